This design comes from an exercise in tuning for small area and a short achievable clock period on the open sky130 flow, not from production work.
Where RTL was checked, it was by simulation tests only, not by an equivalence proof against the original.
Order is by start time. A run may have started before the one above it ended, and the first run may already hold edits.
The series may have gaps, and a smaller design here may also do less where the tests do not look.
Function not checked in runs 3 to 5: the RTL went through the layout flow alone.
Power figures rest on the tool's default switching activity, not on a simulated workload.

==> design.v <==
module fft_peak_detector #(
  parameter int FRAME_BEATS = 32,
  parameter int IDX_W       = 9
) (
  input  logic                clk,
  input  logic                rstn,
  input  logic                valid_in,
  input  logic [16*13-1:0]    din_re,
  input  logic [16*13-1:0]    din_im,
  output logic                peak_valid_o,
  output logic [IDX_W-1:0]    peak_idx_o,
  output logic [13:0]         peak_mag_o,
  output logic [15:0]         frame_cnt_o
);
  localparam int                  LANES     = 16;
  localparam int                  BEAT_W    = $clog2(FRAME_BEATS);
  localparam logic [BEAT_W-1:0]   LAST_BEAT = BEAT_W'(FRAME_BEATS - 1);
  function automatic logic [13:0] lane_mag(input logic signed [12:0] re,
                                           input logic signed [12:0] im);
    logic signed [13:0] sre;
    logic signed [13:0] sim;
    logic [13:0]        a_re;
    logic [13:0]        a_im;
    sre  = {re[12], re};
    sim  = {im[12], im};
    a_re = sre[13] ? $unsigned(-sre) : $unsigned(sre);
    a_im = sim[13] ? $unsigned(-sim) : $unsigned(sim);
    lane_mag = a_re + a_im;
  endfunction
  logic [BEAT_W-1:0] beat_cnt;
  logic              s1_valid;
  logic              s1_first;
  logic              s1_last;
  logic [BEAT_W-1:0] s1_beat;
  logic [13:0]       s1_mag [LANES];
  logic [13:0]       best_mag;
  logic [3:0]        best_lane;
  logic              s2_valid;
  logic              s2_first;
  logic              s2_last;
  logic [13:0]       s2_mag;
  logic [IDX_W-1:0]  s2_idx;
  logic              s3_done;
  logic [13:0]       run_mag;
  logic [IDX_W-1:0]  run_idx;
  logic              peak_valid;
  logic [IDX_W-1:0]  peak_idx;
  logic [13:0]       peak_mag;
  logic [15:0]       frame_cnt;
  always_ff @(posedge clk or negedge rstn) begin
    if (!rstn) begin
      beat_cnt <= '0;
    end else if (valid_in) begin
      beat_cnt <= (beat_cnt == LAST_BEAT) ? '0 : beat_cnt + 1'b1;
    end
  end
  always_ff @(posedge clk or negedge rstn) begin
    if (!rstn) begin
      s1_valid <= 1'b0;
      s1_first <= 1'b0;
      s1_last  <= 1'b0;
      s1_beat  <= '0;
      for (int l = 0; l < LANES; l++) s1_mag[l] <= '0;
    end else begin
      s1_valid <= valid_in;
      if (valid_in) begin
        for (int l = 0; l < LANES; l++) s1_mag[l] <= lane_mag(din_re[13*l +: 13], din_im[13*l +: 13]);
        s1_beat  <= beat_cnt;
        s1_first <= (beat_cnt == '0);
        s1_last  <= (beat_cnt == LAST_BEAT);
      end
    end
  end
  always_comb begin
    best_mag  = s1_mag[0];
    best_lane = '0;
    for (int l = 1; l < LANES; l++) begin
      if (s1_mag[l] > best_mag) begin
        best_mag  = s1_mag[l];
        best_lane = 4'(l);
      end
    end
  end
  always_ff @(posedge clk or negedge rstn) begin
    if (!rstn) begin
      s2_valid <= 1'b0;
      s2_first <= 1'b0;
      s2_last  <= 1'b0;
      s2_mag   <= '0;
      s2_idx   <= '0;
    end else begin
      s2_valid <= s1_valid;
      if (s1_valid) begin
        s2_first <= s1_first;
        s2_last  <= s1_last;
        s2_mag   <= best_mag;
        s2_idx   <= IDX_W'({s1_beat, best_lane});
      end
    end
  end
  always_ff @(posedge clk or negedge rstn) begin
    if (!rstn) begin
      s3_done <= 1'b0;
      run_mag <= '0;
      run_idx <= '0;
    end else begin
      s3_done <= s2_valid && s2_last;
      if (s2_valid && (s2_first || (s2_mag > run_mag))) begin
        run_mag <= s2_mag;
        run_idx <= s2_idx;
      end
    end
  end
  always_ff @(posedge clk or negedge rstn) begin
    if (!rstn) begin
      peak_valid <= 1'b0;
      peak_idx   <= '0;
      peak_mag   <= '0;
      frame_cnt  <= '0;
    end else begin
      peak_valid <= s3_done;
      if (s3_done) begin
        peak_idx  <= run_idx;
        peak_mag  <= run_mag;
        frame_cnt <= frame_cnt + 16'd1;
      end
    end
  end
  assign peak_valid_o = peak_valid;
  assign peak_idx_o   = peak_idx;
  assign peak_mag_o   = peak_mag;
  assign frame_cnt_o  = frame_cnt;
endmodule
==> run.sh <==
#!/bin/bash
# synth_recipe.tcl (not shown) runs the flow's synth.tcl, then flattens the netlist and writes it again
# the make line also repeats each setting of config.mk as NAME=value (left out here)
make -C /OpenROAD-flow-scripts/flow DESIGN_CONFIG=/design/flow/config.mk WORK_HOME=/design/flow/orfs CLKGATE_MAP_FILE= SYNTH_SCRIPT=/design/flow/synth_recipe.tcl finish
==> config.mk <==
export PLATFORM = sky130hd
export DESIGN_NAME = fft_peak_detector
export DESIGN_NICKNAME = fft_peak_detector
export VERILOG_FILES = /design/flow/design.v
export SDC_FILE = /design/flow/constraint.sdc
export NUM_CORES = 4
export LEC_CHECK = 0
export CAP_MARGIN = 20
export CORE_MARGIN = 2
export CORE_UTILIZATION = 40
export SLEW_MARGIN = 20
==> constraint.sdc <==
create_clock -name core_clock -period 34.0 [get_ports {clk}]
set_input_delay 6.8000 -clock core_clock [delete_from_list [all_inputs] [get_ports {clk}]]
set_output_delay 6.8000 -clock core_clock [all_outputs]
set_load 0.01 [all_outputs]
==> flow_summary.json, run 1 <==
{
  "cp_max_fo": 16,
  "syn_area_sq_um": 37600,
  "finalCriticalPeriod_ns": 32.38,
  "ys_warn_count": 2,
  "arrival_ns": 32.81,
  "grt_pass1_wl_microns": 171000,
  "gp_congestion": 0.953,
  "area_delta_synth_final_pct": 23.3,
  "fmax_ghz": 0.0309,
  "finClkSkew_ns": 0.0176,
  "synth_top_cell_by_area": "dfrtp_1",
  "insertedDiodeCount": 0,
  "die_h_microns": 311,
  "synth_cells": 4435,
  "synth_area_leaders": "dfrtp_1 (22%), ha_1 (14%), xnor2_1 (9.7%)",
  "wire_per_inst_microns": 17.3,
  "setup_tns_ns": 0,
  "dieArea_sq_um": 96500,
  "antenna_found_initial": 0,
  "setup_slack_ns": 1.62,
  "grt_max_degree": 125,
  "synth_seq_cells": 327,
  "critPathCaptureType": "flop",
  "drv_slew": 0,
  "crit_family": "compound AO/OA/AOI/OAI gates",
  "grtUsageTotal": 0.213,
  "cts_buffer_depth": 3,
  "synth-async-reset-ratio": 1.00,
  "critPathSlowestCell": "a311oi_1",
  "clock-sinks": 327,
  "cp.buffers_inverters": 23,
  "yosysUniqueCellTypes": 122,
  "finalCritPeriodShare": 0.952,
  "wl_met3_microns": 5110,
  "syn_nets": 5302,
  "wirelength_met1_microns": 51200,
  "cts_buffers": 39,
  "min_path_type": "flop to flop",
  "synth_edf_count": 0,
  "fillers": 8981,
  "insertion_delay_ns": 0.56,
  "top_layer": "met4",
  "synth_top_area_share": 0.218,
  "drtAntennaViolNets": 0,
  "start_util": 0.404,
  "drc_errors": 0,
  "drv_cap": 0,
  "finalSetupViolations": 0,
  "drive_above_1_share": 0.132,
  "status": "timing/DRC/antenna clean",
  "slowest_delay_ns": 0.49,
  "numPortBuffers": 458,
  "syn_avg_cell_area_sq_um": 8.48,
  "critPathRequiredTime_ns": 34.43,
  "tightest_slew_ns": 0.924,
  "crit_path_start_kind": "flop",
  "htreeDepth": 2,
  "drt_iter0_drc": 1997,
  "final_common_cell": "clkdlybuf4s50_1",
  "root_buffer": "clkbuf_16",
  "most-common-layout-cells": "clkdlybuf4s50_1 (456), ha_1 (430), xnor2_1 (415), inv_1 (407), nand2_1 (369)",
  "core_area_sq_um": 93200,
  "cts_hold_buf": 0,
  "worst_path_most_repeated_cell": "ha_1",
  "overflow": 0,
  "wirelength_microns": 108000,
  "finalHoldViolCount": 0,
  "yosys_most_used_dff": "dfrtp_1",
  "route.met2.wl_microns": 49500,
  "viasPerCell": 5.43,
  "ys_seq_area_frac": 0.218,
  "clkTransAtPathRegs_ns": 0.06,
  "cts_tree": "built",
  "fp-row-count": 112,
  "relSlewSlack": 0.384,
  "place_ws_ns": -0.787,
  "first_global_vias": 32401,
  "boundaryPins": 459,
  "dp_hpwl_microns": 87400,
  "nets": 5818,
  "num_vias": 33813,
  "critical_path_class": "flop to flop",
  "die_x_microns": 311,
  "dr.pass1.iters": 6
}
[what timing repair did]
item                       4_1_cts  5_1_grt
gates cloned                     1        9
pin swaps                        5       47
resized for setup                9      154
setup endpoints to repair       18       18
setup buffers                    6       58
[sequential cells by signal (all words and copies together) (netlist names), 5 cells and up]
signal and cells:
s2_mag 14, s1_mag 224, run_idx 9, peak_mag 14, peak_idx 9, beat_cnt 5, run_mag 14, s2_idx 9
frame_cnt 16, s1_beat 5
[metrics by stage]
stage | cells | cell area, sq um | hold slack [ns] | util
final | 6231 | 46400 | 0.473 | 0.498
after global routing | 6231 | 46400 | 0.510 | 0.498
after CTS | 6164 | 45200 | 0.471 | 0.485
after detailed placement | 6090 | 43800 | 0.463 | 0.470
after global placement | 6090 | 43800 | 0.456 | 0.470
after floorplan | 4435 | 37700 | 0.352 | -
[path summary, 6_finish.rpt]
| check | startpoint | slack (ns) | to | cells past startpoint |
|---|---|---|---|---|
| worst min-delay path | frame_cnt[15] | 0.47 | frame_cnt[15] | 1 |
| max in group asynchronous | rstn | 25.74 | s1_mag[11][4] | 3 |
| worst max register to register | s1_mag[1][12] | 1.62 | s2_mag[11] | 172 |
| worst max-delay path | s1_mag[1][12] | 1.62 | s2_mag[11] | 172 |
| worst min register to register | frame_cnt[15] | 0.47 | frame_cnt[15] | 1 |
| min in group asynchronous | rstn | 6.28 | s1_mag[2][9] | 1 |
[layer usage]
metal / track usage / vias to the layer above
met1: 0.300 / 15961
met3: 0.0259 / 117
met5: 0 / -
met4: 0.0441 / 0
met2: 0.351 / 813
li1: - / 16922
[area by class of cell]
| class | instances | area, sq um | area share |
|---|---|---|---|
| tap | 1254 | 1570 | 0.0338 |
| clock inverter | 15 | 183 | 0.00394 |
| inverter | 407 | 1530 | 0.0330 |
| timing repair buffer | 603 | 5770 | 0.124 |
| multi-input combinational | 3573 | 28000 | 0.605 |
| sequential | 327 | 8180 | 0.176 |
| clock buffer | 52 | 1100 | 0.0238 |
[cell usage after synthesis (107+ instances only)]
cell type  number
dfrtp_1       327
inv_1         407
o31ai_1       112
a21o_1        107
a21oi_1       254
mux2_2        258
o21ai_0       298
nor2_1        182
nand2_1       371
xnor2_1       415
ha_1          432
xor2_1        116
[cell families (layout without fill, tap and decap cells)]
group / Yosys count / in the layout / share of synthesized area
AO/OA/AOI/OAI: 1149 / 1154 / 0.201
XOR/XNOR: 532 / 532 / 0.124
adder cells (fa/ha/maj): 450 / 450 / 0.153
buffers and inverters: 542 / 1077 / 0.0569
flip-flops: 327 / 327 / 0.218
multiplexers: 327 / 327 / 0.0962
AND/OR/NAND/NOR: 1108 / 1110 / 0.151
Power of run 1 is not shown: default switching activity piles up to over one toggle a cycle in this logic, so the estimate is an artifact.
==> run 2: changes to the inputs <==
==> design.v (replaced) <==
module fft_peak_detector (
  input  logic                clk,
  input  logic                rstn,
  input  logic                valid_in,
  input  logic [16*13-1:0]    din_re,
  input  logic [16*13-1:0]    din_im,
  output logic                peak_valid_o,
  output logic [8:0]          peak_idx_o,
  output logic [13:0]         peak_mag_o,
  output logic [15:0]         frame_cnt_o
);
  function automatic logic [13:0] lane_mag(input logic [12:0] re, input logic [12:0] im);
    logic [11:0] a;
    logic [11:0] b;
    logic [12:0] c;
    logic [12:0] p;
    logic [13:0] k;
    logic [13:0] m;
    a = re[11:0] ^ {12{re[12]}};
    b = im[11:0] ^ {12{im[12]}};
    c[0] = re[12];
    for (int i = 0; i < 12; i++) begin
      p[i]   = a[i] ^ b[i] ^ c[i];
      c[i+1] = (a[i] & b[i]) | (a[i] & c[i]) | (b[i] & c[i]);
    end
    p[12] = c[12];
    k[0] = im[12];
    for (int i = 0; i < 13; i++) begin
      m[i]   = p[i] ^ k[i];
      k[i+1] = p[i] & k[i];
    end
    m[13] = k[13];
    lane_mag = m;
  endfunction
  logic        x_valid;
  logic [13:0] x_mag [16];
  logic        y_valid;
  logic [13:0] y_mag;
  logic [3:0]  y_lane;
  logic [4:0]  beat;         
  logic        done;
  logic [13:0] run_mag;
  logic [8:0]  run_idx;
  logic        peak_valid;
  logic [8:0]  peak_idx;
  logic [13:0] peak_mag;
  logic [15:0] frame_cnt;
  always_ff @(posedge clk) begin
    for (int l = 0; l < 16; l++) x_mag[l] <= lane_mag(din_re[13*l +: 13], din_im[13*l +: 13]);
  end
  logic [15:0] alive;
  logic [15:0] alive_b;
  logic [13:0] max_mag;
  logic [3:0]  max_lane;
  always_comb begin
    alive = 16'hffff;
    for (int b = 13; b >= 0; b--) begin
      max_mag[b] = 1'b0;
      for (int l = 0; l < 16; l++) max_mag[b] = max_mag[b] | (alive[l] & x_mag[l][b]);
      for (int l = 0; l < 16; l++) alive_b[l] = alive[l] & (x_mag[l][b] | ~max_mag[b]);
      alive = alive_b;
    end
    max_lane = 4'd0;
    for (int l = 15; l >= 0; l--) if (alive[l]) max_lane = 4'(l);
  end
  always_ff @(posedge clk) begin
    y_mag  <= max_mag;
    y_lane <= max_lane;
  end
  always_ff @(posedge clk or negedge rstn) begin
    if (!rstn) begin
      x_valid <= 1'b0;
      y_valid <= 1'b0;
      beat    <= '0;
      done    <= 1'b0;
    end else begin
      x_valid <= valid_in;
      y_valid <= x_valid;
      if (y_valid) beat <= beat + 5'd1;
      done <= y_valid && (beat == 5'd31);
    end
  end
  always_ff @(posedge clk) begin
    if (y_valid && (beat == 5'd0 || y_mag > run_mag)) begin
      run_mag <= y_mag;
      run_idx <= {beat, y_lane};
    end
  end
  always_ff @(posedge clk or negedge rstn) begin
    if (!rstn) begin
      peak_valid <= 1'b0;
      peak_idx   <= '0;
      peak_mag   <= '0;
      frame_cnt  <= '0;
    end else begin
      peak_valid <= done;
      if (done) begin
        peak_idx  <= run_idx;
        peak_mag  <= run_mag;
        frame_cnt <= frame_cnt + 16'd1;
      end
    end
  end
  assign peak_valid_o = peak_valid;
  assign peak_idx_o   = peak_idx;
  assign peak_mag_o   = peak_mag;
  assign frame_cnt_o  = frame_cnt;
endmodule
--- a/config.mk
+++ b/config.mk
@@ -7,2 +7,3 @@
 export LEC_CHECK = 0
+export ABC_AREA = 1
 export CAP_MARGIN = 20
==> flow_summary.json, run 2 <==
{
  "grt_pass1_wl_microns": 107000,
  "drv_cap": 0,
  "drc_errors": 0,
  "top_layer": "met5",
  "wire_per_inst_microns": 16.6,
  "finalSetupViolations": 0,
  "synthMuxAreaShare": 0,
  "grt_setup_unrepaired": "no",
  "hold_ws_ns": 0.346,
  "ys_seq_area_frac": 0.273,
  "arrival_ns": 15.03,
  "synth_seq_cells": 313,
  "p_sw_uw": 1290,
  "finalHoldViolCount": 0,
  "final_common_cell": "inv_1",
  "finalCritPeriodShare": 0.430,
  "synth_fa_ha_area_frac": 0.257,
  "cts_buffer_depth": 3,
  "critical_path_class": "flop to flop",
  "grt_max_degree": 49,
  "num_vias": 18483,
  "reg_top3": "x_mag (224), frame_cnt (16)",
  "dp_hpwl_microns": 58700,
  "critPathRequiredTime_ns": 34.42,
  "core_area_sq_um": 61400,
  "power.static_leakage_uw": 0.0157,
  "fp-row-count": 91,
  "overflow": 0,
  "synth-async-reset-ratio": 0.153,
  "yosys.area_share.simple": 0.184,
  "post_cts_buffers": 0,
  "min_path_type": "flop to flop",
  "intPower_uw": 1290,
  "synth.most_common_cell": "inv_1",
  "place_ws_ns": 19.19,
  "cts_hold_buf": 0,
  "largest_reg_flops": 224,
  "die_x_microns": 253,
  "htreeDepth": 2,
  "p_seq_frac": 0.242,
  "fillers": 5742,
  "synth_edf_count": 23,
  "finalCriticalPeriod_ns": 14.61,
  "power_frac_comb": 0.598,
  "cp_max_fo": 17,
  "wirelength_microns": 68700,
  "antenna_found_initial": 14,
  "dr.pass1.iters": 7,
  "cts_repair_resize_count": 0,
  "syn_avg_cell_area_sq_um": 8.62,
  "drive_above_1_share": 0.0872,
  "gp_congestion": 0.858,
  "cts_buffers": 38,
  "clock-sinks": 313,
  "numPortBuffers": 458,
  "setup_tns_ns": 0,
  "root_buffer": "clkbuf_16",
  "drv_slew": 0,
  "start_util": 0.403,
  "p_per_area_nw_per_um2": 82.7,
  "slowest_delay_ns": 0.45,
  "area_delta_synth_final_pct": 26.2,
  "wl_met3_microns": 3300,
  "first_global_vias": 20058,
  "route.met2.wl_microns": 33800,
  "drt_iter0_drc": 804,
  "vdd_ir_drop_max_mv": 0.142,
  "fmax_ghz": 0.0684,
  "tightest_slew_ns": 0.967,
  "synth_top_cell_by_area": "dfxtp_1",
  "die_h_microns": 253,
  "worst_path_most_repeated_cell": "nand2_1",
  "ys_warn_count": 2,
  "finClkSkew_ns": 0.0193,
  "relSlewSlack": 0.353,
  "most-common-layout-cells": "inv_1 (639), nand2_1 (506), clkdlybuf4s50_1 (457), xnor2_1 (390), dfxtp_1 (242)",
  "critPathCaptureType": "flop",
  "synth_area_leaders": "dfxtp_1 (20%), fa_1 (14%), xnor2_1 (14%)",
  "p_clk_frac": 0.160,
  "grtUsageTotal": 0.219,
  "cts_tree": "built",
  "syn_nets": 3689,
  "dieArea_sq_um": 63800,
  "boundaryPins": 459,
  "critPathSlowestCell": "o21ai_0",
  "top_register": "x_mag",
  "final_cell_count_no_fill": 4125,
  "syn_area_sq_um": 24700,
  "clkTransAtPathRegs_ns": 0.06,
  "synth_compound_area_frac": 0.0161,
  "wirelength_met1_microns": 30000,
  "drtAntennaViolNets": 0,
  "viasPerCell": 4.48,
  "synth-xor-area-share": 0.153,
  "synth_comb_area_leader": "adder cells",
  "crit_path_start_kind": "flop",
  "status": "timing/DRC/antenna clean",
  "yosysUniqueCellTypes": 41,
  "insertion_delay_ns": 0.55,
  "yosys_most_used_dff": "dfxtp_1",
  "synth_cells": 2868,
  "swShare": 0.498,
  "placed_cells": 4049,
  "synthTopCellsByCount": "inv_1 (639), nand2_1 (506), xnor2_1 (390), dfxtp_1 (242), ha_1 (226)",
  "synth_top_area_share": 0.196,
  "nets": 4121,
  "setup_slack_ns": 19.39
}
run 2: kinds of logic (layout without fill, tap and decap cells):
family                   after synthesis  in the layout
adder cells (fa/ha/maj)              402            402
XOR/XNOR                             433            433
AND/OR/NAND/NOR                      918            918
flip-flops                           313            313
AO/OA/AOI/OAI                         75             75
other                                  0              8
buffers and inverters                727           1186
run 2: power by group through the flow:
stage / clock (uW) / combinational (uW) / sequential (uW)
floorplan: 0 / 1180 / 589
global placement: 0 / 1530 / 633
detailed placement: 0 / 1550 / 632
CTS: 422 / 1560 / 627
global route: 436 / 1750 / 637
finish: 412 / 1540 / 624
run 2: cell type report:
type                            instances  area [sq um]  area share
Inverter                              659          2470      0.0793
Antenna cell                            8          20.0    0.000642
Tap cell                              790           988      0.0317
Clock buffer                           51          1060      0.0340
Sequential cell                       313          6740       0.216
Timing Repair Buffer                  460          4620       0.148
Multi-Input combinational cell       1828         15100       0.484
Clock inverter                         16           208     0.00666
run 2: critical path, delay by kind of cell, from the launching register on:
| kind | cells | cell delay [ns] |
|---|---|---|
| AO/OA/AOI/OAI | 6 | 2.00 |
| buffers and inverters | 7 | 0.50 |
| flip-flops | 1 | 0.35 |
| AND/OR/NAND/NOR | 87 | 11.54 |
run 2: through the flow:
step / cell area (sq um) / total power (uW) / util
floorplan: 24700 / 1770 / -
global placement: 29900 / 2160 / 0.487
global route: 31200 / 2830 / 0.508
CTS: 31100 / 2610 / 0.507
finish: 31200 / 2580 / 0.508
detailed placement: 29900 / 2190 / 0.487
run 2: per-layer routing:
layer  up-vias  GRT usage
met5         -          0
met4         6     0.0593
met1      8576      0.279
met2       422      0.386
li1       9384          -
met3        95     0.0320
run 2: path summary, 6_finish.rpt:
| check | startpoint | slack, ns | cells after the start | endpoint |
|---|---|---|---|---|
| setup / recovery | x_mag[2][13] | 19.39 | 100 | y_lane[0] |
| hold / removal | x_valid | 0.35 | 0 | y_valid |
| setup reg to reg | x_mag[2][13] | 19.39 | 100 | y_lane[0] |
| hold reg to reg | x_valid | 0.35 | 0 | y_valid |
| max in group asynchronous | rstn | 27.33 | 1 | peak_idx[1] |
| min in group asynchronous | rstn | 6.27 | 1 | frame_cnt[3] |
==> run 3: changes to the inputs <==
==> design.v (replaced) <==
module fft_peak_detector (
  input  logic                clk,
  input  logic                rstn,
  input  logic                valid_in,
  input  logic [16*13-1:0]    din_re,
  input  logic [16*13-1:0]    din_im,
  output logic                peak_valid_o,
  output logic [8:0]          peak_idx_o,
  output logic [13:0]         peak_mag_o,
  output logic [15:0]         frame_cnt_o
);
  function automatic logic gt14(input logic [13:0] a, input logic [13:0] b);
    logic g;
    g = 1'b0;
    for (int i = 0; i < 14; i++) g = (a[i] & ~b[i]) | (a[i] & g) | (~b[i] & g);
    gt14 = g;
  endfunction
  logic        x_valid;
  logic [6:0]  x_lo [16];
  logic [6:0]  x_hi [16];
  logic [15:0] x_si;
  function automatic logic [6:0] add6(input logic [5:0] a, input logic [5:0] b, input logic ci);
    logic [6:0] c;
    logic [5:0] s;
    c[0] = ci;
    for (int i = 0; i < 6; i++) begin
      s[i]   = a[i] ^ b[i] ^ c[i];
      c[i+1] = (a[i] & b[i]) | (a[i] & c[i]) | (b[i] & c[i]);
    end
    add6 = {c[6], s};
  endfunction
  always_ff @(posedge clk) begin
    for (int l = 0; l < 16; l++) begin
      logic [12:0] re, im;
      logic [11:0] a, b;
      re = din_re[13*l +: 13];
      im = din_im[13*l +: 13];
      a = re[11:0] ^ {12{re[12]}};
      b = im[11:0] ^ {12{im[12]}};
      x_lo[l] <= add6(a[5:0], b[5:0], re[12]);
      x_hi[l] <= add6(a[11:6], b[11:6], 1'b0);
      x_si[l] <= im[12];
    end
  end
  function automatic logic [13:0] finish(input logic [6:0] lo, input logic [6:0] hi, input logic si);
    logic [13:0] v;
    logic [14:0] c;
    logic [13:0] m;
    v = {hi, lo[5:0]};
    c[0] = si;
    for (int i = 0; i < 14; i++) begin
      if (i == 6) begin
        m[i]   = v[i] ^ lo[6] ^ c[i];
        c[i+1] = (v[i] & lo[6]) | (v[i] & c[i]) | (lo[6] & c[i]);
      end else begin
        m[i]   = v[i] ^ c[i];
        c[i+1] = v[i] & c[i];
      end
    end
    finish = m;
  endfunction
  logic [13:0] m1 [16];
  logic [13:0] m2 [8];
  logic [0:0]  i2 [8];
  logic [13:0] m3 [4];
  logic [1:0]  i3 [4];
  logic [13:0] m4 [2];
  logic [2:0]  i4 [2];
  always_comb begin
    for (int l = 0; l < 16; l++) m1[l] = finish(x_lo[l], x_hi[l], x_si[l]);
    for (int l = 0; l < 8; l++) begin
      i2[l] = gt14(m1[2*l+1], m1[2*l]);
      m2[l] = i2[l] ? m1[2*l+1] : m1[2*l];
    end
    for (int l = 0; l < 4; l++) begin
      if (gt14(m2[2*l+1], m2[2*l])) begin
        m3[l] = m2[2*l+1]; i3[l] = {1'b1, i2[2*l+1]};
      end else begin
        m3[l] = m2[2*l];   i3[l] = {1'b0, i2[2*l]};
      end
    end
    for (int l = 0; l < 2; l++) begin
      if (gt14(m3[2*l+1], m3[2*l])) begin
        m4[l] = m3[2*l+1]; i4[l] = {1'b1, i3[2*l+1]};
      end else begin
        m4[l] = m3[2*l];   i4[l] = {1'b0, i3[2*l]};
      end
    end
  end
  logic        y_valid;
  logic [13:0] y_mag [2];
  logic [2:0]  y_lane [2];
  always_ff @(posedge clk) begin
    for (int h = 0; h < 2; h++) begin
      y_mag[h]  <= m4[h];
      y_lane[h] <= i4[h];
    end
  end
  logic [4:0]  beat;         
  logic        done;
  logic [13:0] run_mag;
  logic [8:0]  run_idx;
  logic        peak_valid;
  logic [8:0]  peak_idx;
  logic [13:0] peak_mag;
  logic [15:0] frame_cnt;
  always_ff @(posedge clk or negedge rstn) begin
    if (!rstn) begin
      x_valid <= 1'b0;
      y_valid <= 1'b0;
      beat    <= '0;
      done    <= 1'b0;
    end else begin
      x_valid <= valid_in;
      y_valid <= x_valid;
      if (y_valid) beat <= beat + 5'd1;
      done <= y_valid && (beat == 5'd31);
    end
  end
  logic g_ba, g_ar, g_br;
  always_comb begin
    g_ba = gt14(y_mag[1], y_mag[0]);
    g_ar = gt14(y_mag[0], run_mag);
    g_br = gt14(y_mag[1], run_mag);
  end
  always_ff @(posedge clk) begin
    if (y_valid && (beat == 5'd0 || (g_ba ? g_br : g_ar))) begin
      run_mag <= g_ba ? y_mag[1] : y_mag[0];
      run_idx <= {beat, g_ba, g_ba ? y_lane[1] : y_lane[0]};
    end
  end
  always_ff @(posedge clk or negedge rstn) begin
    if (!rstn) begin
      peak_valid <= 1'b0;
      peak_idx   <= '0;
      peak_mag   <= '0;
      frame_cnt  <= '0;
    end else begin
      peak_valid <= done;
      if (done) begin
        peak_idx  <= run_idx;
        peak_mag  <= run_mag;
        frame_cnt <= frame_cnt + 16'd1;
      end
    end
  end
  assign peak_valid_o = peak_valid;
  assign peak_idx_o   = peak_idx;
  assign peak_mag_o   = peak_mag;
  assign frame_cnt_o  = frame_cnt;
endmodule
==> flow/run.sh (new file) <==
#!/bin/bash
# The standard layout (standard.sh), with buf_1 cells as the input and output port buffers.
set -euo pipefail
export BUFFER_PORTS_ARGS="-buffer_cell sky130_fd_sc_hd__buf_1"
bash standard.sh > standard.log 2>&1
==> standard.sh (new file) <==
#!/bin/bash
# synth_recipe.tcl (not shown) runs the flow's synth.tcl, then flattens the netlist and writes it again
# the make line also repeats each setting of config.mk as NAME=value (left out here)
make -C /OpenROAD-flow-scripts/flow DESIGN_CONFIG=/design/flow/config.mk WORK_HOME=/design/flow/orfs CLKGATE_MAP_FILE= SYNTH_SCRIPT=/design/flow/synth_recipe.tcl "${@:-finish}"
removed: run.sh
==> flow_summary.json, run 3 <==
{
  "status": "timing/DRC/antenna clean",
  "yosys_most_used_dff": "dfxtp_1",
  "ys_warn_count": 12,
  "cts_buffers": 40,
  "finalCritPeriodShare": 0.278,
  "first_global_vias": 18274,
  "critPathSlowestCell": "buf_1",
  "arrival_ns": 9.87,
  "numPortBuffers": 458,
  "insertion_delay_ns": 0.57,
  "grt_setup_unrepaired": "no",
  "ys_seq_area_frac": 0.295,
  "wirelength_microns": 59900,
  "synth_edf_count": 23,
  "syn_avg_cell_area_sq_um": 8.87,
  "post_cts_buffers": 0,
  "wire_per_inst_microns": 14.6,
  "hold_ws_ns": 0.353,
  "drc_errors": 0,
  "worst_path_most_repeated_cell": "fa_1",
  "viasPerCell": 4.61,
  "synthTopCellsByCount": "nand2_1 (586), xor2_1 (398), inv_1 (367), dfxtp_1 (274), ha_1 (220)",
  "grt_pass1_wl_microns": 93800,
  "clock-sinks": 345,
  "synthMuxAreaShare": 0.00541,
  "yosys.area_share.simple": 0.127,
  "final_cell_count_no_fill": 4108,
  "finalHoldViolCount": 0,
  "grt_max_degree": 49,
  "drv_cap": 0,
  "dieArea_sq_um": 64500,
  "relSlewSlack": 0.353,
  "synth_cells": 2818,
  "fin_area_sq_um": 28700,
  "syn_nets": 3633,
  "grtUsageTotal": 0.184,
  "antenna_found_initial": 4,
  "reg_top3": "x_hi (112), x_lo (112), y_mag (28)",
  "cp_cell_sequence": "buf_1 > xor2_1 > ha_1 > fa_1 > fa_1 > fa_1 > fa_1 > fa_1",
  "synth-xor-area-share": 0.152,
  "setup_tns_ns": 0,
  "overflow": 0,
  "cts_tree": "built",
  "synth_fa_ha_area_frac": 0.251,
  "drive_above_1_share": 0.0554,
  "cp_max_fo": 14,
  "dr.pass1.iters": 5,
  "synth_top_area_share": 0.219,
  "finalCriticalPeriod_ns": 9.44,
  "most-common-layout-cells": "nand2_1 (586), buf_1 (457), xor2_1 (398), inv_1 (367), dfxtp_1 (274)",
  "min_path_type": "flop to flop",
  "core_area_sq_um": 61700,
  "fillers": 6127,
  "synth_compound_area_frac": 0.0878,
  "synth_seq_cells": 345,
  "fmax_ghz": 0.106,
  "drt_iter0_drc": 938,
  "final_common_cell": "nand2_1",
  "multi_input_area_sq_um": 15600,
  "finClkSkew_ns": 0.0331,
  "crit_path_start_kind": "primary input",
  "yosysUniqueCellTypes": 42,
  "dp_hpwl_microns": 49800,
  "root_buffer": "clkbuf_16",
  "tightest_slew_ns": 0.969,
  "critPathCaptureType": "flop",
  "gp_congestion": 0.857,
  "nets": 4051,
  "finalSetupViolations": 0,
  "fp-row-count": 91,
  "boundaryPins": 459,
  "die_x_microns": 254,
  "start_util": 0.405,
  "synth.most_common_cell": "nand2_1",
  "synth_comb_area_leader": "adder cells",
  "cts_hold_buf": 0,
  "htreeDepth": 2,
  "placed_cells": 4031,
  "die_h_microns": 254,
  "area_delta_synth_final_pct": 14.7,
  "syn_area_sq_um": 25000,
  "ff_latch_area_sq_um": 7380,
  "num_vias": 18925,
  "slowest_delay_ns": 0.65,
  "synth-async-reset-ratio": 0.139,
  "dpl_cell_area_sq_um": 27300,
  "clkTransAtPathRegs_ns": 0.06,
  "critPathRequiredTime_ns": 34.43,
  "synth_top_cell_by_area": "dfxtp_1",
  "drtAntennaViolNets": 0,
  "drv_slew": 0,
  "critical_path_class": "primary input to flop",
  "synth_area_leaders": "dfxtp_1 (22%), fa_1 (14%), xor2_1 (14%)",
  "cts_buffer_depth": 3,
  "cts_repair_resize_count": 0
}
[run 3: cell types whose count changed after synthesis, moves of 74 or more]
cell | before | now
nand2_2 | 122 | 21
inv_1 | 639 | 367
nand3_1 | 156 | 77
xnor2_1 | 390 | 36
xor2_1 | 43 | 398
o22ai_1 | 0 | 74
nand2_1 | 506 | 586
[run 3: path summary, 6_finish.rpt]
path | cells past startpoint | from | to | slack (ns)
setup / recovery | 8 | din_re[181] | x_hi[13][5] | 24.56
hold / removal | 0 | x_valid | y_valid | 0.35
setup reg to reg | 58 | x_si[5] | y_mag[0][11] | 26.78
hold reg to reg | 0 | x_valid | y_valid | 0.35
max in group asynchronous | 2 | rstn | frame_cnt[14] | 27.24
min in group asynchronous | 2 | rstn | frame_cnt[15] | 6.33
[run 3: cell families (layout without fill, tap and decap cells)]
logic type	count (synthesis)	in the layout
other	0	4
multiplexers	12	12
AND/OR/NAND/NOR	768	768
AO/OA/AOI/OAI	356	356
buffers and inverters	507	956
adder cells (fa/ha/maj)	396	396
flip-flops	345	345
XOR/XNOR	434	434
[run 3: cell type report]
class	instances	share of cell area
clock inverters	17	0.00554
multi-input cells	1966	0.544
well taps	837	0.0365
clock buffers	56	0.0402
inverters	421	0.0551
diodes	4	0.000349
repair buffers	462	0.0611
flip-flops and latches	345	0.257
[run 3: routing by layer]
metal,up-vias,routed length [microns],track usage
li1,9763,-,-
met1,8746,27400,0.245
met2,354,29000,0.313
met3,62,2300,0.0244
met4,0,1170,0.0477
met5,-,0,0
[run 3: stage by stage]
step,util,setup WS [ns]
after floorplan,-,24.14
after CTS,0.464,24.58
after detailed placement,0.443,23.97
after global placement,0.443,24.04
final,0.465,24.56
after global routing,0.465,24.38
[run 3: critical path, delay by kind of cell]
| kind | cells | cell delay (ns) |
|---|---|---|
| xor+xnor | 1 | 0.15 |
| buf+inv | 1 | 0.65 |
| fa+ha+maj | 6 | 2.27 |
Power of run 3 is not shown: the default activity estimate is doubtful for this run.
==> run 4: changes to the inputs <==
--- a/design.v
+++ b/design.v
@@ -66,4 +66,2 @@
   logic [1:0]  i3 [4];
-  logic [13:0] m4 [2];
-  logic [2:0]  i4 [2];
   always_comb begin
@@ -81,17 +79,10 @@
     end
-    for (int l = 0; l < 2; l++) begin
-      if (gt14(m3[2*l+1], m3[2*l])) begin
-        m4[l] = m3[2*l+1]; i4[l] = {1'b1, i3[2*l+1]};
-      end else begin
-        m4[l] = m3[2*l];   i4[l] = {1'b0, i3[2*l]};
-      end
-    end
   end
   logic        y_valid;
-  logic [13:0] y_mag [2];
-  logic [2:0]  y_lane [2];
+  logic [13:0] y_mag [4];
+  logic [1:0]  y_lane [4];
   always_ff @(posedge clk) begin
-    for (int h = 0; h < 2; h++) begin
-      y_mag[h]  <= m4[h];
-      y_lane[h] <= i4[h];
+    for (int q = 0; q < 4; q++) begin
+      y_mag[q]  <= m3[q];
+      y_lane[q] <= i3[q];
     end
@@ -119,12 +110,24 @@
   end
-  logic g_ba, g_ar, g_br;
+  logic [13:0] m4 [2];
+  logic [2:0]  i4 [2];
+  logic [13:0] best_mag;
+  logic [3:0]  best_lane;
   always_comb begin
-    g_ba = gt14(y_mag[1], y_mag[0]);
-    g_ar = gt14(y_mag[0], run_mag);
-    g_br = gt14(y_mag[1], run_mag);
+    for (int h = 0; h < 2; h++) begin
+      if (gt14(y_mag[2*h+1], y_mag[2*h])) begin
+        m4[h] = y_mag[2*h+1]; i4[h] = {1'b1, y_lane[2*h+1]};
+      end else begin
+        m4[h] = y_mag[2*h];   i4[h] = {1'b0, y_lane[2*h]};
+      end
+    end
+    if (gt14(m4[1], m4[0])) begin
+      best_mag = m4[1]; best_lane = {1'b1, i4[1]};
+    end else begin
+      best_mag = m4[0]; best_lane = {1'b0, i4[0]};
+    end
   end
   always_ff @(posedge clk) begin
-    if (y_valid && (beat == 5'd0 || (g_ba ? g_br : g_ar))) begin
-      run_mag <= g_ba ? y_mag[1] : y_mag[0];
-      run_idx <= {beat, g_ba, g_ba ? y_lane[1] : y_lane[0]};
+    if (y_valid && (beat == 5'd0 || gt14(best_mag, run_mag))) begin
+      run_mag <= best_mag;
+      run_idx <= {beat, best_lane};
     end
==> flow/run.sh (replaced) <==
#!/bin/bash
# The standard layout (standard.sh) with three changes: buf_1 cells as the port buffers, an
# area-oriented ABC mapping script (flow/abc_area.script) for synthesis, and repair_timing
# aiming for a setup slack margin well above zero.
set -euo pipefail
export BUFFER_PORTS_ARGS="-buffer_cell sky130_fd_sc_hd__buf_1"
cp -r "$FLOW_HOME/scripts" scripts_custom
cp flow/abc_area.script scripts_custom/abc_area.script
bash standard.sh SCRIPTS_DIR="$PWD/scripts_custom" SETUP_SLACK_MARGIN=25.5 finish > standard.log 2>&1
==> flow/abc_area.script (new file) <==
strash
&get -n
&fraig -x
&put
scorr
dc2
strash
&get -n
&dch -f
&nf -R 1000
&put
topo
stime -c
upsize -c -D 4000
dnsize -c -D 4000
==> flow_summary.json, run 4 <==
{
  "fmax_ghz": 0.114,
  "drtAntennaViolNets": 0,
  "drv_slew": 0,
  "critPathRequiredTime_ns": 34.50,
  "first_global_vias": 17800,
  "clkTransAtPathRegs_ns": 0.06,
  "critical_path_class": "primary input to flop",
  "synth-xor-area-share": 0.149,
  "worst_path_most_repeated_cell": "fa_2",
  "synth_area_leaders": "dfxtp_1 (26%), fa_1 (15%), xor2_1 (15%)",
  "most-common-layout-cells": "buf_1 (417), xor2_1 (350), dfxtp_1 (304), ha_1 (196), clkinv_1 (179)",
  "min_path_type": "flop to flop",
  "cts_tree": "built",
  "cp_max_fo": 5,
  "syn_area_sq_um": 23200,
  "status": "timing/DRC/antenna clean",
  "dieArea_sq_um": 60000,
  "synth_cells": 2090,
  "setup_slack_ns": 25.21,
  "vdd_ir_drop_max_mv": 0.0597,
  "min_from": "x_valid",
  "numPortBuffers": 458,
  "yosys.area_share.simple": 0.0424,
  "critPathCaptureType": "flop",
  "finalCriticalPeriod_ns": 8.79,
  "die_h_microns": 245,
  "synth_compound_area_frac": 0.0884,
  "dr.pass1.iters": 5,
  "synth.most_common_cell": "xor2_1",
  "clock-sinks": 375,
  "timing.rr.end": "y_mag[2][0]",
  "setup_tns_ns": 0,
  "final_common_cell": "buf_1",
  "cp_cell_sequence": "buf_12 > xor2_4 > mux2_4 > fa_2 > fa_2 > fa_2 > fa_2 > fa_2",
  "finalHoldViolCount": 0,
  "reg2reg_slack_ns": 25.93,
  "root_buffer": "clkbuf_16",
  "p_seq_frac": 0.269,
  "start_util": 0.403,
  "synth_comb_area_leader": "adder cells",
  "crit_family": "adder cells",
  "fp-row-count": 88,
  "power.static_leakage_uw": 0.0127,
  "synth_fa_ha_area_frac": 0.298,
  "whs_path_depth": 0,
  "core_area_sq_um": 57600,
  "relSlewSlack": 0.425,
  "yosys_most_used_dff": "dfxtp_1",
  "arrival_ns": 9.29,
  "antenna_found_initial": 2,
  "insertion_delay_ns": 0.56,
  "cts_buffers": 43,
  "dpl_cell_area_sq_um": 26600,
  "hold_ws_ns": 0.371,
  "gp_congestion": 0.901,
  "crit_path_start_kind": "primary input",
  "synth_top_area_share": 0.262,
  "wirelength_microns": 55700,
  "p_clk_frac": 0.184,
  "place_ws_ns": 24.01,
  "reg_top3": "x_hi (112), x_lo (112), y_mag (56)",
  "htreeDepth": 2,
  "cts_buffer_depth": 3,
  "intPower_uw": 1560,
  "grt_pass1_wl_microns": 88000,
  "ys_seq_area_frac": 0.343,
  "synthTopCellsByCount": "xor2_1 (388), dfxtp_1 (304), ha_1 (212), clkinv_1 (178), fa_1 (176)",
  "synth_seq_cells": 375,
  "area_delta_synth_final_pct": 29.4,
  "finClkSkew_ns": 0.0117,
  "grt_max_degree": 49,
  "drt_iter0_drc": 511,
  "syn_avg_cell_area_sq_um": 11.1,
  "synthMuxAreaShare": 0.0497,
  "p_sw_uw": 1120,
  "slowest_delay_ns": 0.54,
  "num_vias": 16844,
  "fin_area_sq_um": 30100,
  "grt_setup_unrepaired": "yes",
  "synth_top_cell_by_area": "dfxtp_1",
  "finalCritPeriodShare": 0.259,
  "drive_above_1_share": 0.194,
  "die_x_microns": 245,
  "wire_per_inst_microns": 15.8,
  "p_per_area_nw_per_um2": 88.9,
  "power_frac_comb": 0.546,
  "yosysUniqueCellTypes": 52,
  "dp_hpwl_microns": 44500,
  "drc_errors": 0,
  "hold_end": "y_valid",
  "fillers": 5085,
  "critPathSlowestCell": "fa_2",
  "swShare": 0.418,
  "synth-async-reset-ratio": 0.128,
  "ys_warn_count": 12,
  "grtUsageTotal": 0.185,
  "cp.buffers_inverters": 1,
  "finalSetupViolations": 0,
  "tightest_slew_ns": 0.862,
  "viasPerCell": 4.77,
  "synth_edf_count": 23,
  "r2r_start": "x_si[11]",
  "boundaryPins": 459,
  "overflow": 0,
  "r2r_cells": 34,
  "nets": 3538,
  "syn_nets": 2897,
  "drv_cap": 0
}
==> run 4: worst max path at each step <==
stage	start	end	slack (ns)	depth (start not counted)
3_5_place_dp	din_im[38]	x_lo[2][5]	24.01	8
4_1_cts	din_im[25]	x_hi[1][5]	25.23	8
2_1_floorplan	din_im[12]	x_lo[0][5]	24.89	7
3_3_place_gp	din_im[38]	x_lo[2][5]	24.10	8
6_report	din_im[25]	x_lo[1][5]	25.21	8
5_1_grt	din_im[25]	x_lo[1][5]	25.19	8
==> run 4: power by group through the flow <==
stage	Combinational, uW	Clock (uW)	Sequential [uW]
after global routing	1650	527	736
after global placement	1390	0	731
final	1460	493	720
after detailed placement	1420	0	731
after floorplan	1040	0	700
after CTS	1450	510	724
==> run 4: final cells by class <==
cell class	count	area (sq um)	area share
multi-input cells	1535	15500	0.515
flip-flops and latches	375	7980	0.265
repair buffers	595	3420	0.114
clock buffers	57	1250	0.0417
well taps	765	957	0.0318
inverters	181	679	0.0226
clock inverters	22	279	0.00928
diodes	2	5.00	0.000167
==> run 4: worst reg2reg max path, delay by kind of cell, from the launching register on <==
kind / cells / cell delay (ns)
fa+ha+maj: 16 / 5.15
buf+inv: 2 / 0.26
compound gates: 13 / 1.51
simple gates: 1 / 0.19
flops: 1 / 0.30
mux: 2 / 0.56
==> run 4: routing by layer <==
metal,vias up,track usage,part of all wire
met5,-,0,0
met4,0,0.0667,0.031
met3,95,0.0288,0.040
met2,343,0.337,0.52
met1,8058,0.219,0.41
li1,8348,-,-
==> run 4: through the flow <==
stage                     power [uW]   util  instances
final                           2670  0.522       3532
after CTS                       2680  0.515       3500
after global routing            2910  0.522       3532
after detailed placement        2150  0.462       3324
after floorplan                 1740      -       2090
after global placement          2120  0.462       3323
==> run 4: timing repair <==
action,in CTS,in global routing
hold buffers,0,0
endpoints found under the setup margin,121,101
pin swaps,7,8
gates cloned,1,1
gates resized for setup,248,26
setup buffers,96,29
==> run 4: cells by family after synthesis <==
kind of cell | count (synthesis)
mux | 110
simple gates | 234
buf+inv | 181
fa+ha+maj | 459
compound gates | 337
xor+xnor | 394
flops | 375
==> run 5: changes to the inputs <==
==> flow/run.sh (replaced) <==
#!/bin/bash
# The standard layout (standard.sh), with buf_1 cells as the port buffers and repair_timing
# aiming for a setup slack margin well above zero.
set -euo pipefail
export BUFFER_PORTS_ARGS="-buffer_cell sky130_fd_sc_hd__buf_1"
bash standard.sh SETUP_SLACK_MARGIN=25.5 finish > standard.log 2>&1
removed: flow/abc_area.script
==> flow_summary.json, run 5 <==
{
  "first_global_vias": 18395,
  "p_seq_frac": 0.252,
  "p_clk_frac": 0.160,
  "grt_pass1_wl_microns": 91100,
  "core_area_sq_um": 61700,
  "numPortBuffers": 458,
  "dieArea_sq_um": 64500,
  "dr.pass1.iters": 5,
  "grt_busiest_layer": "met2",
  "syn_avg_cell_area_sq_um": 9.10,
  "placed_cells": 3960,
  "drv_slew": 0,
  "synth.most_common_cell": "nand2_1",
  "relSlewSlack": 0.286,
  "fp-row-count": 91,
  "whs_path_depth": 0,
  "synth_cells": 2747,
  "final_common_cell": "nand2_1",
  "cts_hold_buf": 0,
  "die_x_microns": 254,
  "finalCriticalPeriod_ns": 8.84,
  "critPathCaptureType": "flop",
  "finalHoldViolCount": 0,
  "gp_congestion": 0.867,
  "cts_buffer_depth": 3,
  "dp_hpwl_microns": 46100,
  "final_cell_count_no_fill": 4177,
  "synth_top_area_share": 0.244,
  "grt_max_degree": 49,
  "syn_area_sq_um": 25000,
  "htreeDepth": 2,
  "drtAntennaViolNets": 0,
  "yosysUniqueCellTypes": 44,
  "hold_ws_ns": 0.377,
  "insertion_delay_ns": 0.57,
  "synthTopCellsByCount": "nand2_1 (585), xor2_1 (397), inv_1 (339), dfxtp_1 (304), ha_1 (212)",
  "swShare": 0.466,
  "fin_area_sq_um": 31800,
  "fillers": 5702,
  "clock-sinks": 375,
  "wire_per_inst_microns": 14.3,
  "synth_edf_count": 23,
  "ys_warn_count": 12,
  "drt_iter0_drc": 828,
  "finalSetupViolations": 0,
  "cts_buffers": 43,
  "nets": 4114,
  "die_h_microns": 254,
  "cp_max_fo": 6,
  "crit_path_start_kind": "primary input",
  "critPathRequiredTime_ns": 34.51,
  "syn_nets": 3554,
  "reg_top3": "x_hi (112), x_lo (112), y_mag (56)",
  "synth-async-reset-ratio": 0.128,
  "viasPerCell": 4.56,
  "p_sw_uw": 1350,
  "tightest_slew_ns": 1.06,
  "fmax_ghz": 0.113,
  "p_total_uw": 2890,
  "antenna_found_initial": 1,
  "critical_path_class": "primary input to flop",
  "status": "timing/DRC/antenna clean",
  "finClkSkew_ns": 0.0153,
  "grt_setup_unrepaired": "yes",
  "met2_usage": 0.291,
  "grt_util_met3": 0.0251,
  "num_vias": 19033,
  "start_util": 0.405,
  "dpl_cell_area_sq_um": 28000,
  "root_buffer": "clkbuf_16",
  "insertedDiodeCount": 0,
  "r2r_cells": 37,
  "most-common-layout-cells": "nand2_1 (585), buf_1 (413), xor2_1 (375), inv_1 (339), dfxtp_1 (304)",
  "yosys_most_used_dff": "dfxtp_1",
  "power_frac_comb": 0.588,
  "arrival_ns": 9.35,
  "grtUsageTotal": 0.177,
  "finalCritPeriodShare": 0.260,
  "drc_errors": 0,
  "drv_cap": 0,
  "gr-usage-met1": 0.243,
  "drive_above_1_share": 0.168,
  "ys_seq_area_frac": 0.319,
  "min_path_type": "flop to flop",
  "synth_seq_cells": 375,
  "boundaryPins": 459,
  "p_per_area_nw_per_um2": 90.9,
  "power.static_leakage_uw": 0.0150,
  "synth_area_leaders": "dfxtp_1 (24%), fa_1 (14%), xor2_1 (14%)",
  "setup_tns_ns": 0,
  "overflow": 0,
  "clkTransAtPathRegs_ns": 0.06,
  "cts_tree": "built",
  "intPower_uw": 1540,
  "vdd_ir_drop_max_mv": 0.0737,
  "synth_top_cell_by_area": "dfxtp_1",
  "wirelength_microns": 59700,
  "area_delta_synth_final_pct": 27.3
}
-- run 5: path summary, 6_finish.rpt --
path | from | end | slack, ns
worst min-delay path | x_valid | y_valid | 0.38
max in group asynchronous | rstn | beat[1] | 27.27
worst min register to register | x_valid | y_valid | 0.38
worst max-delay path | din_im[155] | x_hi[11][5] | 25.16
min in group asynchronous | rstn | frame_cnt[12] | 6.33
worst max register to register | x_si[5] | y_lane[1][0] | 27.40
-- run 5: layer usage --
layer	vias to the layer above	share of wire
met5	-	0.00017
met4	2	0.022
met3	80	0.043
met2	388	0.47
met1	8710	0.47
li1	9853	-
-- run 5: critical path, cell delays in order --
cell and delay (ns):
buf_1 0.08, buf_6 0.14, xor2_1 0.14, ha_2 0.19, fa_2 0.39, fa_2 0.36, fa_2 0.36, fa_2 0.35
fa_2 0.53
-- run 5: kinds of logic after synthesis --
kind of cell	Yosys count	share of synthesized area
and+or+nand+nor	782	0.129
AOI/OAI and AO/OA	317	0.0776
xor gates and xnor gates	433	0.152
DFF	375	0.319
buffers and inverters	435	0.0682
adders and majority gates	388	0.247
muxes	17	0.00756
-- run 5: stage by stage --
stage / utilization / setup WS, ns
floorplan: - / 24.65
global placement: 0.453 / 24.14
detailed placement: 0.453 / 24.04
CTS: 0.496 / 25.21
global route: 0.516 / 25.15
finish: 0.516 / 25.16
-- run 5: timing repair --
| item | 4_1_cts | 5_1_grt |
|---|---|---|
| pin swaps | 34 | 18 |
| gates cloned | 0 | 12 |
| endpoints found under the setup margin | 110 | 55 |
| resized for setup | 235 | 48 |
| setup buffers | 45 | 82 |
-- run 5: layout make-up --
class | count | area [sq um] | area share
multi-input cells | 1937 | 16400 | 0.514
inverters | 346 | 1300 | 0.0408
clock buffers | 60 | 1230 | 0.0387
clock inverters | 18 | 185 | 0.00582
flip-flops and latches | 375 | 7980 | 0.251
repair buffers | 604 | 3720 | 0.117
well taps | 837 | 1050 | 0.0329
-- run 5: power by group through the flow --
stage               Clock [uW]  Combinational [uW]  Sequential, uW
global placement             0                1660             737
global route               497                1990             745
CTS                        478                1700             731
finish                     462                1700             728
detailed placement           0                1670             737
floorplan                    0                1320             713
==> run 6: changes to the inputs <==
--- a/design.v
+++ b/design.v
@@ -18,10 +18,11 @@
   logic        x_valid;
-  logic [6:0]  x_lo [16];
-  logic [6:0]  x_hi [16];
+  logic [4:0]  x_s0 [16];
+  logic [4:0]  x_s1 [16];
+  logic [4:0]  x_s2 [16];
   logic [15:0] x_si;
-  function automatic logic [6:0] add6(input logic [5:0] a, input logic [5:0] b, input logic ci);
-    logic [6:0] c;
-    logic [5:0] s;
+  function automatic logic [4:0] add4(input logic [3:0] a, input logic [3:0] b, input logic ci);
+    logic [4:0] c;
+    logic [3:0] s;
     c[0] = ci;
-    for (int i = 0; i < 6; i++) begin
+    for (int i = 0; i < 4; i++) begin
       s[i]   = a[i] ^ b[i] ^ c[i];
@@ -29,3 +30,3 @@
     end
-    add6 = {c[6], s};
+    add4 = {c[4], s};
   endfunction
@@ -39,4 +40,5 @@
       b = im[11:0] ^ {12{im[12]}};
-      x_lo[l] <= add6(a[5:0], b[5:0], re[12]);
-      x_hi[l] <= add6(a[11:6], b[11:6], 1'b0);
+      x_s0[l] <= add4(a[3:0], b[3:0], re[12]);
+      x_s1[l] <= add4(a[7:4], b[7:4], 1'b0);
+      x_s2[l] <= add4(a[11:8], b[11:8], 1'b0);
       x_si[l] <= im[12];
@@ -44,16 +46,14 @@
   end
-  function automatic logic [13:0] finish(input logic [6:0] lo, input logic [6:0] hi, input logic si);
+  function automatic logic [13:0] finish(input logic [4:0] s0, input logic [4:0] s1,
+                                         input logic [4:0] s2, input logic si);
     logic [13:0] v;
+    logic [13:0] w;
     logic [14:0] c;
     logic [13:0] m;
-    v = {hi, lo[5:0]};
+    v = {1'b0, s2[4], s2[3:0], s1[3:0], s0[3:0]};
+    w = {5'd0, s1[4], 3'd0, s0[4], 4'd0};
     c[0] = si;
     for (int i = 0; i < 14; i++) begin
-      if (i == 6) begin
-        m[i]   = v[i] ^ lo[6] ^ c[i];
-        c[i+1] = (v[i] & lo[6]) | (v[i] & c[i]) | (lo[6] & c[i]);
-      end else begin
-        m[i]   = v[i] ^ c[i];
-        c[i+1] = v[i] & c[i];
-      end
+      m[i]   = v[i] ^ w[i] ^ c[i];
+      c[i+1] = (v[i] & w[i]) | (v[i] & c[i]) | (w[i] & c[i]);
     end
@@ -67,3 +67,3 @@
   always_comb begin
-    for (int l = 0; l < 16; l++) m1[l] = finish(x_lo[l], x_hi[l], x_si[l]);
+    for (int l = 0; l < 16; l++) m1[l] = finish(x_s0[l], x_s1[l], x_s2[l], x_si[l]);
     for (int l = 0; l < 8; l++) begin
==> flow/run.sh (replaced) <==
#!/bin/bash
# The standard layout (standard.sh) with these changes: buf_1 cells as the port buffers, an
# area-oriented ABC mapping script (flow/abc_area.script) for synthesis.
set -euo pipefail
export BUFFER_PORTS_ARGS="-buffer_cell sky130_fd_sc_hd__buf_1"
cp -r "$FLOW_HOME/scripts" scripts_custom
cp flow/abc_area.script scripts_custom/abc_area.script
bash standard.sh SCRIPTS_DIR="$PWD/scripts_custom" finish > standard.log 2>&1
==> flow/abc_area.script (new file) <==
strash
&get -n
&fraig -x
&put
scorr
dc2
strash
&get -n
&dch -f
&nf -R 1000
&put
topo
stime -c
upsize -c -D 4000
dnsize -c -D 4000
==> flow_summary.json, run 6 <==
{
  "status": "timing/DRC/antenna clean",
  "root_buffer": "clkbuf_16",
  "critPathCaptureType": "flop",
  "start_util": 0.405,
  "intPower_uw": 1590,
  "p_sw_uw": 1210,
  "cts_buffer_depth": 3,
  "cts_tree": "built",
  "placed_cells": 3372,
  "post_cts_buffers": 0,
  "finalCriticalPeriod_ns": 8.80,
  "p_per_area_nw_per_um2": 101,
  "drtAntennaViolNets": 0,
  "arrival_ns": 9.23,
  "cts_hold_buf": 0,
  "fmax_ghz": 0.114,
  "num_vias": 16592,
  "ys_seq_area_frac": 0.353,
  "synth.most_common_cell": "xor2_1",
  "synth_area_leaders": "dfxtp_1 (27%), fa_1 (15%), xor2_1 (14%)",
  "die_x_microns": 246,
  "critPathRequiredTime_ns": 34.43,
  "dieArea_sq_um": 60700,
  "synth_top_cell_by_area": "dfxtp_1",
  "cts_buffers": 44,
  "cp_cell_sequence": "buf_1 > xor2_1 > mux2_1 > fa_1 > fa_1 > fa_1",
  "power.static_leakage_uw": 0.0122,
  "htreeDepth": 2,
  "drc_errors": 0,
  "wire_per_inst_microns": 15.7,
  "gp_congestion": 0.894,
  "drv_slew": 0,
  "synth-async-reset-ratio": 0.123,
  "clkTransAtPathRegs_ns": 0.06,
  "p_seq_frac": 0.264,
  "boundaryPins": 459,
  "synth_edf_count": 23,
  "power_frac_comb": 0.548,
  "grt_max_degree": 49,
  "relSlewSlack": 0.303,
  "yosys_most_used_dff": "dfxtp_1",
  "first_global_vias": 17359,
  "ff_latch_area_sq_um": 8300,
  "most-common-layout-cells": "buf_1 (457), xor2_1 (387), dfxtp_1 (320), ha_1 (212), fa_1 (176)",
  "p_clk_frac": 0.188,
  "wirelength_microns": 54100,
  "multi_input_area_sq_um": 14500,
  "dr.pass1.iters": 5,
  "syn_avg_cell_area_sq_um": 11.0,
  "synth_top_area_share": 0.273,
  "finalSetupViolations": 0,
  "insertedDiodeCount": 0,
  "vdd_ir_drop_max_mv": 0.0608,
  "crit_family": "adder cells",
  "die_h_microns": 246,
  "yosysUniqueCellTypes": 51,
  "final_cell_count_no_fill": 3453,
  "critical_path_class": "primary input to flop",
  "tightest_slew_ns": 1.04,
  "clock-sinks": 391,
  "cp_max_fo": 13,
  "synthTopCellsByCount": "xor2_1 (387), dfxtp_1 (320), ha_1 (212), fa_1 (176), a21oi_1 (136)",
  "slowest_delay_ns": 0.65,
  "final_common_cell": "buf_1",
  "core_area_sq_um": 57900,
  "reg_top3": "x_s0 (80), x_s1 (80), x_s2 (80)",
  "drv_cap": 0,
  "insertion_delay_ns": 0.56,
  "syn_area_sq_um": 23500,
  "nets": 3460,
  "grt_setup_unrepaired": "no",
  "numPortBuffers": 458,
  "setup_tns_ns": 0,
  "fillers": 5397,
  "crit_path_start_kind": "primary input",
  "fp-row-count": 88,
  "drive_above_1_share": 0.0539,
  "fin_util": 0.482,
  "cp.buffers_inverters": 1,
  "overflow": 0,
  "synth_cells": 2137,
  "finalCritPeriodShare": 0.259,
  "viasPerCell": 4.81,
  "syn_nets": 2944,
  "critPathSlowestCell": "buf_1",
  "grt_pass1_wl_microns": 87100,
  "finClkSkew_ns": 0.0121,
  "grtUsageTotal": 0.180,
  "antenna_found_initial": 0,
  "finalHoldViolCount": 0,
  "ys_warn_count": 13,
  "swShare": 0.432,
  "worst_path_most_repeated_cell": "fa_1",
  "min_path_type": "flop to flop",
  "area_delta_synth_final_pct": 18.9,
  "synth_seq_cells": 391,
  "drt_iter0_drc": 645,
  "dp_hpwl_microns": 45500,
  "cts_repair_resize_count": 0
}
## run 6: path summary, 6_finish.rpt
path | start | endpoint | slack (ns) | cells after the start
max | din_im[194] | x_s0[14][3] | 25.20 | 6
min in group asynchronous | rstn | peak_idx[1] | 6.35 | 2
max reg2reg | x_si[4] | y_mag[1][0] | 25.40 | 29
max in group asynchronous | rstn | peak_mag[1] | 27.23 | 2
min | x_valid | y_valid | 0.39 | 0
min reg2reg | x_valid | y_valid | 0.39 | 0
## run 6: routing by layer
| layer | track usage | routed length [microns] |
|---|---|---|
| met3 | 0.0251 | 2280 |
| met2 | 0.305 | 25900 |
| met1 | 0.241 | 24900 |
| met4 | 0.0485 | 1110 |
| met5 | 0 | 0 |
## run 6: logic make-up after synthesis
| logic type | count (synthesis) | synth area share |
|---|---|---|
| multiplexers | 86 | 0.0388 |
| AO/OA/AOI/OAI | 359 | 0.0926 |
| AND/OR/NAND/NOR | 267 | 0.0459 |
| buffers and inverters | 184 | 0.0294 |
| adder cells (fa/ha/maj) | 455 | 0.292 |
| flip-flops | 391 | 0.353 |
| XOR/XNOR | 395 | 0.147 |
## run 6: area by class of cell
class / count / area share
multi-input cells: 1562 / 0.520
flip-flops and latches: 391 / 0.297
repair buffers: 470 / 0.0648
clock buffers: 65 / 0.0485
well taps: 765 / 0.0343
inverters: 184 / 0.0247
clock inverters: 16 / 0.0108
## run 6: metrics by stage
step	total power, uW	hold slack [ns]	setup slack (ns)	area, sq um
floorplan	1840	0.331	25.44	23500
global placement	2250	0.385	24.62	26300
detailed placement	2290	0.348	24.59	26300
CTS	2830	0.382	25.20	27900
global route	3060	0.393	25.03	27900
finish	2810	0.391	25.20	27900
## run 6: power groups by stage
stage / sequential (uW) / combinational (uW) / clock, uW
after floorplan: 725 / 1110 / 0
after global placement: 749 / 1510 / 0
after detailed placement: 752 / 1530 / 0
after CTS: 744 / 1550 / 544
after global routing: 759 / 1740 / 562
final: 742 / 1540 / 528
==> run 7: changes to the inputs <==
==> flow/run.sh (replaced) <==
#!/bin/bash
# The standard layout (standard.sh) with these changes: buf_1 cells as the port buffers, an
# area-oriented ABC mapping script (flow/abc_area.script) for synthesis, and repair_timing
# aiming for a setup slack margin of 24.8 ns.
set -euo pipefail
export BUFFER_PORTS_ARGS="-buffer_cell sky130_fd_sc_hd__buf_1"
cp -r "$FLOW_HOME/scripts" scripts_custom
cp flow/abc_area.script scripts_custom/abc_area.script
bash standard.sh SCRIPTS_DIR="$PWD/scripts_custom" SETUP_SLACK_MARGIN=24.8 finish > standard.log 2>&1
==> flow_summary.json, run 7 <==
{
  "status": "timing/DRC/antenna clean",
  "crit_path_start_kind": "primary input",
  "yosysUniqueCellTypes": 51,
  "fp-row-count": 88,
  "grtUsageTotal": 0.180,
  "arrival_ns": 9.23,
  "cp_cell_sequence": "buf_1 > xor2_1 > mux2_1 > fa_1 > fa_1 > fa_1",
  "numPortBuffers": 458,
  "nets": 3460,
  "p_clk_frac": 0.188,
  "setup_tns_ns": 0,
  "htreeDepth": 2,
  "critPathRequiredTime_ns": 34.43,
  "core_area_sq_um": 57900,
  "multi_input_area_sq_um": 14500,
  "dp_hpwl_microns": 45500,
  "syn_avg_cell_area_sq_um": 11.0,
  "dieArea_sq_um": 60700,
  "drive_above_1_share": 0.0539,
  "syn_nets": 2944,
  "critPathCaptureType": "flop",
  "die_h_microns": 246,
  "synth-async-reset-ratio": 0.123,
  "dr.pass1.iters": 5,
  "grt_setup_unrepaired": "no",
  "synth_area_leaders": "dfxtp_1 (27%), fa_1 (15%), xor2_1 (14%)",
  "ff_latch_area_sq_um": 8300,
  "swShare": 0.432,
  "antenna_found_initial": 0,
  "intPower_uw": 1590,
  "clkTransAtPathRegs_ns": 0.06,
  "cts_hold_buf": 0,
  "viasPerCell": 4.81,
  "post_cts_buffers": 0,
  "cts_buffers": 44,
  "root_buffer": "clkbuf_16",
  "wire_per_inst_microns": 15.7,
  "worst_path_most_repeated_cell": "fa_1",
  "relSlewSlack": 0.303,
  "cp.buffers_inverters": 1,
  "finalCriticalPeriod_ns": 8.80,
  "yosys_most_used_dff": "dfxtp_1",
  "p_seq_frac": 0.264,
  "start_util": 0.405,
  "finalCritPeriodShare": 0.259,
  "p_sw_uw": 1210,
  "grt_max_degree": 49,
  "power.static_leakage_uw": 0.0122,
  "insertedDiodeCount": 0,
  "ys_seq_area_frac": 0.353,
  "crit_family": "adder cells",
  "fmax_ghz": 0.114,
  "min_path_type": "flop to flop",
  "finalSetupViolations": 0,
  "power_frac_comb": 0.548,
  "synth.most_common_cell": "xor2_1",
  "overflow": 0,
  "p_total_uw": 2810,
  "tightest_slew_ns": 1.04,
  "synth_seq_cells": 391,
  "cts_buffer_depth": 3,
  "clock-sinks": 391,
  "syn_area_sq_um": 23500,
  "num_vias": 16592,
  "synthTopCellsByCount": "xor2_1 (387), dfxtp_1 (320), ha_1 (212), fa_1 (176), a21oi_1 (136)",
  "synth_top_area_share": 0.273,
  "first_global_vias": 17359,
  "synth_cells": 2137,
  "vdd_ir_drop_max_mv": 0.0608,
  "gp_congestion": 0.894,
  "most-common-layout-cells": "buf_1 (457), xor2_1 (387), dfxtp_1 (320), ha_1 (212), fa_1 (176)",
  "insertion_delay_ns": 0.56,
  "area_delta_synth_final_pct": 18.9,
  "synth_top_cell_by_area": "dfxtp_1",
  "critPathSlowestCell": "buf_1",
  "grt_pass1_wl_microns": 87100,
  "die_x_microns": 246,
  "p_per_area_nw_per_um2": 101,
  "synth_edf_count": 23,
  "cts_tree": "built",
  "reg_top3": "x_s0 (80), x_s1 (80), x_s2 (80)",
  "drt_iter0_drc": 645,
  "drv_slew": 0,
  "finalHoldViolCount": 0,
  "finClkSkew_ns": 0.0121,
  "fillers": 5397,
  "final_common_cell": "buf_1",
  "drv_cap": 0,
  "slowest_delay_ns": 0.65,
  "wirelength_microns": 54100,
  "drc_errors": 0,
  "drtAntennaViolNets": 0,
  "cp_max_fo": 13,
  "cts_repair_resize_count": 0,
  "critical_path_class": "primary input to flop",
  "boundaryPins": 459,
  "ys_warn_count": 13
}
==> run 7: cell counts after synthesis <==
No cell type changed its count.
==> run 7: cells by family after synthesis <==
kind of cell             Yosys count  synth area share
buffers and inverters            184            0.0294
AND/OR/NAND/NOR                  267            0.0459
XOR/XNOR                         395             0.147
multiplexers                      86            0.0388
AO/OA/AOI/OAI                    359            0.0926
flip-flops                       391             0.353
adder cells (fa/ha/maj)          455             0.292
==> run 7: final cells by class <==
class,count,area share
multi-input cells,1562,0.520
flip-flops and latches,391,0.297
repair buffers,470,0.0648
clock buffers,65,0.0485
well taps,765,0.0343
inverters,184,0.0247
clock inverters,16,0.0108
==> run 7: worst paths after layout <==
check                              end  cells after the start  slack (ns)   startpoint
min reg2reg                    y_valid                      0        0.39      x_valid
max reg2reg                y_mag[1][0]                     29       25.40      x_si[4]
max in group asynchronous  peak_mag[1]                      2       27.23         rstn
min in group asynchronous  peak_idx[1]                      2        6.35         rstn
max                        x_s0[14][3]                      6       25.20  din_im[194]
min                            y_valid                      0        0.39      x_valid
==> run 7: through the flow <==
step	setup slack [ns]	utilization	cells	area [sq um]	hold slack (ns)
final	25.20	0.482	3453	27900	0.391
after global routing	25.03	0.482	3453	27900	0.393
after CTS	25.20	0.482	3453	27900	0.382
after detailed placement	24.59	0.453	3372	26300	0.348
after global placement	24.62	0.453	3372	26300	0.385
after floorplan	25.44	-	2137	23500	0.331
==> run 7: power groups by stage <==
stage	Combinational [uW]	Sequential, uW	Clock [uW]
after floorplan	1110	725	0
after detailed placement	1530	752	0
after global routing	1740	759	562
after global placement	1510	749	0
final	1540	742	528
after CTS	1550	744	544
==> run 7: per-layer routing <==
metal	part of all wire	routed length, microns	track usage
met2	0.48	25900	0.305
met5	0	0	0
met4	0.021	1110	0.0485
met1	0.46	24900	0.241
met3	0.042	2280	0.0251
==> run 8: changes to the inputs <==
==> flow/run.sh (replaced) <==
#!/bin/bash
# The standard layout (standard.sh) with these changes: buf_1 cells as the port buffers, an
# area-oriented ABC mapping script (flow/abc_area.script) for synthesis.
set -euo pipefail
export BUFFER_PORTS_ARGS="-buffer_cell sky130_fd_sc_hd__buf_1"
cp -r "$FLOW_HOME/scripts" scripts_custom
cp flow/abc_area.script scripts_custom/abc_area.script
bash standard.sh SCRIPTS_DIR="$PWD/scripts_custom" finish > standard.log 2>&1
--- a/config.mk
+++ b/config.mk
@@ -11,2 +11,3 @@
 export CORE_UTILIZATION = 40
+export CTS_BUF_LIST = sky130_fd_sc_hd__clkbuf_4 sky130_fd_sc_hd__clkbuf_8
 export SLEW_MARGIN = 20
==> flow_summary.json, run 8 <==
{
  "status": "timing/DRC/antenna clean",
  "final_common_cell": "buf_1",
  "dieArea_sq_um": 60700,
  "power.static_leakage_uw": 0.0122,
  "grt_pass1_wl_microns": 87800,
  "tightest_slew_ns": 1.03,
  "dr.pass1.iters": 8,
  "die_x_microns": 246,
  "syn_area_sq_um": 23500,
  "start_util": 0.405,
  "clkTransAtPathRegs_ns": 0.06,
  "synth_top_area_share": 0.273,
  "numPortBuffers": 458,
  "viasPerCell": 4.78,
  "relSlewSlack": 0.310,
  "drv_cap": 0,
  "vdd_ir_drop_max_mv": 0.0515,
  "antenna_found_initial": 1,
  "boundaryPins": 459,
  "fillers": 5443,
  "nets": 3485,
  "critPathCaptureType": "flop",
  "root_buffer": "clkbuf_8",
  "place_ws_ns": 24.59,
  "grtUsageTotal": 0.183,
  "grt_setup_unrepaired": "no",
  "ys_warn_count": 13,
  "min_path_type": "flop to flop",
  "drv_slew": 0,
  "area_delta_synth_final_pct": 18.4,
  "insertion_delay_ns": 0.63,
  "fp-row-count": 88,
  "arrival_ns": 9.23,
  "finalCriticalPeriod_ns": 8.73,
  "drt_iter0_drc": 631,
  "setup_slack_ns": 25.27,
  "finalHoldViolCount": 0,
  "synth.most_common_cell": "xor2_1",
  "cts_repair_resize_count": 0,
  "cts_buffers": 69,
  "finalCritPeriodShare": 0.257,
  "finalSetupViolations": 0,
  "wire_per_inst_microns": 15.6,
  "reg_top3": "x_s0 (80), x_s1 (80), x_s2 (80)",
  "cp_max_fo": 13,
  "wirelength_microns": 54600,
  "p_per_area_nw_per_um2": 99.1,
  "dp_hpwl_microns": 45500,
  "cts_hold_buf": 0,
  "yosys_most_used_dff": "dfxtp_1",
  "ys_seq_area_frac": 0.353,
  "drtAntennaViolNets": 0,
  "setup_tns_ns": 0,
  "gp_congestion": 0.894,
  "crit_path_start_kind": "primary input",
  "drc_errors": 0,
  "synth_seq_cells": 391,
  "die_h_microns": 246,
  "synth_top_cell_by_area": "dfxtp_1",
  "core_area_sq_um": 57900,
  "num_vias": 16700,
  "post_cts_buffers": 0,
  "synth-async-reset-ratio": 0.123,
  "syn_nets": 2944,
  "finClkSkew_ns": 0.0182,
  "critical_path_class": "primary input to flop",
  "syn_avg_cell_area_sq_um": 11.0,
  "synth_edf_count": 23,
  "drive_above_1_share": 0.0704,
  "clock-sinks": 391,
  "cts_tree": "built",
  "synth_area_leaders": "dfxtp_1 (27%), fa_1 (15%), xor2_1 (14%)",
  "placed_cells": 3372,
  "yosysUniqueCellTypes": 51,
  "critPathRequiredTime_ns": 34.50,
  "first_global_vias": 17605,
  "fmax_ghz": 0.115,
  "htreeDepth": 3,
  "grt_max_degree": 49,
  "most-common-layout-cells": "buf_1 (457), xor2_1 (387), dfxtp_1 (320), ha_1 (212), fa_1 (176)",
  "synth_cells": 2137,
  "cts_buffer_depth": 3,
  "overflow": 0,
  "final_cell_count_no_fill": 3495,
  "synthTopCellsByCount": "xor2_1 (387), dfxtp_1 (320), ha_1 (212), fa_1 (176), a21oi_1 (136)"
}
==> run 8: through the flow <==
step                cell area, sq um  total power (uW)  hold WS, ns  utilization
finish                         27800              2760        0.384        0.480
global route                   27800              3010        0.393        0.480
CTS                            27800              2780        0.382        0.480
detailed placement             26300              2290        0.348        0.453
global placement               26300              2250        0.385        0.453
floorplan                      23500              1840        0.331            -
==> run 8: layout make-up <==
type / count / area (sq um) / area share
Timing Repair Buffer: 470 / 1810 / 0.0651
Clock buffer: 104 / 1300 / 0.0468
Antenna cell: 1 / 2.50 / 0.0000900
Multi-Input combinational cell: 1562 / 14500 / 0.522
Tap cell: 765 / 957 / 0.0344
Clock inverter: 18 / 221 / 0.00797
Inverter: 184 / 691 / 0.0248
Sequential cell: 391 / 8300 / 0.299
==> run 8: cell families after synthesis <==
kind of cell | share of synthesized area
adder cells (fa/ha/maj) | 0.292
buffers and inverters | 0.0294
multiplexers | 0.0388
XOR/XNOR | 0.147
AO/OA/AOI/OAI | 0.0926
flip-flops | 0.353
AND/OR/NAND/NOR | 0.0459
==> run 8: metal layers <==
layer  vias to the layer above  global-route usage  wire length, microns
met5                         -                   0                     0
met4                         0              0.0526                  1180
met3                        92              0.0350                  2410
met1                      7917               0.239                 24900
met2                       375               0.307                 26100
li1                       8316                   -                     -
==> run 8: path summary, 6_finish.rpt <==
path,startpoint,end,slack [ns],depth (start not counted)
worst max-delay path,din_im[194],x_s0[14][3],25.27,6
worst min-delay path,x_valid,y_valid,0.38,0
worst max register to register,x_si[4],y_mag[1][0],25.40,29
worst min register to register,x_valid,y_valid,0.38,0
max in group asynchronous,rstn,beat[4],27.30,2
min in group asynchronous,rstn,peak_idx[5],6.28,2
==> run 8: power by group <==
group / internal, uW / switching [uW]
registers: 662 / 80.6
clock network: 282 / 193
logic: 596 / 942
==> run 8: worst max-delay path: stages <==
cell and delay [ns]:
buf_1 0.64, xor2_1 0.21, mux2_1 0.36, fa_1 0.39, fa_1 0.39, fa_1 0.43
==> run 9: changes to the inputs <==
==> flow/run.sh (replaced) <==
#!/bin/bash
# The standard layout (standard.sh) with these changes: buf_1 cells as the port buffers, an
# area-oriented ABC mapping script (flow/abc_area.script) for synthesis, and repair_timing
# aiming for a setup slack margin of 25.6 ns.
set -euo pipefail
export BUFFER_PORTS_ARGS="-buffer_cell sky130_fd_sc_hd__buf_1"
cp -r "$FLOW_HOME/scripts" scripts_custom
cp flow/abc_area.script scripts_custom/abc_area.script
bash standard.sh SCRIPTS_DIR="$PWD/scripts_custom" SETUP_SLACK_MARGIN=25.6 finish > standard.log 2>&1
--- a/config.mk
+++ b/config.mk
@@ -11,3 +11,2 @@
 export CORE_UTILIZATION = 40
-export CTS_BUF_LIST = sky130_fd_sc_hd__clkbuf_4 sky130_fd_sc_hd__clkbuf_8
 export SLEW_MARGIN = 20
==> flow_summary.json, run 9 <==
{
  "cts_tree": "built",
  "wirelength_microns": 55100,
  "yosys_most_used_dff": "dfxtp_1",
  "dr.pass1.iters": 5,
  "finalCritPeriodShare": 0.246,
  "yosys.area_share.simple": 0.0459,
  "wire_per_inst_microns": 15.9,
  "synth_top_cell_by_area": "dfxtp_1",
  "root_buffer": "clkbuf_16",
  "finalSetupViolations": 0,
  "num_vias": 16721,
  "r2r_start": "x_s0[5][0]",
  "grtUsageTotal": 0.182,
  "drive_above_1_share": 0.104,
  "synth_compound_area_frac": 0.0926,
  "reg2reg_slack_ns": 25.84,
  "ys_seq_area_frac": 0.353,
  "min_path_type": "flop to flop",
  "syn_avg_cell_area_sq_um": 11.0,
  "cts_buffers": 43,
  "slowest_delay_ns": 0.42,
  "status": "timing/DRC/antenna clean",
  "power.static_leakage_uw": 0.0122,
  "p_per_area_nw_per_um2": 100,
  "synth_comb_area_leader": "adder cells",
  "synth-xor-area-share": 0.147,
  "drv_slew": 0,
  "drv_cap": 0,
  "r2r_cells": 32,
  "reg_top3": "x_s0 (80), x_s1 (80), x_s2 (80)",
  "drtAntennaViolNets": 0,
  "cp_max_fo": 13,
  "die_x_microns": 246,
  "final_common_cell": "buf_1",
  "finalHoldViolCount": 0,
  "antenna_found_initial": 2,
  "critPathSlowestCell": "fa_1",
  "cts_buffer_depth": 3,
  "synth_seq_cells": 391,
  "start_util": 0.405,
  "cp_cell_sequence": "clkdlybuf4s15_2 > xor2_1 > mux2_4 > fa_2 > fa_2 > fa_1",
  "grt_max_degree": 49,
  "worst_path_most_repeated_cell": "fa_2",
  "dieArea_sq_um": 60700,
  "fp-row-count": 88,
  "crit_path_start_kind": "primary input",
  "syn_nets": 2944,
  "setup_slack_ns": 25.63,
  "clkTransAtPathRegs_ns": 0.06,
  "critPathCapture": "x_s0[11][3]",
  "finClkSkew_ns": 0.0164,
  "synth_edf_count": 23,
  "synth.most_common_cell": "xor2_1",
  "htreeDepth": 2,
  "finalCriticalPeriod_ns": 8.37,
  "synth_cells": 2137,
  "gp_congestion": 0.889,
  "critical_path_class": "primary input to flop",
  "clock-sinks": 391,
  "critPathCaptureType": "flop",
  "place_ws_ns": 24.64,
  "area_delta_synth_final_pct": 20.0,
  "viasPerCell": 4.83,
  "timing.rr.end": "y_mag[1][5]",
  "setup_tns_ns": 0,
  "die_h_microns": 246,
  "core_area_sq_um": 57900,
  "cp-startpoint": "din_im[155]",
  "grt_setup_unrepaired": "no",
  "relSlewSlack": 0.283,
  "synthTopCellsByCount": "xor2_1 (387), dfxtp_1 (320), ha_1 (212), fa_1 (176), a21oi_1 (136)",
  "drt_iter0_drc": 732,
  "tightest_slew_ns": 1.07,
  "first_global_vias": 17575,
  "grt_pass1_wl_microns": 87900,
  "fin_util": 0.486,
  "synthMuxAreaShare": 0.0388,
  "fillers": 5360,
  "syn_area_sq_um": 23500,
  "fmax_ghz": 0.120,
  "arrival_ns": 8.81,
  "overflow": 0,
  "synth_top_area_share": 0.273,
  "yosysUniqueCellTypes": 51,
  "insertion_delay_ns": 0.56,
  "most-common-layout-cells": "buf_1 (425), xor2_1 (387), dfxtp_1 (319), ha_1 (208), a21oi_1 (131)",
  "drc_errors": 0,
  "synth_fa_ha_area_frac": 0.292,
  "ys_warn_count": 13,
  "boundaryPins": 459,
  "synth-async-reset-ratio": 0.123,
  "critPathRequiredTime_ns": 34.44,
  "synth_area_leaders": "dfxtp_1 (27%), fa_1 (15%), xor2_1 (14%)",
  "vdd_ir_drop_max_mv": 0.0573,
  "dp_hpwl_microns": 45800,
  "numPortBuffers": 458,
  "nets": 3473
}
-- run 9: changes by cell type in the layout (fill, tap and decap cells not counted), moves of 32 or more --
cell	change
clkbuf_8	-78
fa_1	-64
fa_2	+64
clkbuf_16	+43
buf_1	-32
buf_2	+32
-- run 9: metal layers --
metal / GRT usage / routed length [microns]
met1: 0.241 / 24800
met2: 0.307 / 26300
met3: 0.0267 / 2640
met4: 0.0519 / 1340
met5: 0 / 13
-- run 9: worst min path at each step --
| stage | startpoint | end | slack [ns] | depth (start not counted) |
|---|---|---|---|---|
| 2_1_floorplan | x_valid | y_valid | 0.33 | 0 |
| 3_3_place_gp | x_valid | y_valid | 0.38 | 0 |
| 3_5_place_dp | x_valid | y_valid | 0.36 | 0 |
| 4_1_cts | x_valid | y_valid | 0.39 | 0 |
| 5_1_grt | x_valid | y_valid | 0.40 | 0 |
| 6_report | x_valid | y_valid | 0.39 | 0 |
-- run 9: cell type report --
cell class / instances / area [sq um] / area share
Timing Repair Buffer: 481 / 1950 / 0.0693
Inverter: 184 / 691 / 0.0245
Tap cell: 765 / 957 / 0.0340
Clock buffer: 60 / 1190 / 0.0422
Sequential cell: 391 / 8300 / 0.295
Multi-Input combinational cell: 1565 / 14900 / 0.529
Antenna cell: 1 / 2.50 / 0.0000888
Clock inverter: 15 / 164 / 0.00582
-- run 9: cell families after synthesis --
group,after synthesis
AO/OA/AOI/OAI,359
flip-flops,391
multiplexers,86
AND/OR/NAND/NOR,267
adder cells (fa/ha/maj),455
buffers and inverters,184
XOR/XNOR,395
-- run 9: power breakdown --
part | internal (uW) | total (uW) | switching, uW | leakage (uW)
Sequential | 661 | 742 | 80.9 | 0.00356
Combinational | 654 | 1630 | 978 | 0.00798
Clock | 266 | 450 | 184 | 0.000660
-- run 9: repair_timing --
item / 4_1_cts / 5_1_grt
setup endpoints to repair: 111 / 61
pin swaps: 6 / 19
setup buffers: 8 / 3
gates resized for setup: 43 / 33
gates cloned: 3 / 0
hold buffers: 0 / 0
-- run 9: metrics by stage --
step	instance area (sq um)	power, uW	cells	hold WS [ns]
2_1_floorplan	23700	1840	2137	0.331
3_3_place_gp	26500	2270	3372	0.379
3_5_place_dp	26500	2300	3372	0.355
4_1_cts	28000	2810	3458	0.389
5_1_grt	28200	3090	3461	0.403
6_report	28200	2820	3462	0.388
-- run 9: critical path, delay by kind of cell --
family     cells  cell delay (ns)
buf+inv        1             0.36
xor+xnor       1             0.26
mux            1             0.29
fa+ha+maj      3             1.10
==> run 10: changes to the inputs <==
==> flow/run.sh (replaced) <==
#!/bin/bash
# The standard layout (standard.sh) with these changes: buf_1 cells as the port buffers, an
# area-oriented ABC mapping script (flow/abc_area.script) for synthesis, and repair_timing
# aiming for a setup slack margin of 25.9 ns.
set -euo pipefail
export BUFFER_PORTS_ARGS="-buffer_cell sky130_fd_sc_hd__buf_1"
cp -r "$FLOW_HOME/scripts" scripts_custom
cp flow/abc_area.script scripts_custom/abc_area.script
bash standard.sh SCRIPTS_DIR="$PWD/scripts_custom" SETUP_SLACK_MARGIN=25.9 finish > standard.log 2>&1
--- a/config.mk
+++ b/config.mk
@@ -11,2 +11,3 @@
 export CORE_UTILIZATION = 40
+export CTS_BUF_LIST = sky130_fd_sc_hd__clkbuf_4 sky130_fd_sc_hd__clkbuf_8
 export SLEW_MARGIN = 20
==> flow_summary.json, run 10 <==
{
  "nets": 3513,
  "crit_path_start_kind": "flop",
  "power.static_leakage_uw": 0.0124,
  "reg_top3": "x_s0 (80), x_s1 (80), x_s2 (80)",
  "finalSetupViolations": 0,
  "drtAntennaViolNets": 0,
  "syn_avg_cell_area_sq_um": 11.0,
  "drv_slew": 0,
  "cts_tree": "built",
  "drt_iter0_drc": 717,
  "ys_warn_count": 13,
  "grt_setup_unrepaired": "yes",
  "fmax_ghz": 0.122,
  "boundaryPins": 459,
  "die_h_microns": 246,
  "root_buffer": "clkbuf_8",
  "p_per_area_nw_per_um2": 99.4,
  "syn_area_sq_um": 23500,
  "synth_fa_ha_area_frac": 0.292,
  "ys_seq_area_frac": 0.353,
  "p_clk_frac": 0.167,
  "grtUsageTotal": 0.187,
  "synth.most_common_cell": "xor2_1",
  "fin_area_sq_um": 28900,
  "tightest_slew_ns": 0.940,
  "status": "timing/DRC/antenna clean",
  "drv_cap": 0,
  "p_sw_uw": 1270,
  "yosys.area_share.simple": 0.0459,
  "finalCriticalPeriod_ns": 8.23,
  "finalHoldViolCount": 0,
  "fillers": 5320,
  "critPathSlowestCell": "maj3_2",
  "most-common-layout-cells": "buf_1 (416), xor2_1 (371), dfxtp_1 (318), ha_1 (177), a21oi_1 (132)",
  "clkTransAtPathRegs_ns": 0.06,
  "vdd_ir_drop_max_mv": 0.0612,
  "first_global_vias": 17753,
  "setup_tns_ns": 0,
  "wire_per_inst_microns": 16.0,
  "htreeDepth": 3,
  "clock-sinks": 391,
  "intPower_uw": 1610,
  "synth_top_area_share": 0.273,
  "grt_pass1_wl_microns": 89800,
  "cts_buffer_depth": 3,
  "power_frac_comb": 0.574,
  "synth_edf_count": 23,
  "swShare": 0.442,
  "core_area_sq_um": 57900,
  "dieArea_sq_um": 60700,
  "synth_top_cell_by_area": "dfxtp_1",
  "insertion_delay_ns": 0.65,
  "dp_hpwl_microns": 46100,
  "viasPerCell": 4.82,
  "wirelength_microns": 56400,
  "arrival_ns": 8.78,
  "start_util": 0.405,
  "ff_latch_area_sq_um": 8300,
  "gp_congestion": 0.897,
  "syn_nets": 2944,
  "grt_max_degree": 49,
  "synth-async-reset-ratio": 0.123,
  "numPortBuffers": 458,
  "dpl_cell_area_sq_um": 26900,
  "synth-xor-area-share": 0.147,
  "finClkSkew_ns": 0.0317,
  "die_x_microns": 246,
  "min_path_type": "flop to flop",
  "finalCritPeriodShare": 0.242,
  "cts_buffers": 70,
  "antenna_found_initial": 2,
  "area_delta_synth_final_pct": 23.3,
  "synth_compound_area_frac": 0.0926,
  "yosys_most_used_dff": "dfxtp_1",
  "relSlewSlack": 0.368,
  "critPathRequiredTime_ns": 34.55,
  "drc_errors": 0,
  "synth_area_leaders": "dfxtp_1 (27%), fa_1 (15%), xor2_1 (14%)",
  "yosysUniqueCellTypes": 51,
  "overflow": 0,
  "synth_comb_area_leader": "adder cells",
  "critPathCaptureType": "flop",
  "worst_path_most_repeated_cell": "maj3_2",
  "dr.pass1.iters": 6,
  "cp_max_fo": 8,
  "cts_hold_buf": 0,
  "synthTopCellsByCount": "xor2_1 (387), dfxtp_1 (320), ha_1 (212), fa_1 (176), a21oi_1 (136)",
  "synth_seq_cells": 391,
  "p_seq_frac": 0.259,
  "drive_above_1_share": 0.175,
  "synth_cells": 2137,
  "num_vias": 16995,
  "final_common_cell": "buf_1",
  "fp-row-count": 88,
  "slowest_delay_ns": 0.34,
  "synthMuxAreaShare": 0.0388,
  "multi_input_area_sq_um": 15300,
  "critical_path_class": "flop to flop"
}
[run 10: area by class of cell]
cell class | count | area share
inverter | 184 | 0.0239
sequential | 391 | 0.287
multi-input combinational | 1566 | 0.529
clock buffer | 107 | 0.0468
timing repair buffer | 493 | 0.0732
tap | 765 | 0.0331
antenna | 3 | 0.000259
clock inverter | 18 | 0.00700
[run 10: path summary, 6_finish.rpt]
path / start / endpoint / slack (ns) / cells past startpoint
worst min-delay path: x_valid / y_valid / 0.34 / 0
min in group asynchronous: rstn / y_valid / 6.26 / 2
worst max register to register: x_s0[5][0] / y_mag[1][10] / 25.77 / 31
worst min register to register: x_valid / y_valid / 0.34 / 0
worst max-delay path: x_s0[5][0] / y_mag[1][10] / 25.77 / 31
max in group asynchronous: rstn / frame_cnt[5] / 27.28 / 2
[run 10: per-stage QoR]
stage | std cells | worst slack, ns | util | power (uW) | hold WS [ns]
6_report | 3527 | 25.77 | 0.500 | 2880 | 0.344
5_1_grt | 3526 | 25.53 | 0.500 | 3140 | 0.360
4_1_cts | 3513 | 25.89 | 0.496 | 2880 | 0.349
3_5_place_dp | 3374 | 24.70 | 0.464 | 2310 | 0.360
3_3_place_gp | 3374 | 24.78 | 0.464 | 2280 | 0.342
2_1_floorplan | 2137 | 25.56 | - | 1850 | 0.331
[run 10: per-layer routing]
| metal | global-route usage | vias to the layer above | wire length (microns) |
|---|---|---|---|
| li1 | - | 8397 | - |
| met1 | 0.251 | 8114 | 25800 |
| met2 | 0.309 | 402 | 26800 |
| met3 | 0.0328 | 82 | 2700 |
| met4 | 0.0540 | 0 | 1120 |
| met5 | 0 | - | 0 |
[run 10: logic make-up (layout without fill, tap and decap cells)]
logic type | after synthesis | after routing
adder cells (fa/ha/maj) | 455 | 455
XOR/XNOR | 395 | 395
flip-flops | 391 | 391
AO/OA/AOI/OAI | 359 | 363
AND/OR/NAND/NOR | 267 | 267
buffers and inverters | 184 | 802
multiplexers | 86 | 86
other | 0 | 3
[run 10: critical path: cells and delay by family (launching register included)]
family	cells	cell delay (ns)
multiplexers	1	0.26
adder cells (fa/ha/maj)	20	6.01
AND/OR/NAND/NOR	1	0.10
AO/OA/AOI/OAI	7	1.19
buffers and inverters	2	0.25
flip-flops	1	0.33
[run 10: power by group through the flow]
stage | registers (uW) | clock network (uW) | logic, uW
floorplan | 725 | 0 | 1120
global placement | 751 | 0 | 1530
detailed placement | 754 | 0 | 1550
CTS | 747 | 497 | 1630
global route | 761 | 518 | 1870
finish | 745 | 481 | 1650
[run 10: repair_timing]
action                                  in CTS  in global routing
endpoints found under the setup margin     136                 73
setup buffers                               10                 11
resized for setup                          101                 43
pin swaps                                   24                 10
cloned                                       4                  0
==> run 11: changes to the inputs <==
==> flow/run.sh (replaced) <==
#!/bin/bash
# The standard layout (standard.sh) with these changes: buf_1 cells as the port buffers, an
# area-oriented ABC mapping script (flow/abc_area.script) for synthesis, and repair_timing
# aiming for a setup slack margin of 26.2 ns.
set -euo pipefail
export BUFFER_PORTS_ARGS="-buffer_cell sky130_fd_sc_hd__buf_1"
cp -r "$FLOW_HOME/scripts" scripts_custom
cp flow/abc_area.script scripts_custom/abc_area.script
bash standard.sh SCRIPTS_DIR="$PWD/scripts_custom" SETUP_SLACK_MARGIN=26.2 finish > standard.log 2>&1
==> flow_summary.json, run 11 <==
{
  "tightest_slew_ns": 0.867,
  "antenna_found_initial": 2,
  "final_common_cell": "buf_1",
  "finalCritPeriodShare": 0.238,
  "synth_top_area_share": 0.273,
  "finalHoldViolCount": 0,
  "critPathRequiredTime_ns": 34.52,
  "viasPerCell": 4.81,
  "met2_usage": 0.318,
  "start_util": 0.405,
  "grtUsageTotal": 0.190,
  "drv_slew": 0,
  "clkTransAtPathRegs_ns": 0.06,
  "drt_iter0_drc": 708,
  "overflow": 0,
  "dr.pass1.iters": 5,
  "wire_per_inst_microns": 16.2,
  "core_area_sq_um": 57900,
  "crit_family": "adder cells",
  "synth_top_cell_by_area": "dfxtp_1",
  "wirelength_microns": 59000,
  "critPathCaptureType": "flop",
  "synth_area_leaders": "dfxtp_1 (27%), fa_1 (15%), xor2_1 (14%)",
  "cts_buffers": 69,
  "num_vias": 17550,
  "root_buffer": "clkbuf_8",
  "drc_errors": 0,
  "synth_edf_count": 23,
  "syn_area_sq_um": 23500,
  "yosys_most_used_dff": "dfxtp_1",
  "ys_warn_count": 13,
  "boundaryPins": 459,
  "p_total_uw": 2950,
  "most-common-layout-cells": "buf_1 (368), xor2_1 (356), dfxtp_1 (318), ha_1 (175), fa_2 (144)",
  "reg_top3": "x_s0 (80), x_s1 (80), x_s2 (80)",
  "fin_util": 0.535,
  "syn_avg_cell_area_sq_um": 11.0,
  "htreeDepth": 3,
  "power.static_leakage_uw": 0.0135,
  "fillers": 5108,
  "nets": 3637,
  "insertion_delay_ns": 0.63,
  "critical_path_class": "flop to flop",
  "fmax_ghz": 0.124,
  "finalCriticalPeriod_ns": 8.09,
  "grt_pass1_wl_microns": 91400,
  "dp_hpwl_microns": 45900,
  "area_delta_synth_final_pct": 31.9,
  "worst_path_most_repeated_cell": "maj3_2",
  "synth-async-reset-ratio": 0.123,
  "gp_congestion": 0.874,
  "p_per_area_nw_per_um2": 95.4,
  "finClkSkew_ns": 0.0173,
  "synth_seq_cells": 391,
  "grt_util_met3": 0.0336,
  "fp-row-count": 88,
  "slowest_delay_ns": 0.33,
  "cp_max_fo": 7,
  "die_x_microns": 246,
  "drive_above_1_share": 0.243,
  "cp.buffers_inverters": 2,
  "cts_buffer_depth": 3,
  "vdd_ir_drop_max_mv": 0.0521,
  "drv_cap": 0,
  "setup_tns_ns": 0,
  "hold_ws_ns": 0.352,
  "drtAntennaViolNets": 0,
  "die_h_microns": 246,
  "critPathSlowestCell": "dfxtp_2",
  "status": "timing/DRC/antenna clean",
  "clock-sinks": 391,
  "numPortBuffers": 458,
  "grt_setup_unrepaired": "yes",
  "finalSetupViolations": 0,
  "relSlewSlack": 0.417,
  "syn_nets": 2944,
  "crit_path_start_kind": "flop",
  "min_path_type": "flop to flop",
  "ys_seq_area_frac": 0.353,
  "yosysUniqueCellTypes": 51,
  "first_global_vias": 18103,
  "reg2reg_slack_ns": 25.91,
  "dieArea_sq_um": 60700,
  "synth.most_common_cell": "xor2_1",
  "grt_max_degree": 49,
  "cts_tree": "built",
  "synthTopCellsByCount": "xor2_1 (387), dfxtp_1 (320), ha_1 (212), fa_1 (176), a21oi_1 (136)",
  "synth_cells": 2137,
  "grt_busiest_layer": "met2",
  "gr-usage-met1": 0.253,
  "arrival_ns": 8.60
}
[run 11: cell types whose count changed in the layout (fill, tap and decap cells not counted), sizes merged]
cell | previous run | this run
bufinv | 4 | 2
bufbuf | 0 | 4
clkinvlp | 2 | 5
o32a | 1 | 4
clkbuf | 118 | 120
diode | 3 | 2
buf | 482 | 594
o2bb2ai | 18 | 17
[run 11: logic make-up (layout without fill, tap and decap cells)]
group                      count (synthesis)  after routing  synth area share
AOI/OAI and AO/OA                        359            365            0.0926
buffers and inverters                    184            921            0.0294
other                                      0              2                 0
xor gates and xnor gates                 395            395             0.147
adders and majority gates                455            455             0.292
DFF                                      391            391             0.353
muxes                                     86             86            0.0388
and+or+nand+nor                          267            267            0.0459
[run 11: layer usage]
layer  part of all wire  up-vias
li1                   -     8618
met1               0.45     8438
met2               0.49      410
met3              0.045       84
met4              0.018        0
met5                  0        -
[run 11: metrics by stage]
step / worst slack [ns] / instances / cell area, sq um
floorplan: 25.56 / 2137 / 24100
global route: 25.63 / 3647 / 31000
CTS: 25.82 / 3593 / 30100
finish: 25.91 / 3647 / 31000
global placement: 24.77 / 3372 / 26900
detailed placement: 24.70 / 3372 / 26900
[run 11: layout make-up]
class / instances / area [sq um] / area share
Clock buffer: 102 / 1280 / 0.0413
Clock inverter: 19 / 161 / 0.00521
Tap cell: 765 / 957 / 0.0309
Timing Repair Buffer: 616 / 3920 / 0.127
Inverter: 184 / 691 / 0.0223
Antenna cell: 2 / 5.00 / 0.000162
Multi-Input combinational cell: 1568 / 15600 / 0.505
Sequential cell: 391 / 8300 / 0.268
[run 11: final timing paths]
check | startpoint | end | cells after the start
worst max-delay path | x_si[5] | y_mag[1][0] | 32
worst min-delay path | x_valid | y_valid | 0
worst max register to register | x_si[5] | y_mag[1][0] | 32
worst min register to register | x_valid | y_valid | 0
max in group asynchronous | rstn | peak_mag[5] | 2
min in group asynchronous | rstn | peak_idx[6] | 2
[run 11: repair_timing]
action                                  CTS  global route
cloned                                    7             7
gates resized for setup                 305            96
pin swaps                                47            38
endpoints found under the setup margin  219           180
hold buffers                              0             0
setup buffers                            93            45
endpoints found under the hold margin     0             0
[run 11: where the power goes]
group	internal (uW)	switching [uW]	total, uW
Clock	256	191	447
Combinational	741	1020	1760
Sequential	661	83.5	745
==> run 12: changes to the inputs <==
==> flow/run.sh (replaced) <==
#!/bin/bash
# The standard layout (standard.sh) with these changes: buf_1 cells as the port buffers, an
# area-oriented ABC mapping script (flow/abc_area.script) for synthesis, and repair_timing
# aiming for a setup slack margin of 25.6 ns.
set -euo pipefail
export BUFFER_PORTS_ARGS="-buffer_cell sky130_fd_sc_hd__buf_1"
cp -r "$FLOW_HOME/scripts" scripts_custom
cp flow/abc_area.script scripts_custom/abc_area.script
bash standard.sh SCRIPTS_DIR="$PWD/scripts_custom" SETUP_SLACK_MARGIN=25.6 finish > standard.log 2>&1
==> flow_summary.json, run 12 <==
{
  "status": "timing/DRC/antenna clean",
  "r2r_start": "x_si[5]",
  "reg_top3": "x_s0 (80), x_s1 (80), x_s2 (80)",
  "ff_latch_area_sq_um": 8300,
  "root_buffer": "clkbuf_8",
  "synth_seq_cells": 391,
  "final_cell_count_no_fill": 3521,
  "tightest_slew_ns": 1.08,
  "hold_end": "y_valid",
  "first_global_vias": 17859,
  "placed_cells": 3372,
  "synth_edf_count": 23,
  "fin_util": 0.491,
  "synth.most_common_cell": "xor2_1",
  "cp_max_fo": 13,
  "grtUsageTotal": 0.185,
  "dr.pass1.iters": 5,
  "synth_area_leaders": "dfxtp_1 (27%), fa_1 (15%), xor2_1 (14%)",
  "clock-sinks": 391,
  "drtAntennaViolNets": 0,
  "final_common_cell": "buf_1",
  "multi_input_area_sq_um": 14900,
  "drv_slew": 0,
  "gp_congestion": 0.889,
  "finClkSkew_ns": 0.0241,
  "hold_ws_ns": 0.386,
  "drt_iter0_drc": 752,
  "wirelength_microns": 55700,
  "synth-xor-area-share": 0.147,
  "grt_max_degree": 49,
  "fp-row-count": 88,
  "htreeDepth": 3,
  "r2r_cells": 32,
  "die_h_microns": 246,
  "overflow": 0,
  "syn_avg_cell_area_sq_um": 11.0,
  "syn_area_sq_um": 23500,
  "ys_seq_area_frac": 0.353,
  "arrival_ns": 8.88,
  "synth_fa_ha_area_frac": 0.292,
  "crit_path_start_kind": "primary input",
  "clkTransAtPathRegs_ns": 0.06,
  "p_total_uw": 2850,
  "yosys_most_used_dff": "dfxtp_1",
  "ys_warn_count": 13,
  "whs_path_depth": 0,
  "dp_hpwl_microns": 45800,
  "syn_nets": 2944,
  "wire_per_inst_microns": 15.8,
  "area_delta_synth_final_pct": 21.2,
  "drive_above_1_share": 0.127,
  "min_from": "x_valid",
  "finalCriticalPeriod_ns": 8.38,
  "num_vias": 16963,
  "drc_errors": 0,
  "vdd_ir_drop_max_mv": 0.0532,
  "p_per_area_nw_per_um2": 100,
  "synth_top_cell_by_area": "dfxtp_1",
  "synthMuxAreaShare": 0.0388,
  "antenna_found_initial": 4,
  "numPortBuffers": 458,
  "cts_buffers": 71,
  "finalSetupViolations": 0,
  "synth_comb_area_leader": "adder cells",
  "min_path_type": "flop to flop",
  "finalCritPeriodShare": 0.247,
  "synth-async-reset-ratio": 0.123,
  "timing.rr.end": "y_mag[1][0]",
  "power.static_leakage_uw": 0.0124,
  "critPathCaptureType": "flop",
  "die_x_microns": 246,
  "grt_pass1_wl_microns": 88800,
  "fillers": 5384,
  "relSlewSlack": 0.281,
  "yosys.area_share.simple": 0.0459,
  "insertion_delay_ns": 0.63,
  "nets": 3506,
  "start_util": 0.405,
  "drv_cap": 0,
  "finalHoldViolCount": 0,
  "critical_path_class": "primary input to flop",
  "critPathRequiredTime_ns": 34.50,
  "viasPerCell": 4.82,
  "synth_top_area_share": 0.273,
  "cts_buffer_depth": 3,
  "boundaryPins": 459,
  "fmax_ghz": 0.119,
  "most-common-layout-cells": "buf_1 (425), xor2_1 (387), dfxtp_1 (318), ha_1 (208), a21oi_1 (131)",
  "cts_hold_buf": 0,
  "synthTopCellsByCount": "xor2_1 (387), dfxtp_1 (320), ha_1 (212), fa_1 (176), a21oi_1 (136)",
  "grt_setup_unrepaired": "no",
  "synth_compound_area_frac": 0.0926,
  "dieArea_sq_um": 60700,
  "synth_cells": 2137,
  "reg2reg_slack_ns": 25.87,
  "yosysUniqueCellTypes": 51,
  "cts_tree": "built",
  "setup_tns_ns": 0,
  "core_area_sq_um": 57900
}
-- run 12: cell types whose count changed in the layout (fill, tap and decap cells not counted), sizes merged, moves of 2 or more --
cell	change
buf	-121
clkbuf	-4
bufbuf	-4
clkdlybuf4s15	+5
o32a	-3
clkinvlp	-3
clkinv	+2
-- run 12: worst max path at each step --
stage / from / endpoint / cells after the start
global route: x_si[5] / y_mag[1][0] / 32
floorplan: din_im[12] / x_s0[0][3] / 5
CTS: din_re[64] / x_s1[4][3] / 6
detailed placement: din_im[194] / x_s0[14][3] / 6
global placement: din_im[194] / x_s0[14][3] / 6
finish: din_im[194] / x_s0[14][3] / 6
-- run 12: logic make-up (layout without fill, tap and decap cells) --
logic type / after synthesis / in the layout
buffers and inverters: 184 / 797
muxes: 86 / 86
adders and majority gates: 455 / 455
xor gates and xnor gates: 395 / 395
DFF: 391 / 391
other: 0 / 3
and+or+nand+nor: 267 / 267
AOI/OAI and AO/OA: 359 / 362
-- run 12: power by group --
part / switching, uW / internal, uW / total (uW)
clock network: 194 / 283 / 477
logic: 976 / 659 / 1630
registers: 80.7 / 661 / 742
-- run 12: final cells by class --
type                       instances  area share
inverter                         184      0.0243
sequential                       391       0.292
clock buffer                     108      0.0487
timing repair buffer             486      0.0710
tap                              765      0.0336
clock inverter                    19     0.00629
multi-input combinational       1565       0.524
antenna                            3    0.000264
-- run 12: repair_timing --
| action | CTS | global route |
|---|---|---|
| gates cloned | 3 | 0 |
| endpoints found under the setup margin | 70 | 77 |
| endpoints found under the hold margin | 0 | 0 |
| pin swaps | 7 | 24 |
| gates resized for setup | 36 | 28 |
| setup buffers | 8 | 8 |
-- run 12: worst max-delay path: stages --
cell and delay [ns]:
clkdlybuf4s15_2 0.38, xor2_1 0.28, mux2_4 0.29, fa_2 0.34, fa_2 0.34, fa_1 0.43
-- run 12: stage by stage --
| step | area, sq um | worst slack (ns) |
|---|---|---|
| 2_1_floorplan | 23700 | 25.56 |
| 3_3_place_gp | 26500 | 24.74 |
| 3_5_place_dp | 26500 | 24.64 |
| 4_1_cts | 28300 | 25.61 |
| 5_1_grt | 28400 | 25.57 |
| 6_report | 28400 | 25.62 |
-- run 12: routing by layer --
metal / part of all wire / vias to the layer above / routed length (microns) / global-route usage
li1: - / 8392 / - / -
met1: 0.44 / 8078 / 24700 / 0.242
met2: 0.48 / 401 / 26800 / 0.309
met3: 0.051 / 90 / 2860 / 0.0345
met4: 0.023 / 2 / 1270 / 0.0574
met5: 0.00023 / - / 13 / 0
==> run 13: changes to the inputs <==
--- a/config.mk
+++ b/config.mk
@@ -11,3 +11,4 @@
 export CORE_UTILIZATION = 40
-export CTS_BUF_LIST = sky130_fd_sc_hd__clkbuf_4 sky130_fd_sc_hd__clkbuf_8
+export CTS_CLUSTER_DIAMETER = 80
+export CTS_CLUSTER_SIZE = 30
 export SLEW_MARGIN = 20
==> flow_summary.json, run 13 <==
{
  "fmax_ghz": 0.120,
  "critical_path_class": "primary input to flop",
  "root_buffer": "clkbuf_16",
  "dr.pass1.iters": 5,
  "synth_cells": 2137,
  "wirelength_microns": 54400,
  "gr-usage-met1": 0.243,
  "met2_usage": 0.304,
  "boundaryPins": 459,
  "timing.rr.end": "y_mag[1][3]",
  "clock-sinks": 391,
  "hold_end": "y_valid",
  "syn_nets": 2944,
  "dp_hpwl_microns": 45800,
  "grt_setup_unrepaired": "no",
  "grtUsageTotal": 0.178,
  "r2r_cells": 30,
  "synth_top_cell_by_area": "dfxtp_1",
  "synth_edf_count": 23,
  "placed_cells": 3372,
  "synth_area_leaders": "dfxtp_1 (27%), fa_1 (15%), xor2_1 (14%)",
  "cts_buffers": 23,
  "drc_errors": 0,
  "final_common_cell": "buf_1",
  "dpl_cell_area_sq_um": 26500,
  "cp_cell_sequence": "buf_2 > xor2_1 > mux2_4 > fa_2 > fa_2 > fa_1",
  "hold_ws_ns": 0.390,
  "yosysUniqueCellTypes": 51,
  "synthTopCellsByCount": "xor2_1 (387), dfxtp_1 (320), ha_1 (212), fa_1 (176), a21oi_1 (136)",
  "crit_family": "adder cells",
  "p_total_uw": 2690,
  "drive_above_1_share": 0.0976,
  "drtAntennaViolNets": 0,
  "nets": 3457,
  "overflow": 0,
  "drv_cap": 0,
  "viasPerCell": 4.82,
  "numPortBuffers": 458,
  "grt_util_met3": 0.0191,
  "gp_congestion": 0.889,
  "tightest_slew_ns": 1.07,
  "start_util": 0.405,
  "power.static_leakage_uw": 0.0119,
  "grt_pass1_wl_microns": 86700,
  "vdd_ir_drop_max_mv": 0.0565,
  "die_h_microns": 246,
  "setup_tns_ns": 0,
  "syn_avg_cell_area_sq_um": 11.0,
  "synth_seq_cells": 391,
  "status": "timing/DRC/antenna clean",
  "synth.most_common_cell": "xor2_1",
  "min_path_type": "flop to flop",
  "p_per_area_nw_per_um2": 97.4,
  "reg_top3": "x_s0 (80), x_s1 (80), x_s2 (80)",
  "die_x_microns": 246,
  "worst_path_most_repeated_cell": "fa_2",
  "htreeDepth": 1,
  "critPathSlowestCell": "fa_1",
  "clkTransAtPathRegs_ns": 0.09,
  "min_from": "x_valid",
  "final_cell_count_no_fill": 3431,
  "cp.buffers_inverters": 1,
  "cts_buffer_depth": 3,
  "fp-row-count": 88,
  "antenna_found_initial": 2,
  "cts_hold_buf": 0,
  "wire_per_inst_microns": 15.9,
  "finalCritPeriodShare": 0.244,
  "fin_area_sq_um": 27600,
  "finalHoldViolCount": 0,
  "first_global_vias": 17283,
  "relSlewSlack": 0.285,
  "insertion_delay_ns": 0.56,
  "syn_area_sq_um": 23500,
  "fillers": 5408,
  "arrival_ns": 8.73,
  "r2r_start": "x_si[5]",
  "area_delta_synth_final_pct": 17.7,
  "finalSetupViolations": 0,
  "grt_busiest_layer": "met2",
  "ys_seq_area_frac": 0.353,
  "reg2reg_slack_ns": 25.84,
  "slowest_delay_ns": 0.44,
  "finClkSkew_ns": 0.0202,
  "grt_max_degree": 49,
  "drt_iter0_drc": 816,
  "most-common-layout-cells": "buf_1 (425), xor2_1 (387), dfxtp_1 (318), ha_1 (208), a21oi_1 (131)",
  "core_area_sq_um": 57900,
  "cts_tree": "built",
  "finalCriticalPeriod_ns": 8.30,
  "ys_warn_count": 13,
  "critPathCaptureType": "flop",
  "num_vias": 16539,
  "yosys_most_used_dff": "dfxtp_1",
  "cp_max_fo": 13,
  "whs_path_depth": 0,
  "drv_slew": 0,
  "crit_path_start_kind": "primary input",
  "critPathRequiredTime_ns": 34.43,
  "synth-async-reset-ratio": 0.123,
  "dieArea_sq_um": 60700,
  "synth_top_area_share": 0.273
}
-- run 13: cell counts after synthesis --
Identical to the previous run, type by type.
-- run 13: final cells by class --
cell class | count | area, sq um | area share
flip-flops and latches | 391 | 8300 | 0.300
inverters | 184 | 691 | 0.0250
well taps | 765 | 957 | 0.0346
clock inverters | 14 | 201 | 0.00729
multi-input cells | 1565 | 14900 | 0.539
repair buffers | 485 | 1980 | 0.0717
diodes | 1 | 2.50 | 0.0000905
clock buffers | 26 | 597 | 0.0216
-- run 13: worst register-to-register path, delay by kind of cell, from the launching register on --
family | cells | cell delay, ns
AOI/OAI and AO/OA | 7 | 1.42
adders and majority gates | 20 | 5.93
buffers and inverters | 1 | 0.03
DFF | 1 | 0.34
muxes | 1 | 0.23
and+or+nand+nor | 1 | 0.09
-- run 13: cells by family (layout without fill, tap and decap cells) --
family / Yosys count / count (layout) / synth area share
AOI/OAI and AO/OA: 359 / 362 / 0.0926
xor gates and xnor gates: 395 / 395 / 0.147
adders and majority gates: 455 / 455 / 0.292
buffers and inverters: 184 / 709 / 0.0294
DFF: 391 / 391 / 0.353
muxes: 86 / 86 / 0.0388
other: 0 / 1 / 0
and+or+nand+nor: 267 / 267 / 0.0459
-- run 13: how the worst max path moves through the flow --
| stage | to | startpoint | slack (ns) | depth (start not counted) |
|---|---|---|---|---|
| 2_1_floorplan | x_s0[0][3] | din_im[12] | 25.56 | 5 |
| 3_3_place_gp | x_s0[14][3] | din_im[194] | 24.74 | 6 |
| 3_5_place_dp | x_s0[14][3] | din_im[194] | 24.64 | 6 |
| 4_1_cts | x_s0[14][3] | din_im[194] | 25.56 | 6 |
| 5_1_grt | y_mag[1][6] | x_si[5] | 25.57 | 32 |
| 6_report | x_s0[14][3] | din_im[194] | 25.70 | 6 |
-- run 13: stage by stage --
stage,setup slack [ns],util
2_1_floorplan,25.56,-
3_3_place_gp,24.74,0.457
3_5_place_dp,24.64,0.457
4_1_cts,25.56,0.475
5_1_grt,25.57,0.477
6_report,25.70,0.477
-- run 13: repair_timing --
action,in CTS,in global routing
cloned,3,0
setup endpoints to repair,111,61
setup buffers,8,7
resized for setup,43,32
pin swaps,7,23
-- run 13: routing by layer --
metal / up-vias / wire length (microns)
met1: 7879 / 25000
li1: 8255 / -
met3: 69 / 2040
met4: 2 / 1320
met2: 334 / 26100
met5: - / 13
-- run 13: power by group --
| part | leakage [uW] | total [uW] | switching, uW | internal, uW |
|---|---|---|---|---|
| Combinational | 0.00800 | 1630 | 977 | 658 |
| Clock | 0.000378 | 316 | 167 | 149 |
| Sequential | 0.00356 | 740 | 80.7 | 660 |
| Total | 0.0119 | 2690 | 1220 | 1470 |
==> run 14: changes to the inputs <==
--- a/flow/abc_area.script
+++ b/flow/abc_area.script
@@ -11,2 +11,7 @@
 &put
+strash
+dch -f
+&get -n
+&nf -R 1000
+&put
 topo
==> flow_summary.json, run 14 <==
{
  "viasPerCell": 4.86,
  "finalCriticalPeriod_ns": 8.37,
  "syn_avg_cell_area_sq_um": 11.2,
  "critPathSlowestCell": "fa_1",
  "vdd_ir_drop_max_mv": 0.0653,
  "dr.pass1.iters": 5,
  "finClkSkew_ns": 0.0210,
  "r2r_start": "x_si[3]",
  "arrival_ns": 8.82,
  "overflow": 0,
  "synth-async-reset-ratio": 0.123,
  "fp-row-count": 89,
  "cts_hold_buf": 0,
  "synth_top_area_share": 0.271,
  "core_area_sq_um": 58700,
  "multi_input_area_sq_um": 14800,
  "drv_cap": 0,
  "critical_path_class": "primary input to flop",
  "fmax_ghz": 0.119,
  "cp-startpoint": "din_im[25]",
  "grt_max_degree": 49,
  "clkTransAtPathRegs_ns": 0.11,
  "synth_cells": 2107,
  "wirelength_microns": 54200,
  "start_util": 0.402,
  "fillers": 5372,
  "die_h_microns": 247,
  "power.static_leakage_uw": 0.0117,
  "synth_top_cell_by_area": "dfxtp_1",
  "num_vias": 16494,
  "cts_buffers": 24,
  "synthTopCellsByCount": "xor2_1 (355), dfxtp_1 (320), ha_1 (212), clkinv_1 (186), fa_1 (176)",
  "whs_path_depth": 0,
  "root_buffer": "clkbuf_16",
  "drtAntennaViolNets": 0,
  "grtUsageTotal": 0.176,
  "relSlewSlack": 0.318,
  "worst_path_most_repeated_cell": "fa_1",
  "final_common_cell": "buf_1",
  "insertion_delay_ns": 0.59,
  "wire_per_inst_microns": 16.0,
  "tightest_slew_ns": 1.02,
  "placed_cells": 3347,
  "min_path_type": "flop to flop",
  "nets": 3407,
  "finalSetupViolations": 0,
  "numPortBuffers": 458,
  "slowest_delay_ns": 0.43,
  "p_per_area_nw_per_um2": 94.9,
  "dp_hpwl_microns": 45700,
  "r2r_cells": 32,
  "cts_tree": "built",
  "cts_repair_resize_count": 44,
  "post_cts_buffers": 0,
  "crit_path_start_kind": "primary input",
  "cts_buffer_depth": 3,
  "ys_warn_count": 13,
  "clock-sinks": 391,
  "syn_nets": 2914,
  "ff_latch_area_sq_um": 8300,
  "cp_cell_sequence": "clkdlybuf4s15_2 > xor2_1 > ha_1 > fa_1 > fa_2 > fa_1",
  "synth.most_common_cell": "xor2_1",
  "critPathCaptureType": "flop",
  "drv_slew": 0,
  "syn_area_sq_um": 23600,
  "synth_seq_cells": 391,
  "cp_max_fo": 13,
  "critPathRequiredTime_ns": 34.45,
  "antenna_found_initial": 0,
  "gp_congestion": 0.844,
  "first_global_vias": 17112,
  "dieArea_sq_um": 61000,
  "insertedDiodeCount": 0,
  "grt_setup_unrepaired": "no",
  "reg_top3": "x_s0 (80), x_s1 (80), x_s2 (80)",
  "drt_iter0_drc": 659,
  "finalCritPeriodShare": 0.246,
  "area_delta_synth_final_pct": 16.9,
  "yosysUniqueCellTypes": 56,
  "synth_area_leaders": "dfxtp_1 (27%), fa_1 (15%), xor2_1 (13%)",
  "synth_edf_count": 23,
  "final_cell_count_no_fill": 3391,
  "boundaryPins": 459,
  "finalHoldViolCount": 0,
  "setup_tns_ns": 0,
  "status": "timing/DRC/antenna clean",
  "min_from": "x_valid",
  "drive_above_1_share": 0.0581,
  "die_x_microns": 247,
  "drc_errors": 0,
  "ys_seq_area_frac": 0.351,
  "htreeDepth": 1,
  "yosys_most_used_dff": "dfxtp_1",
  "most-common-layout-cells": "buf_1 (425), xor2_1 (355), dfxtp_1 (320), ha_1 (212), clkinv_1 (186)",
  "grt_pass1_wl_microns": 85600
}
## run 14: power by group
| part | internal (uW) | switching (uW) |
|---|---|---|
| combinational | 618 | 918 |
| clock | 153 | 183 |
| sequential | 661 | 87.4 |
| total | 1430 | 1190 |
## run 14: stage by stage
step / util / worst slack, ns / hold slack (ns) / total power (uW) / area (sq um)
floorplan: - / 25.60 / 0.331 / 1850 / 23800
global placement: 0.453 / 24.86 / 0.336 / 2270 / 26600
detailed placement: 0.453 / 24.78 / 0.343 / 2300 / 26600
CTS: 0.470 / 25.60 / 0.364 / 2650 / 27600
global route: 0.470 / 25.61 / 0.369 / 2860 / 27600
finish: 0.470 / 25.63 / 0.360 / 2620 / 27600
## run 14: cells by family (layout without fill, tap and decap cells)
logic type | Yosys count | in the layout | share of synthesized area
and+or+nand+nor | 228 | 228 | 0.0405
xor gates and xnor gates | 396 | 396 | 0.147
DFF | 391 | 391 | 0.351
AOI/OAI and AO/OA | 358 | 358 | 0.100
adders and majority gates | 406 | 406 | 0.269
muxes | 139 | 139 | 0.0614
buffers and inverters | 189 | 700 | 0.0300
## run 14: worst max-delay path: cells and delay by family
family	cells	cell delay, ns
xor+xnor	1	0.25
fa+ha+maj	4	1.38
buf+inv	1	0.38
## run 14: metal layers
layer / vias up / share of wire / track usage
met5: - / 0 / 0
met3: 74 / 0.040 / 0.0231
met1: 7878 / 0.43 / 0.221
li1: 8214 / - / -
met4: 0 / 0.028 / 0.0477
met2: 328 / 0.50 / 0.315
## run 14: path summary, 6_finish.rpt
| check | slack (ns) | end |
|---|---|---|
| setup / recovery | 25.63 | x_s1[1][3] |
| hold / removal | 0.36 | y_valid |
| setup reg to reg | 26.44 | y_lane[0][0] |
| hold reg to reg | 0.36 | y_valid |
| max in group asynchronous | 27.21 | peak_idx[0] |
| min in group asynchronous | 6.33 | frame_cnt[3] |
## run 14: area by class of cell
class | instances | area share
clock buffers | 24 | 0.0218
clock inverters | 20 | 0.0107
inverters | 189 | 0.0257
multi-input cells | 1527 | 0.537
flip-flops and latches | 391 | 0.301
well taps | 773 | 0.0350
repair buffers | 467 | 0.0694
==> run 15: changes to the inputs <==
--- a/design.v
+++ b/design.v
@@ -18,11 +18,9 @@
   logic        x_valid;
-  logic [4:0]  x_s0 [16];
-  logic [4:0]  x_s1 [16];
-  logic [4:0]  x_s2 [16];
+  logic [3:0]  x_s [16][4];
   logic [15:0] x_si;
-  function automatic logic [4:0] add4(input logic [3:0] a, input logic [3:0] b, input logic ci);
-    logic [4:0] c;
-    logic [3:0] s;
+  function automatic logic [3:0] add3(input logic [2:0] a, input logic [2:0] b, input logic ci);
+    logic [3:0] c;
+    logic [2:0] s;
     c[0] = ci;
-    for (int i = 0; i < 4; i++) begin
+    for (int i = 0; i < 3; i++) begin
       s[i]   = a[i] ^ b[i] ^ c[i];
@@ -30,3 +28,3 @@
     end
-    add4 = {c[4], s};
+    add3 = {c[3], s};
   endfunction
@@ -40,5 +38,3 @@
       b = im[11:0] ^ {12{im[12]}};
-      x_s0[l] <= add4(a[3:0], b[3:0], re[12]);
-      x_s1[l] <= add4(a[7:4], b[7:4], 1'b0);
-      x_s2[l] <= add4(a[11:8], b[11:8], 1'b0);
+      for (int k = 0; k < 4; k++) x_s[l][k] <= add3(a[3*k +: 3], b[3*k +: 3], k == 0 ? re[12] : 1'b0);
       x_si[l] <= im[12];
@@ -46,4 +42,5 @@
   end
-  function automatic logic [13:0] finish(input logic [4:0] s0, input logic [4:0] s1,
-                                         input logic [4:0] s2, input logic si);
+  function automatic logic [13:0] finish(input logic [3:0] s0, input logic [3:0] s1,
+                                         input logic [3:0] s2, input logic [3:0] s3,
+                                         input logic si);
     logic [13:0] v;
@@ -52,4 +49,4 @@
     logic [13:0] m;
-    v = {1'b0, s2[4], s2[3:0], s1[3:0], s0[3:0]};
-    w = {5'd0, s1[4], 3'd0, s0[4], 4'd0};
+    v = {1'b0, s3[3], s3[2:0], s2[2:0], s1[2:0], s0[2:0]};
+    w = {1'b0, 3'd0, s2[3], 2'd0, s1[3], 2'd0, s0[3], 3'd0};
     c[0] = si;
@@ -67,3 +64,3 @@
   always_comb begin
-    for (int l = 0; l < 16; l++) m1[l] = finish(x_s0[l], x_s1[l], x_s2[l], x_si[l]);
+    for (int l = 0; l < 16; l++) m1[l] = finish(x_s[l][0], x_s[l][1], x_s[l][2], x_s[l][3], x_si[l]);
     for (int l = 0; l < 8; l++) begin
==> flow/run.sh (replaced) <==
#!/bin/bash
# The standard layout (standard.sh) with these changes: buf_1 cells as the port buffers, an
# area-oriented ABC mapping script (flow/abc_area.script) for synthesis, and repair_timing
# aiming for a setup slack margin of 25.8 ns.
set -euo pipefail
export BUFFER_PORTS_ARGS="-buffer_cell sky130_fd_sc_hd__buf_1"
cp -r "$FLOW_HOME/scripts" scripts_custom
cp flow/abc_area.script scripts_custom/abc_area.script
bash standard.sh SCRIPTS_DIR="$PWD/scripts_custom" SETUP_SLACK_MARGIN=25.8 finish > standard.log 2>&1
--- a/flow/abc_area.script
+++ b/flow/abc_area.script
@@ -11,7 +11,2 @@
 &put
-strash
-dch -f
-&get -n
-&nf -R 1000
-&put
 topo
==> flow_summary.json, run 15 <==
{
  "ys_warn_count": 11,
  "grtUsageTotal": 0.172,
  "setup_slack_ns": 25.81,
  "root_buffer": "clkbuf_16",
  "syn_avg_cell_area_sq_um": 11.2,
  "drv_slew": 0,
  "die_h_microns": 248,
  "placed_cells": 3372,
  "yosysUniqueCellTypes": 53,
  "clkTransAtPathRegs_ns": 0.11,
  "clock-sinks": 407,
  "reg_top3": "x_s (256), y_mag (56)",
  "core_area_sq_um": 59000,
  "synth_seq_cells": 407,
  "cts_buffer_depth": 3,
  "vdd_ir_drop_max_mv": 0.0613,
  "finalHoldViolCount": 0,
  "min_path_type": "flop to flop",
  "cts_buffers": 22,
  "critPathCaptureType": "flop",
  "synth_area_leaders": "dfxtp_1 (28%), fa_1 (15%), xor2_1 (14%)",
  "synth_top_cell_by_area": "dfxtp_1",
  "final_common_cell": "buf_1",
  "most-common-layout-cells": "buf_1 (430), xor2_1 (389), dfxtp_1 (336), ha_1 (212), clkinv_1 (189)",
  "dp_hpwl_microns": 45200,
  "cts_hold_buf": 0,
  "syn_nets": 2942,
  "fmax_ghz": 0.122,
  "synth.most_common_cell": "xor2_1",
  "synth_cells": 2135,
  "overflow": 0,
  "synth_top_area_share": 0.282,
  "gp_congestion": 0.860,
  "numPortBuffers": 458,
  "final_cell_count_no_fill": 3423,
  "top_register": "x_s",
  "antenna_found_initial": 0,
  "fillers": 5466,
  "drtAntennaViolNets": 0,
  "wire_per_inst_microns": 16.0,
  "dieArea_sq_um": 61700,
  "finalSetupViolations": 0,
  "crit_path_start_kind": "primary input",
  "largest_reg_flops": 256,
  "syn_area_sq_um": 23900,
  "grt_pass1_wl_microns": 84800,
  "cts_tree": "built",
  "relSlewSlack": 0.357,
  "setup_tns_ns": 0,
  "synthTopCellsByCount": "xor2_1 (389), dfxtp_1 (336), ha_1 (212), clkinv_1 (189), fa_1 (176)",
  "drc_errors": 0,
  "grt_setup_unrepaired": "yes",
  "critical_path_class": "primary input to flop",
  "tightest_slew_ns": 0.965,
  "viasPerCell": 4.84,
  "first_global_vias": 16933,
  "p_per_area_nw_per_um2": 99.3,
  "power.static_leakage_uw": 0.0118,
  "finalCriticalPeriod_ns": 8.19,
  "min_from": "x_valid",
  "cp_max_fo": 12,
  "area_delta_synth_final_pct": 16.2,
  "insertedDiodeCount": 0,
  "hold_ws_ns": 0.368,
  "drv_cap": 0,
  "boundaryPins": 459,
  "yosys_most_used_dff": "dfxtp_1",
  "finClkSkew_ns": 0.0318,
  "htreeDepth": 1,
  "r2r_start": "x_si[0]",
  "fin_util": 0.470,
  "insertion_delay_ns": 0.57,
  "die_x_microns": 248,
  "synth_edf_count": 23,
  "fp-row-count": 89,
  "synth-async-reset-ratio": 0.118,
  "drive_above_1_share": 0.0491,
  "dr.pass1.iters": 5,
  "start_util": 0.404,
  "arrival_ns": 8.62,
  "grt_max_degree": 49,
  "critPathRequiredTime_ns": 34.43,
  "nets": 3441,
  "finalCritPeriodShare": 0.241,
  "drt_iter0_drc": 716,
  "num_vias": 16566,
  "ys_seq_area_frac": 0.361,
  "status": "timing/DRC/antenna clean",
  "wirelength_microns": 54800,
  "place_ws_ns": 24.99,
  "cp-startpoint": "din_re[207]"
}
-- run 15: cell count changes after synthesis, sizes merged, moves of 13 or more --
| cell | delta |
|---|---|
| maj3 | +35 |
| xnor2 | -35 |
| xor2 | +34 |
| o21ai | +32 |
| mux2i | -29 |
| nand2 | +20 |
| o221ai | -18 |
| dfxtp | +16 |
| a22oi | -13 |
-- run 15: kinds of logic (layout without fill, tap and decap cells) --
kind of cell | count (synthesis) | in the layout | synth area share
adders and majority gates | 441 | 441 | 0.282
DFF | 407 | 407 | 0.361
xor gates and xnor gates | 395 | 395 | 0.145
AOI/OAI and AO/OA | 355 | 360 | 0.0957
and+or+nand+nor | 242 | 242 | 0.0409
buffers and inverters | 192 | 702 | 0.0302
muxes | 103 | 103 | 0.0453
-- run 15: layout make-up --
cell class / count / area, sq um / area share
multi-input cells: 1541 / 14700 / 0.531
flip-flops and latches: 407 / 8620 / 0.311
repair buffers: 470 / 1880 / 0.0678
well taps: 773 / 967 / 0.0349
inverters: 192 / 721 / 0.0260
clock buffers: 27 / 612 / 0.0220
clock inverters: 13 / 211 / 0.00762
-- run 15: where the power goes --
group          switching (uW)  total (uW)  internal (uW)
combinational            1010        1680            667
sequential               80.6         757            677
clock                     173         320            147
-- run 15: metrics by stage --
step / instance area [sq um] / total power, uW
3_3_place_gp: 26600 / 2320
4_1_cts: 27500 / 2680
5_1_grt: 27700 / 3010
3_5_place_dp: 26600 / 2340
6_report: 27700 / 2760
2_1_floorplan: 23900 / 1890
-- run 15: path summary, 6_finish.rpt --
path / endpoint / slack, ns / cells after the start
min in group asynchronous: frame_cnt[9] / 6.31 / 2
max in group asynchronous: peak_mag[0] / 27.24 / 2
setup reg to reg: y_mag[0][6] / 26.10 / 35
hold reg to reg: y_valid / 0.37 / 0
setup / recovery: x_s[63][2] / 25.81 / 5
hold / removal: y_valid / 0.37 / 0
-- run 15: repair_timing --
item / in CTS / in global routing
setup buffers: 0 / 4
pin swaps: 1 / 6
setup endpoints to repair: 62 / 90
cloned: 1 / 6
resized for setup: 20 / 36
-- run 15: critical path, stage by stage --
cell,delay [ns]
buf_1,0.56
xor2_1,0.18
ha_1,0.26
fa_1,0.38
fa_1,0.44
-- run 15: routing by layer --
| metal | routed length (microns) | up-vias | part of all wire | track usage |
|---|---|---|---|---|
| met3 | 2480 | 57 | 0.045 | 0.0211 |
| met2 | 25900 | 378 | 0.47 | 0.290 |
| met4 | 1160 | 0 | 0.021 | 0.0427 |
| met5 | 0 | - | 0 | 0 |
| li1 | - | 8249 | - | - |
| met1 | 25200 | 7882 | 0.46 | 0.233 |
==> run 16: changes to the inputs <==
==> flow/run.sh (replaced) <==
#!/bin/bash
# The standard layout (standard.sh) with these changes: buf_1 cells as the port buffers (buf_4
# for inputs with many loads, flow/port_buffers.tcl), an area-oriented ABC mapping script
# (flow/abc_area.script) for synthesis, and repair_timing aiming for a setup slack margin of
# 26.0 ns.
set -euo pipefail
export BUFFER_PORTS_ARGS="-buffer_cell sky130_fd_sc_hd__buf_1"
export POST_GLOBAL_PLACE_TCL="$PWD/flow/port_buffers.tcl"
cp -r "$FLOW_HOME/scripts" scripts_custom
cp flow/abc_area.script scripts_custom/abc_area.script
bash standard.sh SCRIPTS_DIR="$PWD/scripts_custom" SETUP_SLACK_MARGIN=26.0 finish > standard.log 2>&1
==> flow/port_buffers.tcl (new file) <==
# After global placement: an input port buffer that drives many pins (the lanes' sign bits)
# is upsized from buf_1 to buf_4.
foreach inst [get_cells input*] {
  set out [get_pins -of_objects $inst -filter "direction == output"]
  set net [get_nets -of_objects $out]
  set loads [get_pins -of_objects $net -filter "direction == input"]
  if {[llength $loads] > 6} {
    replace_cell $inst sky130_fd_sc_hd__buf_4
  }
}
==> flow_summary.json, run 16 <==
{
  "r2r_cells": 34,
  "crit_family": "flip-flops",
  "path_depth": 1,
  "setup_slack_ns": 26.06,
  "synth_top_cell_by_area": "dfxtp_1",
  "num_vias": 16860,
  "dp_hpwl_microns": 45400,
  "synth_seq_cells": 407,
  "fp-row-count": 89,
  "cp_max_fo": 4,
  "grt_max_degree": 49,
  "drv_slew": 0,
  "reg2reg_slack_ns": 26.35,
  "first_global_vias": 16811,
  "p_per_area_nw_per_um2": 99.3,
  "overflow": 0,
  "top_register": "x_s",
  "r2r_start": "x_si[7]",
  "syn_nets": 2942,
  "wire_per_inst_microns": 16.1,
  "crit_path_start_kind": "flop",
  "boundaryPins": 459,
  "critPathCaptureType": "output port",
  "placed_cells": 3372,
  "synth_top_area_share": 0.282,
  "setup_tns_ns": 0,
  "ys_warn_count": 11,
  "grt_setup_unrepaired": "no",
  "synth.most_common_cell": "xor2_1",
  "drtAntennaViolNets": 0,
  "fin_util": 0.482,
  "wirelength_microns": 55500,
  "most-common-layout-cells": "buf_1 (405), xor2_1 (389), dfxtp_1 (334), clkinv_1 (188), ha_1 (159)",
  "final_cell_count_no_fill": 3452,
  "drv_cap": 0,
  "drc_errors": 0,
  "yosys_most_used_dff": "dfxtp_1",
  "synth_area_leaders": "dfxtp_1 (28%), fa_1 (15%), xor2_1 (14%)",
  "synthTopCellsByCount": "xor2_1 (389), dfxtp_1 (336), ha_1 (212), clkinv_1 (189), fa_1 (176)",
  "status": "timing/DRC/antenna clean",
  "dr.pass1.iters": 5,
  "cts_tree": "built",
  "numPortBuffers": 458,
  "synth_cells": 2135,
  "die_x_microns": 248,
  "grt_pass1_wl_microns": 85300,
  "finClkSkew_ns": 0.0233,
  "root_buffer": "clkbuf_16",
  "nets": 3469,
  "syn_area_sq_um": 23900,
  "die_h_microns": 248,
  "arrival_ns": 1.14,
  "critPathSlowestCell": "dfrtp_2",
  "grtUsageTotal": 0.173,
  "min_path_type": "flop to flop",
  "place_ws_ns": 25.61,
  "finalCritPeriodShare": 0.233,
  "critPathRequiredTime_ns": 27.20,
  "cp.buffers_inverters": 1,
  "largest_reg_flops": 256,
  "cp_cell_sequence": "buf_1",
  "core_area_sq_um": 59000,
  "yosysUniqueCellTypes": 53,
  "insertion_delay_ns": 0.57,
  "clock-sinks": 407,
  "reg_top3": "x_s (256), y_mag (56)",
  "tightest_slew_ns": 0.950,
  "clkTransAtPathRegs_ns": 0.10,
  "dieArea_sq_um": 61700,
  "finalSetupViolations": 0,
  "relSlewSlack": 0.363,
  "drive_above_1_share": 0.125,
  "cts_buffer_depth": 3,
  "drt_iter0_drc": 764,
  "viasPerCell": 4.88,
  "vdd_ir_drop_max_mv": 0.0561,
  "critical_path_class": "flop to output port",
  "start_util": 0.404,
  "synth_edf_count": 23,
  "antenna_found_initial": 1,
  "slowest_delay_ns": 0.45,
  "final_common_cell": "buf_1",
  "p_total_uw": 2830,
  "cts_hold_buf": 0,
  "ys_seq_area_frac": 0.361,
  "cts_buffers": 23,
  "power.static_leakage_uw": 0.0120,
  "synth-async-reset-ratio": 0.118,
  "fmax_ghz": 0.126,
  "syn_avg_cell_area_sq_um": 11.2,
  "cp-startpoint": "frame_cnt[0]",
  "finalHoldViolCount": 0,
  "timing.rr.end": "y_mag[1][8]",
  "area_delta_synth_final_pct": 19.3,
  "htreeDepth": 1,
  "finalCriticalPeriod_ns": 7.94,
  "critPathCapture": "frame_cnt_o[0]"
}
## run 16: cell types whose count changed in the layout (fill, tap and decap cells not counted), sizes merged
cell	change
o21a	+1
clkinv	-3
clkbuf	-2
clkdlybuf4s15	-3
inv	+8
o21bai	+2
diode	+1
buf	+25
## run 16: how the worst min path moves through the flow
stage,start,end,slack (ns),depth (start not counted)
after floorplan,x_valid,y_valid,0.33,0
after global placement,x_valid,y_valid,0.34,0
after detailed placement,x_valid,y_valid,0.35,0
after CTS,x_valid,y_valid,0.40,0
after global routing,x_valid,y_valid,0.40,0
final,x_valid,y_valid,0.38,0
## run 16: repair_timing
item                                    4_1_cts  5_1_grt
gates resized for setup                      17       60
pin swaps                                     1       13
setup buffers                                 8       19
endpoints found under the setup margin       48      101
gates cloned                                  1       10
## run 16: area by class of cell
| class | instances | area, sq um |
|---|---|---|
| sequential | 407 | 8620 |
| clock buffer | 23 | 576 |
| timing repair buffer | 494 | 2140 |
| clock inverter | 18 | 260 |
| fill | 5404 | 30500 |
| antenna | 1 | 2.50 |
| tap | 773 | 967 |
| inverter | 192 | 721 |
| multi-input combinational | 1544 | 15200 |
## run 16: worst reg2reg max path, delay by kind of cell (launching register included)
kind / cells / cell delay [ns]
AO/OA/AOI/OAI: 17 / 2.51
buffers and inverters: 2 / 0.27
AND/OR/NAND/NOR: 1 / 0.04
flip-flops: 1 / 0.32
adder cells (fa/ha/maj): 14 / 4.41
## run 16: layer usage
layer,global-route usage,part of all wire,vias up
met2,0.294,0.48,429
met5,0,0,-
li1,-,-,8323
met3,0.0214,0.053,65
met4,0.0368,0.019,0
met1,0.236,0.45,8043
## run 16: through the flow
stage                     hold WS, ns  instance area, sq um
after floorplan                 0.331                 24200
after global placement          0.343                 27000
after detailed placement        0.347                 27100
after CTS                       0.396                 28100
after global routing            0.402                 28500
final                           0.382                 28500
## run 16: cell families after synthesis
logic type	count (synthesis)	share of synthesized area
AO/OA/AOI/OAI	355	0.0957
XOR/XNOR	395	0.145
adder cells (fa/ha/maj)	441	0.282
buffers and inverters	192	0.0302
flip-flops	407	0.361
multiplexers	103	0.0453
AND/OR/NAND/NOR	242	0.0409
## run 16: report_power, final
group | total, uW | switching (uW) | internal (uW)
Sequential | 759 | 82.5 | 676
Clock | 330 | 184 | 146
Combinational | 1740 | 1030 | 708
==> run 17: changes to the inputs <==
--- a/flow/run.sh
+++ b/flow/run.sh
@@ -4,3 +4,3 @@
 # (flow/abc_area.script) for synthesis, and repair_timing aiming for a setup slack margin of
-# 26.0 ns.
+# 25.8 ns.
 set -euo pipefail
@@ -10,2 +10,2 @@
 cp flow/abc_area.script scripts_custom/abc_area.script
-bash standard.sh SCRIPTS_DIR="$PWD/scripts_custom" SETUP_SLACK_MARGIN=26.0 finish > standard.log 2>&1
+bash standard.sh SCRIPTS_DIR="$PWD/scripts_custom" SETUP_SLACK_MARGIN=25.8 finish > standard.log 2>&1
==> flow_summary.json, run 17 <==
{
  "fp-row-count": 89,
  "cp_cell_sequence": "buf_1",
  "status": "timing/DRC/antenna clean",
  "insertedDiodeCount": 0,
  "synth_edf_count": 23,
  "dp_hpwl_microns": 45400,
  "intPower_uw": 1500,
  "core_area_sq_um": 59000,
  "start_util": 0.404,
  "fmax_ghz": 0.125,
  "cp_max_fo": 5,
  "vdd_ir_drop_max_mv": 0.0591,
  "drv_slew": 0,
  "drv_cap": 0,
  "die_h_microns": 248,
  "timing.rr.end": "y_mag[0][5]",
  "antenna_found_initial": 0,
  "viasPerCell": 4.85,
  "grtUsageTotal": 0.173,
  "overflow": 0,
  "drt_iter0_drc": 812,
  "final_common_cell": "buf_1",
  "placed_cells": 3372,
  "min_path_type": "flop to flop",
  "nets": 3448,
  "insertion_delay_ns": 0.59,
  "grt_setup_unrepaired": "no",
  "power.static_leakage_uw": 0.0119,
  "critPathCaptureType": "output port",
  "ys_seq_area_frac": 0.361,
  "place_ws_ns": 25.51,
  "top_register": "x_s",
  "dr.pass1.iters": 5,
  "setup_tns_ns": 0,
  "finalCriticalPeriod_ns": 8.01,
  "numPortBuffers": 458,
  "critPathRequiredTime_ns": 27.20,
  "crit_path_start_kind": "flop",
  "boundaryPins": 459,
  "synth_top_cell_by_area": "dfxtp_1",
  "synth_top_area_share": 0.282,
  "reg2reg_slack_ns": 26.09,
  "wirelength_microns": 55000,
  "arrival_ns": 1.21,
  "min_from": "x_valid",
  "largest_reg_flops": 256,
  "p_sw_uw": 1280,
  "first_global_vias": 17015,
  "die_x_microns": 248,
  "yosysUniqueCellTypes": 53,
  "synth.most_common_cell": "xor2_1",
  "ys_warn_count": 11,
  "tightest_slew_ns": 0.945,
  "root_buffer": "clkbuf_16",
  "grt_pass1_wl_microns": 85200,
  "whs_path_depth": 0,
  "p_per_area_nw_per_um2": 99.7,
  "finalCritPeriodShare": 0.236,
  "setup_slack_ns": 25.99,
  "synth_seq_cells": 407,
  "syn_avg_cell_area_sq_um": 11.2,
  "dieArea_sq_um": 61700,
  "relSlewSlack": 0.370,
  "slowest_delay_ns": 0.42,
  "swShare": 0.459,
  "finClkSkew_ns": 0.0352,
  "p_seq_frac": 0.272,
  "synth_area_leaders": "dfxtp_1 (28%), fa_1 (15%), xor2_1 (14%)",
  "power_frac_comb": 0.610,
  "wire_per_inst_microns": 16.0,
  "grt_max_degree": 49,
  "cts_buffers": 23,
  "r2r_start": "x_si[1]",
  "syn_area_sq_um": 23900,
  "drc_errors": 0,
  "syn_nets": 2942,
  "most-common-layout-cells": "buf_1 (425), xor2_1 (389), dfxtp_1 (336), ha_1 (212), clkinv_1 (188)",
  "cp.buffers_inverters": 1,
  "r2r_cells": 34,
  "synth-async-reset-ratio": 0.118,
  "synth_cells": 2135,
  "final_cell_count_no_fill": 3431,
  "clock-sinks": 407,
  "cts_buffer_depth": 3,
  "reg_top3": "x_s (256), y_mag (56)",
  "area_delta_synth_final_pct": 16.8,
  "synthTopCellsByCount": "xor2_1 (389), dfxtp_1 (336), ha_1 (212), clkinv_1 (189), fa_1 (176)",
  "finalHoldViolCount": 0,
  "htreeDepth": 1,
  "cts_tree": "built",
  "critical_path_class": "flop to output port",
  "drtAntennaViolNets": 0,
  "yosys_most_used_dff": "dfxtp_1",
  "crit_family": "flip-flops",
  "clkTransAtPathRegs_ns": 0.11,
  "drive_above_1_share": 0.0542,
  "num_vias": 16643,
  "hold_end": "y_valid",
  "critPathSlowestCell": "dfrtp_1",
  "p_clk_frac": 0.118,
  "finalSetupViolations": 0
}
==> run 17: changes by cell type in the layout (fill, tap and decap cells not counted), sizes merged <==
cell	before	now
clkinvlp	0	2
diode	1	0
buf	480	476
clkbuf	37	26
o21bai	6	4
o21a	5	4
inv	15	12
o32ai	9	8
==> run 17: how the worst max path moves through the flow <==
| stage | start | endpoint | slack [ns] | cells after the start |
|---|---|---|---|---|
| global route | x_si[2] | y_mag[0][3] | 25.78 | 38 |
| finish | frame_cnt[1] | frame_cnt_o[1] | 25.99 | 1 |
| floorplan | din_im[12] | x_s[0][2] | 25.82 | 4 |
| CTS | x_si[0] | y_mag[0][0] | 25.88 | 35 |
| global placement | din_im[181] | x_s[52][2] | 25.09 | 5 |
| detailed placement | din_im[64] | x_s[16][2] | 25.51 | 5 |
==> run 17: timing repair <==
action | 4_1_cts | 5_1_grt
hold endpoints to repair | 0 | 0
gates cloned | 1 | 5
pin swaps | 1 | 6
setup buffers | 0 | 11
endpoints found under the setup margin | 27 | 53
gates resized for setup | 1 | 23
hold buffers | 0 | 0
==> run 17: metrics by stage <==
stage	total power [uW]	area [sq um]	hold WS, ns	util
final	2780	27900	0.367	0.472
after floorplan	1890	23900	0.331	-
after CTS	2690	27600	0.373	0.468
after global routing	3020	27900	0.393	0.472
after global placement	2320	26600	0.349	0.451
after detailed placement	2350	26700	0.342	0.453
==> run 17: cells by family (layout without fill, tap and decap cells) <==
logic type               Yosys count  after routing  share of synthesized area
multiplexers                     103            103                     0.0453
buffers and inverters            192            711                     0.0302
flip-flops                       407            407                      0.361
adder cells (fa/ha/maj)          441            441                      0.282
AO/OA/AOI/OAI                    355            359                     0.0957
XOR/XNOR                         395            395                      0.145
AND/OR/NAND/NOR                  242            242                     0.0409
==> run 17: per-layer routing <==
layer / global-route usage / vias to the layer above / share of wire
li1: - / 8262 / -
met1: 0.234 / 7912 / 0.46
met2: 0.290 / 393 / 0.47
met3: 0.0219 / 76 / 0.045
met4: 0.0494 / 0 / 0.028
met5: 0 / - / 0
==> run 17: power by group through the flow <==
stage	logic, uW	registers (uW)	clock network, uW
global route	1890	774	360
floorplan	1150	744	0
global placement	1550	767	0
finish	1690	757	327
detailed placement	1580	769	0
CTS	1590	760	342
==> run 17: layout make-up <==
class / count / area, sq um
Clock inverter: 17 / 253
Sequential cell: 407 / 8620
Clock buffer: 25 / 593
Tap cell: 773 / 967
Fill cell: 5490 / 31100
Inverter: 192 / 721
Multi-Input combinational cell: 1540 / 14700
Timing Repair Buffer: 477 / 2010
==> run 18: changes to the inputs <==
--- a/flow/abc_area.script
+++ b/flow/abc_area.script
@@ -11,2 +11,7 @@
 &put
+strash
+dch -f
+&get -n
+&nf -R 1000
+&put
 topo
==> flow_summary.json, run 18 <==
{
  "status": "timing/DRC/antenna clean",
  "yosysUniqueCellTypes": 58,
  "cp.buffers_inverters": 1,
  "overflow": 0,
  "core_area_sq_um": 59000,
  "synth_top_cell_by_area": "dfxtp_1",
  "ff_latch_area_sq_um": 8620,
  "synth_edf_count": 23,
  "root_buffer": "clkbuf_16",
  "synth_area_leaders": "dfxtp_1 (28%), fa_1 (15%), xor2_1 (13%)",
  "synth_top_area_share": 0.282,
  "first_global_vias": 17015,
  "cts_tree": "built",
  "tightest_slew_ns": 0.917,
  "insertion_delay_ns": 0.61,
  "cts_hold_buf": 0,
  "dr.pass1.iters": 7,
  "p_per_area_nw_per_um2": 101,
  "setup_slack_ns": 25.94,
  "synth-async-reset-ratio": 0.118,
  "power.static_leakage_uw": 0.0119,
  "min_path_type": "flop to flop",
  "syn_nets": 2949,
  "numPortBuffers": 458,
  "crit_path_start_kind": "flop",
  "most-common-layout-cells": "buf_1 (425), xor2_1 (356), dfxtp_1 (336), ha_1 (212), clkinv_1 (182)",
  "p_seq_frac": 0.274,
  "grt_pass1_wl_microns": 87800,
  "die_h_microns": 248,
  "clock-sinks": 407,
  "ys_seq_area_frac": 0.361,
  "setup_tns_ns": 0,
  "min_from": "x_valid",
  "final_common_cell": "buf_1",
  "crit_family": "flip-flops",
  "synth_cells": 2142,
  "start_util": 0.405,
  "critPathSlowestCell": "dfrtp_1",
  "slowest_delay_ns": 0.47,
  "intPower_uw": 1500,
  "fmax_ghz": 0.124,
  "wire_per_inst_microns": 16.5,
  "wirelength_microns": 56700,
  "p_clk_frac": 0.142,
  "num_vias": 16797,
  "fillers": 5469,
  "drt_iter0_drc": 746,
  "reg_top3": "x_s (256), y_mag (56)",
  "place_ws_ns": 25.61,
  "drv_slew": 0,
  "p_sw_uw": 1310,
  "nets": 3446,
  "cts_buffers": 28,
  "post_cts_buffers": 0,
  "finalHoldViolCount": 0,
  "clkTransAtPathRegs_ns": 0.10,
  "drive_above_1_share": 0.0440,
  "drc_errors": 0,
  "cts_buffer_depth": 3,
  "ys_warn_count": 11,
  "placed_cells": 3382,
  "syn_area_sq_um": 23900,
  "relSlewSlack": 0.385,
  "grt_max_degree": 49,
  "r2r_start": "x_si[5]",
  "final_cell_count_no_fill": 3437,
  "arrival_ns": 1.26,
  "critPathCaptureType": "output port",
  "vdd_ir_drop_max_mv": 0.0676,
  "dieArea_sq_um": 61700,
  "dp_hpwl_microns": 47300,
  "fp-row-count": 89,
  "syn_avg_cell_area_sq_um": 11.1,
  "synth.most_common_cell": "xor2_1",
  "grt_setup_unrepaired": "no",
  "htreeDepth": 1,
  "cts_repair_resize_count": 0,
  "area_delta_synth_final_pct": 16.9,
  "boundaryPins": 459,
  "cp_max_fo": 6,
  "cp-startpoint": "frame_cnt[6]",
  "viasPerCell": 4.89,
  "drtAntennaViolNets": 0,
  "multi_input_area_sq_um": 14500,
  "hold_ws_ns": 0.363,
  "antenna_found_initial": 3,
  "critical_path_class": "flop to output port",
  "synthTopCellsByCount": "xor2_1 (356), dfxtp_1 (336), ha_1 (212), clkinv_1 (182), fa_1 (176)",
  "swShare": 0.467,
  "power_frac_comb": 0.584,
  "finClkSkew_ns": 0.0301,
  "fin_area_sq_um": 27900,
  "finalCriticalPeriod_ns": 8.06,
  "drv_cap": 0,
  "largest_reg_flops": 256,
  "finalSetupViolations": 0,
  "finalCritPeriodShare": 0.237,
  "critPathRequiredTime_ns": 27.20,
  "synth_seq_cells": 407,
  "die_x_microns": 248,
  "yosys_most_used_dff": "dfxtp_1",
  "dpl_cell_area_sq_um": 26800,
  "grtUsageTotal": 0.180,
  "top_register": "x_s",
  "cp_cell_sequence": "buf_1"
}
## run 18: cell count changes in the layout (fill, tap and decap cells not counted), sizes merged, moves of 15 or more
cell	before	now
o21ai	98	65
mux2i	63	80
maj3	53	14
nand2	107	87
nor2	106	126
o221ai	7	22
xor2	389	356
xnor2	6	42
inv	12	37
## run 18: area by class of cell
cell class	instances	share of cell area
antenna	3	0.000269
tap	773	0.0347
sequential	407	0.309
multi-input combinational	1533	0.521
clock buffer	29	0.0252
inverter	202	0.0272
clock inverter	23	0.0148
timing repair buffer	467	0.0684
## run 18: cells by family (layout without fill, tap and decap cells)
logic type / after synthesis / in the layout / synth area share
other cells: 0 / 3 / 0
flops: 407 / 407 / 0.361
fa+ha+maj: 402 / 402 / 0.265
xor+xnor: 398 / 398 / 0.146
buf+inv: 202 / 721 / 0.0318
simple gates: 244 / 244 / 0.0414
compound gates: 372 / 372 / 0.104
mux: 117 / 117 / 0.0510
## run 18: power by group through the flow
stage               combinational [uW]  clock (uW)  sequential, uW
detailed placement                1630           0             783
global placement                  1600           0             781
global route                      1840         431             787
finish                            1640         399             770
CTS                               1640         414             773
floorplan                         1170           0             752
## run 18: worst register-to-register path, delay by kind of cell, from the launching register on
kind                     cells  cell delay, ns
AO/OA/AOI/OAI               14            2.67
adder cells (fa/ha/maj)     13            3.32
buffers and inverters        2            0.25
flip-flops                   1            0.32
multiplexers                 1            0.26
AND/OR/NAND/NOR              3            0.41
## run 18: routing by layer
layer / vias up / wire length [microns] / global-route usage
met4: 0 / 1750 / 0.0553
met3: 83 / 2230 / 0.0219
met2: 361 / 27200 / 0.305
met1: 8025 / 25500 / 0.240
li1: 8328 / - / -
met5: - / 0 / 0
## run 18: path summary, 6_finish.rpt
check	endpoint	slack, ns	cells past startpoint
hold reg to reg	y_valid	0.36	0
hold / removal	y_valid	0.36	0
setup reg to reg	y_mag[1][10]	26.67	33
min in group asynchronous	frame_cnt[14]	6.28	2
setup / recovery	frame_cnt_o[6]	25.94	1
max in group asynchronous	peak_idx[1]	27.28	2
## run 18: per-stage QoR
stage	util	power [uW]
final	0.473	2810
after global routing	0.473	3060
after CTS	0.472	2830
after global placement	0.451	2380
after detailed placement	0.453	2410
after floorplan	-	1920
==> run 19: changes to the inputs <==
--- a/flow/abc_area.script
+++ b/flow/abc_area.script
@@ -11,7 +11,2 @@
 &put
-strash
-dch -f
-&get -n
-&nf -R 1000
-&put
 topo
--- a/config.mk
+++ b/config.mk
@@ -10,3 +10,3 @@
 export CORE_MARGIN = 2
-export CORE_UTILIZATION = 40
+export CORE_UTILIZATION = 60
 export CTS_CLUSTER_DIAMETER = 80
==> flow_summary.json, run 19 <==
{
  "cts_buffer_depth": 3,
  "crit_family": "flip-flops",
  "p_per_area_nw_per_um2": 98.6,
  "antenna_found_initial": 5,
  "ff_latch_area_sq_um": 8620,
  "tightest_slew_ns": 0.975,
  "multi_input_area_sq_um": 14700,
  "slowest_delay_ns": 0.43,
  "most-common-layout-cells": "buf_1 (425), xor2_1 (389), dfxtp_1 (336), ha_1 (209), clkinv_1 (188)",
  "critical_path_class": "flop to output port",
  "cts_buffers": 19,
  "cp_max_fo": 5,
  "wirelength_met1_microns": 23400,
  "synth_cells": 2135,
  "dr.pass1.iters": 5,
  "drc_errors": 0,
  "cp.buffers_inverters": 1,
  "yosysUniqueCellTypes": 53,
  "critPathCaptureType": "output port",
  "synth_area_leaders": "dfxtp_1 (28%), fa_1 (15%), xor2_1 (14%)",
  "drt_iter0_drc": 693,
  "finalHoldViolCount": 0,
  "area_delta_synth_final_pct": 14.7,
  "grtUsageTotal": 0.240,
  "yosys_most_used_dff": "dfxtp_1",
  "wl_met3_microns": 2150,
  "die_x_microns": 203,
  "die_h_microns": 203,
  "critPathSlowestCell": "dfrtp_1",
  "boundaryPins": 459,
  "syn_avg_cell_area_sq_um": 11.2,
  "wirelength_microns": 50800,
  "grt_max_degree": 49,
  "cts_tree": "built",
  "arrival_ns": 1.13,
  "drtAntennaViolNets": 0,
  "wire_per_inst_microns": 16.0,
  "finalCriticalPeriod_ns": 7.93,
  "core_area_sq_um": 39500,
  "relSlewSlack": 0.344,
  "syn_nets": 2942,
  "numPortBuffers": 458,
  "drv_slew": 0,
  "final_common_cell": "buf_1",
  "finalSetupViolations": 0,
  "synth_seq_cells": 407,
  "critPathRequiredTime_ns": 27.20,
  "grt_pass1_wl_microns": 80700,
  "finClkSkew_ns": 0.0183,
  "top_register": "x_s",
  "min_path_type": "flop to flop",
  "root_buffer": "clkbuf_16",
  "synth-async-reset-ratio": 0.118,
  "reg2reg_slack_ns": 26.17,
  "first_global_vias": 16670,
  "dp_hpwl_microns": 41400,
  "drv_cap": 0,
  "power.static_leakage_uw": 0.0118,
  "ys_warn_count": 11,
  "overflow": 0,
  "synth_top_area_share": 0.282,
  "dieArea_sq_um": 41400,
  "drive_above_1_share": 0.0528,
  "clkTransAtPathRegs_ns": 0.11,
  "vdd_ir_drop_max_mv": 0.0677,
  "largest_reg_flops": 256,
  "fmax_ghz": 0.126,
  "fillers": 3055,
  "crit_path_start_kind": "flop",
  "cp_cell_sequence": "buf_1",
  "grt_setup_unrepaired": "no",
  "synth_top_cell_by_area": "dfxtp_1",
  "status": "timing/DRC/antenna clean",
  "reg_top3": "x_s (256), y_mag (56)",
  "clock-sinks": 407,
  "syn_area_sq_um": 23900,
  "htreeDepth": 1,
  "start_util": 0.605,
  "insertion_delay_ns": 0.54,
  "num_vias": 16576,
  "fp-row-count": 73,
  "synth_edf_count": 23,
  "nets": 3447,
  "p_total_uw": 2700,
  "finalCritPeriodShare": 0.233,
  "synth.most_common_cell": "xor2_1",
  "ys_seq_area_frac": 0.361,
  "top_layer": "met5",
  "viasPerCell": 5.22,
  "route.met2.wl_microns": 24400,
  "setup_tns_ns": 0,
  "synthTopCellsByCount": "xor2_1 (389), dfxtp_1 (336), ha_1 (212), clkinv_1 (189), fa_1 (176)"
}
-- run 19: cell type report --
class | count | share of cell area
diodes | 1 | 0.0000914
clock buffers | 23 | 0.0187
clock inverters | 8 | 0.00402
inverters | 192 | 0.0263
multi-input cells | 1542 | 0.538
flip-flops and latches | 407 | 0.315
well taps | 525 | 0.0240
repair buffers | 478 | 0.0740
-- run 19: path summary, 6_finish.rpt --
check                             start             end  cells past startpoint
setup / recovery           frame_cnt[4]  frame_cnt_o[4]                      1
hold / removal                  x_valid         y_valid                      0
setup reg to reg                x_si[0]     y_mag[0][0]                     35
hold reg to reg                 x_valid         y_valid                      0
max in group asynchronous          rstn     peak_idx[2]                      2
min in group asynchronous          rstn   frame_cnt[15]                      2
-- run 19: metal layers --
| metal | GRT usage | vias to the layer above |
|---|---|---|
| met3 | 0.0294 | 49 |
| met4 | 0.0399 | 8 |
| met5 | 0 | - |
| met2 | 0.410 | 366 |
| li1 | - | 8265 |
| met1 | 0.334 | 7888 |
-- run 19: power breakdown --
group	switching (uW)	leakage [uW]	total (uW)	internal, uW
sequential	82.0	0.00370	758	676
clock	156	0.000299	277	120
combinational	977	0.00780	1670	689
-- run 19: cell families after synthesis --
kind of cell	Yosys count	synth area share
compound gates	355	0.0957
xor+xnor	395	0.145
fa+ha+maj	441	0.282
buf+inv	192	0.0302
flops	407	0.361
mux	103	0.0453
simple gates	242	0.0409
-- run 19: repair_timing --
item                       in CTS  in global routing
gates cloned                    1                  7
setup buffers                   0                  9
pin swaps                       1                  9
resized for setup               1                 31
setup endpoints to repair      35                 56
hold buffers                    0                  0
-- run 19: through the flow --
step                      area, sq um  cells  hold slack [ns]  setup slack (ns)   util
after floorplan                 23900   2135            0.331             25.82      -
after global placement          26300   3127            0.365             25.11  0.667
after detailed placement        26500   3127            0.347             25.52  0.670
after CTS                       27100   3159            0.395             25.83  0.687
after global routing            27400   3175            0.407             25.78  0.694
final                           27400   3176            0.400             26.07  0.694
==> run 20: changes to the inputs <==
--- a/flow/run.sh
+++ b/flow/run.sh
@@ -4,3 +4,3 @@
 # (flow/abc_area.script) for synthesis, and repair_timing aiming for a setup slack margin of
-# 25.8 ns.
+# 25.9 ns.
 set -euo pipefail
@@ -10,2 +10,2 @@
 cp flow/abc_area.script scripts_custom/abc_area.script
-bash standard.sh SCRIPTS_DIR="$PWD/scripts_custom" SETUP_SLACK_MARGIN=25.8 finish > standard.log 2>&1
+bash standard.sh SCRIPTS_DIR="$PWD/scripts_custom" SETUP_SLACK_MARGIN=25.9 finish > standard.log 2>&1
--- a/config.mk
+++ b/config.mk
@@ -10,3 +10,3 @@
 export CORE_MARGIN = 2
-export CORE_UTILIZATION = 60
+export CORE_UTILIZATION = 72
 export CTS_CLUSTER_DIAMETER = 80
==> flow_summary.json, run 20 <==
{
  "status": "timing/DRC/antenna clean",
  "synthMuxAreaShare": 0.0453,
  "insertion_delay_ns": 0.54,
  "drtAntennaViolNets": 0,
  "grt_setup_unrepaired": "yes",
  "min_path_type": "flop to flop",
  "wirelength_microns": 53300,
  "reg2reg_slack_ns": 26.14,
  "fp-row-count": 66,
  "vdd_ir_drop_max_mv": 0.0628,
  "die_h_microns": 186,
  "most-common-layout-cells": "buf_1 (425), xor2_1 (389), dfxtp_1 (336), ha_1 (212), clkinv_1 (189)",
  "syn_avg_cell_area_sq_um": 11.2,
  "p_total_uw": 2710,
  "synth-async-reset-ratio": 0.118,
  "cts_buffers": 19,
  "top_register": "x_s",
  "crit_family": "flip-flops",
  "synth_edf_count": 23,
  "drt_iter0_drc": 968,
  "r2r_cells": 35,
  "die_x_microns": 186,
  "critPathRequiredTime_ns": 27.20,
  "boundaryPins": 459,
  "power.static_leakage_uw": 0.0118,
  "grt_max_degree": 49,
  "fmax_ghz": 0.125,
  "cts_hold_buf": 0,
  "grt_pass1_wl_microns": 81800,
  "largest_reg_flops": 256,
  "yosys.area_share.simple": 0.0409,
  "cp.buffers_inverters": 1,
  "ys_warn_count": 11,
  "finalCriticalPeriod_ns": 8.01,
  "yosys_most_used_dff": "dfxtp_1",
  "syn_area_sq_um": 23900,
  "yosysUniqueCellTypes": 53,
  "cts_buffer_depth": 3,
  "synth_fa_ha_area_frac": 0.282,
  "drc_errors": 0,
  "path_depth": 1,
  "r2r_start": "x_si[0]",
  "nets": 3449,
  "htreeDepth": 1,
  "synth_comb_area_leader": "adder cells",
  "critical_path_class": "flop to output port",
  "critPathSlowestCell": "dfrtp_1",
  "clkTransAtPathRegs_ns": 0.11,
  "first_global_vias": 17242,
  "cp-startpoint": "frame_cnt[0]",
  "synth_area_leaders": "dfxtp_1 (28%), fa_1 (15%), xor2_1 (14%)",
  "synth-xor-area-share": 0.145,
  "synth_seq_cells": 407,
  "fillers": 1889,
  "wire_per_inst_microns": 17.2,
  "setup_tns_ns": 0,
  "finalCritPeriodShare": 0.236,
  "num_vias": 17126,
  "clock-sinks": 407,
  "p_per_area_nw_per_um2": 99.3,
  "synth_compound_area_frac": 0.0957,
  "finalSetupViolations": 0,
  "dp_hpwl_microns": 42600,
  "numPortBuffers": 458,
  "synthTopCellsByCount": "xor2_1 (389), dfxtp_1 (336), ha_1 (212), clkinv_1 (189), fa_1 (176)",
  "timing.rr.end": "y_mag[0][11]",
  "synth_cells": 2135,
  "drv_slew": 0,
  "start_util": 0.732,
  "cts_tree": "built",
  "finalHoldViolCount": 0,
  "critPathCaptureType": "output port",
  "hold_ws_ns": 0.427,
  "dr.pass1.iters": 5,
  "reg_top3": "x_s (256), y_mag (56)",
  "slowest_delay_ns": 0.42,
  "tightest_slew_ns": 0.952,
  "synth_top_cell_by_area": "dfxtp_1",
  "relSlewSlack": 0.362,
  "final_common_cell": "buf_1",
  "ys_seq_area_frac": 0.361,
  "cp_max_fo": 4,
  "core_area_sq_um": 32600,
  "synth.most_common_cell": "xor2_1",
  "critPathCapture": "frame_cnt_o[0]",
  "drive_above_1_share": 0.0641,
  "grtUsageTotal": 0.299,
  "drv_cap": 0,
  "finClkSkew_ns": 0.0216,
  "dieArea_sq_um": 34600,
  "arrival_ns": 1.21,
  "antenna_found_initial": 6,
  "cp_cell_sequence": "buf_1",
  "area_delta_synth_final_pct": 14.5,
  "viasPerCell": 5.53,
  "syn_nets": 2942,
  "synth_top_area_share": 0.282,
  "crit_path_start_kind": "flop",
  "root_buffer": "clkbuf_16",
  "overflow": 0
}
## run 20: how the worst min path moves through the flow
stage / startpoint / endpoint / cells after the start
2_1_floorplan: x_valid / y_valid / 0
3_3_place_gp: x_valid / y_valid / 0
3_5_place_dp: x_valid / y_valid / 0
4_1_cts: x_valid / y_valid / 0
5_1_grt: x_valid / y_valid / 0
6_report: x_valid / y_valid / 0
## run 20: logic make-up after synthesis
group,after synthesis
AND/OR/NAND/NOR,242
buffers and inverters,192
XOR/XNOR,395
flip-flops,407
adder cells (fa/ha/maj),441
AO/OA/AOI/OAI,355
multiplexers,103
## run 20: metrics by stage
step / std cells / area (sq um) / utilization / setup WS [ns]
after global routing: 3097 / 27300 / 0.838 / 25.76
after detailed placement: 3043 / 26400 / 0.811 / 25.61
after global placement: 3043 / 26300 / 0.807 / 25.15
after floorplan: 2135 / 24000 / - / 25.90
final: 3098 / 27300 / 0.838 / 25.99
after CTS: 3075 / 27000 / 0.829 / 25.90
## run 20: final cells by class
cell class              instances  area (sq um)  share of cell area
well taps                     442           553              0.0202
clock buffers                  20           479              0.0175
flip-flops and latches        407          8620               0.315
multi-input cells            1543         14800               0.543
repair buffers                479          2020              0.0739
diodes                          4          10.0            0.000366
clock inverters                11          96.3             0.00353
inverters                     192           721              0.0264
## run 20: layer usage
layer,vias up,GRT usage,routed length [microns]
met4,4,0.0765,1330
met5,-,0,26
li1,8286,-,-
met3,94,0.0401,3090
met2,573,0.541,26800
met1,8169,0.379,22100
## run 20: power by group
part	switching, uW	internal, uW	leakage (uW)
sequential	82.5	676	0.00370
clock	157	108	0.000269
combinational	1010	684	0.00788
## run 20: repair_timing
item,in CTS,in global routing
cloned,1,8
setup endpoints to repair,37,66
endpoints found under the hold margin,0,0
pin swaps,1,10
gates resized for setup,1,24
setup buffers,0,11
==> run 21: changes to the inputs <==
--- a/flow/run.sh
+++ b/flow/run.sh
@@ -4,3 +4,3 @@
 # (flow/abc_area.script) for synthesis, and repair_timing aiming for a setup slack margin of
-# 25.9 ns.
+# 26.0 ns.
 set -euo pipefail
@@ -10,2 +10,2 @@
 cp flow/abc_area.script scripts_custom/abc_area.script
-bash standard.sh SCRIPTS_DIR="$PWD/scripts_custom" SETUP_SLACK_MARGIN=25.9 finish > standard.log 2>&1
+bash standard.sh SCRIPTS_DIR="$PWD/scripts_custom" SETUP_SLACK_MARGIN=26.0 finish > standard.log 2>&1
--- a/config.mk
+++ b/config.mk
@@ -10,3 +10,3 @@
 export CORE_MARGIN = 2
-export CORE_UTILIZATION = 72
+export CORE_UTILIZATION = 60
 export CTS_CLUSTER_DIAMETER = 80
@@ -14 +14,2 @@
 export SLEW_MARGIN = 20
+export TNS_END_PERCENT = 5
==> flow_summary.json, run 21 <==
{
  "status": "timing/DRC/antenna clean",
  "clkTransAtPathRegs_ns": 0.10,
  "largest_reg_flops": 256,
  "area_delta_synth_final_pct": 15.2,
  "root_buffer": "clkbuf_16",
  "vdd_ir_drop_max_mv": 0.0615,
  "intPower_uw": 1480,
  "cp.buffers_inverters": 1,
  "setup_tns_ns": 0,
  "overflow": 0,
  "fp-row-count": 73,
  "crit_family": "flip-flops",
  "swShare": 0.455,
  "ys_seq_area_frac": 0.361,
  "dp_hpwl_microns": 41300,
  "grt_max_degree": 49,
  "ys_warn_count": 11,
  "timing.rr.end": "y_mag[0][5]",
  "p_seq_frac": 0.278,
  "top_register": "x_s",
  "reg_top3": "x_s (256), y_mag (56)",
  "wire_per_inst_microns": 15.9,
  "critPathCaptureType": "output port",
  "critPathSlowestCell": "dfrtp_1",
  "most-common-layout-cells": "buf_1 (425), xor2_1 (389), dfxtp_1 (336), ha_1 (211), clkinv_1 (189)",
  "nets": 3447,
  "critPathCapture": "frame_cnt_o[13]",
  "reg2reg_slack_ns": 26.12,
  "synth_cells": 2135,
  "die_h_microns": 203,
  "finalSetupViolations": 0,
  "finalHoldViolCount": 0,
  "drv_slew": 0,
  "synth_edf_count": 23,
  "p_per_area_nw_per_um2": 98.8,
  "num_vias": 16647,
  "final_common_cell": "buf_1",
  "fin_area_sq_um": 27500,
  "drtAntennaViolNets": 0,
  "drt_iter0_drc": 798,
  "synth-async-reset-ratio": 0.118,
  "boundaryPins": 459,
  "synth_area_leaders": "dfxtp_1 (28%), fa_1 (15%), xor2_1 (14%)",
  "synthTopCellsByCount": "xor2_1 (389), dfxtp_1 (336), ha_1 (212), clkinv_1 (189), fa_1 (176)",
  "grtUsageTotal": 0.240,
  "relSlewSlack": 0.284,
  "core_area_sq_um": 39500,
  "syn_nets": 2942,
  "critPathRequiredTime_ns": 27.20,
  "crit_path_start_kind": "flop",
  "yosysUniqueCellTypes": 53,
  "power.static_leakage_uw": 0.0119,
  "grt_setup_unrepaired": "yes",
  "drc_errors": 0,
  "numPortBuffers": 458,
  "min_path_type": "flop to flop",
  "slowest_delay_ns": 0.44,
  "syn_avg_cell_area_sq_um": 11.2,
  "cp-startpoint": "frame_cnt[13]",
  "synth_top_cell_by_area": "dfxtp_1",
  "power_frac_comb": 0.615,
  "arrival_ns": 1.15,
  "cts_buffers": 20,
  "wirelength_microns": 50600,
  "whs_path_depth": 0,
  "cts_hold_buf": 0,
  "dpl_cell_area_sq_um": 26600,
  "start_util": 0.605,
  "yosys_most_used_dff": "dfxtp_1",
  "syn_area_sq_um": 23900,
  "grt_pass1_wl_microns": 80100,
  "first_global_vias": 16524,
  "viasPerCell": 5.24,
  "fmax_ghz": 0.126,
  "hold_ws_ns": 0.407,
  "htreeDepth": 1,
  "insertion_delay_ns": 0.55,
  "tightest_slew_ns": 1.06,
  "critical_path_class": "flop to output port",
  "die_x_microns": 203,
  "drive_above_1_share": 0.0649,
  "finalCritPeriodShare": 0.234,
  "path_depth": 1,
  "p_clk_frac": 0.107,
  "clock-sinks": 407,
  "r2r_cells": 35,
  "p_sw_uw": 1240,
  "cp_max_fo": 4,
  "antenna_found_initial": 4,
  "cts_tree": "built",
  "dr.pass1.iters": 8,
  "finClkSkew_ns": 0.0187,
  "cts_buffer_depth": 3,
  "drv_cap": 0,
  "dieArea_sq_um": 41400,
  "synth_seq_cells": 407,
  "synth_top_area_share": 0.282,
  "r2r_start": "x_si[0]",
  "cp_cell_sequence": "buf_1",
  "finalCriticalPeriod_ns": 7.95,
  "p_total_uw": 2720,
  "synth.most_common_cell": "xor2_1"
}
## run 21: cell counts after synthesis
Identical to the previous run, type by type.
## run 21: power groups by stage
stage	Clock [uW]	Sequential [uW]	Combinational (uW)
6_report	290	757	1670
5_1_grt	315	773	1870
4_1_cts	297	759	1580
3_5_place_dp	0	767	1550
3_3_place_gp	0	766	1510
2_1_floorplan	0	744	1150
## run 21: layer usage
layer / wire length, microns / vias up / global-route usage / part of all wire
li1: - / 8270 / - / -
met1: 23300 / 7883 / 0.333 / 0.46
met2: 24000 / 423 / 0.404 / 0.47
met3: 2370 / 67 / 0.0320 / 0.047
met4: 939 / 4 / 0.0493 / 0.019
met5: 29 / - / 0 / 0.00057
## run 21: repair_timing
action	4_1_cts	5_1_grt
resized for setup	5	19
gates cloned	1	9
pin swaps	2	6
setup endpoints to repair	38	69
setup buffers	2	4
## run 21: how the worst min path moves through the flow
stage | slack [ns] | start | endpoint
2_1_floorplan | 0.33 | x_valid | y_valid
3_3_place_gp | 0.38 | x_valid | y_valid
3_5_place_dp | 0.36 | x_valid | y_valid
4_1_cts | 0.41 | x_valid | y_valid
5_1_grt | 0.41 | x_valid | y_valid
6_report | 0.41 | x_valid | y_valid
## run 21: kinds of logic after synthesis
family	share of synthesized area
adder cells (fa/ha/maj)	0.282
flip-flops	0.361
XOR/XNOR	0.145
AO/OA/AOI/OAI	0.0957
AND/OR/NAND/NOR	0.0409
buffers and inverters	0.0302
multiplexers	0.0453
## run 21: layout make-up
cell class                      instances  area (sq um)
Antenna cell                            2          5.00
Clock buffer                           22           529
Clock inverter                         12           158
Fill cell                            3044         11900
Inverter                              192           721
Multi-Input combinational cell       1543         14800
Sequential cell                       407          8620
Tap cell                              525           657
Timing Repair Buffer                  476          1990
## run 21: per-stage QoR
stage	setup WS, ns	utilization	std cells
after floorplan	25.90	-	2135
after global placement	25.15	0.670	3127
after detailed placement	25.61	0.673	3127
after CTS	25.93	0.692	3164
after global routing	25.82	0.697	3177
final	26.05	0.697	3179
==> run 22: changes to the inputs <==
--- a/design.v
+++ b/design.v
@@ -30,2 +30,12 @@
   endfunction
+  function automatic logic [2:0] add2(input logic [1:0] a, input logic [1:0] b, input logic ci);
+    logic [2:0] c;
+    logic [1:0] s;
+    c[0] = ci;
+    for (int i = 0; i < 2; i++) begin
+      s[i]   = a[i] ^ b[i] ^ c[i];
+      c[i+1] = (a[i] & b[i]) | (a[i] & c[i]) | (b[i] & c[i]);
+    end
+    add2 = {c[2], s};
+  endfunction
   always_ff @(posedge clk) begin
@@ -38,3 +48,4 @@
       b = im[11:0] ^ {12{im[12]}};
-      for (int k = 0; k < 4; k++) x_s[l][k] <= add3(a[3*k +: 3], b[3*k +: 3], k == 0 ? re[12] : 1'b0);
+      x_s[l][0] <= {add2(a[2:1], b[2:1], re[0] ? b[0] : re[12]), re[0] ^ b[0]};
+      for (int k = 1; k < 4; k++) x_s[l][k] <= add3(a[3*k +: 3], b[3*k +: 3], 1'b0);
       x_si[l] <= im[12];
@@ -78,9 +89,13 @@
   logic        y_valid;
+  logic [13:0] y_magx [4];
+  logic [1:0]  y_lane [4];
   logic [13:0] y_mag [4];
-  logic [1:0]  y_lane [4];
   always_ff @(posedge clk) begin
     for (int q = 0; q < 4; q++) begin
-      y_mag[q]  <= m3[q];
+      y_magx[q] <= (q % 2 == 1) ? ~m3[q] : m3[q];
       y_lane[q] <= i3[q];
     end
+  end
+  always_comb begin
+    for (int q = 0; q < 4; q++) y_mag[q] = (q % 2 == 1) ? ~y_magx[q] : y_magx[q];
   end
--- a/config.mk
+++ b/config.mk
@@ -14,2 +14 @@
 export SLEW_MARGIN = 20
-export TNS_END_PERCENT = 5
==> flow_summary.json, run 22 <==
{
  "status": "timing/DRC/antenna clean",
  "dieArea_sq_um": 41000,
  "yosysUniqueCellTypes": 46,
  "finalCriticalPeriod_ns": 7.94,
  "vdd_ir_drop_max_mv": 0.0651,
  "drive_above_1_share": 0.101,
  "grt_max_degree": 49,
  "p_clk_frac": 0.105,
  "grt_setup_unrepaired": "no",
  "clock-sinks": 407,
  "tightest_slew_ns": 0.712,
  "cts_tree": "built",
  "dp_hpwl_microns": 41400,
  "finalCritPeriodShare": 0.234,
  "r2r_start": "x_si[3]",
  "drtAntennaViolNets": 0,
  "ys_warn_count": 12,
  "syn_area_sq_um": 23600,
  "clkTransAtPathRegs_ns": 0.11,
  "synthTopCellsByCount": "xor2_1 (358), dfxtp_1 (336), ha_1 (212), fa_1 (176), clkinv_1 (153)",
  "viasPerCell": 5.21,
  "fmax_ghz": 0.126,
  "min_path_type": "flop to flop",
  "power_frac_comb": 0.614,
  "first_global_vias": 16756,
  "insertion_delay_ns": 0.54,
  "insertedDiodeCount": 0,
  "core_area_sq_um": 38700,
  "synth_seq_cells": 407,
  "boundaryPins": 459,
  "htreeDepth": 1,
  "synth_area_leaders": "dfxtp_1 (28%), fa_1 (15%), xor2_1 (13%)",
  "wire_per_inst_microns": 16.1,
  "antenna_found_initial": 0,
  "most-common-layout-cells": "buf_1 (423), xor2_1 (358), dfxtp_1 (336), ha_1 (165), clkinv_1 (152)",
  "cp.buffers_inverters": 1,
  "whs_path_depth": 0,
  "critical_path_class": "flop to output port",
  "final_common_cell": "buf_1",
  "fp-row-count": 72,
  "wirelength_microns": 51100,
  "drt_iter0_drc": 788,
  "syn_avg_cell_area_sq_um": 11.1,
  "p_per_area_nw_per_um2": 98.4,
  "die_x_microns": 202,
  "intPower_uw": 1490,
  "synth_top_cell_by_area": "dfxtp_1",
  "drv_cap": 0,
  "synth-async-reset-ratio": 0.118,
  "arrival_ns": 1.14,
  "grt_pass1_wl_microns": 81400,
  "dr.pass1.iters": 5,
  "power.static_leakage_uw": 0.0116,
  "overflow": 0,
  "nets": 3454,
  "critPathRequiredTime_ns": 27.20,
  "synth_edf_count": 23,
  "ys_seq_area_frac": 0.365,
  "r2r_cells": 33,
  "cts_buffer_depth": 3,
  "drv_slew": 0,
  "cp_max_fo": 2,
  "reg_top3": "x_s (256), y_magx (56)",
  "synth_cells": 2129,
  "crit_family": "flip-flops",
  "cp_cell_sequence": "buf_1",
  "num_vias": 16535,
  "top_register": "x_s",
  "crit_path_start_kind": "flop",
  "setup_tns_ns": 0,
  "cp-startpoint": "peak_mag[4]",
  "largest_reg_flops": 256,
  "hold_ws_ns": 0.378,
  "critPathSlowestCell": "dfrtp_1",
  "syn_nets": 2936,
  "path_depth": 1,
  "p_sw_uw": 1230,
  "cts_hold_buf": 0,
  "finalSetupViolations": 0,
  "slowest_delay_ns": 0.36,
  "start_util": 0.610,
  "drc_errors": 0,
  "finClkSkew_ns": 0.0192,
  "area_delta_synth_final_pct": 17.1,
  "p_seq_frac": 0.282,
  "grtUsageTotal": 0.245,
  "relSlewSlack": 0.520,
  "swShare": 0.453,
  "finalHoldViolCount": 0,
  "numPortBuffers": 458,
  "die_h_microns": 202,
  "synth.most_common_cell": "xor2_1",
  "yosys_most_used_dff": "dfxtp_1",
  "min_from": "x_valid",
  "critPathCaptureType": "output port",
  "root_buffer": "clkbuf_16",
  "cts_buffers": 19,
  "synth_top_area_share": 0.285
}
## run 22: per-stage QoR
step	util	power, uW	setup WS [ns]	std cells	area [sq um]
after global placement	0.683	2250	25.23	3116	26400
after detailed placement	0.686	2290	25.70	3116	26600
final	0.714	2720	26.06	3176	27700
after CTS	0.703	2590	26.01	3149	27200
after floorplan	-	1870	25.98	2129	24000
after global routing	0.714	2960	25.91	3176	27700
## run 22: power by group through the flow
stage | clock (uW) | sequential, uW | combinational [uW]
2_1_floorplan | 0 | 751 | 1120
3_3_place_gp | 0 | 775 | 1470
3_5_place_dp | 0 | 778 | 1510
4_1_cts | 293 | 767 | 1530
5_1_grt | 309 | 784 | 1870
6_report | 285 | 768 | 1670
## run 22: area by class of cell
type,count,area (sq um)
flip-flops and latches,407,8620
repair buffers,487,2110
clock buffers,24,515
well taps,518,648
fillers,2965,11100
clock inverters,8,128
inverters,153,574
multi-input cells,1579,15100
## run 22: metal layers
| layer | track usage | wire length [microns] | vias up |
|---|---|---|---|
| met2 | 0.430 | 25300 | 386 |
| li1 | - | - | 8273 |
| met1 | 0.318 | 22000 | 7805 |
| met4 | 0.0699 | 1410 | 0 |
| met5 | 0 | 0 | - |
| met3 | 0.0340 | 2360 | 71 |
## run 22: final timing paths
check                                end  slack [ns]
max                        peak_mag_o[4]       26.06
min                              y_valid        0.38
max reg2reg                y_magx[0][10]       26.20
min reg2reg                      y_valid        0.38
max in group asynchronous  frame_cnt[12]       27.20
min in group asynchronous     peak_valid        6.34
## run 22: what timing repair did
| action | in CTS | in global routing |
|---|---|---|
| setup buffers | 0 | 17 |
| endpoints found under the setup margin | 36 | 88 |
| pin swaps | 1 | 14 |
| gates resized for setup | 5 | 32 |
| hold endpoints to repair | 0 | 0 |
| cloned | 1 | 10 |
## run 22: kinds of logic after synthesis
logic type | Yosys count | synth area share
flip-flops | 407 | 0.365
AND/OR/NAND/NOR | 265 | 0.0450
adder cells (fa/ha/maj) | 460 | 0.293
multiplexers | 57 | 0.0256
buffers and inverters | 153 | 0.0243
XOR/XNOR | 401 | 0.149
AO/OA/AOI/OAI | 386 | 0.0985
## run 22: worst register-to-register path, delay by kind of cell (launching register included)
kind | cells | cell delay (ns)
fa+ha+maj | 17 | 5.37
compound gates | 12 | 1.64
buf+inv | 1 | 0.05
simple gates | 2 | 0.14
flops | 1 | 0.32
mux | 1 | 0.24
==> run 23: changes to the inputs <==
--- a/flow/run.sh
+++ b/flow/run.sh
@@ -4,3 +4,3 @@
 # (flow/abc_area.script) for synthesis, and repair_timing aiming for a setup slack margin of
-# 26.0 ns.
+# 25.8 ns.
 set -euo pipefail
@@ -10,2 +10,2 @@
 cp flow/abc_area.script scripts_custom/abc_area.script
-bash standard.sh SCRIPTS_DIR="$PWD/scripts_custom" SETUP_SLACK_MARGIN=26.0 finish > standard.log 2>&1
+bash standard.sh SCRIPTS_DIR="$PWD/scripts_custom" SETUP_SLACK_MARGIN=25.8 finish > standard.log 2>&1
==> flow_summary.json, run 23 <==
{
  "synth_area_leaders": "dfxtp_1 (28%), fa_1 (15%), xor2_1 (13%)",
  "synth_cells": 2129,
  "dieArea_sq_um": 41000,
  "tightest_slew_ns": 0.709,
  "root_buffer": "clkbuf_16",
  "final_cell_count_no_fill": 3161,
  "boundaryPins": 459,
  "first_global_vias": 17065,
  "core_area_sq_um": 38700,
  "p_per_area_nw_per_um2": 97.3,
  "grt_busiest_layer": "met2",
  "cp_max_fo": 2,
  "fillers": 3052,
  "yosys_most_used_dff": "dfxtp_1",
  "fmax_ghz": 0.126,
  "clock-sinks": 407,
  "critPathSlowestCell": "dfrtp_1",
  "synth_top_area_share": 0.285,
  "most-common-layout-cells": "buf_1 (425), xor2_1 (358), dfxtp_1 (336), ha_1 (212), fa_1 (176)",
  "finalSetupViolations": 0,
  "crit_family": "flip-flops",
  "drive_above_1_share": 0.0507,
  "arrival_ns": 1.15,
  "fin_util": 0.699,
  "critical_path_class": "flop to output port",
  "clkTransAtPathRegs_ns": 0.11,
  "syn_nets": 2936,
  "ff_latch_area_sq_um": 8620,
  "syn_avg_cell_area_sq_um": 11.1,
  "reg_top3": "x_s (256), y_magx (56)",
  "dp_hpwl_microns": 41000,
  "drv_cap": 0,
  "drtAntennaViolNets": 0,
  "overflow": 0,
  "place_ws_ns": 25.63,
  "multi_input_area_sq_um": 14600,
  "grt_util_met3": 0.0276,
  "synthTopCellsByCount": "xor2_1 (358), dfxtp_1 (336), ha_1 (212), fa_1 (176), clkinv_1 (153)",
  "numPortBuffers": 458,
  "area_delta_synth_final_pct": 14.5,
  "slowest_delay_ns": 0.36,
  "synth.most_common_cell": "xor2_1",
  "cp.buffers_inverters": 1,
  "viasPerCell": 5.21,
  "min_path_type": "flop to flop",
  "cts_tree": "built",
  "cts_hold_buf": 0,
  "grt_max_degree": 49,
  "insertion_delay_ns": 0.54,
  "finalHoldViolCount": 0,
  "setup_slack_ns": 26.05,
  "synth-async-reset-ratio": 0.118,
  "grt_setup_unrepaired": "yes",
  "crit_path_start_kind": "flop",
  "final_common_cell": "buf_1",
  "gr-usage-met1": 0.312,
  "finClkSkew_ns": 0.0219,
  "htreeDepth": 1,
  "ys_warn_count": 12,
  "hold_ws_ns": 0.383,
  "drc_errors": 0,
  "cts_buffers": 19,
  "placed_cells": 3117,
  "largest_reg_flops": 256,
  "drv_slew": 0,
  "syn_area_sq_um": 23600,
  "synth_edf_count": 23,
  "die_h_microns": 202,
  "top_register": "x_s",
  "die_x_microns": 202,
  "drt_iter0_drc": 848,
  "vdd_ir_drop_max_mv": 0.0805,
  "status": "timing/DRC/antenna clean",
  "finalCriticalPeriod_ns": 7.95,
  "setup_tns_ns": 0,
  "start_util": 0.610,
  "antenna_found_initial": 0,
  "synth_top_cell_by_area": "dfxtp_1",
  "wirelength_microns": 49900,
  "dr.pass1.iters": 5,
  "critPathCaptureType": "output port",
  "nets": 3441,
  "wire_per_inst_microns": 15.8,
  "relSlewSlack": 0.522,
  "fp-row-count": 72,
  "ys_seq_area_frac": 0.365,
  "num_vias": 16484,
  "finalCritPeriodShare": 0.234,
  "insertedDiodeCount": 0,
  "critPathRequiredTime_ns": 27.20,
  "yosysUniqueCellTypes": 46,
  "power.static_leakage_uw": 0.0115,
  "cts_buffer_depth": 3,
  "synth_seq_cells": 407,
  "cp_cell_sequence": "buf_1",
  "met2_usage": 0.434,
  "grt_pass1_wl_microns": 80900,
  "grtUsageTotal": 0.242
}
## run 23: cell counts after synthesis
No cell type changed its count.
## run 23: cell type report
type	count	share of cell area
Clock buffer	22	0.0183
Timing Repair Buffer	477	0.0742
Clock inverter	8	0.00504
Inverter	153	0.0212
Sequential cell	407	0.318
Tap cell	518	0.0239
Multi-Input combinational cell	1576	0.539
## run 23: power by group
group          switching [uW]  total [uW]  internal, uW  leakage, uW
combinational             942        1590           649      0.00751
clock                     155         281           126     0.000308
sequential               84.8         763           678      0.00370
## run 23: timing repair
| action | CTS | global route |
|---|---|---|
| endpoints found under the setup margin | 0 | 67 |
| setup buffers | 0 | 7 |
| resized for setup | 0 | 14 |
## run 23: worst paths after layout
check,startpoint,end,slack (ns),cells past startpoint
worst min register to register,x_valid,y_valid,0.38,0
max in group asynchronous,rstn,peak_mag[5],27.19,2
worst max register to register,x_si[15],y_magx[3][2],26.22,34
worst min-delay path,x_valid,y_valid,0.38,0
worst max-delay path,peak_mag[4],peak_mag_o[4],26.05,1
min in group asynchronous,rstn,peak_idx[6],6.36,2
## run 23: kinds of logic (layout without fill, tap and decap cells)
family,Yosys count,count (layout),synth area share
simple gates,265,265,0.0450
mux,57,57,0.0256
buf+inv,153,660,0.0243
fa+ha+maj,460,463,0.293
xor+xnor,401,401,0.149
compound gates,386,390,0.0985
flops,407,407,0.365
## run 23: metal layers
metal / wire length, microns / up-vias
li1: - / 8227
met1: 21600 / 7819
met2: 24900 / 372
met3: 2100 / 66
met4: 1330 / 0
met5: 0 / -
## run 23: per-stage QoR
stage	instance area (sq um)	total power, uW
floorplan	23600	1860
global route	27100	2890
finish	27100	2640
detailed placement	26200	2270
CTS	26800	2560
global placement	26100	2230
==> run 24: changes to the inputs <==
--- a/flow/run.sh
+++ b/flow/run.sh
@@ -4,3 +4,3 @@
 # (flow/abc_area.script) for synthesis, and repair_timing aiming for a setup slack margin of
-# 25.8 ns.
+# 25.7 ns.
 set -euo pipefail
@@ -10,2 +10,2 @@
 cp flow/abc_area.script scripts_custom/abc_area.script
-bash standard.sh SCRIPTS_DIR="$PWD/scripts_custom" SETUP_SLACK_MARGIN=25.8 finish > standard.log 2>&1
+bash standard.sh SCRIPTS_DIR="$PWD/scripts_custom" SETUP_SLACK_MARGIN=25.7 finish > standard.log 2>&1
--- a/config.mk
+++ b/config.mk
@@ -10,5 +10,6 @@
 export CORE_MARGIN = 2
-export CORE_UTILIZATION = 60
+export CORE_UTILIZATION = 65
 export CTS_CLUSTER_DIAMETER = 80
 export CTS_CLUSTER_SIZE = 30
+export GPL_ROUTABILITY_DRIVEN = 0
 export SLEW_MARGIN = 20
==> flow_summary.json, run 24 <==
{
  "root_buffer": "clkbuf_16",
  "insertion_delay_ns": 0.53,
  "synth_top_area_share": 0.285,
  "finalCriticalPeriod_ns": 7.94,
  "timing.rr.end": "y_lane[3][0]",
  "synth_fa_ha_area_frac": 0.293,
  "hold_ws_ns": 0.374,
  "multi_input_area_sq_um": 14500,
  "fillers": 2553,
  "grt_pass1_wl_microns": 78400,
  "reg2reg_slack_ns": 26.07,
  "start_util": 0.663,
  "cp-startpoint": "frame_cnt[0]",
  "critPathCaptureType": "output port",
  "arrival_ns": 1.14,
  "drive_above_1_share": 0.0485,
  "fmax_ghz": 0.126,
  "boundaryPins": 459,
  "cts_buffers": 19,
  "synth_cells": 2129,
  "grtUsageTotal": 0.254,
  "most-common-layout-cells": "buf_1 (425), xor2_1 (358), dfxtp_1 (336), ha_1 (212), fa_1 (176)",
  "fp-row-count": 69,
  "finalHoldViolCount": 0,
  "synth_area_leaders": "dfxtp_1 (28%), fa_1 (15%), xor2_1 (13%)",
  "final_common_cell": "buf_1",
  "synthTopCellsByCount": "xor2_1 (358), dfxtp_1 (336), ha_1 (212), fa_1 (176), clkinv_1 (153)",
  "min_path_type": "flop to flop",
  "slowest_delay_ns": 0.44,
  "synth-xor-area-share": 0.149,
  "dp_hpwl_microns": 40000,
  "finalSetupViolations": 0,
  "area_delta_synth_final_pct": 13.8,
  "dr.pass1.iters": 5,
  "placed_cells": 3059,
  "die_x_microns": 195,
  "drc_errors": 0,
  "whs_path_depth": 0,
  "ys_warn_count": 12,
  "grt_setup_unrepaired": "no",
  "setup_tns_ns": 0,
  "insertedDiodeCount": 0,
  "clkTransAtPathRegs_ns": 0.11,
  "synth-async-reset-ratio": 0.118,
  "syn_nets": 2936,
  "path_depth": 1,
  "die_h_microns": 195,
  "drtAntennaViolNets": 0,
  "status": "timing/DRC/antenna clean",
  "yosys.area_share.simple": 0.0450,
  "core_area_sq_um": 35700,
  "yosysUniqueCellTypes": 46,
  "top_register": "x_s",
  "cp_cell_sequence": "buf_1",
  "clock-sinks": 407,
  "numPortBuffers": 458,
  "drv_slew": 0,
  "cts_buffer_depth": 3,
  "crit_family": "flip-flops",
  "ys_seq_area_frac": 0.365,
  "setup_slack_ns": 26.06,
  "p_total_uw": 2590,
  "relSlewSlack": 0.521,
  "first_global_vias": 16660,
  "syn_avg_cell_area_sq_um": 11.1,
  "wirelength_microns": 48200,
  "vdd_ir_drop_max_mv": 0.0622,
  "r2r_start": "x_si[15]",
  "cts_hold_buf": 0,
  "final_cell_count_no_fill": 3101,
  "yosys_most_used_dff": "dfxtp_1",
  "synth.most_common_cell": "xor2_1",
  "synth_top_cell_by_area": "dfxtp_1",
  "synth_seq_cells": 407,
  "synth_comb_area_leader": "adder cells",
  "num_vias": 16491,
  "htreeDepth": 1,
  "cts_tree": "built",
  "nets": 3435,
  "overflow": 0,
  "antenna_found_initial": 0,
  "critPathRequiredTime_ns": 27.20,
  "largest_reg_flops": 256,
  "place_ws_ns": 25.61,
  "synth_edf_count": 23,
  "dieArea_sq_um": 37900,
  "p_per_area_nw_per_um2": 96.5,
  "finalCritPeriodShare": 0.234,
  "cp_max_fo": 4,
  "critPathCapture": "frame_cnt_o[0]",
  "grt_max_degree": 49,
  "power.static_leakage_uw": 0.0115,
  "ff_latch_area_sq_um": 8620,
  "critPathSlowestCell": "dfrtp_1",
  "critical_path_class": "flop to output port",
  "cp.buffers_inverters": 1,
  "synthMuxAreaShare": 0.0256,
  "r2r_cells": 33,
  "crit_path_start_kind": "flop",
  "syn_area_sq_um": 23600,
  "drv_cap": 0,
  "reg_top3": "x_s (256), y_magx (56)",
  "drt_iter0_drc": 637,
  "synth_compound_area_frac": 0.0985,
  "tightest_slew_ns": 0.710,
  "wire_per_inst_microns": 15.5,
  "finClkSkew_ns": 0.0181,
  "viasPerCell": 5.32
}
[run 24: cells by family after synthesis]
group | Yosys count
AOI/OAI and AO/OA | 386
muxes | 57
DFF | 407
xor gates and xnor gates | 401
adders and majority gates | 460
and+or+nand+nor | 265
buffers and inverters | 153
[run 24: timing repair]
item	4_1_cts	5_1_grt
setup buffers	0	5
gates resized for setup	0	14
endpoints found under the hold margin	0	0
endpoints found under the setup margin	0	58
[run 24: worst min path at each step]
stage	start	end	slack [ns]
after detailed placement	x_valid	y_valid	0.34
after global placement	x_valid	y_valid	0.34
after global routing	x_valid	y_valid	0.40
final	x_valid	y_valid	0.37
after CTS	x_valid	y_valid	0.38
after floorplan	x_valid	y_valid	0.33
[run 24: through the flow]
stage / area (sq um) / utilization
finish: 26900 / 0.754
global route: 26900 / 0.754
CTS: 26700 / 0.750
detailed placement: 26100 / 0.733
global placement: 26000 / 0.730
floorplan: 23600 / -
[run 24: report_power, final]
group          internal (uW)  switching (uW)
Clock                    113             152
Combinational            630             937
Sequential               678            84.0
[run 24: cell type report]
cell class | count | share of cell area
Multi-Input combinational cell | 1572 | 0.541
Sequential cell | 407 | 0.320
Timing Repair Buffer | 475 | 0.0735
Tap cell | 461 | 0.0214
Inverter | 153 | 0.0214
Clock buffer | 25 | 0.0193
Clock inverter | 8 | 0.00307
[run 24: metal layers]
layer  up-vias  wire [microns]  track usage
li1       8220               -            -
met1      7729           19900        0.316
met2       432           24300        0.457
met3       110            2160       0.0271
met4         0            1900       0.0926
met5         -               0            0
==> run 25: changes to the inputs <==
--- a/config.mk
+++ b/config.mk
@@ -8,3 +8,3 @@
 export ABC_AREA = 1
-export CAP_MARGIN = 20
+export CAP_MARGIN = 0
 export CORE_MARGIN = 2
@@ -13,3 +13,2 @@
 export CTS_CLUSTER_SIZE = 30
-export GPL_ROUTABILITY_DRIVEN = 0
-export SLEW_MARGIN = 20
+export SLEW_MARGIN = 0
==> flow_summary.json, run 25 <==
{
  "syn_area_sq_um": 23600,
  "cts_hold_buf": 0,
  "final_common_cell": "buf_1",
  "p_per_area_nw_per_um2": 96.4,
  "numPortBuffers": 458,
  "grtUsageTotal": 0.258,
  "power.static_leakage_uw": 0.0115,
  "first_global_vias": 16661,
  "top_layer": "met4",
  "grt_max_degree": 49,
  "synth-async-reset-ratio": 0.118,
  "start_util": 0.663,
  "largest_reg_flops": 256,
  "overflow": 0,
  "min_path_type": "flop to flop",
  "finalHoldViolCount": 0,
  "relSlewSlack": 0.409,
  "dpl_cell_area_sq_um": 26100,
  "ys_warn_count": 12,
  "die_x_microns": 195,
  "fmax_ghz": 0.126,
  "drive_above_1_share": 0.0452,
  "placed_cells": 3058,
  "drv_slew": 0,
  "syn_avg_cell_area_sq_um": 11.1,
  "clkTransAtPathRegs_ns": 0.11,
  "r2r_cells": 32,
  "grt_setup_unrepaired": "yes",
  "whs_path_depth": 0,
  "boundaryPins": 459,
  "wire_per_inst_microns": 15.8,
  "syn_nets": 2936,
  "yosysUniqueCellTypes": 46,
  "cts_tree": "built",
  "viasPerCell": 5.32,
  "finClkSkew_ns": 0.0253,
  "route.met2.wl_microns": 24800,
  "wirelength_microns": 48800,
  "antenna_found_initial": 0,
  "hold_end": "y_valid",
  "area_delta_synth_final_pct": 13.6,
  "status": "timing/DRC/antenna clean",
  "clock-sinks": 407,
  "synth_seq_cells": 407,
  "top_register": "x_s",
  "drv_cap": 0,
  "reg2reg_slack_ns": 26.14,
  "final_cell_count_no_fill": 3094,
  "critPathRequiredTime_ns": 27.20,
  "finalCritPeriodShare": 0.234,
  "insertion_delay_ns": 0.54,
  "core_area_sq_um": 35700,
  "crit_path_start_kind": "flop",
  "grt_pass1_wl_microns": 79800,
  "critPathSlowestCell": "dfrtp_1",
  "fp-row-count": 69,
  "min_from": "x_valid",
  "synth_cells": 2129,
  "drc_errors": 0,
  "cts_buffers": 19,
  "htreeDepth": 1,
  "nets": 3429,
  "timing.rr.end": "y_magx[0][5]",
  "drt_iter0_drc": 653,
  "root_buffer": "clkbuf_16",
  "dr.pass1.iters": 5,
  "finalCriticalPeriod_ns": 7.95,
  "dp_hpwl_microns": 40200,
  "crit_family": "flip-flops",
  "reg_top3": "x_s (256), y_magx (56)",
  "tightest_slew_ns": 0.881,
  "synth_edf_count": 23,
  "cp_max_fo": 4,
  "ys_seq_area_frac": 0.365,
  "dieArea_sq_um": 37900,
  "vdd_ir_drop_max_mv": 0.0630,
  "synth_top_area_share": 0.285,
  "fin_area_sq_um": 26900,
  "most-common-layout-cells": "buf_1 (425), xor2_1 (358), dfxtp_1 (336), ha_1 (212), fa_1 (176)",
  "wl_met3_microns": 1790,
  "num_vias": 16465,
  "synth.most_common_cell": "xor2_1",
  "finalSetupViolations": 0,
  "arrival_ns": 1.15,
  "synth_top_cell_by_area": "dfxtp_1",
  "cts_buffer_depth": 3,
  "insertedDiodeCount": 0,
  "wirelength_met1_microns": 20700,
  "critPathCaptureType": "output port",
  "yosys_most_used_dff": "dfxtp_1",
  "die_h_microns": 195,
  "drtAntennaViolNets": 0,
  "critical_path_class": "flop to output port",
  "synth_area_leaders": "dfxtp_1 (28%), fa_1 (15%), xor2_1 (13%)",
  "cp_cell_sequence": "buf_1",
  "setup_tns_ns": 0,
  "synthTopCellsByCount": "xor2_1 (358), dfxtp_1 (336), ha_1 (212), fa_1 (176), clkinv_1 (153)",
  "r2r_start": "x_si[3]",
  "slowest_delay_ns": 0.43,
  "cp.buffers_inverters": 1
}
## run 25: cell types whose count changed in the layout (fill, tap and decap cells not counted), sizes merged
| cell | delta |
|---|---|
| clkbuf | +1 |
| clkinvlp | -1 |
| buf | -6 |
| o21a | +1 |
| clkinv | -1 |
| o2bb2ai | -1 |
## run 25: logic make-up (layout without fill, tap and decap cells)
family | count (synthesis) | count (layout) | synth area share
XOR/XNOR | 401 | 401 | 0.149
AO/OA/AOI/OAI | 386 | 388 | 0.0985
adder cells (fa/ha/maj) | 460 | 461 | 0.293
multiplexers | 57 | 57 | 0.0256
AND/OR/NAND/NOR | 265 | 265 | 0.0450
flip-flops | 407 | 407 | 0.365
buffers and inverters | 153 | 654 | 0.0243
## run 25: worst max-delay path by stage
| stage | from | endpoint | cells past startpoint |
|---|---|---|---|
| 2_1_floorplan | din_re[38] | x_s[10][2] | 4 |
| 3_3_place_gp | din_im[155] | x_s[47][2] | 5 |
| 3_5_place_dp | din_im[38] | x_s[8][2] | 5 |
| 4_1_cts | x_si[15] | y_lane[3][0] | 32 |
| 5_1_grt | y_magx[2][2] | run_mag[4] | 41 |
| 6_report | frame_cnt[0] | frame_cnt_o[0] | 1 |
## run 25: area by class of cell
cell class,instances,area [sq um]
clock buffers,26,543
inverters,153,574
repair buffers,469,1940
clock inverters,6,77.6
fillers,2534,8800
well taps,461,577
flip-flops and latches,407,8620
multi-input cells,1572,14500
## run 25: what timing repair did
action / in CTS / in global routing
setup endpoints to repair: 1 / 65
pin swaps: 0 / 4
setup buffers: 0 / 1
gates cloned: 0 / 3
gates resized for setup: 1 / 9
## run 25: report_power, final
part           internal (uW)  switching [uW]
Combinational            621             932
Sequential               678            85.2
Clock                    118             155
Total                   1420            1170
## run 25: routing by layer
| layer | vias to the layer above | GRT usage |
|---|---|---|
| met5 | - | 0 |
| met4 | 0 | 0.0823 |
| met3 | 90 | 0.0231 |
| met2 | 407 | 0.472 |
| met1 | 7764 | 0.324 |
| li1 | 8204 | - |
## run 25: metrics by stage
step / hold WS [ns] / total power [uW] / util / setup WS, ns
after floorplan: 0.331 / 1860 / - / 25.94
after global placement: 0.340 / 2230 / 0.729 / 25.27
after detailed placement: 0.339 / 2270 / 0.733 / 25.63
after CTS: 0.377 / 2550 / 0.750 / 25.94
after global routing: 0.399 / 2830 / 0.753 / 25.65
final: 0.375 / 2590 / 0.753 / 26.05
==> run 26: changes to the inputs <==
--- a/config.mk
+++ b/config.mk
@@ -8,3 +8,3 @@
 export ABC_AREA = 1
-export CAP_MARGIN = 0
+export CAP_MARGIN = 20
 export CORE_MARGIN = 2
@@ -13,2 +13,2 @@
 export CTS_CLUSTER_SIZE = 30
-export SLEW_MARGIN = 0
+export SLEW_MARGIN = 20
==> flow_summary.json, run 26 <==
{
  "die_x_microns": 195,
  "synth-async-reset-ratio": 0.118,
  "reg2reg_slack_ns": 26.14,
  "hold_ws_ns": 0.375,
  "antenna_found_initial": 0,
  "slowest_delay_ns": 0.43,
  "synth_area_leaders": "dfxtp_1 (28%), fa_1 (15%), xor2_1 (13%)",
  "synthTopCellsByCount": "xor2_1 (358), dfxtp_1 (336), ha_1 (212), fa_1 (176), clkinv_1 (153)",
  "top_register": "x_s",
  "syn_nets": 2936,
  "vdd_ir_drop_max_mv": 0.0630,
  "swShare": 0.453,
  "fmax_ghz": 0.126,
  "fp-row-count": 69,
  "dr.pass1.iters": 5,
  "nets": 3429,
  "drt_iter0_drc": 653,
  "ys_seq_area_frac": 0.365,
  "cp_cell_sequence": "buf_1",
  "most-common-layout-cells": "buf_1 (425), xor2_1 (358), dfxtp_1 (336), ha_1 (212), fa_1 (176)",
  "syn_avg_cell_area_sq_um": 11.1,
  "clock-sinks": 407,
  "largest_reg_flops": 256,
  "wirelength_microns": 48800,
  "cts_buffer_depth": 3,
  "ys_warn_count": 12,
  "arrival_ns": 1.15,
  "r2r_start": "x_si[3]",
  "critPathCaptureType": "output port",
  "p_clk_frac": 0.106,
  "intPower_uw": 1420,
  "dp_hpwl_microns": 40200,
  "insertedDiodeCount": 0,
  "dieArea_sq_um": 37900,
  "drive_above_1_share": 0.0452,
  "overflow": 0,
  "relSlewSlack": 0.409,
  "fin_util": 0.753,
  "numPortBuffers": 458,
  "finalCriticalPeriod_ns": 7.95,
  "yosysUniqueCellTypes": 46,
  "fin_area_sq_um": 26900,
  "final_common_cell": "buf_1",
  "die_h_microns": 195,
  "cp_max_fo": 4,
  "viasPerCell": 5.32,
  "timing.rr.end": "y_magx[0][5]",
  "hold_end": "y_valid",
  "core_area_sq_um": 35700,
  "grt_pass1_wl_microns": 79800,
  "wire_per_inst_microns": 15.8,
  "grt_max_degree": 49,
  "tightest_slew_ns": 0.881,
  "finClkSkew_ns": 0.0253,
  "crit_path_start_kind": "flop",
  "synth_cells": 2129,
  "r2r_cells": 32,
  "synth_top_cell_by_area": "dfxtp_1",
  "grtUsageTotal": 0.258,
  "whs_path_depth": 0,
  "htreeDepth": 1,
  "synth_top_area_share": 0.285,
  "yosys_most_used_dff": "dfxtp_1",
  "syn_area_sq_um": 23600,
  "min_from": "x_valid",
  "critPathSlowestCell": "dfrtp_1",
  "p_per_area_nw_per_um2": 96.4,
  "cts_buffers": 19,
  "p_seq_frac": 0.295,
  "synth.most_common_cell": "xor2_1",
  "drv_slew": 0,
  "drtAntennaViolNets": 0,
  "setup_tns_ns": 0,
  "num_vias": 16465,
  "dpl_cell_area_sq_um": 26100,
  "start_util": 0.663,
  "drv_cap": 0,
  "reg_top3": "x_s (256), y_magx (56)",
  "finalCritPeriodShare": 0.234,
  "cp.buffers_inverters": 1,
  "insertion_delay_ns": 0.54,
  "cts_tree": "built",
  "first_global_vias": 16661,
  "synth_edf_count": 23,
  "boundaryPins": 459,
  "synth_seq_cells": 407,
  "root_buffer": "clkbuf_16",
  "grt_setup_unrepaired": "yes",
  "finalHoldViolCount": 0,
  "status": "timing/DRC/antenna clean",
  "area_delta_synth_final_pct": 13.6,
  "crit_family": "flip-flops",
  "p_sw_uw": 1170,
  "drc_errors": 0,
  "min_path_type": "flop to flop",
  "power_frac_comb": 0.600,
  "critical_path_class": "flop to output port",
  "critPathRequiredTime_ns": 27.20,
  "finalSetupViolations": 0,
  "power.static_leakage_uw": 0.0115,
  "clkTransAtPathRegs_ns": 0.11
}
## run 26: cell counts after synthesis
Identical to the previous run, type by type.
## run 26: worst max-delay path by stage
stage / start / to / cells past startpoint
finish: frame_cnt[0] / frame_cnt_o[0] / 1
global route: y_magx[2][2] / run_mag[4] / 41
CTS: x_si[15] / y_lane[3][0] / 32
detailed placement: din_im[38] / x_s[8][2] / 5
global placement: din_im[155] / x_s[47][2] / 5
floorplan: din_re[38] / x_s[10][2] / 4
## run 26: kinds of logic (layout without fill, tap and decap cells)
| kind of cell | count (synthesis) | in the layout | synth area share |
|---|---|---|---|
| flops | 407 | 407 | 0.365 |
| mux | 57 | 57 | 0.0256 |
| fa+ha+maj | 460 | 461 | 0.293 |
| buf+inv | 153 | 654 | 0.0243 |
| xor+xnor | 401 | 401 | 0.149 |
| compound gates | 386 | 388 | 0.0985 |
| simple gates | 265 | 265 | 0.0450 |
## run 26: what timing repair did
action / in CTS / in global routing
gates cloned: 0 / 3
endpoints found under the setup margin: 1 / 65
pin swaps: 0 / 4
hold buffers: 0 / 0
resized for setup: 1 / 9
setup buffers: 0 / 1
## run 26: final cells by class
cell class / instances / area (sq um)
sequential: 407 / 8620
clock inverter: 6 / 77.6
multi-input combinational: 1572 / 14500
clock buffer: 26 / 543
inverter: 153 / 574
fill: 2534 / 8800
timing repair buffer: 469 / 1940
tap: 461 / 577
## run 26: power by group through the flow
stage          clock network, uW  registers [uW]  logic [uW]
2_1_floorplan                  0             751        1110
3_3_place_gp                   0             773        1450
3_5_place_dp                   0             775        1490
4_1_cts                      281             765        1510
5_1_grt                      295             779        1760
6_report                     273             763        1550
## run 26: per-stage QoR
stage                     std cells  setup slack [ns]  total power [uW]
after floorplan                2129             25.94              1860
after CTS                      3090             25.94              2550
after global routing           3094             25.65              2830
final                          3094             26.05              2590
after detailed placement       3058             25.63              2270
after global placement         3058             25.27              2230
## run 26: metal layers
layer	vias up	global-route usage	part of all wire
met3	90	0.0231	0.037
met1	7764	0.324	0.42
met2	407	0.472	0.51
met5	-	0	0
met4	0	0.0823	0.032
li1	8204	-	-

re-timing with driven ports:
No port has a modelled driver above. Below, the same layouts with a new extraction and two added sets of constraints.
Step 1: set_driving_cell puts a clkbuf_16 on clk and a buf_2 on each other input, an assumption about the parent block.
Step 2, shift: input delay + t, output delay - t, t = (earliest + latest rising clock arrival at the registers) / 2. This alone moves slack from input paths to output paths.
Slacks: no drivers / after step 1 / after step 2; pairs: no drivers / after step 1.
| run | t (ns) | setup WS [ns] | worst setup path after step 2 | worst register clock-pin slew, ns | cell pins on the clock port's net |
|---|---|---|---|---|---|
| run 1 | 0.618 | 1.616 / 1.616 / 1.616 | register to register | 0.07 / 0.07 | 1 |
| run 2 | 0.601 | 19.390 / 19.390 / 19.390 | register to register | 0.06 / 0.06 | 1 |
| run 3 | 0.617 | 24.560 / 24.587 / 23.970 | input to register | 0.06 / 0.06 | 1 |
| run 4 | 0.617 | 25.208 / 25.217 / 24.599 | input to register | 0.06 / 0.06 | 1 |
| run 5 | 0.620 | 25.164 / 25.197 / 24.577 | input to register | 0.06 / 0.06 | 1 |
| run 6 | 0.610 | 25.202 / 25.227 / 24.617 | input to register | 0.07 / 0.07 | 1 |
| run 7 | 0.610 | 25.202 / 25.227 / 24.617 | input to register | 0.07 / 0.07 | 1 |
| run 8 | 0.672 | 25.274 / 25.297 / 24.625 | input to register | 0.07 / 0.07 | 1 |
| run 9 | 0.603 | 25.632 / 25.663 / 25.060 | input to register | 0.06 / 0.06 | 1 |
| run 10 | 0.683 | 25.770 / 25.770 / 25.216 | input to register | 0.06 / 0.06 | 1 |
| run 11 | 0.675 | 25.913 / 25.913 / 25.295 | input to register | 0.06 / 0.06 | 1 |
| run 12 | 0.674 | 25.618 / 25.644 / 24.970 | input to register | 0.06 / 0.06 | 1 |
| run 13 | 0.605 | 25.696 / 25.721 / 25.116 | input to register | 0.10 / 0.10 | 1 |
| run 14 | 0.634 | 25.628 / 25.665 / 25.031 | input to register | 0.11 / 0.11 | 1 |
| run 15 | 0.618 | 25.813 / 25.848 / 25.230 | input to register | 0.11 / 0.11 | 1 |
| run 16 | 0.617 | 26.061 / 26.002 / 25.623 | input to register | 0.11 / 0.11 | 1 |
| run 17 | 0.633 | 25.988 / 25.925 / 25.498 | input to register | 0.12 / 0.12 | 1 |
| run 18 | 0.657 | 25.941 / 25.883 / 25.604 | input to register | 0.11 / 0.11 | 1 |
| run 19 | 0.583 | 26.068 / 26.013 / 25.537 | input to register | 0.11 / 0.11 | 1 |
| run 20 | 0.584 | 25.991 / 25.934 / 25.589 | input to register | 0.11 / 0.11 | 1 |
| run 21 | 0.597 | 26.053 / 25.998 / 25.617 | input to register | 0.11 / 0.11 | 1 |
| run 22 | 0.593 | 26.057 / 26.000 / 25.712 | input to register | 0.11 / 0.11 | 1 |
| run 23 | 0.585 | 26.050 / 25.991 / 25.646 | input to register | 0.11 / 0.11 | 1 |
| run 24 | 0.580 | 26.060 / 26.004 / 25.603 | input to register | 0.11 / 0.11 | 1 |
| run 25 | 0.587 | 26.053 / 25.996 / 25.616 | input to register | 0.11 / 0.11 | 1 |
| run 26 | 0.587 | 26.053 / 25.996 / 25.616 | input to register | 0.11 / 0.11 | 1 |
After both steps setup and hold are still met in every run listed. For run 8, which loses most, drivers alone change the setup slack by +0.023 ns; drivers and shift together by -0.649 ns.
